What follows belongs to an exercise in optimizing a design on an open flow for small area, a short achievable clock period and few clock cycles per item; a production flow would make more cautious choices.
RTL that was checked went through simulation tests only; none was proved equivalent to the original.
Runs are listed by start time; runs that overlapped did not see each other's results, and the first one shown may already differ from the original design.
Some runs may be left out. An edit can pass the tests and still lose a function that they never use.
Function not checked in runs 3 to 6, 9 and 21: the RTL went through the layout flow alone.
Power and IR drop assume default switching activity.

File: flow/design.v
`default_nettype none
package resizer_pixel_pkg;
   typedef logic [7:0] chan_t;
   typedef struct packed {
      chan_t r;
      chan_t g;
      chan_t b;
   } pixel_t;
   typedef logic [95:0] col_t;    
   typedef logic [383:0] window_t;    
   typedef struct packed {
      logic [31:0] tdata;
   } stream_in_t;
endpackage
`default_nettype wire
`default_nettype none
package resizer_frame_pkg;
   localparam int FRAME_W = 16;
   localparam int FRAME_H = 10;
   localparam int WIN     = 4;       
   typedef logic [3:0]          x_t;
   typedef logic [3:0]          y_t;
   typedef logic [1:0]          slot_t;    
   typedef logic [4:0]          rows_t;    
   typedef enum logic [1:0] {
      WR_IDLE,
      WR_ACCEPT,
      WR_HOLD
   } wr_state_t;
   typedef enum logic [1:0] {
      RD_WAIT,
      RD_PRIME,
      RD_RUN,
      RD_CLEAR
   } rd_state_t;
endpackage
`default_nettype wire
`timescale 1ns/1ns
`default_nettype none
module frame_write_ctrl
(
   input  wire logic       i_clk,
   input  wire logic       i_rstn,
   input  wire logic       i_s_tvalid,
   input  resizer_pixel_pkg::stream_in_t      i_s_tdata,
   output logic            o_s_tready,
   input  resizer_frame_pkg::rows_t           i_rows_retired,
   input  wire logic       i_frame_done,
   output logic            o_wr_en,
   output resizer_frame_pkg::x_t              o_wr_x,
   output resizer_frame_pkg::slot_t           o_wr_slot,
   output resizer_pixel_pkg::pixel_t          o_wr_pixel,
   output logic            o_row_done
);
   resizer_frame_pkg::wr_state_t state;
   resizer_frame_pkg::x_t        wr_x;
   resizer_frame_pkg::y_t        wr_y;
   logic      accept;
   logic      last_x;
   logic      last_y;
   resizer_pixel_pkg::pixel_t    pix;
   assign o_s_tready = (state == resizer_frame_pkg::WR_ACCEPT) &&
                       (resizer_frame_pkg::rows_t'(wr_y) < i_rows_retired + resizer_frame_pkg::rows_t'(resizer_frame_pkg::WIN));
   assign accept     = i_s_tvalid && o_s_tready;
   assign last_x     = (wr_x == resizer_frame_pkg::x_t'(resizer_frame_pkg::FRAME_W - 1));
   assign last_y     = (wr_y == resizer_frame_pkg::y_t'(resizer_frame_pkg::FRAME_H - 1));
   assign pix.r = i_s_tdata.tdata[7:0];
   assign pix.g = i_s_tdata.tdata[15:8];
   assign pix.b = i_s_tdata.tdata[23:16];
   always_ff @(posedge i_clk) begin
      if (!i_rstn) begin
         state <= resizer_frame_pkg::WR_IDLE;
         wr_x  <= '0;
         wr_y  <= '0;
      end else begin
         case (state)
            resizer_frame_pkg::WR_IDLE: begin
               state <= resizer_frame_pkg::WR_ACCEPT;
            end
            resizer_frame_pkg::WR_ACCEPT: begin
               if (accept && last_x && last_y) begin
                  state <= resizer_frame_pkg::WR_HOLD;    
               end
            end
            resizer_frame_pkg::WR_HOLD: begin
               if (i_frame_done) begin
                  state <= resizer_frame_pkg::WR_ACCEPT;
               end
            end
            default: begin
               state <= resizer_frame_pkg::WR_IDLE;
            end
         endcase
         if (accept) begin
            if (last_x) begin
               wr_x <= '0;
               wr_y <= last_y ? '0 : wr_y + 1'b1;
            end else begin
               wr_x <= wr_x + 1'b1;
            end
         end
      end
   end
   always_ff @(posedge i_clk) begin
      if (!i_rstn) begin
         o_wr_en    <= 1'b0;
         o_row_done <= 1'b0;
      end else begin
         o_wr_en    <= accept;
         o_row_done <= accept && last_x;
      end
   end
   always_ff @(posedge i_clk) begin
      if (accept) begin
         o_wr_x     <= wr_x;
         o_wr_slot  <= resizer_frame_pkg::slot_t'(wr_y);
         o_wr_pixel <= pix;
      end
   end
endmodule
`default_nettype wire
`timescale 1ns/1ns
`default_nettype none
module line_store
(
   input  wire logic            i_clk,
   input  wire logic            i_rstn,
   input  wire logic            i_clear,
   input  wire logic            i_wr_en,
   input  resizer_frame_pkg::x_t                   i_wr_x,
   input  resizer_frame_pkg::slot_t                i_wr_slot,
   input  resizer_pixel_pkg::pixel_t               i_wr_pixel,
   input  wire logic            i_row_done,
   input  wire logic            i_rd_en,
   input  resizer_frame_pkg::x_t                   i_rd_x,
   input  logic [7:0]                      i_rd_slots,
   output resizer_pixel_pkg::col_t                 o_rd_col,
   output logic                 o_rd_valid,
   output resizer_frame_pkg::rows_t                o_rows_written
);
   logic [23:0] mem [0:63];    
   always_ff @(posedge i_clk) begin
      if (i_wr_en) begin
         mem[{i_wr_slot, i_wr_x}] <= i_wr_pixel;
      end
   end
   always_ff @(posedge i_clk) begin
      if (i_rd_en) begin
         for (int i = 0; i < resizer_frame_pkg::WIN; i++) begin
            o_rd_col[24*i +: 24] <= mem[{i_rd_slots[2*i +: 2], i_rd_x}];    
         end
      end
   end
   always_ff @(posedge i_clk) begin
      if (!i_rstn) begin
         o_rd_valid <= 1'b0;
      end else begin
         o_rd_valid <= i_rd_en;
      end
   end
   always_ff @(posedge i_clk) begin
      if (!i_rstn || i_clear) begin
         o_rows_written <= '0;
      end else if (i_row_done) begin
         o_rows_written <= o_rows_written + 1'b1;
      end
   end
endmodule
`default_nettype wire
`timescale 1ns/1ns
`default_nettype none
module window_reader
(
   input  wire logic       i_clk,
   input  wire logic       i_rstn,
   input  resizer_frame_pkg::rows_t           i_rows_written,
   output logic            o_rd_en,
   output resizer_frame_pkg::x_t              o_rd_x,
   output logic [7:0]      o_rd_slots,
   input  resizer_pixel_pkg::col_t            i_rd_col,
   input  wire logic       i_rd_valid,
   output logic            o_m_tvalid,
   output resizer_pixel_pkg::window_t         o_m_tdata,
   output logic            o_m_tlast,
   input  wire logic       i_m_tready,
   output resizer_frame_pkg::rows_t           o_rows_retired,
   output logic            o_frame_done
);
   resizer_frame_pkg::rd_state_t state;
   resizer_frame_pkg::y_t        anchor_y;
   resizer_frame_pkg::x_t        col_q;          
   resizer_frame_pkg::rows_t     need_rows;
   logic      last_col;
   logic      last_row;
   logic      want_rd;
   logic      col_avail;
   logic      col_hold;       
   logic      consume;
   logic      m_hs;
   logic      tag_prime;
   logic      tag_row_end;
   logic      tag_last;
   logic      out_row_end;
   resizer_pixel_pkg::window_t   win_q;
   resizer_pixel_pkg::window_t   win_next;
   assign need_rows = (anchor_y > resizer_frame_pkg::y_t'(resizer_frame_pkg::FRAME_H - resizer_frame_pkg::WIN)) ? resizer_frame_pkg::rows_t'(resizer_frame_pkg::FRAME_H) :
                      resizer_frame_pkg::rows_t'(anchor_y) + resizer_frame_pkg::rows_t'(resizer_frame_pkg::WIN);
   assign last_col  = (col_q == resizer_frame_pkg::x_t'(resizer_frame_pkg::FRAME_W - 1));
   assign last_row  = (anchor_y == resizer_frame_pkg::y_t'(resizer_frame_pkg::FRAME_H - 1));
   always_comb begin
      resizer_frame_pkg::rows_t row_y;
      for (int i = 0; i < resizer_frame_pkg::WIN; i++) begin
         row_y = resizer_frame_pkg::rows_t'(anchor_y) + resizer_frame_pkg::rows_t'(i);
         if (row_y > resizer_frame_pkg::rows_t'(resizer_frame_pkg::FRAME_H - 1)) begin
            row_y = resizer_frame_pkg::rows_t'(resizer_frame_pkg::FRAME_H - 1);    
         end
         o_rd_slots[2*i +: 2] = resizer_frame_pkg::slot_t'(row_y);
      end
   end
   always_comb begin
      if (state == resizer_frame_pkg::RD_PRIME) begin
         o_rd_x = col_q;
      end else if (col_q > resizer_frame_pkg::x_t'(resizer_frame_pkg::FRAME_W - resizer_frame_pkg::WIN)) begin
         o_rd_x = resizer_frame_pkg::x_t'(resizer_frame_pkg::FRAME_W - 1);
      end else begin
         o_rd_x = col_q + resizer_frame_pkg::x_t'(resizer_frame_pkg::WIN - 1);
      end
   end
   assign want_rd   = (state == resizer_frame_pkg::RD_PRIME) || (state == resizer_frame_pkg::RD_RUN);
   assign col_avail = i_rd_valid || col_hold;
   assign m_hs      = o_m_tvalid && i_m_tready;
   assign consume   = col_avail && (tag_prime || !o_m_tvalid || i_m_tready);
   assign o_rd_en   = want_rd && (!col_avail || consume);
   always_ff @(posedge i_clk) begin
      if (!i_rstn) begin
         state       <= resizer_frame_pkg::RD_WAIT;
         anchor_y    <= '0;
         col_q       <= '0;
         col_hold    <= 1'b0;
         tag_prime   <= 1'b0;
         tag_row_end <= 1'b0;
         tag_last    <= 1'b0;
      end else begin
         col_hold <= col_avail && !consume;
         if (o_rd_en) begin
            tag_prime   <= (state == resizer_frame_pkg::RD_PRIME);
            tag_row_end <= (state == resizer_frame_pkg::RD_RUN) && last_col;
            tag_last    <= (state == resizer_frame_pkg::RD_RUN) && last_col && last_row;
         end
         case (state)
            resizer_frame_pkg::RD_WAIT: begin
               if (i_rows_written >= need_rows) begin
                  state <= resizer_frame_pkg::RD_PRIME;
               end
            end
            resizer_frame_pkg::RD_PRIME: begin
               if (o_rd_en) begin
                  if (col_q == resizer_frame_pkg::x_t'(resizer_frame_pkg::WIN - 2)) begin
                     state <= resizer_frame_pkg::RD_RUN;
                     col_q <= '0;
                  end else begin
                     col_q <= col_q + 1'b1;
                  end
               end
            end
            resizer_frame_pkg::RD_RUN: begin
               if (o_rd_en) begin
                  if (last_col) begin
                     col_q <= '0;
                     if (last_row) begin
                        state <= resizer_frame_pkg::RD_CLEAR;
                     end else begin
                        anchor_y <= anchor_y + 1'b1;
                        state    <= resizer_frame_pkg::RD_WAIT;
                     end
                  end else begin
                     col_q <= col_q + 1'b1;
                  end
               end
            end
            resizer_frame_pkg::RD_CLEAR: begin
               if (o_frame_done) begin
                  anchor_y <= '0;
                  state    <= resizer_frame_pkg::RD_WAIT;
               end
            end
            default: begin
               state <= resizer_frame_pkg::RD_WAIT;
            end
         endcase
      end
   end
   always_comb begin
      win_next[96*(resizer_frame_pkg::WIN-1) +: 96] = i_rd_col;
      for (int j = 0; j < resizer_frame_pkg::WIN - 1; j++) begin
         win_next[96*j +: 96] = win_q[96*(j + 1) +: 96];
      end
   end
   always_ff @(posedge i_clk) begin
      if (consume) begin
         win_q <= win_next;
         if (!tag_prime) begin
            o_m_tdata <= win_next;
         end
      end
   end
   always_ff @(posedge i_clk) begin
      if (!i_rstn) begin
         o_m_tvalid   <= 1'b0;
         o_m_tlast    <= 1'b0;
         out_row_end  <= 1'b0;
         o_frame_done <= 1'b0;
      end else begin
         if (consume && !tag_prime) begin
            o_m_tvalid  <= 1'b1;
            o_m_tlast   <= tag_last;
            out_row_end <= tag_row_end;
         end else if (m_hs) begin
            o_m_tvalid  <= 1'b0;
            o_m_tlast   <= 1'b0;
            out_row_end <= 1'b0;
         end
         o_frame_done <= m_hs && o_m_tlast;
      end
   end
   always_ff @(posedge i_clk) begin
      if (!i_rstn || o_frame_done) begin
         o_rows_retired <= '0;
      end else if (m_hs && out_row_end) begin
         o_rows_retired <= o_rows_retired + 1'b1;
      end
   end
endmodule
`default_nettype wire
`timescale 1ns/1ns
`default_nettype none
module bicubic_window_gen
(
   input  wire logic       i_clk,
   input  wire logic       i_rstn,
   input  wire logic       i_s_tvalid,
   input  resizer_pixel_pkg::stream_in_t      i_s_tdata,
   output logic            o_s_tready,
   output logic            o_m_tvalid,
   output resizer_pixel_pkg::window_t         o_m_tdata,
   output logic            o_m_tlast,
   input  wire logic       i_m_tready
);
   logic            wr_en;
   resizer_frame_pkg::x_t              wr_x;
   resizer_frame_pkg::slot_t           wr_slot;
   resizer_pixel_pkg::pixel_t          wr_pixel;
   logic            row_done;
   resizer_frame_pkg::rows_t           rows_written;
   resizer_frame_pkg::rows_t           rows_retired;
   logic            frame_done;
   logic            rd_en;
   resizer_frame_pkg::x_t              rd_x;
   logic [7:0]      rd_slots;    
   resizer_pixel_pkg::col_t            rd_col;
   logic            rd_valid;
   frame_write_ctrl u_write (
      .i_clk          (i_clk),
      .i_rstn         (i_rstn),
      .i_s_tvalid     (i_s_tvalid),
      .i_s_tdata      (i_s_tdata),
      .o_s_tready     (o_s_tready),
      .i_rows_retired (rows_retired),
      .i_frame_done   (frame_done),
      .o_wr_en        (wr_en),
      .o_wr_x         (wr_x),
      .o_wr_slot      (wr_slot),
      .o_wr_pixel     (wr_pixel),
      .o_row_done     (row_done)
   );
   line_store u_lines (
      .i_clk          (i_clk),
      .i_rstn         (i_rstn),
      .i_clear        (frame_done),    
      .i_wr_en        (wr_en),
      .i_wr_x         (wr_x),
      .i_wr_slot      (wr_slot),
      .i_wr_pixel     (wr_pixel),
      .i_row_done     (row_done),
      .i_rd_en        (rd_en),
      .i_rd_x         (rd_x),
      .i_rd_slots     (rd_slots),
      .o_rd_col       (rd_col),
      .o_rd_valid     (rd_valid),
      .o_rows_written (rows_written)
   );
   window_reader u_reader (
      .i_clk          (i_clk),
      .i_rstn         (i_rstn),
      .i_rows_written (rows_written),
      .o_rd_en        (rd_en),
      .o_rd_x         (rd_x),
      .o_rd_slots     (rd_slots),
      .i_rd_col       (rd_col),
      .i_rd_valid     (rd_valid),
      .o_m_tvalid     (o_m_tvalid),
      .o_m_tdata      (o_m_tdata),
      .o_m_tlast      (o_m_tlast),
      .i_m_tready     (i_m_tready),
      .o_rows_retired (rows_retired),
      .o_frame_done   (frame_done)
   );
endmodule
`default_nettype wire
File: flow/run.sh
#!/bin/bash
# synth_recipe.tcl (not shown) runs the flow's synth.tcl, then flattens the netlist and writes it again
# the make line also repeats each setting of config.mk as NAME=value (left out here)
make -C /OpenROAD-flow-scripts/flow DESIGN_CONFIG=/design/flow/config.mk WORK_HOME=/design/flow/orfs CLKGATE_MAP_FILE= SYNTH_SCRIPT=/design/flow/synth_recipe.tcl finish
File: flow/config.mk
export PLATFORM = sky130hd
export DESIGN_NAME = bicubic_window_gen
export DESIGN_NICKNAME = bicubic_window_gen
export VERILOG_FILES = /design/flow/design.v
export SDC_FILE = /design/flow/constraint.sdc
export NUM_CORES = 4
export LEC_CHECK = 0
export CAP_MARGIN = 20
export CORE_MARGIN = 6
export CORE_UTILIZATION = 40
export SLEW_MARGIN = 20
File: flow/constraint.sdc
create_clock -name core_clock -period 5.5 [get_ports {i_clk}]
set_input_delay 1.1000 -clock core_clock [delete_from_list [all_inputs] [get_ports {i_clk}]]
set_output_delay 1.1000 -clock core_clock [all_outputs]
set_load 0.01 [all_outputs]
==> impl_metrics.py, run 1 <==
metrics = {
    "outcome": {
        "status": "complete, no violations",
    },
    "floorplanning": {
        "die-width_um": 482.7,
        "initial_core_util": 0.4029,
        "die_area_mm2": 0.2330,
        "core_area_mm2": 0.2199,
        "ioPinCount": 423,
        "dieHeight_um": 482.7,
        "rows": 172,
    },
    "sta": {
        "finalHoldViolCount": 0,
        "finalSetupTns_ps": 0,
        "finalMaxSlewViolations": 0,
        "setup_viol": 0,
        "rsz0062_at_grt": "no",
        "max_slew.worst_pin.slew_ps": 1237,
        "clock.fmax_mhz": 208.6,
        "finalClockSkew_ps": 69.81,
        "max_slew_margin": 0.1752,
        "fin_crit_sh": 0.8715,
        "period_needed_ps": 4793,
    },
    "clock_network": {
        "clk_latency_ps": 890,
        "cts_resized": 0,
        "clock_path_buffers": 3,
        "cts-root-buf": "clkbuf_16",
        "cts_sinks": 2375,
        "cts_tree": "built",
        "numCtsBuffers": 227,
        "cts.clk_slew.worst_paths_ps": 70,
        "holdBufCountCts": 0,
        "h-tree-depth": 4,
        "post_cts_buffers": 0,
    },
    "logic_synthesis": {
        "synthCells": 5220,
        "ys.warnings.count": 3,
        "syn-num-nets": 5283,
        "synth_area_mm2": 0.08861,
        "synth_flop_cell": "edfxtp_1",
        "synth_edf_count": 2334,
        "post_synth_num_cell_types": 67,
        "synth-seq-cells": 2375,
        "post_synth.cell_area_avg_um2": 16.98,
        "yosysSeqAreaShare": 0.8002,
        "ys_async_sr_fraction": 0,
    },
    "place": {
        "gp_congestion": 0.8132,
        "dp_cells": 8448,
        "hpwl_mm": 143.0,
        "portBuffers": 414,
    },
    "routing": {
        "drt_iter0_drc": 5626,
        "wl_per_cell_um": 26.78,
        "vias": 50331,
        "drt_pass1_iterations": 6,
        "drt-vias-per-instance": 5.667,
        "wl_mm": 237.9,
        "post-route-drc-count": 0,
        "detail-route-antenna-nets": 0,
    },
    "pwr": {
        "pwr_density_cell_mw_per_mm2": 428.2,
        "p_int_w": 0.03221,
        "p_leak_nw": 34.46,
        "switching_power_w": 0.01256,
        "p_comb_frac": 0.181,
        "power_switching_share": 0.2805,
        "ir_drop_mv": 0.3427,
        "p_clk_frac": 0.341,
        "p_seq_frac": 0.478,
    },
    "final_layout": {
        "layout_commonest_cell": "edfxtp_1",
        "instances_no_fill": 8882,
        "final_cell_mix": "2334 x edfxtp_1, 511 x nand2_1, 414 x clkdlybuf4s50_1",
        "drive_above_1_share": 0.1079,
        "finalNetCount": 5782,
        "area_growth_pct": 17.98,
    },
    "setup_path": {
        "r2r-start": "u_reader.col_q[1]",
        "path_max_fanout": 52,
        "rr_endpoint": "u_lines.o_rd_col[34]",
        "crit_chain": "inv_1 > ha_1 > or2_4 > nand3_4 > buf_12 > buf_12 > buf_12 > a21oi_1 > a32o_1 > o22ai_1 > nor3_1 > a221oi_1",
        "critPathKind": "flop to flop",
        "cp_common_cell": "buf_12",
        "start_kind": "flop",
        "crit_arrival_ps": 5330,
        "worstPathRequired_ps": 6030,
        "cpPeakStageDelay_ps": 770,
        "crit_slowest_cell": "nor3_1",
        "crit_path_end_kind": "flop",
        "r2r_slack_ps": 710,
        "setup.worst_path.start": "u_reader.col_q[1]",
        "worst-r2r-cell-count": 12,
    },
    "min_path": {
        "min_from": "u_reader.win_q[166]",
        "hold_path_end": "u_reader.o_m_tdata[70]",
        "min-delay-path-class": "flop to flop",
        "hold_path_depth": 0,
    },
    "grt": {
        "use_met3": 0.03681,
        "grt_overflow": 0,
        "grt_first_pass_wirelength_mm": 338.8,
        "antenna_found_initial": 4,
        "grt_pass1_vias": 48308,
        "grt-busiest-layer": "met2",
        "grt_usage": 0.1974,
        "use_met1": 0.2708,
        "grt_max_degree": 111,
        "use_met2": 0.3230,
    },
    "flow_run": {
        "maxCapViolations": 0,
    },
}
Yosys cell counts, types with 47 or more instances:
cell type | n | share of area
edfxtp_1 | 2334 | 0.79
nand2_1 | 513 | 0.022
a21oi_1 | 405 | 0.023
a221oi_1 | 344 | 0.034
mux2i_1 | 249 | 0.028
clkbuf_1 | 151 | 0.0064
nor2_1 | 145 | 0.0061
buf_2 | 115 | 0.0065
nand4_1 | 108 | 0.0076
o211ai_1 | 104 | 0.0088
inv_1 | 96 | 0.0041
o22ai_1 | 96 | 0.0068
buf_4 | 63 | 0.0053
a32o_1 | 50 | 0.0056
or4_1 | 47 | 0.0040
final cells by class:
class,instances,area (µm²)
Tap cell,2958,3701
Fill cell,18412,115400
Clock buffer,281,5883
Antenna cell,9,22.52
Timing Repair Buffer,624,6259
Multi-Input combinational cell,2393,15910
Inverter,98,370.4
Sequential cell,2375,70910
Clock inverter,144,1485
through the flow:
step / cell area (µm²) / hold WS, ps / setup WS [ps] / power, W / util
after floorplan: 88640 / 400.3 / -5174 / 0.02662 / -
after global placement: 97140 / 400.7 / 998.3 / 0.02970 / 0.4417
after detailed placement: 97140 / 404.5 / 869.3 / 0.02986 / 0.4417
after CTS: 104500 / 395.5 / 857.8 / 0.04504 / 0.4752
after global routing: 104500 / 408.3 / 661.9 / 0.04634 / 0.4752
final: 104500 / 401.0 / 706.5 / 0.04476 / 0.4753
how the worst max path moves through the flow:
stage,cells after the start,slack (ps),end
floorplan,2,-5170,u_reader.o_m_tdata[0]
global placement,12,1000,u_lines.o_rd_col[6]
detailed placement,12,870,u_lines.o_rd_col[34]
CTS,12,860,u_lines.o_rd_col[34]
global route,12,660,u_lines.o_rd_col[34]
finish,12,710,u_lines.o_rd_col[34]
critical path: cells and delay by family, from the launching register on:
kind	cells	cell delay, ps
buf+inv	4	940
simple gates	3	1810
flops	1	570
compound gates	4	680
fa+ha+maj	1	350
metal layers:
metal	share of wire	vias to the layer above
met5	0.000050	-
met1	0.41	25699
li1	-	21908
met4	0.029	2
met2	0.47	2334
met3	0.085	388
registers in the layout (all words and copies together) (netlist names), 2 cells and up:
register                 count
u_lines.mem               1536
u_reader.o_m_tdata         384
u_reader.win_q             288
u_lines.o_rd_col            96
u_write.o_wr_pixel          24
u_lines.o_rows_written       5
u_reader.o_rows_retired      5
u_reader.anchor_y            4
u_reader.col_q               4
u_write.o_wr_x               4
u_write.wr_x                 4
u_write.wr_y                 4
u_reader.state               2
u_write.o_wr_slot            2
u_write.state                2
power groups by stage:
stage	logic (W)	clock network (W)	registers, W
after CTS	0.00809	0.0155	0.0214
after detailed placement	0.00807	0	0.0218
after global routing	0.00863	0.0163	0.0214
after global placement	0.00794	0	0.0218
after floorplan	0.00467	0	0.0219
final	0.00811	0.0153	0.0214
cell families after synthesis:
kind of cell	count (synthesis)	synth area share
muxes	249	0.02813
xor gates and xnor gates	16	0.001582
and+or+nand+nor	944	0.04973
other	1	0.00004232
buffers and inverters	452	0.02430
adders and majority gates	27	0.003812
AOI/OAI and AO/OA	1156	0.09218
DFF	2375	0.8002
Testbench counts, summed over its fixed seeds: cycles 12,224, windows 5,120.
==> run 2: changes to the inputs <==
==> flow/design.v (replaced) <==
`default_nettype none
package resizer_pixel_pkg;
   typedef logic [7:0] chan_t;
   typedef struct packed {
      chan_t r;
      chan_t g;
      chan_t b;
   } pixel_t;
   typedef logic [95:0] col_t;    
   typedef logic [383:0] window_t;    
   typedef struct packed {
      logic [31:0] tdata;
   } stream_in_t;
endpackage
`default_nettype wire
`default_nettype none
package resizer_frame_pkg;
   localparam int FRAME_W = 16;
   localparam int FRAME_H = 10;
   localparam int WIN     = 4;       
   typedef logic [3:0]          x_t;
   typedef logic [3:0]          y_t;
   typedef logic [1:0]          slot_t;    
   typedef logic [4:0]          rows_t;    
   typedef enum logic [1:0] {
      WR_IDLE,
      WR_ACCEPT,
      WR_HOLD
   } wr_state_t;
   typedef enum logic [1:0] {
      RD_WAIT,
      RD_PRIME,
      RD_RUN,
      RD_CLEAR
   } rd_state_t;
endpackage
`default_nettype wire
`timescale 1ns/1ns
`default_nettype none
module bicubic_window_gen
(
   input  wire logic       i_clk,
   input  wire logic       i_rstn,
   input  wire logic       i_s_tvalid,
   input  resizer_pixel_pkg::stream_in_t      i_s_tdata,
   output logic            o_s_tready,
   output logic            o_m_tvalid,
   output resizer_pixel_pkg::window_t         o_m_tdata,
   output logic            o_m_tlast,
   input  wire logic       i_m_tready
);
   localparam int DEPTH = 52;
   logic [23:0] sr [0:DEPTH-1];
   logic [23:0] pix;
   logic [7:0]  p;
   logic [7:0]  ic;
   logic        ahead;      
   logic        ov;         
   logic        rdy;        
   logic        slot_free;
   logic        accept;
   logic        split;
   logic        last_win;
   logic [DEPTH-1:0] en;
   assign pix       = {i_s_tdata.tdata[7:0], i_s_tdata.tdata[15:8], i_s_tdata.tdata[23:16]};
   assign last_win  = (p == 8'd223);
   assign slot_free = !ov || i_m_tready;
   assign o_s_tready = rdy && slot_free;
   assign accept    = i_s_tvalid && o_s_tready;
   assign split     = ahead && !last_win && i_m_tready && !i_s_tvalid;
   always_comb begin
      for (int d = 0; d < DEPTH; d++) begin
         en[d] = accept || (split && (8'(d) >= ic));
      end
   end
   always_ff @(posedge i_clk) begin
      if (en[0]) sr[0] <= pix;
      for (int d = 1; d < DEPTH; d++) begin
         if (en[d]) sr[d] <= sr[d-1];
      end
   end
   always_ff @(posedge i_clk) begin
      if (!i_rstn) begin
         rdy   <= 1'b0;
         ov    <= 1'b0;
         ahead <= 1'b0;
         ic    <= 8'd0;
         p     <= 8'd12;
      end else begin
         rdy <= 1'b1;
         if (ahead && last_win) begin
            if (ov && i_m_tready) begin
               ahead <= 1'b0;
               ic    <= ic + 8'(accept);
               p     <= 8'd12 + ic + 8'(accept);
               ov    <= accept && (ic == 8'd51);
            end
         end else if (accept || split) begin
            p <= p + 8'd1;
            if (ahead) begin
               ov <= 1'b1;
               if (accept) ic <= ic + 8'd1;
            end else begin
               ov <= (p >= 8'd63);
               if (ic == 8'd159) begin
                  ic    <= 8'd0;
                  ahead <= 1'b1;
               end else begin
                  ic <= ic + 8'd1;
               end
            end
         end else if (i_m_tready) begin
            ov <= 1'b0;
         end
      end
   end
   logic [1:0] rcl;    
   logic [1:0] ccl;    
   logic [23:0] t   [0:3][0:3];
   logic [23:0] rc  [0:3][0:3];
   always_comb begin
      rcl = (p[7:4] >= 4'd11) ? 2'(p[7:4] - 4'd10) : 2'd0;
      ccl = (p[3:0] >= 4'd13) ? 2'(p[3:0] - 4'd12) : 2'd0;
      for (int i = 0; i < 4; i++) begin
         for (int j = 0; j < 4; j++) begin
            t[i][j] = sr[16*(3-i) + (3-j)];
         end
      end
      for (int i = 0; i < 4; i++) begin
         for (int j = 0; j < 4; j++) begin
            if (i + int'(rcl) > 3) rc[i][j] = t[3 - int'(rcl)][j];
            else                   rc[i][j] = t[i][j];
         end
      end
      for (int i = 0; i < 4; i++) begin
         for (int j = 0; j < 4; j++) begin
            if (j + int'(ccl) > 3) o_m_tdata[96*j + 24*i +: 24] = rc[i][3 - int'(ccl)];
            else                   o_m_tdata[96*j + 24*i +: 24] = rc[i][j];
         end
      end
   end
   assign o_m_tvalid = ov;
   assign o_m_tlast  = last_win;
endmodule
`default_nettype wire
==> impl_metrics.py, run 2 <==
metrics = {
    "sta": {
        "rsz0062_at_grt": "no",
        "period_needed_ps": 5422,
        "fin_crit_sh": 0.9857,
        "finalClockSkew_ps": 34.94,
        "finalMaxSlewViolations": 0,
        "finalSetupTns_ps": 0,
        "max_slew_margin": 0.2612,
        "whs_ps": 398.3,
        "setup_viol": 0,
        "max_slew.worst_pin.slew_ps": 1097,
        "finalHoldViolCount": 0,
        "clock.fmax_mhz": 184.4,
    },
    "final_layout": {
        "largestRegisters": "sr (1248), ic (8), p (8)",
        "instances_no_fill": 5422,
        "drive_above_1_share": 0.1193,
        "area_growth_pct": 22.30,
        "top_register": "sr",
        "layout_commonest_cell": "edfxtp_1",
        "final_cell_mix": "1248 x edfxtp_1, 414 x clkdlybuf4s50_1, 359 x nand2_1",
        "finalNetCount": 3729,
        "largest_reg_flops": 1248,
    },
    "routing": {
        "vias": 33426,
        "detail-route-antenna-nets": 0,
        "drt-vias-per-instance": 6.165,
        "drt_pass1_iterations": 9,
        "wl_mm": 193.4,
        "post-route-drc-count": 0,
        "wl_per_cell_um": 35.67,
        "drt_iter0_drc": 5294,
    },
    "setup_path": {
        "start_kind": "flop",
        "r2r-start": "p[4]",
        "worstPathRequired_ps": 4400,
        "critPathKind": "flop to output port",
        "crit_path_end_kind": "output port",
        "worst-r2r-cell-count": 8,
        "crit_arrival_ps": 4320,
        "path_max_fanout": 34,
        "rr_endpoint": "sr[0][7]",
        "r2r_slack_ps": 1860,
    },
    "place": {
        "portBuffers": 414,
        "gp_congestion": 0.9747,
        "hpwl_mm": 137.9,
        "dp_cells": 5186,
    },
    "pwr": {
        "ir_drop_mv": 0.3186,
        "p_total_w": 0.02147,
        "pwr_density_cell_mw_per_mm2": 351.2,
        "p_leak_nw": 21.09,
    },
    "grt": {
        "antenna_found_initial": 12,
        "grt_overflow": 0,
        "grt_pass1_vias": 31377,
        "grt_first_pass_wirelength_mm": 257.7,
        "grt_usage": 0.2786,
        "grt_max_degree": 92,
    },
    "outcome": {
        "status": "complete, no violations",
    },
    "floorplanning": {
        "rows": 129,
        "dieHeight_um": 365.5,
        "ioPinCount": 423,
        "die-width_um": 365.5,
        "initial_core_util": 0.4038,
        "core_area_mm2": 0.1238,
        "die_area_mm2": 0.1336,
    },
    "logic_synthesis": {
        "synthCells": 3211,
        "synth.most_common_cell": "edfxtp_1",
        "synth_commonest_cells": "1248 x edfxtp_1, 360 x nand2_1, 167 x o21ai_0",
        "synth_area_mm2": 0.04999,
        "synth_top_area_share": 0.7497,
        "synth_top_cell_by_area": "edfxtp_1",
        "ys_async_sr_fraction": 0,
        "synth-seq-cells": 1267,
        "post_synth_num_cell_types": 71,
        "synth_edf_count": 1248,
        "post_synth.cell_area_avg_um2": 15.57,
        "synth_flop_cell": "edfxtp_1",
        "syn-num-nets": 3255,
        "synth_area_leaders": "edfxtp_1 75%, mux2i_1 3.0%, nand2_1 2.7%",
        "ys.warnings.count": 4,
        "yosysSeqAreaShare": 0.7573,
    },
    "min_path": {
        "min-delay-path-class": "flop to flop",
        "min_from": "sr[44][5]",
        "hold_path_end": "sr[45][5]",
        "hold_path_depth": 0,
    },
    "clock_network": {
        "clk_latency_ps": 760,
        "clock_path_buffers": 3,
        "cts_sinks": 1267,
        "numCtsBuffers": 131,
        "cts-root-buf": "clkbuf_16",
        "cts.clk_slew.worst_paths_ps": 60,
        "holdBufCountCts": 0,
        "h-tree-depth": 4,
        "cts_tree": "built",
    },
    "flow_run": {
        "maxCapViolations": 0,
    },
}
-- run 2: cell types whose count changed in the layout (fill, tap and decap cells not counted), moves of 92 or more --
cell	before	now
o21ai_0	12	139
mux2i_1	249	149
edfxtp_1	2334	1248
nand2_1	511	359
o22ai_1	95	3
a221oi_1	344	16
a21oi_1	402	77
nand4_1	108	9
clkbuf_16	227	135
-- run 2: critical path, stage by stage (launching register included) --
cell and delay (ps):
dfxtp_4 730, buf_6 400, o21ai_2 240, a221oi_1 490
a2bb2oi_1 550, o221ai_1 510, clkdlybuf4s50_1 610
-- run 2: area by class of cell --
type,instances,area (µm²)
clock buffer,165,3501
inverter,20,75.07
timing repair buffer,558,5454
fill,10403,62670
antenna,4,10.01
multi-input combinational,1707,11590
clock inverter,64,585.6
tap,1637,2048
sequential,1267,37870
-- run 2: how the worst max path moves through the flow --
stage | cells after the start | slack, ps | end | start
floorplan | 5 | 1300 | sr[10][0] | i_m_tready
detailed placement | 7 | 830 | o_m_tdata[374] | p[4]
CTS | 7 | 20 | o_m_tdata[374] | p[4]
global placement | 7 | 840 | o_m_tdata[374] | p[4]
finish | 6 | 80 | o_m_tdata[361] | p[4]
global route | 6 | 20 | o_m_tdata[265] | p[4]
-- run 2: report_power, final --
group	switching [W]	internal [W]
Clock	0.00370	0.00490
Sequential	0.000255	0.0110
Combinational	0.00101	0.000606
Total	0.00497	0.0165
-- run 2: kinds of logic after synthesis --
| family | Yosys count | synth area share |
|---|---|---|
| flops | 1267 | 0.7573 |
| simple gates | 677 | 0.06080 |
| fa+ha+maj | 8 | 0.002003 |
| mux | 198 | 0.04095 |
| compound gates | 818 | 0.1190 |
| buf+inv | 238 | 0.01897 |
| xor+xnor | 5 | 0.0008761 |
-- run 2: repair_timing --
item                       4_1_cts  5_1_grt
setup endpoints to repair        0       14
hold endpoints to repair         0        0
gates resized for setup          0        8
setup buffers                    0        2
-- run 2: metrics by stage --
stage          worst slack [ps]  instance area [µm²]  utilization
2_1_floorplan              1300                49990            -
3_3_place_gp              841.7                56970       0.4602
3_5_place_dp              827.7                56970       0.4602
4_1_cts                   17.88                61060       0.4932
5_1_grt                   18.28                61120       0.4937
6_report                  78.43                61130       0.4938
-- run 2: per-layer routing --
layer  wire length (µm)  vias to the layer above  track usage
li1                   -                    13657            -
met1              72720                    16935       0.3572
met2              85910                     2373       0.4330
met3              21440                      453      0.07737
met4              13150                        8       0.1484
met5                168                        -     0.007625
Testbench counts for the RTL of run 2, summed over its fixed seeds: cycles 5,544, windows 5,120.
==> run 3: changes to the inputs <==
--- a/flow/design.v
+++ b/flow/design.v
@@ -63,7 +63,6 @@
    logic        last_win;
    logic [DEPTH-1:0] en;
    assign pix       = {i_s_tdata.tdata[7:0], i_s_tdata.tdata[15:8], i_s_tdata.tdata[23:16]};
-   assign last_win  = (p == 8'd223);
    assign slot_free = !ov || i_m_tready;
    assign o_s_tready = rdy && slot_free;
    assign accept    = i_s_tvalid && o_s_tready;
@@ -79,67 +78,91 @@
          if (en[d]) sr[d] <= sr[d-1];
       end
    end
+   logic [7:0] p_n;
+   logic [7:0] ic_n;
+   logic       ahead_n;
+   logic       ov_n;
+   always_comb begin
+      p_n     = p;
+      ic_n    = ic;
+      ahead_n = ahead;
+      ov_n    = ov;
+      if (ahead && last_win) begin
+         if (ov && i_m_tready) begin
+            ahead_n = 1'b0;
+            ic_n    = ic + 8'(accept);
+            p_n     = 8'd12 + ic + 8'(accept);
+            ov_n    = accept && (ic == 8'd51);
+         end
+      end else if (accept || split) begin
+         p_n = p + 8'd1;
+         if (ahead) begin
+            ov_n = 1'b1;
+            if (accept) ic_n = ic + 8'd1;
+         end else begin
+            ov_n = (p >= 8'd63);
+            if (ic == 8'd159) begin
+               ic_n    = 8'd0;
+               ahead_n = 1'b1;
+            end else begin
+               ic_n = ic + 8'd1;
+            end
+         end
+      end else if (i_m_tready) begin
+         ov_n = 1'b0;
+      end
+   end
+   logic [3:1] rs;
+   logic [3:1] cs;
+   logic       last_q;
    always_ff @(posedge i_clk) begin
       if (!i_rstn) begin
-         rdy   <= 1'b0;
-         ov    <= 1'b0;
-         ahead <= 1'b0;
-         ic    <= 8'd0;
-         p     <= 8'd12;
+         rdy    <= 1'b0;
+         ov     <= 1'b0;
+         ahead  <= 1'b0;
+         ic     <= 8'd0;
+         p      <= 8'd12;
+         rs     <= '0;
+         cs     <= '0;
+         last_q <= 1'b0;
       end else begin
-         rdy <= 1'b1;
-         if (ahead && last_win) begin
-            if (ov && i_m_tready) begin
-               ahead <= 1'b0;
-               ic    <= ic + 8'(accept);
-               p     <= 8'd12 + ic + 8'(accept);
-               ov    <= accept && (ic == 8'd51);
-            end
-         end else if (accept || split) begin
-            p <= p + 8'd1;
-            if (ahead) begin
-               ov <= 1'b1;
-               if (accept) ic <= ic + 8'd1;
-            end else begin
-               ov <= (p >= 8'd63);
-               if (ic == 8'd159) begin
-                  ic    <= 8'd0;
-                  ahead <= 1'b1;
-               end else begin
-                  ic <= ic + 8'd1;
-               end
-            end
-         end else if (i_m_tready) begin
-            ov <= 1'b0;
-         end
+         rdy    <= 1'b1;
+         ov     <= ov_n;
+         ahead  <= ahead_n;
+         ic     <= ic_n;
+         p      <= p_n;
+         rs[1]  <= (p_n[7:4] == 4'd11);
+         rs[2]  <= (p_n[7:4] == 4'd12);
+         rs[3]  <= (p_n[7:4] == 4'd13);
+         cs[1]  <= (p_n[3:0] == 4'd13);
+         cs[2]  <= (p_n[3:0] == 4'd14);
+         cs[3]  <= (p_n[3:0] == 4'd15);
+         last_q <= (p_n == 8'd223);
       end
    end
-   logic [1:0] rcl;    
-   logic [1:0] ccl;    
+   assign last_win = last_q;
    logic [23:0] t   [0:3][0:3];
    logic [23:0] rc  [0:3][0:3];
    always_comb begin
-      rcl = (p[7:4] >= 4'd11) ? 2'(p[7:4] - 4'd10) : 2'd0;
-      ccl = (p[3:0] >= 4'd13) ? 2'(p[3:0] - 4'd12) : 2'd0;
       for (int i = 0; i < 4; i++) begin
          for (int j = 0; j < 4; j++) begin
             t[i][j] = sr[16*(3-i) + (3-j)];
          end
       end
-      for (int i = 0; i < 4; i++) begin
-         for (int j = 0; j < 4; j++) begin
-            if (i + int'(rcl) > 3) rc[i][j] = t[3 - int'(rcl)][j];
-            else                   rc[i][j] = t[i][j];
-         end
+      for (int j = 0; j < 4; j++) begin
+         rc[0][j] = t[0][j];
+         rc[1][j] = rs[3] ? t[0][j] : t[1][j];
+         rc[2][j] = rs[3] ? t[0][j] : rs[2] ? t[1][j] : t[2][j];
+         rc[3][j] = rs[3] ? t[0][j] : rs[2] ? t[1][j] : rs[1] ? t[2][j] : t[3][j];
       end
       for (int i = 0; i < 4; i++) begin
-         for (int j = 0; j < 4; j++) begin
-            if (j + int'(ccl) > 3) o_m_tdata[96*j + 24*i +: 24] = rc[i][3 - int'(ccl)];
-            else                   o_m_tdata[96*j + 24*i +: 24] = rc[i][j];
-         end
+         o_m_tdata[24*i +: 24]      = rc[i][0];
+         o_m_tdata[96 + 24*i +: 24]  = cs[3] ? rc[i][0] : rc[i][1];
+         o_m_tdata[192 + 24*i +: 24] = cs[3] ? rc[i][0] : cs[2] ? rc[i][1] : rc[i][2];
+         o_m_tdata[288 + 24*i +: 24] = cs[3] ? rc[i][0] : cs[2] ? rc[i][1] : cs[1] ? rc[i][2] : rc[i][3];
       end
    end
    assign o_m_tvalid = ov;
-   assign o_m_tlast  = last_win;
+   assign o_m_tlast  = last_q;
 endmodule
 `default_nettype wire
--- a/flow/config.mk
+++ b/flow/config.mk
@@ -7,5 +7,6 @@
 export LEC_CHECK = 0
 export CAP_MARGIN = 20
 export CORE_MARGIN = 6
-export CORE_UTILIZATION = 40
+export CORE_UTILIZATION = 60
+export SETUP_SLACK_MARGIN = 2.0
 export SLEW_MARGIN = 20
==> impl_metrics.py, run 3 <==
metrics = {
    "outcome": {
        "status": "stopped before the end",
        "lastStage": "global routing (5_1_grt)",
        "stop_error": "[ERROR GRT-0232] Routing congestion too high. Check the congestion heatmap in the GUI.",
    },
    "logic_synthesis": {
        "synth-seq-cells": 1274,
        "synth_commonest_cells": "1248 x edfxtp_1, 384 x o21ai_0, 312 x nand2_1",
        "yosysSeqAreaShare": 0.7516,
        "synth_top_cell_by_area": "edfxtp_1",
        "synth_area_mm2": 0.05055,
        "ys.warnings.count": 4,
        "syn-num-nets": 3510,
        "synth.most_common_cell": "edfxtp_1",
        "synth_flop_cell": "edfxtp_1",
        "synth_top_area_share": 0.7413,
        "post_synth.cell_area_avg_um2": 14.58,
        "synth_area_leaders": "edfxtp_1 74%, mux2i_1 5.3%, o21ai_0 3.8%",
        "synthCells": 3468,
        "ys_async_sr_fraction": 0,
        "synth_edf_count": 1248,
        "post_synth_num_cell_types": 66,
    },
    "clock_network": {
        "cts_sinks": 1274,
        "numCtsBuffers": 117,
        "holdBufCountCts": 0,
        "h-tree-depth": 3,
        "cts-root-buf": "clkbuf_16",
        "clock_path_buffers": 3,
    },
    "floorplanning": {
        "dieHeight_um": 302.3,
        "die-width_um": 302.3,
        "initial_core_util": 0.6108,
        "rows": 105,
        "ioPinCount": 423,
    },
    "place": {
        "gp_congestion": 1.042,
        "hpwl_mm": 112.7,
        "portBuffers": 414,
    },
    "sta": {
        "worstEndpointGrtRepair": "o_m_tdata[190]",
        "worstEpCategory": "primary output",
    },
    "grt": {
        "grt_overflow": 91,
        "grt_max_degree": 51,
        "grt_usage": 0.6509,
        "antenna_found_initial": 32,
    },
}
## run 3: timing repair
action / CTS
gates cloned: 64
resized for setup: 1667
setup buffers: 202
pin swaps: 186
endpoints found under the setup margin: 602
## run 3: logic make-up after synthesis
group | Yosys count | share of synthesized area
XOR/XNOR | 5 | 0.0008662
multiplexers | 276 | 0.05490
AO/OA/AOI/OAI | 867 | 0.1005
AND/OR/NAND/NOR | 736 | 0.06561
adder cells (fa/ha/maj) | 6 | 0.001485
flip-flops | 1274 | 0.7516
buffers and inverters | 304 | 0.02505
## run 3: worst min-delay path by stage
stage	from	end	slack (ps)	cells past startpoint
after floorplan	sr[9][0]	sr[10][0]	400	0
after global placement	sr[46][6]	sr[47][6]	400	0
after detailed placement	sr[9][15]	sr[10][15]	400	0
after CTS	sr[40][15]	sr[41][15]	400	0
## run 3: metal layers
| layer | overflow | GRT usage |
|---|---|---|
| met5 | 0 | 0.2689 |
| met3 | 4 | 0.4956 |
| met4 | 45 | 0.6044 |
| met2 | 40 | 0.8191 |
| met1 | 2 | 0.6594 |
## run 3: stage by stage
stage,instances,util,power (W),cell area [µm²],setup WS (ps)
after global placement,4834,0.6782,0.01435,56130,1017
after CTS,5316,0.7961,0.02282,65890,1580
after floorplan,3468,-,0.01285,50590,1550
after detailed placement,4834,0.6782,0.01441,56130,779.2
## run 3: power by group through the flow
stage          logic, W  clock network, W  registers (W)
3_5_place_dp    0.00244                 0         0.0120
3_3_place_gp    0.00241                 0         0.0119
4_1_cts         0.00276           0.00826         0.0118
2_1_floorplan   0.00113                 0         0.0117
==> run 4: changes to the inputs <==
==> flow/design.v (replaced) <==
`default_nettype none
package resizer_pixel_pkg;
   typedef logic [7:0] chan_t;
   typedef struct packed {
      chan_t r;
      chan_t g;
      chan_t b;
   } pixel_t;
   typedef logic [95:0] col_t;    
   typedef logic [383:0] window_t;    
   typedef struct packed {
      logic [31:0] tdata;
   } stream_in_t;
endpackage
`default_nettype wire
`default_nettype none
package resizer_frame_pkg;
   localparam int FRAME_W = 16;
   localparam int FRAME_H = 10;
   localparam int WIN     = 4;       
   typedef logic [3:0]          x_t;
   typedef logic [3:0]          y_t;
   typedef logic [1:0]          slot_t;    
   typedef logic [4:0]          rows_t;    
   typedef enum logic [1:0] {
      WR_IDLE,
      WR_ACCEPT,
      WR_HOLD
   } wr_state_t;
   typedef enum logic [1:0] {
      RD_WAIT,
      RD_PRIME,
      RD_RUN,
      RD_CLEAR
   } rd_state_t;
endpackage
`default_nettype wire
`timescale 1ns/1ns
`default_nettype none
module bicubic_window_gen
(
   input  wire logic       i_clk,
   input  wire logic       i_rstn,
   input  wire logic       i_s_tvalid,
   input  resizer_pixel_pkg::stream_in_t      i_s_tdata,
   output logic            o_s_tready,
   output logic            o_m_tvalid,
   output resizer_pixel_pkg::window_t         o_m_tdata,
   output logic            o_m_tlast,
   input  wire logic       i_m_tready
);
   localparam int DEPTH = 51;
   logic [23:0] sr [0:DEPTH-1];
   logic [23:0] pix;
   logic [23:0] skid_d;
   logic        skid_v;
   logic [23:0] item;         
   logic        item_v;
   logic [7:0]  p;
   logic [7:0]  ic;
   logic        ahead;      
   logic        ov;         
   logic        rdy;        
   logic        last_q;     
   logic        slot_free;
   logic        accept;
   logic        take;       
   logic        split;      
   logic        shift;
   logic [DEPTH-1:0] en;
   assign pix        = {i_s_tdata.tdata[7:0], i_s_tdata.tdata[15:8], i_s_tdata.tdata[23:16]};
   assign o_s_tready = rdy && !skid_v;
   assign accept     = i_s_tvalid && o_s_tready;
   assign item_v     = skid_v || i_s_tvalid;
   assign item       = skid_v ? skid_d : pix;
   assign slot_free  = !ov || i_m_tready;
   assign take       = rdy && item_v && slot_free;
   assign split      = ahead && !last_q && i_m_tready && !item_v;
   assign shift      = take || split;
   always_comb begin
      for (int d = 0; d < DEPTH; d++) begin
         en[d] = take || (split && (8'(d) >= ic));
      end
   end
   always_ff @(posedge i_clk) begin
      if (en[0]) sr[0] <= item;
      for (int d = 1; d < DEPTH; d++) begin
         if (en[d]) sr[d] <= sr[d-1];
      end
   end
   always_ff @(posedge i_clk) begin
      if (!skid_v) skid_d <= pix;
   end
   logic [7:0] p_n;
   logic [7:0] ic_n;
   logic       ahead_n;
   logic       ov_n;
   logic [7:0] q_n;
   always_comb begin
      p_n     = p;
      ic_n    = ic;
      ahead_n = ahead;
      ov_n    = ov;
      if (ahead && last_q) begin
         if (ov && i_m_tready) begin
            ahead_n = 1'b0;
            ic_n    = ic + 8'(take);
            p_n     = 8'd12 + ic + 8'(take);
            ov_n    = take && (ic == 8'd51);
         end
      end else if (shift) begin
         p_n = p + 8'd1;
         if (ahead) begin
            ov_n = 1'b1;
            if (take) ic_n = ic + 8'd1;
         end else begin
            ov_n = (p >= 8'd63);
            if (ic == 8'd159) begin
               ic_n    = 8'd0;
               ahead_n = 1'b1;
            end else begin
               ic_n = ic + 8'd1;
            end
         end
      end else if (i_m_tready) begin
         ov_n = 1'b0;
      end
      q_n = p_n + 8'd1;    
   end
   logic [3:1] rs;       
   logic       ld;       
   logic       dup;      
   always_ff @(posedge i_clk) begin
      if (!i_rstn) begin
         rdy    <= 1'b0;
         ov     <= 1'b0;
         ahead  <= 1'b0;
         ic     <= 8'd0;
         p      <= 8'd12;
         last_q <= 1'b0;
         skid_v <= 1'b0;
         rs     <= '0;
         ld     <= 1'b0;
         dup    <= 1'b0;
      end else begin
         rdy    <= 1'b1;
         ov     <= ov_n;
         ahead  <= ahead_n;
         ic     <= ic_n;
         p      <= p_n;
         last_q <= (p_n == 8'd223);
         skid_v <= (skid_v || accept) && !take;
         rs[1]  <= (q_n[7:4] == 4'd13);
         rs[2]  <= (q_n[7:4] >= 4'd12) && (q_n[7:4] <= 4'd13);
         rs[3]  <= (q_n[7:4] >= 4'd11) && (q_n[7:4] <= 4'd13);
         ld     <= (q_n[3:0] == 4'd0);
         dup    <= (q_n[3:0] >= 4'd13);
      end
   end
   logic [23:0] t   [0:3][0:3];    
   logic [23:0] tc  [0:3][0:3];    
   always_comb begin
      for (int i = 0; i < 4; i++) begin
         for (int j = 0; j < 4; j++) begin
            if (i == 3 && j == 3) t[i][j] = item;
            else                  t[i][j] = sr[50 - 16*i - j];
         end
      end
      for (int j = 0; j < 4; j++) begin
         tc[0][j] = t[0][j];
         for (int i = 1; i < 4; i++) begin
            tc[i][j] = rs[i] ? tc[i-1][j] : t[i][j];
         end
      end
   end
   always_ff @(posedge i_clk) begin
      if (shift) begin
         for (int i = 0; i < 4; i++) begin
            for (int j = 0; j < 3; j++) begin
               o_m_tdata[96*j + 24*i +: 24] <= ld ? tc[i][j] : o_m_tdata[96*(j+1) + 24*i +: 24];
            end
         end
      end
      if (shift && !dup) begin
         for (int i = 0; i < 4; i++) begin
            o_m_tdata[288 + 24*i +: 24] <= tc[i][3];
         end
      end
   end
   assign o_m_tvalid = ov;
   assign o_m_tlast  = last_q;
endmodule
`default_nettype wire
==> flow/flow/run.sh (new file) <==
#!/bin/bash
set -euo pipefail
export BUFFER_PORTS_ARGS="-buffer_cell sky130_fd_sc_hd__buf_1"
bash standard.sh finish > flow_standard.log 2>&1
==> flow/standard.sh (new file) <==
#!/bin/bash
# synth_recipe.tcl (not shown) runs the flow's synth.tcl, then flattens the netlist and writes it again
# the make line also repeats each setting of config.mk as NAME=value (left out here)
make -C /OpenROAD-flow-scripts/flow DESIGN_CONFIG=/design/flow/config.mk WORK_HOME=/design/flow/orfs CLKGATE_MAP_FILE= SYNTH_SCRIPT=/design/flow/synth_recipe.tcl "${@:-finish}"
--- a/flow/config.mk
+++ b/flow/config.mk
@@ -7,6 +7,6 @@
 export LEC_CHECK = 0
 export CAP_MARGIN = 20
 export CORE_MARGIN = 6
-export CORE_UTILIZATION = 60
-export SETUP_SLACK_MARGIN = 2.0
+export CORE_UTILIZATION = 45
+export SETUP_SLACK_MARGIN = 2.5
 export SLEW_MARGIN = 20
removed: flow/run.sh
==> impl_metrics.py, run 4 <==
metrics = {
    "sta": {
        "clock.fmax_mhz": 330.8,
        "finalMaxSlewViolations": 0,
        "finalClockSkew_ps": 22.02,
        "setup_viol": 0,
        "finalHoldViolCount": 0,
        "finalSetupTns_ps": 0,
        "max_slew.worst_pin.slew_ps": 1094,
        "rsz0062_at_grt": "yes",
        "period_needed_ps": 3023,
        "fin_crit_sh": 0.5496,
        "max_slew_margin": 0.2498,
    },
    "setup_path": {
        "cpPeakStageDelay_ps": 810,
        "r2r-start": "ic[1]",
        "start_kind": "flop",
        "worstPathRequired_ps": 5850,
        "r2r_slack_ps": 2480,
        "rr_endpoint": "sr[28][15]",
        "path_max_fanout": 24,
        "crit_chain": "inv_1 > ha_1 > nor2_1 > a21o_1 > nand2_2",
        "crit_path_end_kind": "flop",
        "critPathKind": "flop to flop",
        "crit_arrival_ps": 3380,
        "worst-r2r-cell-count": 5,
        "crit_slowest_cell": "dfxtp_1",
    },
    "final_layout": {
        "fillers": 9853,
        "instances_no_fill": 5243,
        "area_growth_pct": 17.37,
        "largest_reg_flops": 1224,
        "final_cell_mix": "1608 x edfxtp_1, 413 x buf_1, 264 x nor2_1",
        "top_register": "sr",
        "finalNetCount": 3495,
        "layout_commonest_cell": "edfxtp_1",
        "drive_above_1_share": 0.1594,
        "largestRegisters": "sr (1224), o_m_tdata (384), skid_d (24)",
    },
    "grt": {
        "grt_first_pass_wirelength_mm": 196.4,
        "grt_max_degree": 187,
        "grt_usage": 0.2007,
        "grt_overflow": 0,
        "grt_pass1_vias": 27182,
        "antenna_found_initial": 15,
    },
    "routing": {
        "drt-vias-per-instance": 5.351,
        "post-route-drc-count": 0,
        "wl_per_cell_um": 27.44,
        "drt_iter0_drc": 3050,
        "vias": 28055,
        "detail-route-antenna-nets": 0,
        "drt_pass1_iterations": 5,
        "wl_mm": 143.9,
    },
    "clock_network": {
        "cts_tree": "built",
        "cts.clk_slew.worst_paths_ps": 60,
        "numCtsBuffers": 166,
        "clk_latency_ps": 760,
        "cts-root-buf": "clkbuf_16",
        "holdBufCountCts": 0,
        "cts_sinks": 1658,
        "h-tree-depth": 4,
        "clock_path_buffers": 3,
    },
    "min_path": {
        "hold_path_end": "sr[24][11]",
        "hold_path_depth": 0,
        "min-delay-path-class": "flop to flop",
        "min_from": "sr[23][11]",
    },
    "floorplanning": {
        "dieHeight_um": 369.2,
        "initial_core_util": 0.4555,
        "ioPinCount": 423,
        "rows": 130,
        "die_area_mm2": 0.1363,
        "core_area_mm2": 0.1261,
        "die-width_um": 369.2,
    },
    "logic_synthesis": {
        "synth_area_leaders": "edfxtp_1 84%, mux2_2 3.8%, mux2i_1 2.9%",
        "synth_commonest_cells": "1608 x edfxtp_1, 264 x nor2_1, 259 x a21oi_1",
        "syn-num-nets": 2951,
        "synth-seq-cells": 1658,
        "yosysSeqAreaShare": 0.8583,
        "synth_top_cell_by_area": "edfxtp_1",
        "post_synth.cell_area_avg_um2": 19.74,
        "synthCells": 2909,
        "synth_flop_cell": "edfxtp_1",
        "synth_top_area_share": 0.8409,
        "ys_async_sr_fraction": 0,
        "synth_edf_count": 1608,
        "ys.warnings.count": 4,
        "synth_area_mm2": 0.05742,
        "post_synth_num_cell_types": 65,
        "synth.most_common_cell": "edfxtp_1",
    },
    "pwr": {
        "pwr_density_cell_mw_per_mm2": 398.7,
        "p_leak_nw": 21.65,
        "ir_drop_mv": 0.3099,
    },
    "place": {
        "portBuffers": 414,
        "hpwl_mm": 97.94,
        "gp_congestion": 0.8301,
        "dp_cells": 4898,
    },
    "outcome": {
        "status": "complete, no violations",
    },
    "flow_run": {
        "maxCapViolations": 0,
    },
}
## run 4: cell families (layout without fill, tap and decap cells)
family	after synthesis	in the layout	share of synthesized area
AO/OA/AOI/OAI	357	369	0.03403
other	0	4	0
XOR/XNOR	10	10	0.001525
multiplexers	361	361	0.06711
adder cells (fa/ha/maj)	6	6	0.001307
AND/OR/NAND/NOR	368	369	0.02767
buffers and inverters	149	816	0.01002
flip-flops	1658	1658	0.8583
## run 4: cell type report
cell class	instances	area, µm²	area share
Clock inverter	80	743.2	0.01103
Antenna cell	4	10.01	0.0001485
Sequential cell	1658	49300	0.7315
Tap cell	1650	2064	0.03063
Multi-Input combinational cell	1115	8229	0.1221
Clock buffer	224	4526	0.06715
Inverter	30	117.6	0.001745
Timing Repair Buffer	482	2404	0.03566
## run 4: critical path: cells and delay by family (launching register included)
family,cells,cell delay (ps)
simple gates,2,1110
flops,1,810
fa+ha+maj,1,310
buf+inv,1,140
compound gates,1,240
## run 4: where the power goes
group | switching [W] | total [W] | internal (W)
sequential | 0.000290 | 0.0149 | 0.0146
clock | 0.00467 | 0.0109 | 0.00620
combinational | 0.000816 | 0.00109 | 0.000270
total | 0.00578 | 0.0269 | 0.0211
## run 4: metal layers
layer / up-vias / track usage / part of all wire
met3: 160 / 0.07034 / 0.11
met1: 14250 / 0.2987 / 0.43
li1: 12437 / - / -
met4: 0 / 0.04801 / 0.020
met2: 1208 / 0.2861 / 0.44
met5: - / 0 / 0
## run 4: per-stage QoR
| stage | setup slack, ps | power, W | instance area (µm²) | util | hold slack, ps |
|---|---|---|---|---|---|
| 2_1_floorplan | 1327 | 0.01558 | 57540 | - | 400.3 |
| 3_3_place_gp | 1491 | 0.01617 | 61460 | 0.4875 | 400.3 |
| 6_report | 2477 | 0.02687 | 67400 | 0.5347 | 403.9 |
| 4_1_cts | 2263 | 0.02707 | 66850 | 0.5303 | 403.3 |
| 3_5_place_dp | 1379 | 0.01621 | 61510 | 0.4880 | 404.5 |
| 5_1_grt | 2332 | 0.02778 | 67390 | 0.5346 | 410.8 |
## run 4: timing repair
item	4_1_cts	5_1_grt
resized for setup	10	23
setup buffers	3	19
endpoints found under the setup margin	644	465
endpoints found under the hold margin	0	0
cloned	0	13
pin swaps	9	20
## run 4: worst max-delay path by stage
stage                    start         end  slack, ps  cells after the start
floorplan           i_m_tready       rs[2]       1330                      8
global placement    i_m_tready       rs[2]       1490                     12
detailed placement  i_m_tready  sr[25][15]       1380                      5
CTS                     skid_v   sr[3][17]       2260                      8
global route            skid_v    sr[6][9]       2330                      8
finish                   ic[1]  sr[28][15]       2480                      5
==> run 5: changes to the inputs <==
--- a/flow/design.v
+++ b/flow/design.v
@@ -62,6 +62,7 @@
    logic        ov;         
    logic        rdy;        
    logic        last_q;     
+   logic        run_a;      
    logic        slot_free;
    logic        accept;
    logic        take;       
@@ -75,11 +76,11 @@
    assign item       = skid_v ? skid_d : pix;
    assign slot_free  = !ov || i_m_tready;
    assign take       = rdy && item_v && slot_free;
-   assign split      = ahead && !last_q && i_m_tready && !item_v;
-   assign shift      = take || split;
+   assign split      = run_a && i_m_tready && !item_v;
+   assign shift      = (i_m_tready && (run_a || (rdy && item_v))) || (!ov && rdy && item_v);
    always_comb begin
       for (int d = 0; d < DEPTH; d++) begin
-         en[d] = take || (split && (8'(d) >= ic));
+         en[d] = shift && (i_s_tvalid || skid_v || (8'(d) >= ic));
       end
    end
    always_ff @(posedge i_clk) begin
@@ -138,6 +139,7 @@
          ic     <= 8'd0;
          p      <= 8'd12;
          last_q <= 1'b0;
+         run_a  <= 1'b0;
          skid_v <= 1'b0;
          rs     <= '0;
          ld     <= 1'b0;
@@ -149,6 +151,7 @@
          ic     <= ic_n;
          p      <= p_n;
          last_q <= (p_n == 8'd223);
+         run_a  <= ahead_n && (p_n != 8'd223);
          skid_v <= (skid_v || accept) && !take;
          rs[1]  <= (q_n[7:4] == 4'd13);
          rs[2]  <= (q_n[7:4] >= 4'd12) && (q_n[7:4] <= 4'd13);
==> impl_metrics.py, run 5 <==
metrics = {
    "grt": {
        "antenna_found_initial": 17,
        "grt_first_pass_wirelength_mm": 201.3,
        "grt_max_degree": 136,
        "grt_overflow": 0,
        "grt_pass1_vias": 27600,
        "grt_usage": 0.2050,
    },
    "floorplanning": {
        "ioPinCount": 423,
        "core_area_mm2": 0.1261,
        "initial_core_util": 0.4556,
        "die-width_um": 369.3,
        "die_area_mm2": 0.1364,
        "rows": 130,
        "dieHeight_um": 369.3,
    },
    "logic_synthesis": {
        "ys.warnings.count": 4,
        "yosysSeqAreaShare": 0.8585,
        "synth_top_area_share": 0.8407,
        "synth.most_common_cell": "edfxtp_1",
        "synth_commonest_cells": "1608 x edfxtp_1, 276 x nor2_1, 273 x a21oi_1",
        "syn-num-nets": 2952,
        "synth_top_cell_by_area": "edfxtp_1",
        "synth-seq-cells": 1659,
        "ys_async_sr_fraction": 0,
        "synth_flop_cell": "edfxtp_1",
        "synthCells": 2910,
        "synth_area_leaders": "edfxtp_1 84%, mux2_2 3.8%, mux2i_1 3.0%",
        "post_synth.cell_area_avg_um2": 19.74,
        "synth_edf_count": 1608,
        "post_synth_num_cell_types": 65,
        "synth_area_mm2": 0.05744,
    },
    "place": {
        "hpwl_mm": 99.24,
        "portBuffers": 414,
        "gp_congestion": 0.8546,
        "dp_cells": 4906,
    },
    "sta": {
        "rsz0062_at_grt": "yes",
        "fin_crit_sh": 0.5450,
        "max_slew.worst_pin.slew_ps": 1023,
        "clock.fmax_mhz": 333.6,
        "finalMaxSlewViolations": 0,
        "setup_viol": 0,
        "finalHoldViolCount": 0,
        "period_needed_ps": 2998,
        "max_slew_margin": 0.2987,
        "finalSetupTns_ps": 0,
        "whs_ps": 389.8,
        "finalClockSkew_ps": 37.28,
    },
    "setup_path": {
        "worstPathRequired_ps": 5890,
        "crit_arrival_ps": 3380,
        "r2r_slack_ps": 2540,
        "rr_endpoint": "sr[36][13]",
        "crit_slowest_cell": "o21ai_4",
        "crit_buf_inv": 3,
        "cpPeakStageDelay_ps": 840,
        "cp_top_family": "compound AO/OA/AOI/OAI gates",
        "crit_path_end_kind": "flop",
        "crit_chain": "buf_1 > inv_1 > o21ai_4 > nand2_4 > inv_16 > nand2_4 > o21ai_4",
        "r2r-start": "ic[1]",
        "critPathKind": "input port to flop",
        "worst-r2r-cell-count": 5,
        "path_max_fanout": 26,
        "start_kind": "input port",
    },
    "final_layout": {
        "final_cell_mix": "1608 x edfxtp_1, 414 x buf_1, 270 x nor2_1",
        "area_growth_pct": 17.36,
        "largest_reg_flops": 1224,
        "drive_above_1_share": 0.1633,
        "instances_no_fill": 5244,
        "fin_util": 0.5347,
        "top_register": "sr",
        "layout_commonest_cell": "edfxtp_1",
        "largestRegisters": "sr (1224), o_m_tdata (384), skid_d (24)",
        "finalNetCount": 3492,
    },
    "clock_network": {
        "cts_tree": "built",
        "cts_sinks": 1659,
        "h-tree-depth": 4,
        "cts-root-buf": "clkbuf_16",
        "cts.clk_slew.worst_paths_ps": 60,
        "clock_path_buffers": 3,
        "numCtsBuffers": 166,
        "clk_latency_ps": 780,
    },
    "pwr": {
        "p_leak_nw": 21.60,
        "ir_drop_mv": 0.3931,
        "p_total_w": 0.02670,
        "pwr_density_cell_mw_per_mm2": 396.1,
    },
    "routing": {
        "drt_pass1_iterations": 5,
        "vias": 28301,
        "detail-route-antenna-nets": 0,
        "wl_mm": 144.3,
        "drt-vias-per-instance": 5.397,
        "post-route-drc-count": 0,
        "wl_per_cell_um": 27.52,
        "drt_iter0_drc": 3158,
    },
    "flow_run": {
        "maxCapViolations": 0,
    },
    "min_path": {
        "min-delay-path-class": "flop to flop",
        "hold_path_depth": 0,
        "min_from": "sr[25][23]",
        "hold_path_end": "sr[26][23]",
    },
    "outcome": {
        "status": "complete, no violations",
    },
}
## run 5: how the worst max path moves through the flow
stage	from	to	slack [ps]	depth (start not counted)
floorplan	i_s_tvalid	sr[1][0]	1770	7
global placement	i_m_tready	sr[32][11]	1240	7
detailed placement	i_m_tready	sr[32][15]	1180	7
CTS	skid_v	o_s_tready	2510	3
global route	rdy	sr[46][12]	2420	6
finish	i_m_tready	sr[46][13]	2500	7
## run 5: timing repair
item | in CTS | in global routing
setup endpoints to repair | 850 | 322
pin swaps | 5 | 0
cloned | 10 | 3
hold buffers | 0 | 0
gates resized for setup | 16 | 13
setup buffers | 12 | 1
endpoints found under the hold margin | 0 | 0
## run 5: layout make-up
type | instances | area, µm²
multi-input combinational | 1107 | 8315
inverter | 37 | 158.9
antenna | 6 | 15.01
timing repair buffer | 478 | 2216
sequential | 1659 | 49330
clock inverter | 90 | 844.6
timing repair inverter | 1 | 8.758
clock buffer | 216 | 4456
tap | 1650 | 2064
fill | 9866 | 58650
## run 5: through the flow
stage          cell area (µm²)  worst slack, ps
2_1_floorplan            57850             1769
3_3_place_gp             61640             1237
3_5_place_dp             61640             1176
4_1_cts                  67300             2507
5_1_grt                  67390             2418
6_report                 67410             2502
## run 5: logic make-up after synthesis
group                    count (synthesis)  share of synthesized area
flip-flops                            1659                     0.8585
adder cells (fa/ha/maj)                  6                   0.001307
buffers and inverters                  156                    0.01087
multiplexers                           363                    0.06745
XOR/XNOR                                 6                  0.0009149
AO/OA/AOI/OAI                          345                    0.03324
AND/OR/NAND/NOR                        375                    0.02773
## run 5: layer usage
layer	global-route usage	part of all wire	vias to the layer above
met5	0	0	-
li1	-	-	12435
met3	0.05026	0.091	159
met4	0.04302	0.017	0
met1	0.3045	0.44	14535
met2	0.3122	0.46	1172
## run 5: worst reg2reg max path: stages, from the launching register on
cell and delay (ps):
dfxtp_2 470, inv_1 140, ha_1 280, inv_1 270
a21o_1 560, o21ai_4 870
## run 5: power by group
| part | leakage, nW | total, W | switching, W | internal (W) |
|---|---|---|---|---|
| clock | 2.59 | 0.0110 | 0.00469 | 0.00627 |
| combinational | 3.71 | 0.00100 | 0.000752 | 0.000248 |
| sequential | 15.3 | 0.0147 | 0.000262 | 0.0145 |
==> run 6: changes to the inputs <==
--- a/flow/design.v
+++ b/flow/design.v
@@ -61,6 +61,8 @@
    logic        ahead;      
    logic        ov;         
    logic        rdy;        
+   logic        ordy;       
+   logic        skid_v_n;
    logic        last_q;     
    logic        run_a;      
    logic        slot_free;
@@ -70,13 +72,14 @@
    logic        shift;
    logic [DEPTH-1:0] en;
    assign pix        = {i_s_tdata.tdata[7:0], i_s_tdata.tdata[15:8], i_s_tdata.tdata[23:16]};
-   assign o_s_tready = rdy && !skid_v;
+   assign o_s_tready = ordy;
    assign accept     = i_s_tvalid && o_s_tready;
    assign item_v     = skid_v || i_s_tvalid;
    assign item       = skid_v ? skid_d : pix;
    assign slot_free  = !ov || i_m_tready;
    assign take       = rdy && item_v && slot_free;
    assign split      = run_a && i_m_tready && !item_v;
+   assign skid_v_n   = (skid_v || accept) && !take;
    assign shift      = (i_m_tready && (run_a || (rdy && item_v))) || (!ov && rdy && item_v);
    always_comb begin
       for (int d = 0; d < DEPTH; d++) begin
@@ -141,6 +144,7 @@
          last_q <= 1'b0;
          run_a  <= 1'b0;
          skid_v <= 1'b0;
+         ordy   <= 1'b0;
          rs     <= '0;
          ld     <= 1'b0;
          dup    <= 1'b0;
@@ -152,7 +156,8 @@
          p      <= p_n;
          last_q <= (p_n == 8'd223);
          run_a  <= ahead_n && (p_n != 8'd223);
-         skid_v <= (skid_v || accept) && !take;
+         skid_v <= skid_v_n;
+         ordy   <= !skid_v_n;
          rs[1]  <= (q_n[7:4] == 4'd13);
          rs[2]  <= (q_n[7:4] >= 4'd12) && (q_n[7:4] <= 4'd13);
          rs[3]  <= (q_n[7:4] >= 4'd11) && (q_n[7:4] <= 4'd13);
==> flow/flow/run.sh (replaced) <==
#!/bin/bash
set -euo pipefail
export BUFFER_PORTS_ARGS="-buffer_cell sky130_fd_sc_hd__buf_1"
export CTS_ARGS="-sink_clustering_enable -repair_clock_nets -dont_use_dummy_load -sink_clustering_size 24"
bash standard.sh finish > flow_standard.log 2>&1
==> impl_metrics.py, run 6 <==
metrics = {
    "setup_path": {
        "crit_slowest_cell": "dfxtp_2",
        "worst-r2r-cell-count": 8,
        "cp_common_cell": "nor2_1",
        "path_max_fanout": 17,
        "critPathKind": "flop to flop",
        "r2r_slack_ps": 2530,
        "rr_endpoint": "run_a",
        "critical_path_depth": 8,
        "r2r-start": "ic[3]",
        "cp_top_family": "simple AND/OR/NAND/NOR gates",
        "crit_arrival_ps": 3590,
        "crit_buf_inv": 1,
        "worstPathRequired_ps": 6120,
        "cpPeakStageDelay_ps": 670,
        "crit_chain": "buf_4 > or2_2 > nor2_1 > xnor2_1 > nor2_1 > a211oi_2 > nand2_2 > o31a_1",
        "setup.worst_path.start": "ic[3]",
        "crit_path_end_kind": "flop",
        "start_kind": "flop",
        "crit_end": "run_a",
    },
    "logic_synthesis": {
        "synth_flop_cell": "edfxtp_1",
        "post_synth.cell_area_avg_um2": 19.75,
        "synth_area_leaders": "edfxtp_1 84%, mux2_2 3.8%, mux2i_1 3.0%",
        "synth_commonest_cells": "1608 x edfxtp_1, 283 x nor2_1, 273 x a21oi_1",
        "ys.warnings.count": 4,
        "synth_edf_count": 1608,
        "syn-num-nets": 2946,
        "yosysSeqAreaShare": 0.8600,
        "synth_top_area_share": 0.8418,
        "ys_async_sr_fraction": 0,
        "synth_area_mm2": 0.05736,
        "synth_top_cell_by_area": "edfxtp_1",
        "post_synth_num_cell_types": 58,
        "synthCells": 2904,
        "synth.most_common_cell": "edfxtp_1",
        "synth-seq-cells": 1660,
    },
    "routing": {
        "wl_mm": 153.8,
        "wl_per_cell_um": 29.69,
        "vias": 28743,
        "drt_pass1_iterations": 5,
        "drt_iter0_drc": 3229,
        "detail-route-antenna-nets": 0,
        "post-route-drc-count": 0,
        "drt-vias-per-instance": 5.549,
    },
    "floorplanning": {
        "core_area_mm2": 0.1261,
        "rows": 130,
        "dieHeight_um": 369.0,
        "die_area_mm2": 0.1362,
        "die-width_um": 369.0,
        "initial_core_util": 0.4550,
        "ioPinCount": 423,
    },
    "sta": {
        "max_slew_margin": 0.2182,
        "period_needed_ps": 2972,
        "finalSetupTns_ps": 0,
        "clock.fmax_mhz": 336.5,
        "finalHoldViolCount": 0,
        "max_slew.worst_pin.slew_ps": 1140,
        "rsz0062_at_grt": "yes",
        "finalClockSkew_ps": 57.81,
        "setup_viol": 0,
        "finalMaxSlewViolations": 0,
        "fin_crit_sh": 0.5403,
    },
    "place": {
        "dp_cells": 4891,
        "hpwl_mm": 101.2,
        "portBuffers": 414,
        "gp_congestion": 0.8382,
    },
    "final_layout": {
        "layout_commonest_cell": "edfxtp_1",
        "top_register": "sr",
        "instances_no_fill": 5180,
        "area_growth_pct": 17.54,
        "finalNetCount": 3570,
        "largestRegisters": "sr (1224), o_m_tdata (384), skid_d (24)",
        "largest_reg_flops": 1224,
        "fillers": 9789,
        "final_cell_mix": "1608 x edfxtp_1, 413 x buf_1, 274 x nor2_1",
        "drive_above_1_share": 0.1730,
    },
    "clock_network": {
        "cts_tree": "built",
        "clk_latency_ps": 770,
        "h-tree-depth": 4,
        "cts-root-buf": "clkbuf_16",
        "cts_sinks": 1660,
        "holdBufCountCts": 0,
        "cts.clk_slew.worst_paths_ps": 60,
        "clock_path_buffers": 3,
        "numCtsBuffers": 162,
    },
    "grt": {
        "grt_overflow": 0,
        "antenna_found_initial": 18,
        "grt_usage": 0.2182,
        "grt_pass1_vias": 27857,
        "grt_max_degree": 170,
        "grt_first_pass_wirelength_mm": 210.1,
    },
    "min_path": {
        "min-delay-path-class": "flop to flop",
    },
    "flow_run": {
        "maxCapViolations": 0,
    },
    "pwr": {
        "ir_drop_mv": 0.2759,
        "pwr_density_cell_mw_per_mm2": 371.7,
        "p_leak_nw": 21.27,
    },
    "outcome": {
        "status": "complete, no violations",
    },
}
## run 6: worst min path at each step
stage          startpoint   endpoint  slack (ps)  depth (start not counted)
2_1_floorplan    sr[9][0]  sr[10][0]         400                          0
3_3_place_gp     sr[9][1]  sr[10][1]         400                          0
3_5_place_dp     sr[9][0]  sr[10][0]         400                          0
4_1_cts         sr[39][5]  sr[40][5]         370                          0
5_1_grt         sr[36][2]  sr[37][2]         370                          0
6_report        sr[39][5]  sr[40][5]         370                          0
## run 6: what timing repair did
action / 4_1_cts / 5_1_grt
setup buffers: 63 / 27
resized for setup: 28 / 16
hold endpoints to repair: 0 / 0
setup endpoints to repair: 1289 / 561
pin swaps: 12 / 7
cloned: 29 / 4
## run 6: power breakdown
group | total (W) | internal [W] | switching (W)
Combinational | 0.00108 | 0.000313 | 0.000767
Clock | 0.00932 | 0.00515 | 0.00417
Sequential | 0.0147 | 0.0144 | 0.000238
Total | 0.0251 | 0.0199 | 0.00518
## run 6: metrics by stage
stage,setup slack [ps],instance area [µm²],util,power [W],hold WS [ps]
5_1_grt,2425,67410,0.5347,0.02584,372.0
3_3_place_gp,1201,61630,0.4889,0.01580,400.1
6_report,2528,67420,0.5348,0.02506,373.2
2_1_floorplan,1892,58030,-,0.01532,400.3
3_5_place_dp,1070,61660,0.4891,0.01584,404.5
4_1_cts,2354,67020,0.5316,0.02524,366.5
## run 6: area by class of cell
| class | instances | area (µm²) | share of cell area |
|---|---|---|---|
| repair inverters | 2 | 15.01 | 0.0002227 |
| repair buffers | 544 | 3187 | 0.04727 |
| flip-flops and latches | 1660 | 49350 | 0.7319 |
| inverters | 35 | 165.2 | 0.002450 |
| clock buffers | 162 | 4054 | 0.06013 |
| multi-input cells | 1123 | 8577 | 0.1272 |
| diodes | 4 | 10.01 | 0.0001485 |
| well taps | 1650 | 2064 | 0.03062 |
## run 6: cell families after synthesis
| kind of cell | synth area share |
|---|---|
| AO/OA/AOI/OAI | 0.03244 |
| XOR/XNOR | 0.001222 |
| adder cells (fa/ha/maj) | 0.001309 |
| buffers and inverters | 0.01045 |
| flip-flops | 0.8600 |
| multiplexers | 0.06736 |
| AND/OR/NAND/NOR | 0.02727 |
## run 6: routing by layer
| metal | wire length (µm) | vias up | share of wire | global-route usage |
|---|---|---|---|---|
| met5 | 27 | - | 0.00018 | 0 |
| met4 | 2666 | 4 | 0.017 | 0.04997 |
| met3 | 14670 | 173 | 0.095 | 0.05945 |
| met2 | 72370 | 1244 | 0.47 | 0.3405 |
| met1 | 64080 | 14826 | 0.42 | 0.3109 |
| li1 | - | 12496 | - | - |
==> run 7: changes to the inputs <==
--- a/flow/design.v
+++ b/flow/design.v
@@ -95,45 +95,52 @@
    always_ff @(posedge i_clk) begin
       if (!skid_v) skid_d <= pix;
    end
+   logic       trans;      
+   logic [7:0] p1, p2, i12, i13, i14;
+   logic       ic_last;    
    logic [7:0] p_n;
    logic [7:0] ic_n;
    logic       ahead_n;
    logic       ov_n;
-   logic [7:0] q_n;
-   always_comb begin
-      p_n     = p;
-      ic_n    = ic;
-      ahead_n = ahead;
-      ov_n    = ov;
-      if (ahead && last_q) begin
-         if (ov && i_m_tready) begin
-            ahead_n = 1'b0;
-            ic_n    = ic + 8'(take);
-            p_n     = 8'd12 + ic + 8'(take);
-            ov_n    = take && (ic == 8'd51);
-         end
-      end else if (shift) begin
-         p_n = p + 8'd1;
-         if (ahead) begin
-            ov_n = 1'b1;
-            if (take) ic_n = ic + 8'd1;
-         end else begin
-            ov_n = (p >= 8'd63);
-            if (ic == 8'd159) begin
-               ic_n    = 8'd0;
-               ahead_n = 1'b1;
-            end else begin
-               ic_n = ic + 8'd1;
-            end
-         end
-      end else if (i_m_tready) begin
-         ov_n = 1'b0;
-      end
-      q_n = p_n + 8'd1;    
-   end
    logic [3:1] rs;       
    logic       ld;       
    logic       dup;      
+   logic [3:1] rs_p2;
+   logic       ld_p2, dup_p2, ld_i13, dup_i13, ld_i14, dup_i14;
+   assign trans   = ahead && last_q && ov && i_m_tready;
+   assign p1      = p + 8'd1;
+   assign p2      = p + 8'd2;
+   assign i12     = ic + 8'd12;
+   assign i13     = ic + 8'd13;
+   assign i14     = ic + 8'd14;
+   assign ic_last = (ic == 8'd159);
+   assign rs_p2[1] = (p2[7:4] == 4'd13);
+   assign rs_p2[2] = (p2[7:4] >= 4'd12) && (p2[7:4] <= 4'd13);
+   assign rs_p2[3] = (p2[7:4] >= 4'd11) && (p2[7:4] <= 4'd13);
+   assign ld_p2    = (p2[3:0] == 4'd0);
+   assign dup_p2   = (p2[3:0] >= 4'd13);
+   assign ld_i13   = (i13[3:0] == 4'd0);
+   assign dup_i13  = (i13[3:0] >= 4'd13);
+   assign ld_i14   = (i14[3:0] == 4'd0);
+   assign dup_i14  = (i14[3:0] >= 4'd13);
+   always_comb begin
+      if (trans) begin
+         p_n     = take ? i13 : i12;
+         ic_n    = ic + 8'(take);
+         ahead_n = 1'b0;
+         ov_n    = take && (ic == 8'd51);
+      end else if (shift) begin
+         p_n     = p1;
+         ic_n    = (!ahead && ic_last) ? 8'd0 : ic + 8'(take);
+         ahead_n = ahead || ic_last;
+         ov_n    = ahead || (p >= 8'd63);
+      end else begin
+         p_n     = p;
+         ic_n    = ic;
+         ahead_n = ahead;
+         ov_n    = ov && !i_m_tready;
+      end
+   end
    always_ff @(posedge i_clk) begin
       if (!i_rstn) begin
          rdy    <= 1'b0;
@@ -147,22 +154,28 @@
          ordy   <= 1'b0;
          rs     <= '0;
          ld     <= 1'b0;
-         dup    <= 1'b0;
+         dup    <= 1'b1;
       end else begin
          rdy    <= 1'b1;
          ov     <= ov_n;
          ahead  <= ahead_n;
          ic     <= ic_n;
          p      <= p_n;
-         last_q <= (p_n == 8'd223);
-         run_a  <= ahead_n && (p_n != 8'd223);
          skid_v <= skid_v_n;
          ordy   <= !skid_v_n;
-         rs[1]  <= (q_n[7:4] == 4'd13);
-         rs[2]  <= (q_n[7:4] >= 4'd12) && (q_n[7:4] <= 4'd13);
-         rs[3]  <= (q_n[7:4] >= 4'd11) && (q_n[7:4] <= 4'd13);
-         ld     <= (q_n[3:0] == 4'd0);
-         dup    <= (q_n[3:0] >= 4'd13);
+         if (trans) begin
+            last_q <= 1'b0;
+            run_a  <= 1'b0;
+            rs     <= '0;
+            ld     <= take ? ld_i14 : ld_i13;
+            dup    <= take ? dup_i14 : dup_i13;
+         end else if (shift) begin
+            last_q <= (p == 8'd222);
+            run_a  <= ahead ? (p != 8'd222) : ic_last;
+            rs     <= rs_p2;
+            ld     <= ld_p2;
+            dup    <= dup_p2;
+         end
       end
    end
    logic [23:0] t   [0:3][0:3];    
--- a/flow/config.mk
+++ b/flow/config.mk
@@ -8,5 +8,5 @@
 export CAP_MARGIN = 20
 export CORE_MARGIN = 6
 export CORE_UTILIZATION = 45
-export SETUP_SLACK_MARGIN = 2.5
+export SETUP_SLACK_MARGIN = 3.4
 export SLEW_MARGIN = 20
==> impl_metrics.py, run 7 <==
metrics = {
    "sta": {
        "clock.fmax_mhz": 390.9,
        "finalHoldViolCount": 0,
        "worst_slack_ps": 2942,
        "finalSetupTns_ps": 0,
        "max_slew_margin": 0.2726,
        "max_slew.worst_pin.slew_ps": 1091,
        "rsz0062_at_grt": "yes",
        "whs_ps": 362.2,
        "finalMaxSlewViolations": 0,
        "period_needed_ps": 2558,
        "setup_viol": 0,
        "fin_crit_sh": 0.4652,
        "finalClockSkew_ps": 61.77,
    },
    "setup_path": {
        "crit_path_end_kind": "output port",
        "r2r_slack_ps": 3090,
        "setup.worst_path.start": "o_m_tdata[158]",
        "cpPeakStageDelay_ps": 530,
        "rr_endpoint": "sr[1][22]",
        "crit_end": "o_m_tdata[158]",
        "crit_slowest_cell": "edfxtp_1",
        "cp_top_family": "flip-flops",
        "crit_chain": "buf_1",
        "crit_buf_inv": 1,
        "worstPathRequired_ps": 4400,
        "path_max_fanout": 2,
        "start_kind": "flop",
        "critical_path_depth": 1,
        "critPathKind": "flop to output port",
        "crit_arrival_ps": 1460,
        "r2r-start": "ov",
        "worst-r2r-cell-count": 12,
    },
    "logic_synthesis": {
        "post_synth.cell_area_avg_um2": 19.58,
        "synth_flop_cell": "edfxtp_1",
        "ys.warnings.count": 4,
        "post_synth_num_cell_types": 60,
        "yosysSeqAreaShare": 0.8525,
        "synth_top_cell_by_area": "edfxtp_1",
        "synth-seq-cells": 1660,
        "synth.most_common_cell": "edfxtp_1",
        "synth_commonest_cells": "1608 x edfxtp_1, 273 x nor2_1, 271 x a21oi_1",
        "synthCells": 2956,
        "synth_area_leaders": "edfxtp_1 83%, mux2_2 3.7%, mux2i_1 2.9%",
        "synth_edf_count": 1608,
        "syn-num-nets": 3010,
        "ys_async_sr_fraction": 0,
        "synth_area_mm2": 0.05786,
        "synth_top_area_share": 0.8345,
    },
    "grt": {
        "grt_first_pass_wirelength_mm": 234.5,
        "grt_max_degree": 140,
        "grt_pass1_vias": 30329,
        "grt_overflow": 0,
        "grt_usage": 0.2452,
        "antenna_found_initial": 23,
    },
    "pwr": {
        "ir_drop_mv": 0.3646,
        "p_leak_nw": 26.04,
        "pwr_density_cell_mw_per_mm2": 337.9,
    },
    "final_layout": {
        "area_growth_pct": 31.57,
        "largest_reg_flops": 1224,
        "top_register": "sr",
        "instances_no_fill": 5612,
        "drive_above_1_share": 0.3754,
        "largestRegisters": "sr (1224), o_m_tdata (384), skid_d (24)",
        "final_cell_mix": "1608 x edfxtp_1, 290 x clkbuf_2, 259 x nor2_1",
        "multi_input_area_mm2": 0.01015,
        "layout_commonest_cell": "edfxtp_1",
        "finalNetCount": 4004,
        "seq_area_mm2": 0.04937,
        "fillers": 8877,
    },
    "routing": {
        "drt_pass1_iterations": 6,
        "post-route-drc-count": 0,
        "drt_iter0_drc": 4506,
        "drt-vias-per-instance": 5.792,
        "vias": 32502,
        "wl_mm": 185.6,
        "detail-route-antenna-nets": 0,
        "wl_per_cell_um": 33.07,
    },
    "floorplanning": {
        "rows": 131,
        "die-width_um": 370.6,
        "die_area_mm2": 0.1373,
        "core_area_mm2": 0.1275,
        "dieHeight_um": 370.6,
        "ioPinCount": 423,
        "initial_core_util": 0.4538,
    },
    "clock_network": {
        "clock_path_buffers": 3,
        "numCtsBuffers": 162,
        "clk_latency_ps": 790,
        "cts.clk_slew.worst_paths_ps": 60,
        "h-tree-depth": 4,
        "cts-root-buf": "clkbuf_16",
        "cts_sinks": 1660,
        "cts_tree": "built",
    },
    "min_path": {
        "min-delay-path-class": "flop to flop",
    },
    "place": {
        "portBuffers": 414,
        "hpwl_mm": 98.62,
        "dpl_worst_slack_ps": 1539,
        "gp_congestion": 0.8396,
        "dp_cells": 4954,
    },
    "outcome": {
        "status": "complete, no violations",
    },
    "flow_run": {
        "maxCapViolations": 0,
    },
}
-- run 7: cell types whose count changed in the layout (fill, tap and decap cells not counted), sizes merged, moves of 9 or more --
| cell | change |
|---|---|
| buf | +50 |
| o22ai | +13 |
| nor2 | -9 |
| clkbuf | +321 |
| ha | +12 |
| nand2 | +18 |
| nand3 | +11 |
| xnor2 | +13 |
-- run 7: what timing repair did --
item | 4_1_cts | 5_1_grt
gates resized for setup | 575 | 473
setup buffers | 249 | 127
hold buffers | 0 | 0
pin swaps | 63 | 26
endpoints found under the setup margin | 2283 | 1764
cloned | 78 | 40
-- run 7: kinds of logic after synthesis --
logic type,Yosys count,synth area share
buf+inv,160,0.01239
xor+xnor,27,0.004087
flops,1660,0.8525
simple gates,377,0.02701
fa+ha+maj,18,0.003892
compound gates,354,0.03373
mux,360,0.06643
-- run 7: metal layers --
| metal | GRT usage | vias to the layer above | part of all wire |
|---|---|---|---|
| met1 | 0.3451 | 16721 | 0.39 |
| met4 | 0.07257 | 0 | 0.035 |
| met2 | 0.3826 | 2018 | 0.47 |
| li1 | - | 13439 | - |
| met3 | 0.06213 | 324 | 0.11 |
| met5 | 0 | - | 0 |
-- run 7: where the power goes --
part           switching, W  internal [W]
sequential         0.000262        0.0144
combinational      0.000899      0.000694
clock               0.00428       0.00515
total               0.00544        0.0203
-- run 7: layout make-up --
class,instances,area share
Antenna cell,2,0.00006574
Clock buffer,162,0.05325
Inverter,37,0.002284
Multi-Input combinational cell,1170,0.1333
Sequential cell,1660,0.6485
Tap cell,1662,0.02732
Timing Repair Buffer,917,0.1351
Timing Repair inverter,2,0.0002301
-- run 7: stage by stage --
step                      instance area, µm²  utilization  total power [W]
final                                  76130       0.5970          0.02573
after global routing                   76130       0.5970          0.02638
after CTS                              72620       0.5695          0.02551
after detailed placement               61970       0.4860          0.01574
after global placement                 61870       0.4852          0.01570
after floorplan                        58120            -          0.01522
-- run 7: worst min-delay path by stage --
stage | start | to | slack, ps | cells past startpoint
2_1_floorplan | sr[9][0] | sr[10][0] | 400 | 0
4_1_cts | sr[45][17] | sr[46][17] | 370 | 0
3_5_place_dp | sr[9][10] | sr[10][10] | 400 | 0
6_report | sr[11][17] | sr[12][17] | 360 | 0
5_1_grt | sr[45][17] | sr[46][17] | 380 | 0
3_3_place_gp | sr[38][17] | sr[39][17] | 400 | 0
Testbench counts for the RTL of run 7, summed over its fixed seeds: cycles 5,544, windows 5,120.
==> run 8: changes to the inputs <==
--- a/flow/config.mk
+++ b/flow/config.mk
@@ -8,5 +8,5 @@
 export CAP_MARGIN = 20
 export CORE_MARGIN = 6
 export CORE_UTILIZATION = 45
-export SETUP_SLACK_MARGIN = 3.4
+export SETUP_SLACK_MARGIN = 3.0
 export SLEW_MARGIN = 20
==> impl_metrics.py, run 8 <==
metrics = {
    "outcome": {
        "status": "complete, no violations",
    },
    "sta": {
        "setup_viol": 0,
        "max_slew_margin": 0.2635,
        "period_needed_ps": 2556,
        "finalClockSkew_ps": 78.22,
        "clock.fmax_mhz": 391.2,
        "fin_crit_sh": 0.4648,
        "finalSetupTns_ps": 0,
        "worst_slack_ps": 2944,
        "finalMaxSlewViolations": 0,
        "rsz0062_at_grt": "yes",
        "finalHoldViolCount": 0,
        "max_slew.worst_pin.slew_ps": 1105,
    },
    "place": {
        "hpwl_mm": 98.62,
        "portBuffers": 414,
        "gp_congestion": 0.8396,
        "dpl_worst_slack_ps": 1539,
    },
    "floorplanning": {
        "core_area_mm2": 0.1275,
        "dieHeight_um": 370.6,
        "die-width_um": 370.6,
        "initial_core_util": 0.4538,
        "rows": 131,
        "ioPinCount": 423,
        "die_area_mm2": 0.1373,
    },
    "pwr": {
        "ir_drop_mv": 0.3580,
        "switching_power_w": 0.005095,
        "p_leak_nw": 22.21,
        "power_switching_share": 0.2040,
        "p_int_w": 0.01988,
        "p_comb_frac": 0.039,
        "pwr_density_cell_mw_per_mm2": 363.7,
        "p_seq_frac": 0.588,
        "p_clk_frac": 0.373,
        "p_total_w": 0.02497,
    },
    "grt": {
        "antenna_found_initial": 22,
        "grt_max_degree": 140,
        "grt_pass1_vias": 28267,
        "grt_usage": 0.2184,
        "grt_overflow": 0,
        "grt_first_pass_wirelength_mm": 210.9,
    },
    "final_layout": {
        "drive_above_1_share": 0.2163,
        "largest_reg_flops": 1224,
        "layout_commonest_cell": "edfxtp_1",
        "finalNetCount": 3639,
        "largestRegisters": "sr (1224), o_m_tdata (384), skid_d (24)",
        "area_growth_pct": 18.67,
        "top_register": "sr",
        "final_cell_mix": "1608 x edfxtp_1, 304 x buf_1, 265 x nor2_1",
    },
    "logic_synthesis": {
        "synth-simple-area-share": 0.02701,
        "synth_top_area_share": 0.8345,
        "synthAdderAreaFrac": 0.003892,
        "post_synth.cell_area_avg_um2": 19.58,
        "synth_compound_area_frac": 0.03373,
        "synth_edf_count": 1608,
        "syn-num-nets": 3010,
        "synth_commonest_cells": "1608 x edfxtp_1, 273 x nor2_1, 271 x a21oi_1",
        "synth_area_mm2": 0.05786,
        "synthCells": 2956,
        "synth_comb_area_leader": "multiplexers",
        "synth-seq-cells": 1660,
        "synth_xor_area_frac": 0.004087,
        "post_synth_num_cell_types": 60,
        "synth_area_leaders": "edfxtp_1 83%, mux2_2 3.7%, mux2i_1 2.9%",
        "synthMuxAreaShare": 0.06643,
        "yosysSeqAreaShare": 0.8525,
        "ys.warnings.count": 4,
        "synth_top_cell_by_area": "edfxtp_1",
        "synth.most_common_cell": "edfxtp_1",
        "synth_flop_cell": "edfxtp_1",
        "ys_async_sr_fraction": 0,
    },
    "clock_network": {
        "numCtsBuffers": 162,
        "cts-root-buf": "clkbuf_16",
        "cts.clk_slew.worst_paths_ps": 60,
        "h-tree-depth": 4,
        "holdBufCountCts": 0,
        "cts_sinks": 1660,
        "clock_path_buffers": 3,
        "cts_tree": "built",
        "clk_latency_ps": 790,
    },
    "min_path": {
        "min-delay-path-class": "flop to flop",
        "hold_path_depth": 0,
        "min_from": "sr[45][17]",
        "hold_path_end": "sr[46][17]",
    },
    "routing": {
        "wl_mm": 155.4,
        "vias": 29216,
        "detail-route-antenna-nets": 0,
        "wl_per_cell_um": 29.62,
        "drt-vias-per-instance": 5.568,
        "post-route-drc-count": 0,
        "drt_iter0_drc": 3272,
        "drt_pass1_iterations": 6,
    },
    "setup_path": {
        "path_max_fanout": 2,
        "crit_chain": "buf_1",
        "rr_endpoint": "sr[43][7]",
        "crit_slowest_cell": "edfxtp_1",
        "crit_buf_inv": 1,
        "worstPathRequired_ps": 4400,
        "crit_path_end_kind": "output port",
        "start_kind": "flop",
        "critPathKind": "flop to output port",
        "worst-r2r-cell-count": 4,
        "cpPeakStageDelay_ps": 530,
        "r2r-start": "ic[2]",
        "r2r_slack_ps": 3030,
        "crit_arrival_ps": 1460,
        "cp_top_family": "flip-flops",
    },
    "flow_run": {
        "maxCapViolations": 0,
    },
}
run 8: through the flow:
stage | hold WS, ps | std cells | instance area, µm² | utilization
global placement | 400.4 | 4950 | 61870 | 0.4852
detailed placement | 404.5 | 4954 | 61970 | 0.4860
global route | 376.5 | 5245 | 68660 | 0.5384
floorplan | 400.3 | 2956 | 58120 | -
CTS | 367.2 | 5210 | 68000 | 0.5333
finish | 373.7 | 5247 | 68670 | 0.5385
run 8: power by group through the flow:
| stage | clock [W] | sequential, W | combinational [W] |
|---|---|---|---|
| 2_1_floorplan | 0 | 0.0149 | 0.000370 |
| 3_3_place_gp | 0 | 0.0149 | 0.000776 |
| 3_5_place_dp | 0 | 0.0149 | 0.000802 |
| 4_1_cts | 0.00950 | 0.0147 | 0.000946 |
| 5_1_grt | 0.00998 | 0.0147 | 0.00104 |
| 6_report | 0.00931 | 0.0147 | 0.000985 |
run 8: how the worst max path moves through the flow:
stage                   start  depth (start not counted)  slack, ps              to
6_report       o_m_tdata[158]                          1       2940  o_m_tdata[158]
5_1_grt        o_m_tdata[182]                          1       2910  o_m_tdata[182]
3_5_place_dp       i_s_tvalid                          7       1540       sr[1][17]
4_1_cts                skid_v                          5       2830      sr[29][10]
3_3_place_gp       i_s_tvalid                          7       1580      sr[15][12]
2_1_floorplan      i_s_tvalid                          6       1690        sr[9][0]
run 8: logic make-up after synthesis:
family / count (synthesis)
multiplexers: 360
AND/OR/NAND/NOR: 377
XOR/XNOR: 27
adder cells (fa/ha/maj): 18
flip-flops: 1660
AO/OA/AOI/OAI: 354
buffers and inverters: 160
run 8: final cells by class:
class	instances	area [µm²]
Timing Repair Buffer	559	3759
Inverter	37	176.4
Timing Repair inverter	1	8.758
Tap cell	1662	2079
Multi-Input combinational cell	1164	9234
Sequential cell	1660	49350
Fill cell	9885	58850
Clock buffer	162	4054
Antenna cell	2	5.005
run 8: timing repair:
item / CTS / global route
setup endpoints to repair: 1549 / 773
hold endpoints to repair: 0 / 0
pin swaps: 32 / 12
cloned: 30 / 2
setup buffers: 64 / 32
resized for setup: 212 / 95
run 8: routing by layer:
metal	vias up	track usage	wire, µm
li1	12654	-	-
met1	14965	0.3083	64570
met2	1373	0.3274	69710
met5	-	0	27
met4	4	0.05612	3919
met3	220	0.07763	17200
==> run 9: changes to the inputs <==
--- a/flow/design.v
+++ b/flow/design.v
@@ -80,10 +80,18 @@
    assign take       = rdy && item_v && slot_free;
    assign split      = run_a && i_m_tready && !item_v;
    assign skid_v_n   = (skid_v || accept) && !take;
-   assign shift      = (i_m_tready && (run_a || (rdy && item_v))) || (!ov && rdy && item_v);
+   logic       sh_tv;      
+   logic       sh_c0, sh_e0;
+   logic [DEPTH-1:0] kc, ke;
+   assign sh_tv = (i_m_tready && (run_a || rdy)) || (!ov && rdy);
+   assign sh_c0 = run_a || (rdy && skid_v);
+   assign sh_e0 = !ov && rdy && skid_v;
+   assign shift = i_s_tvalid ? sh_tv : (sh_e0 || (sh_c0 && i_m_tready));
    always_comb begin
       for (int d = 0; d < DEPTH; d++) begin
-         en[d] = shift && (i_s_tvalid || skid_v || (8'(d) >= ic));
+         kc[d] = (skid_v || (8'(d) >= ic)) && sh_c0;
+         ke[d] = (skid_v || (8'(d) >= ic)) && sh_e0;
+         en[d] = i_s_tvalid ? sh_tv : (ke[d] || (kc[d] && i_m_tready));
       end
    end
    always_ff @(posedge i_clk) begin
==> impl_metrics.py, run 9 <==
metrics = {
    "final_layout": {
        "fillers": 9785,
        "top_register": "sr",
        "largestRegisters": "sr (1224), o_m_tdata (384), skid_d (24)",
        "drive_above_1_share": 0.2233,
        "layout_commonest_cell": "edfxtp_1",
        "finalNetCount": 3706,
        "multi_input_area_mm2": 0.009437,
        "area_growth_pct": 20.12,
        "final_cell_mix": "1608 x edfxtp_1, 331 x buf_1, 260 x nor2_1",
        "largest_reg_flops": 1224,
        "seq_area_mm2": 0.04936,
    },
    "logic_synthesis": {
        "synth_top_cell_by_area": "edfxtp_1",
        "yosysSeqAreaShare": 0.8527,
        "synth_xor_area_frac": 0.003331,
        "synth_edf_count": 1608,
        "synthMuxAreaShare": 0.06714,
        "synth_flop_cell": "edfxtp_1",
        "syn-num-nets": 3012,
        "ys.warnings.count": 4,
        "ys_async_sr_fraction": 0,
        "synth_top_area_share": 0.8347,
        "synthAdderAreaFrac": 0.003893,
        "post_synth.cell_area_avg_um2": 19.56,
        "synth_compound_area_frac": 0.03547,
        "synth-seq-cells": 1660,
        "synth_area_leaders": "edfxtp_1 83%, mux2_2 3.7%, mux2i_1 3.0%",
        "synth.most_common_cell": "edfxtp_1",
        "synth_area_mm2": 0.05785,
        "post_synth_num_cell_types": 64,
        "synthCells": 2958,
        "synth_commonest_cells": "1608 x edfxtp_1, 282 x a21oi_1, 265 x nor2_1",
        "synth_comb_area_leader": "multiplexers",
        "synth-simple-area-share": 0.02574,
    },
    "routing": {
        "drt_pass1_iterations": 5,
        "wl_per_cell_um": 29.94,
        "drt-vias-per-instance": 5.590,
        "post-route-drc-count": 0,
        "drt_iter0_drc": 3591,
        "wl_mm": 159.2,
        "detail-route-antenna-nets": 0,
        "vias": 29727,
    },
    "floorplanning": {
        "core_area_mm2": 0.1275,
        "dieHeight_um": 370.5,
        "ioPinCount": 423,
        "die-width_um": 370.5,
        "initial_core_util": 0.4536,
        "die_area_mm2": 0.1373,
        "rows": 131,
    },
    "place": {
        "gp_congestion": 0.9014,
        "dpl_worst_slack_ps": 940.5,
        "portBuffers": 414,
        "hpwl_mm": 101.3,
    },
    "sta": {
        "period_needed_ps": 2598,
        "finalClockSkew_ps": 46.57,
        "worst_slack_ps": 2902,
        "max_slew.worst_pin.slew_ps": 1114,
        "max_slew_margin": 0.2571,
        "finalSetupTns_ps": 0,
        "clock.fmax_mhz": 385.0,
        "fin_crit_sh": 0.4723,
        "setup_viol": 0,
        "finalHoldViolCount": 0,
        "finalMaxSlewViolations": 0,
        "rsz0062_at_grt": "yes",
    },
    "clock_network": {
        "cts_tree": "built",
        "cts_sinks": 1660,
        "holdBufCountCts": 0,
        "numCtsBuffers": 166,
        "h-tree-depth": 4,
        "cts-root-buf": "clkbuf_16",
        "clk_latency_ps": 760,
        "clock_path_buffers": 3,
        "cts.clk_slew.worst_paths_ps": 60,
    },
    "min_path": {
        "hold_path_depth": 0,
        "min-delay-path-class": "flop to flop",
    },
    "flow_run": {
        "maxCapViolations": 0,
    },
    "outcome": {
        "status": "complete, no violations",
    },
    "grt": {
        "grt_first_pass_wirelength_mm": 215.7,
        "grt_usage": 0.2252,
        "grt_overflow": 0,
        "grt_pass1_vias": 28466,
        "antenna_found_initial": 19,
        "grt_max_degree": 167,
    },
    "setup_path": {
        "worstPathRequired_ps": 5910,
        "start_kind": "flop",
        "worst-r2r-cell-count": 4,
        "path_max_fanout": 10,
        "critPathKind": "flop to flop",
        "crit_arrival_ps": 3000,
        "crit_path_end_kind": "flop",
    },
    "pwr": {
        "p_total_w": 0.02512,
        "p_leak_nw": 22.24,
        "ir_drop_mv": 0.2629,
        "pwr_density_cell_mw_per_mm2": 361.5,
    },
}
[run 9: cell count changes after synthesis, sizes merged, moves of 5 or more]
cell / change
nand3: -6
a31oi: +5
nor2: -8
inv: +6
nand2: -10
nand4: -6
clkbuf: +17
a22oi: +8
buf: -17
nor2b: -5
a21oi: +8
o22ai: -9
[run 9: through the flow]
| step | utilization | instance area, µm² | cells | hold slack [ps] |
|---|---|---|---|---|
| after global placement | 0.4858 | 61950 | 4951 | 400.1 |
| after detailed placement | 0.4859 | 61970 | 4952 | 404.5 |
| after floorplan | - | 58210 | 2958 | 400.3 |
| after global routing | 0.5448 | 69470 | 5312 | 386.1 |
| final | 0.5449 | 69480 | 5318 | 382.4 |
| after CTS | 0.5395 | 68800 | 5276 | 383.2 |
[run 9: path summary, 6_finish.rpt]
| kind | slack, ps | from | end |
|---|---|---|---|
| hold / removal | 380 | sr[14][22] | sr[15][22] |
| hold reg to reg | 380 | sr[14][22] | sr[15][22] |
| setup / recovery | 2900 | ic[6] | sr[45][21] |
| setup reg to reg | 2900 | ic[6] | sr[45][21] |
[run 9: layout make-up]
cell class / count / share of cell area
antenna: 6 / 0.0002161
sequential: 1660 / 0.7104
multi-input combinational: 1168 / 0.1358
inverter: 43 / 0.002773
timing repair inverter: 4 / 0.0004682
tap: 1662 / 0.02993
clock buffer: 166 / 0.05979
timing repair buffer: 609 / 0.06061
[run 9: repair_timing]
action / CTS / global route
setup buffers: 116 / 35
endpoints found under the setup margin: 1857 / 868
resized for setup: 202 / 95
gates cloned: 42 / 1
pin swaps: 46 / 12
[run 9: per-layer routing]
layer / vias up / track usage / share of wire
met2: 1500 / 0.3384 / 0.45
met1: 15157 / 0.3059 / 0.40
met5: - / 0 / 0.000063
li1: 12851 / - / -
met3: 217 / 0.09507 / 0.12
met4: 2 / 0.05966 / 0.024
[run 9: logic make-up (layout without fill, tap and decap cells)]
group	Yosys count	count (layout)
AO/OA/AOI/OAI	374	407
XOR/XNOR	22	22
adder cells (fa/ha/maj)	18	18
buffers and inverters	166	822
flip-flops	1660	1660
multiplexers	364	364
other	0	6
AND/OR/NAND/NOR	354	357
[run 9: power by group]
part | internal (W) | switching [W] | total (W)
logic | 0.000327 | 0.000764 | 0.00109
registers | 0.0144 | 0.000222 | 0.0146
clock network | 0.00527 | 0.00415 | 0.00942
[run 9: critical path: stages (launching register included)]
cell and delay [ps]:
dfxtp_1 500, nor2_1 500, and4_1 310, nand3_1 460, nand3_2 470
==> run 10: changes to the inputs <==
--- a/flow/design.v
+++ b/flow/design.v
@@ -80,18 +80,10 @@
    assign take       = rdy && item_v && slot_free;
    assign split      = run_a && i_m_tready && !item_v;
    assign skid_v_n   = (skid_v || accept) && !take;
-   logic       sh_tv;      
-   logic       sh_c0, sh_e0;
-   logic [DEPTH-1:0] kc, ke;
-   assign sh_tv = (i_m_tready && (run_a || rdy)) || (!ov && rdy);
-   assign sh_c0 = run_a || (rdy && skid_v);
-   assign sh_e0 = !ov && rdy && skid_v;
-   assign shift = i_s_tvalid ? sh_tv : (sh_e0 || (sh_c0 && i_m_tready));
+   assign shift      = (i_m_tready && (run_a || (rdy && item_v))) || (!ov && rdy && item_v);
    always_comb begin
       for (int d = 0; d < DEPTH; d++) begin
-         kc[d] = (skid_v || (8'(d) >= ic)) && sh_c0;
-         ke[d] = (skid_v || (8'(d) >= ic)) && sh_e0;
-         en[d] = i_s_tvalid ? sh_tv : (ke[d] || (kc[d] && i_m_tready));
+         en[d] = shift && (i_s_tvalid || skid_v || (8'(d) >= ic));
       end
    end
    always_ff @(posedge i_clk) begin
--- a/flow/config.mk
+++ b/flow/config.mk
@@ -5,6 +5,7 @@
 export SDC_FILE = /design/flow/constraint.sdc
 export NUM_CORES = 4
 export LEC_CHECK = 0
+export ABC_CLOCK_PERIOD_IN_PS = 2000
 export CAP_MARGIN = 20
 export CORE_MARGIN = 6
 export CORE_UTILIZATION = 45
==> impl_metrics.py, run 10 <==
metrics = {
    "logic_synthesis": {
        "synth.most_common_cell": "edfxtp_1",
        "synth_comb_area_leader": "multiplexers",
        "synthCells": 2956,
        "synth_compound_area_frac": 0.03373,
        "synth_xor_area_frac": 0.004087,
        "ys.warnings.count": 4,
        "synthMuxAreaShare": 0.06643,
        "synth_area_leaders": "edfxtp_1 83%, mux2_2 3.7%, mux2i_1 2.9%",
        "synth-seq-cells": 1660,
        "synth_top_cell_by_area": "edfxtp_1",
        "synth_top_area_share": 0.8345,
        "synth_edf_count": 1608,
        "synth_flop_cell": "edfxtp_1",
        "ys_async_sr_fraction": 0,
        "post_synth_num_cell_types": 60,
        "post_synth.cell_area_avg_um2": 19.58,
        "synth-simple-area-share": 0.02701,
        "syn-num-nets": 3010,
        "synth_commonest_cells": "1608 x edfxtp_1, 273 x nor2_1, 271 x a21oi_1",
        "yosysSeqAreaShare": 0.8525,
        "synthAdderAreaFrac": 0.003892,
        "synth_area_mm2": 0.05786,
    },
    "final_layout": {
        "largest_reg_flops": 1224,
        "top_register": "sr",
        "drive_above_1_share": 0.2163,
        "fin_util": 0.5385,
        "final_cell_mix": "1608 x edfxtp_1, 304 x buf_1, 265 x nor2_1",
        "area_growth_pct": 18.67,
        "layout_commonest_cell": "edfxtp_1",
        "seq_area_mm2": 0.04935,
        "multi_input_area_mm2": 0.009234,
        "finalNetCount": 3639,
        "fillers": 9885,
        "largestRegisters": "sr (1224), o_m_tdata (384), skid_d (24)",
        "instances_no_fill": 5247,
    },
    "sta": {
        "fin_crit_sh": 0.4648,
        "setup_viol": 0,
        "finalClockSkew_ps": 78.22,
        "rsz0062_at_grt": "yes",
        "period_needed_ps": 2556,
        "worst_slack_ps": 2944,
        "finalMaxSlewViolations": 0,
        "finalSetupTns_ps": 0,
        "max_slew_margin": 0.2635,
        "finalHoldViolCount": 0,
        "max_slew.worst_pin.slew_ps": 1105,
        "clock.fmax_mhz": 391.2,
    },
    "grt": {
        "grt_pass1_vias": 28267,
        "antenna_found_initial": 22,
        "grt_usage": 0.2184,
        "grt-busiest-layer": "met2",
        "grt_max_degree": 140,
        "use_met1": 0.3083,
        "use_met2": 0.3274,
        "use_met3": 0.07763,
        "grt_first_pass_wirelength_mm": 210.9,
        "grt_overflow": 0,
    },
    "routing": {
        "post-route-drc-count": 0,
        "drt_iter0_drc": 3272,
        "drt-vias-per-instance": 5.568,
        "detail-route-antenna-nets": 0,
        "drt_pass1_iterations": 6,
        "vias": 29216,
        "wl_per_cell_um": 29.62,
        "wl_mm": 155.4,
    },
    "setup_path": {
        "crit_arrival_ps": 1460,
        "crit_buf_inv": 1,
        "worstPathRequired_ps": 4400,
        "cp_top_family": "flip-flops",
        "start_kind": "flop",
        "path_max_fanout": 2,
        "r2r_slack_ps": 3030,
        "crit_chain": "buf_1",
        "crit_slowest_cell": "edfxtp_1",
        "critPathKind": "flop to output port",
        "crit_path_end_kind": "output port",
        "cpPeakStageDelay_ps": 530,
    },
    "place": {
        "hpwl_mm": 98.62,
        "portBuffers": 414,
        "dp_cells": 4954,
        "dpl_worst_slack_ps": 1539,
        "gp_congestion": 0.8396,
    },
    "clock_network": {
        "cts_sinks": 1660,
        "numCtsBuffers": 162,
        "clk_latency_ps": 790,
        "cts_tree": "built",
        "cts-root-buf": "clkbuf_16",
        "clock_path_buffers": 3,
        "h-tree-depth": 4,
        "cts.clk_slew.worst_paths_ps": 60,
        "holdBufCountCts": 0,
    },
    "floorplanning": {
        "initial_core_util": 0.4538,
        "rows": 131,
        "die_area_mm2": 0.1373,
        "dieHeight_um": 370.6,
        "ioPinCount": 423,
        "core_area_mm2": 0.1275,
        "die-width_um": 370.6,
    },
    "flow_run": {
        "maxCapViolations": 0,
    },
    "pwr": {
        "pwr_density_cell_mw_per_mm2": 363.7,
        "p_leak_nw": 22.21,
        "ir_drop_mv": 0.3580,
    },
    "outcome": {
        "status": "complete, no violations",
    },
    "min_path": {
        "min-delay-path-class": "flop to flop",
    },
}
run 10: worst paths after layout:
path | start | endpoint | cells after the start
setup / recovery | o_m_tdata[158] | o_m_tdata[158] | 1
hold / removal | sr[45][17] | sr[46][17] | 0
setup reg to reg | ic[2] | sr[43][7] | 4
hold reg to reg | sr[45][17] | sr[46][17] | 0
run 10: per-layer routing:
metal	share of wire	wire, µm
met2	0.45	69710
met5	0.00017	27
met4	0.025	3919
met3	0.11	17200
met1	0.42	64570
run 10: stage by stage:
stage	hold WS [ps]	cell area (µm²)	total power [W]
after global routing	376.5	68660	0.02573
after floorplan	400.3	58120	0.01522
after detailed placement	404.5	61970	0.01574
after global placement	400.4	61870	0.01570
after CTS	367.2	68000	0.02513
final	373.7	68670	0.02497
run 10: cells by family after synthesis:
family / Yosys count
XOR/XNOR: 27
flip-flops: 1660
buffers and inverters: 160
adder cells (fa/ha/maj): 18
AO/OA/AOI/OAI: 354
AND/OR/NAND/NOR: 377
multiplexers: 360
run 10: final cells by class:
type                       count  share of cell area
antenna                        2          0.00007288
clock buffer                 162             0.05904
inverter                      37            0.002569
multi-input combinational   1164              0.1345
sequential                  1660              0.7187
tap                         1662             0.03028
timing repair buffer         559             0.05474
timing repair inverter         1           0.0001275
run 10: power breakdown:
part | internal (W) | switching, W | total, W
Combinational | 0.000292 | 0.000693 | 0.000985
Clock | 0.00514 | 0.00416 | 0.00931
Sequential | 0.0144 | 0.000237 | 0.0147
run 10: repair_timing:
| action | CTS | global route |
|---|---|---|
| pin swaps | 32 | 12 |
| setup buffers | 64 | 32 |
| endpoints found under the setup margin | 1549 | 773 |
| gates cloned | 30 | 2 |
| resized for setup | 212 | 95 |
Testbench counts for the RTL of run 10, summed over its fixed seeds: cycles 5,544, windows 5,120.
==> run 11: changes to the inputs <==
==> flow/flow/run.sh (replaced) <==
#!/bin/bash
set -euo pipefail
export BUFFER_PORTS_ARGS="-buffer_cell sky130_fd_sc_hd__buf_1"
export CTS_ARGS="-sink_clustering_enable -repair_clock_nets -dont_use_dummy_load -sink_clustering_size 22 -sink_clustering_max_diameter 100"
bash standard.sh finish > flow_standard.log 2>&1
--- a/flow/config.mk
+++ b/flow/config.mk
@@ -5,7 +5,6 @@
 export SDC_FILE = /design/flow/constraint.sdc
 export NUM_CORES = 4
 export LEC_CHECK = 0
-export ABC_CLOCK_PERIOD_IN_PS = 2000
 export CAP_MARGIN = 20
 export CORE_MARGIN = 6
 export CORE_UTILIZATION = 45
==> impl_metrics.py, run 11 <==
metrics = {
    "outcome": {
        "status": "complete, no violations",
    },
    "pwr": {
        "p_seq_frac": 0.661,
        "p_comb_frac": 0.046,
        "p_leak_nw": 21.06,
        "power_switching_share": 0.2090,
        "ir_drop_mv": 0.2686,
        "p_clk_frac": 0.293,
        "switching_power_w": 0.004633,
        "p_int_w": 0.01754,
        "pwr_density_cell_mw_per_mm2": 332.3,
    },
    "setup_path": {
        "crit_slowest_cell": "mux2i_1",
        "critPathKind": "flop to flop",
        "start_kind": "flop",
        "cpPeakStageDelay_ps": 800,
        "crit_path_end_kind": "flop",
        "crit_chain": "buf_16 > mux2i_1 > a21oi_1 > mux2_2",
        "path_max_fanout": 11,
        "r2r_slack_ps": 2920,
        "crit_buf_inv": 1,
        "crit_arrival_ps": 3030,
        "worstPathRequired_ps": 5950,
        "cp_top_family": "multiplexers",
    },
    "routing": {
        "wl_mm": 157.3,
        "drt_pass1_iterations": 5,
        "wl_per_cell_um": 30.33,
        "vias": 29111,
        "drt-vias-per-instance": 5.612,
        "detail-route-antenna-nets": 0,
        "post-route-drc-count": 0,
        "drt_iter0_drc": 3602,
    },
    "final_layout": {
        "largestRegisters": "sr (1224), o_m_tdata (384), skid_d (24)",
        "drive_above_1_share": 0.1760,
        "area_growth_pct": 15.29,
        "fin_util": 0.5232,
        "multi_input_area_mm2": 0.009250,
        "finalNetCount": 3579,
        "largest_reg_flops": 1224,
        "final_cell_mix": "1608 x edfxtp_1, 402 x buf_1, 265 x nor2_1",
        "top_register": "sr",
        "seq_area_mm2": 0.04935,
        "layout_commonest_cell": "edfxtp_1",
        "fillers": 10094,
    },
    "logic_synthesis": {
        "synth_edf_count": 1608,
        "synthCells": 2956,
        "post_synth_num_cell_types": 60,
        "ys.warnings.count": 4,
        "yosysSeqAreaShare": 0.8525,
        "post_synth.cell_area_avg_um2": 19.58,
        "synth.most_common_cell": "edfxtp_1",
        "synth-seq-cells": 1660,
        "synth_area_mm2": 0.05786,
        "ys_async_sr_fraction": 0,
        "synth_commonest_cells": "1608 x edfxtp_1, 273 x nor2_1, 271 x a21oi_1",
        "synth_flop_cell": "edfxtp_1",
        "synth_area_leaders": "edfxtp_1 83%, mux2_2 3.7%, mux2i_1 2.9%",
        "synth_top_cell_by_area": "edfxtp_1",
        "syn-num-nets": 3010,
        "synth_top_area_share": 0.8345,
    },
    "floorplanning": {
        "ioPinCount": 423,
        "die-width_um": 370.6,
        "die_area_mm2": 0.1373,
        "rows": 131,
        "initial_core_util": 0.4538,
        "dieHeight_um": 370.6,
        "core_area_mm2": 0.1275,
    },
    "clock_network": {
        "cts_tree": "built",
        "numCtsBuffers": 87,
        "cts_sinks": 1660,
        "clk_latency_ps": 700,
        "h-tree-depth": 3,
        "cts.clk_slew.worst_paths_ps": 90,
        "cts-root-buf": "clkbuf_16",
        "clock_path_buffers": 3,
    },
    "grt": {
        "grt_max_degree": 140,
        "antenna_found_initial": 25,
        "grt_overflow": 0,
        "grt_pass1_vias": 27862,
        "grt_first_pass_wirelength_mm": 212.3,
        "grt_usage": 0.2200,
    },
    "sta": {
        "rsz0062_at_grt": "yes",
        "finalClockSkew_ps": 73.30,
        "finalMaxSlewViolations": 0,
        "finalHoldViolCount": 0,
        "max_slew.worst_pin.slew_ps": 1095,
        "clock.fmax_mhz": 387.1,
        "finalSetupTns_ps": 0,
        "max_slew_margin": 0.2697,
        "setup_viol": 0,
        "fin_crit_sh": 0.4697,
        "period_needed_ps": 2583,
    },
    "place": {
        "hpwl_mm": 98.62,
        "gp_congestion": 0.8396,
        "portBuffers": 414,
    },
    "flow_run": {
        "maxCapViolations": 0,
    },
    "min_path": {
        "min-delay-path-class": "flop to flop",
    },
}
-- run 11: cells by family after synthesis --
kind of cell / synth area share
buffers and inverters: 0.01239
and+or+nand+nor: 0.02701
xor gates and xnor gates: 0.004087
muxes: 0.06643
DFF: 0.8525
AOI/OAI and AO/OA: 0.03373
adders and majority gates: 0.003892
-- run 11: final cells by class --
class | instances | share of cell area
Antenna cell | 2 | 0.00007502
Clock buffer | 87 | 0.03263
Inverter | 37 | 0.002644
Multi-Input combinational cell | 1163 | 0.1387
Sequential cell | 1660 | 0.7398
Tap cell | 1662 | 0.03117
Timing Repair Buffer | 574 | 0.05480
Timing Repair inverter | 2 | 0.0002626
-- run 11: power by group through the flow --
| stage | sequential (W) | clock (W) | combinational (W) |
|---|---|---|---|
| 6_report | 0.0147 | 0.00651 | 0.00101 |
| 4_1_cts | 0.0146 | 0.00666 | 0.000987 |
| 3_5_place_dp | 0.0149 | 0 | 0.000802 |
| 5_1_grt | 0.0147 | 0.00709 | 0.00107 |
| 3_3_place_gp | 0.0149 | 0 | 0.000776 |
| 2_1_floorplan | 0.0149 | 0 | 0.000370 |
-- run 11: worst paths after layout --
| check | startpoint | endpoint | cells past startpoint |
|---|---|---|---|
| worst max-delay path | rs[1] | o_m_tdata[248] | 4 |
| worst min-delay path | sr[9][5] | sr[10][5] | 0 |
| worst min register to register | sr[9][5] | sr[10][5] | 0 |
| worst max register to register | rs[1] | o_m_tdata[248] | 4 |
-- run 11: stage by stage --
| step | cell area, µm² | power, W | worst slack [ps] | instances | hold slack (ps) |
|---|---|---|---|---|---|
| global placement | 61870 | 0.01570 | 1583 | 4950 | 400.4 |
| global route | 66710 | 0.02285 | 2942 | 5185 | 369.3 |
| detailed placement | 61970 | 0.01574 | 1539 | 4954 | 404.5 |
| floorplan | 58120 | 0.01522 | 1687 | 2956 | 400.3 |
| finish | 66710 | 0.02217 | 2917 | 5187 | 362.3 |
| CTS | 66240 | 0.02229 | 2858 | 5151 | 372.3 |
-- run 11: timing repair --
action / CTS / global route
gates cloned: 33 / 3
pin swaps: 39 / 7
setup buffers: 77 / 31
hold buffers: 0 / 0
endpoints found under the hold margin: 0 / 0
gates resized for setup: 152 / 30
setup endpoints to repair: 1418 / 611
-- run 11: layer usage --
metal / routed length (µm) / up-vias / part of all wire / global-route usage
met5: 0 / - / 0 / 0
met4: 3332 / 0 / 0.021 / 0.04819
met3: 17510 / 142 / 0.11 / 0.06880
met2: 71590 / 1441 / 0.46 / 0.3373
met1: 64870 / 15010 / 0.41 / 0.3138
li1: - / 12518 / - / -
==> run 12: changes to the inputs <==
==> flow/flow/run.sh (replaced) <==
#!/bin/bash
set -euo pipefail
export BUFFER_PORTS_ARGS="-buffer_cell sky130_fd_sc_hd__buf_1"
export CTS_ARGS="-sink_clustering_enable -repair_clock_nets -dont_use_dummy_load -sink_clustering_size 24"
bash standard.sh finish > flow_standard.log 2>&1
--- a/flow/config.mk
+++ b/flow/config.mk
@@ -7,6 +7,6 @@
 export LEC_CHECK = 0
 export CAP_MARGIN = 20
 export CORE_MARGIN = 6
-export CORE_UTILIZATION = 45
+export CORE_UTILIZATION = 58
 export SETUP_SLACK_MARGIN = 3.0
 export SLEW_MARGIN = 20
==> impl_metrics.py, run 12 <==
metrics = {
    "setup_path": {
        "critPathKind": "flop to output port",
        "crit_slowest_cell": "edfxtp_1",
        "start_kind": "flop",
        "r2r_slack_ps": 2960,
        "crit_chain": "buf_6",
        "cp_top_family": "flip-flops",
        "crit_arrival_ps": 1460,
        "worstPathRequired_ps": 4400,
        "path_max_fanout": 2,
        "crit_buf_inv": 1,
        "crit_path_end_kind": "output port",
        "cpPeakStageDelay_ps": 530,
    },
    "floorplanning": {
        "ioPinCount": 423,
        "initial_core_util": 0.5871,
        "dieHeight_um": 327.9,
        "die-width_um": 327.9,
        "core_area_mm2": 0.09856,
        "rows": 115,
        "die_area_mm2": 0.1075,
    },
    "clock_network": {
        "numCtsBuffers": 161,
        "cts_sinks": 1660,
        "clock_path_buffers": 3,
        "clk_latency_ps": 760,
        "cts_tree": "built",
        "cts-root-buf": "clkbuf_16",
        "h-tree-depth": 4,
        "cts.clk_slew.worst_paths_ps": 60,
    },
    "grt": {
        "grt_first_pass_wirelength_mm": 211.8,
        "antenna_found_initial": 14,
        "grt_max_degree": 156,
        "grt_overflow": 0,
        "grt_usage": 0.2818,
        "grt_pass1_vias": 28300,
    },
    "routing": {
        "vias": 29103,
        "drt_pass1_iterations": 5,
        "detail-route-antenna-nets": 0,
        "drt-vias-per-instance": 6.024,
        "wl_per_cell_um": 32.01,
        "wl_mm": 154.7,
        "post-route-drc-count": 0,
        "drt_iter0_drc": 3500,
    },
    "pwr": {
        "ir_drop_mv": 0.2540,
        "p_total_w": 0.02482,
        "power_switching_share": 0.2023,
        "p_int_w": 0.01980,
        "pwr_density_cell_mw_per_mm2": 370.2,
        "p_comb_frac": 0.037,
        "p_leak_nw": 21.62,
        "p_clk_frac": 0.371,
        "switching_power_w": 0.005021,
        "p_seq_frac": 0.592,
    },
    "sta": {
        "max_slew.worst_pin.slew_ps": 1264,
        "finalClockSkew_ps": 66.53,
        "period_needed_ps": 2556,
        "finalMaxSlewViolations": 0,
        "rsz0062_at_grt": "yes",
        "max_slew_margin": 0.1571,
        "finalSetupTns_ps": 0,
        "fin_crit_sh": 0.4647,
        "setup_viol": 0,
        "clock.fmax_mhz": 391.3,
        "finalHoldViolCount": 0,
    },
    "logic_synthesis": {
        "yosysSeqAreaShare": 0.8525,
        "synth_comb_area_leader": "multiplexers",
        "synthMuxAreaShare": 0.06643,
        "synth-simple-area-share": 0.02701,
        "synth_xor_area_frac": 0.004087,
        "synthCells": 2956,
        "synth_area_mm2": 0.05786,
        "synth_edf_count": 1608,
        "synth_top_area_share": 0.8345,
        "ys.warnings.count": 4,
        "post_synth.cell_area_avg_um2": 19.58,
        "synthAdderAreaFrac": 0.003892,
        "synth_commonest_cells": "1608 x edfxtp_1, 273 x nor2_1, 271 x a21oi_1",
        "synth-seq-cells": 1660,
        "synth_area_leaders": "edfxtp_1 83%, mux2_2 3.7%, mux2i_1 2.9%",
        "synth_top_cell_by_area": "edfxtp_1",
        "synth_flop_cell": "edfxtp_1",
        "syn-num-nets": 3010,
        "ys_async_sr_fraction": 0,
        "post_synth_num_cell_types": 60,
        "synth_compound_area_frac": 0.03373,
        "synth.most_common_cell": "edfxtp_1",
    },
    "flow_run": {
        "maxCapViolations": 0,
    },
    "final_layout": {
        "multi_input_area_mm2": 0.008828,
        "largestRegisters": "sr (1224), o_m_tdata (384), skid_d (24)",
        "seq_area_mm2": 0.04935,
        "finalNetCount": 3600,
        "fillers": 6482,
        "drive_above_1_share": 0.1831,
        "instances_no_fill": 4831,
        "largest_reg_flops": 1224,
        "layout_commonest_cell": "edfxtp_1",
        "area_growth_pct": 15.86,
        "top_register": "sr",
        "diodes": 0,
        "final_cell_mix": "1608 x edfxtp_1, 378 x buf_1, 264 x nor2_1",
    },
    "place": {
        "gp_congestion": 0.8999,
        "dp_cells": 4584,
        "portBuffers": 414,
        "hpwl_mm": 101.7,
    },
    "min_path": {
        "min-delay-path-class": "flop to flop",
    },
    "outcome": {
        "status": "complete, no violations",
    },
}
-- run 12: cell counts after synthesis --
Identical to the previous run, type by type.
-- run 12: layout make-up --
type                       instances  share of cell area
sequential                      1660              0.7361
multi-input combinational       1154              0.1317
clock buffer                     161             0.06009
timing repair buffer             530             0.04529
tap                             1287             0.02402
inverter                          37            0.002575
timing repair inverter             2           0.0002426
-- run 12: power by group through the flow --
stage | combinational, W | sequential (W) | clock, W
after floorplan | 0.000370 | 0.0149 | 0
after global placement | 0.000773 | 0.0149 | 0
after detailed placement | 0.000796 | 0.0149 | 0
after CTS | 0.000887 | 0.0147 | 0.00936
after global routing | 0.000956 | 0.0147 | 0.00986
final | 0.000907 | 0.0147 | 0.00922
-- run 12: per-stage QoR --
| step | setup slack (ps) | instance area [µm²] | utilization | hold WS, ps |
|---|---|---|---|---|
| 2_1_floorplan | 1687 | 58120 | - | 400.3 |
| 3_3_place_gp | 1350 | 61330 | 0.6223 | 400.0 |
| 3_5_place_dp | 1322 | 61420 | 0.6231 | 404.5 |
| 4_1_cts | 2852 | 66630 | 0.6760 | 383.3 |
| 5_1_grt | 2878 | 67040 | 0.6802 | 386.4 |
| 6_report | 2944 | 67040 | 0.6802 | 381.3 |
-- run 12: path summary, 6_finish.rpt --
check / startpoint / end / cells after the start
worst max-delay path: o_m_tdata[331] / o_m_tdata[331] / 1
worst max register to register: ic[6] / sr[39][12] / 5
worst min register to register: sr[43][13] / sr[44][13] / 0
worst min-delay path: sr[43][13] / sr[44][13] / 0
-- run 12: kinds of logic after synthesis --
logic type | after synthesis
adders and majority gates | 18
and+or+nand+nor | 377
xor gates and xnor gates | 27
buffers and inverters | 160
AOI/OAI and AO/OA | 354
DFF | 1660
muxes | 360
-- run 12: per-layer routing --
metal | GRT usage | wire length (µm) | vias up
li1 | - | - | 12529
met1 | 0.3984 | 61220 | 14821
met2 | 0.4546 | 74940 | 1523
met4 | 0.08091 | 4470 | 0
met3 | 0.05769 | 14020 | 230
met5 | 0 | 0 | -
-- run 12: repair_timing --
item,CTS,global route
hold buffers,0,0
endpoints found under the setup margin,1441,940
gates resized for setup,119,55
setup buffers,47,19
cloned,18,2
pin swaps,25,6
==> run 13: changes to the inputs <==
==> flow/flow/run.sh (replaced) <==
#!/bin/bash
set -euo pipefail
export BUFFER_PORTS_ARGS="-buffer_cell sky130_fd_sc_hd__buf_1"
export CTS_ARGS="-sink_clustering_enable -repair_clock_nets -dont_use_dummy_load -sink_clustering_size 22 -sink_clustering_max_diameter 100"
bash standard.sh finish > flow_standard.log 2>&1
--- a/flow/config.mk
+++ b/flow/config.mk
@@ -7,6 +7,7 @@
 export LEC_CHECK = 0
 export CAP_MARGIN = 20
 export CORE_MARGIN = 6
-export CORE_UTILIZATION = 58
-export SETUP_SLACK_MARGIN = 3.0
+export CORE_UTILIZATION = 45
+export SETUP_SLACK_MARGIN = 3.1
 export SLEW_MARGIN = 20
+export TNS_END_PERCENT = 10
==> impl_metrics.py, run 13 <==
metrics = {
    "setup_path": {
        "r2r_slack_ps": 2890,
        "crit_buf_inv": 1,
        "worstPathRequired_ps": 5920,
        "cpPeakStageDelay_ps": 880,
        "crit_chain": "buf_4 > mux2i_1 > a21oi_1 > mux2_2",
        "path_max_fanout": 11,
        "crit_path_end_kind": "flop",
        "crit_arrival_ps": 3030,
        "start_kind": "flop",
        "crit_slowest_cell": "mux2i_1",
        "critPathKind": "flop to flop",
        "cp_top_family": "multiplexers",
    },
    "logic_synthesis": {
        "synth-seq-cells": 1660,
        "syn-num-nets": 3010,
        "post_synth_num_cell_types": 60,
        "synth.most_common_cell": "edfxtp_1",
        "synth_top_area_share": 0.8345,
        "synthCells": 2956,
        "ys.warnings.count": 4,
        "synth_edf_count": 1608,
        "synth_commonest_cells": "1608 x edfxtp_1, 273 x nor2_1, 271 x a21oi_1",
        "synth_flop_cell": "edfxtp_1",
        "ys_async_sr_fraction": 0,
        "post_synth.cell_area_avg_um2": 19.58,
        "synth_area_mm2": 0.05786,
        "synth_area_leaders": "edfxtp_1 83%, mux2_2 3.7%, mux2i_1 2.9%",
        "synth_top_cell_by_area": "edfxtp_1",
        "yosysSeqAreaShare": 0.8525,
    },
    "clock_network": {
        "cts.clk_slew.worst_paths_ps": 90,
        "holdBufCountCts": 0,
        "clock_path_buffers": 3,
        "cts_sinks": 1660,
        "h-tree-depth": 3,
        "clk_latency_ps": 650,
        "cts-root-buf": "clkbuf_16",
        "cts_tree": "built",
        "numCtsBuffers": 87,
    },
    "outcome": {
        "status": "complete, no violations",
    },
    "place": {
        "gp_congestion": 0.8172,
        "hpwl_mm": 100.0,
        "portBuffers": 414,
        "place_area_mm2": 0.06207,
    },
    "sta": {
        "max_slew.worst_pin.slew_ps": 1091,
        "finalSetupTns_ps": 0,
        "finalClockSkew_ps": 87.30,
        "setup_viol": 0,
        "clock.fmax_mhz": 382.5,
        "period_needed_ps": 2615,
        "fin_crit_sh": 0.4754,
        "finalHoldViolCount": 0,
        "rsz0062_at_grt": "yes",
        "finalMaxSlewViolations": 0,
        "max_slew_margin": 0.2516,
    },
    "final_layout": {
        "top_register": "sr",
        "fillers": 10150,
        "final_area_mm2": 0.06661,
        "final_cell_mix": "1608 x edfxtp_1, 410 x buf_1, 263 x nor2_1",
        "drive_above_1_share": 0.1649,
        "area_growth_pct": 15.11,
        "layout_commonest_cell": "edfxtp_1",
        "largest_reg_flops": 1224,
        "finalNetCount": 3574,
        "largestRegisters": "sr (1224), o_m_tdata (384), skid_d (24)",
        "fin_util": 0.5223,
    },
    "grt": {
        "grt_usage": 0.2197,
        "grt_overflow": 0,
        "grt_first_pass_wirelength_mm": 212.5,
        "grt_max_degree": 169,
        "grt_pass1_vias": 27778,
        "antenna_found_initial": 17,
    },
    "floorplanning": {
        "die-width_um": 370.6,
        "initial_core_util": 0.4538,
        "dieHeight_um": 370.6,
        "rows": 131,
        "core_area_mm2": 0.1275,
        "ioPinCount": 423,
        "die_area_mm2": 0.1373,
    },
    "routing": {
        "drt-vias-per-instance": 5.602,
        "wl_mm": 155.9,
        "wl_per_cell_um": 30.08,
        "vias": 29033,
        "drt_pass1_iterations": 6,
        "drt_iter0_drc": 3372,
        "post-route-drc-count": 0,
        "detail-route-antenna-nets": 0,
    },
    "pwr": {
        "p_leak_nw": 20.97,
        "p_total_w": 0.02216,
        "pwr_density_cell_mw_per_mm2": 332.8,
        "ir_drop_mv": 0.2334,
    },
    "min_path": {
        "min-delay-path-class": "flop to flop",
    },
    "flow_run": {
        "maxCapViolations": 0,
    },
}
## run 13: cell types whose count changed in the layout (fill, tap and decap cells not counted), sizes merged, moves of 2 or more
cell / previous run / this run
bufbuf: 0 / 4
buf: 512 / 561
diode: 0 / 3
o21ai: 34 / 31
a21oi: 277 / 287
nor2: 274 / 276
clkbuf: 179 / 87
a31oi: 11 / 15
## run 13: cells by family (layout without fill, tap and decap cells)
kind of cell,count (synthesis),in the layout,synth area share
buffers and inverters,160,691,0.01239
xor gates and xnor gates,27,27,0.004087
and+or+nand+nor,377,380,0.02701
DFF,1660,1660,0.8525
other,0,3,0
adders and majority gates,18,18,0.003892
muxes,360,360,0.06643
AOI/OAI and AO/OA,354,382,0.03373
## run 13: worst reg2reg max path, cell delays in order, from the launching register on
cell and delay, ps:
dfxtp_4 530, buf_4 250, mux2i_1 880, a21oi_1 380, mux2_2 360
## run 13: cell type report
| cell class | instances | area, µm² | share of cell area |
|---|---|---|---|
| Sequential cell | 1660 | 49350 | 0.7409 |
| Multi-Input combinational cell | 1167 | 9163 | 0.1376 |
| Timing Repair Buffer | 565 | 3637 | 0.05461 |
| Clock buffer | 87 | 2177 | 0.03268 |
| Tap cell | 1662 | 2079 | 0.03122 |
| Inverter | 37 | 176.4 | 0.002649 |
| Timing Repair inverter | 2 | 17.52 | 0.0002630 |
| Antenna cell | 3 | 7.507 | 0.0001127 |
## run 13: through the flow
| step | hold slack, ps | instances | setup WS [ps] |
|---|---|---|---|
| floorplan | 400.3 | 2956 | 1676 |
| global placement | 400.1 | 4943 | 1495 |
| detailed placement | 404.5 | 4952 | 1428 |
| CTS | 330.4 | 5179 | 2839 |
| global route | 322.5 | 5180 | 2798 |
| finish | 326.7 | 5183 | 2885 |
## run 13: routing by layer
metal / track usage / vias up / part of all wire
li1: - / 12518 / -
met1: 0.3132 / 15030 / 0.42
met2: 0.3356 / 1343 / 0.45
met3: 0.07343 / 142 / 0.11
met4: 0.04364 / 0 / 0.019
met5: 0 / - / 0
## run 13: final timing paths
check / from / end / cells past startpoint
setup / recovery: rs[1] / o_m_tdata[145] / 4
hold / removal: sr[11][6] / sr[12][6] / 0
setup reg to reg: rs[1] / o_m_tdata[145] / 4
hold reg to reg: sr[11][6] / sr[12][6] / 0
## run 13: power breakdown
group	switching (W)	internal, W	total [W]
registers	0.000241	0.0144	0.0147
clock network	0.00370	0.00282	0.00652
logic	0.000697	0.000296	0.000993
## run 13: repair_timing
action	4_1_cts	5_1_grt
setup endpoints to repair	1715	1218
endpoints found under the hold margin	0	0
cloned	37	0
gates resized for setup	120	19
pin swaps	54	1
setup buffers	103	1
==> run 14: changes to the inputs <==
--- a/flow/config.mk
+++ b/flow/config.mk
@@ -7,7 +7,6 @@
 export LEC_CHECK = 0
 export CAP_MARGIN = 20
 export CORE_MARGIN = 6
-export CORE_UTILIZATION = 45
-export SETUP_SLACK_MARGIN = 3.1
+export CORE_UTILIZATION = 58
+export SETUP_SLACK_MARGIN = 3.0
 export SLEW_MARGIN = 20
-export TNS_END_PERCENT = 10
==> impl_metrics.py, run 14 <==
metrics = {
    "outcome": {
        "status": "complete, no violations",
    },
    "pwr": {
        "ir_drop_mv": 0.2768,
        "switching_power_w": 0.004522,
        "p_total_w": 0.02195,
        "p_int_w": 0.01743,
        "p_leak_nw": 20.61,
        "power_switching_share": 0.2060,
        "p_clk_frac": 0.290,
        "p_comb_frac": 0.042,
        "pwr_density_cell_mw_per_mm2": 336.9,
        "p_seq_frac": 0.668,
    },
    "logic_synthesis": {
        "post_synth_num_cell_types": 60,
        "ys.warnings.count": 4,
        "synth_area_mm2": 0.05786,
        "synth.most_common_cell": "edfxtp_1",
        "synth_top_area_share": 0.8345,
        "synth_flop_cell": "edfxtp_1",
        "synth_area_leaders": "edfxtp_1 83%, mux2_2 3.7%, mux2i_1 2.9%",
        "yosysSeqAreaShare": 0.8525,
        "synthCells": 2956,
        "synth-seq-cells": 1660,
        "synth_edf_count": 1608,
        "synth_top_cell_by_area": "edfxtp_1",
        "post_synth.cell_area_avg_um2": 19.58,
        "synth_commonest_cells": "1608 x edfxtp_1, 273 x nor2_1, 271 x a21oi_1",
        "syn-num-nets": 3010,
        "ys_async_sr_fraction": 0,
    },
    "setup_path": {
        "crit_chain": "buf_4 > o21a_4 > o21ai_4 > bufinv_16 > o21ai_4 > inv_1 > o21ai_2 > o21ai_4",
        "cpPeakStageDelay_ps": 370,
        "path_max_fanout": 12,
        "rr_endpoint": "sr[34][0]",
        "r2r-start": "ic[6]",
        "worst-r2r-cell-count": 6,
        "critPathKind": "input port to flop",
        "r2r_slack_ps": 2980,
        "crit_slowest_cell": "inv_1",
        "cp_common_cell": "o21ai_4",
        "start_kind": "input port",
        "worstPathRequired_ps": 5780,
        "crit_path_end_kind": "flop",
        "crit_arrival_ps": 2830,
    },
    "routing": {
        "detail-route-antenna-nets": 0,
        "drt-vias-per-instance": 5.989,
        "post-route-drc-count": 0,
        "vias": 28495,
        "drt_pass1_iterations": 6,
        "wl_mm": 153.1,
        "drt_iter0_drc": 3624,
        "wl_per_cell_um": 32.18,
    },
    "sta": {
        "clock.fmax_mhz": 392.5,
        "max_slew_margin": 0.1848,
        "worst_slack_ps": 2953,
        "finalMaxSlewViolations": 0,
        "finalHoldViolCount": 0,
        "setup_viol": 0,
        "finalClockSkew_ps": 36.33,
        "fin_crit_sh": 0.4632,
        "rsz0062_at_grt": "yes",
        "finalSetupTns_ps": 0,
        "max_slew.worst_pin.slew_ps": 1223,
        "period_needed_ps": 2547,
    },
    "final_layout": {
        "finalNetCount": 3522,
        "instances_no_fill": 4758,
        "fillers": 6695,
        "area_growth_pct": 12.58,
        "largest_reg_flops": 1224,
        "largestRegisters": "sr (1224), o_m_tdata (384), skid_d (24)",
        "final_cell_mix": "1608 x edfxtp_1, 406 x buf_1, 265 x nor2_1",
        "multi_input_area_mm2": 0.008766,
        "layout_commonest_cell": "edfxtp_1",
        "seq_area_mm2": 0.04935,
        "drive_above_1_share": 0.1526,
        "top_register": "sr",
        "fin_util": 0.6610,
    },
    "floorplanning": {
        "die-width_um": 327.9,
        "initial_core_util": 0.5871,
        "rows": 115,
        "ioPinCount": 423,
        "core_area_mm2": 0.09856,
        "dieHeight_um": 327.9,
        "die_area_mm2": 0.1075,
    },
    "grt": {
        "grt-busiest-layer": "met2",
        "antenna_found_initial": 16,
        "grt_first_pass_wirelength_mm": 208.7,
        "grt_usage": 0.2763,
        "grt_overflow": 0,
        "grt_max_degree": 156,
        "use_met3": 0.04584,
        "use_met2": 0.4575,
        "grt_pass1_vias": 27479,
        "use_met1": 0.3952,
    },
    "flow_run": {
        "maxCapViolations": 0,
    },
    "place": {
        "dp_cells": 4584,
        "hpwl_mm": 101.7,
        "dpl_worst_slack_ps": 1322,
        "gp_congestion": 0.8999,
        "portBuffers": 414,
    },
    "min_path": {
        "hold_path_depth": 0,
        "min-delay-path-class": "flop to flop",
        "hold_path_end": "sr[39][5]",
        "min_from": "sr[38][5]",
    },
    "clock_network": {
        "h-tree-depth": 3,
        "cts_sinks": 1660,
        "cts.clk_slew.worst_paths_ps": 80,
        "cts_tree": "built",
        "clk_latency_ps": 670,
        "numCtsBuffers": 85,
        "clock_path_buffers": 3,
        "cts-root-buf": "clkbuf_16",
    },
}
run 14: cell counts after synthesis:
No cell type changed its count.
run 14: area by class of cell:
cell class | instances | area share
Antenna cell | 5 | 0.0001921
Clock buffer | 85 | 0.03265
Inverter | 37 | 0.002650
Multi-Input combinational cell | 1154 | 0.1346
Sequential cell | 1660 | 0.7575
Tap cell | 1287 | 0.02472
Timing Repair Buffer | 527 | 0.04732
Timing Repair inverter | 3 | 0.0003841
run 14: worst max path at each step:
stage	startpoint	endpoint	slack (ps)	depth (start not counted)
after floorplan	i_s_tvalid	sr[9][0]	1690	6
after detailed placement	i_s_tvalid	sr[2][11]	1320	8
after global routing	o_m_tdata[206]	o_m_tdata[206]	2950	1
after CTS	ic[1]	sr[28][13]	2910	4
after global placement	i_s_tvalid	sr[2][11]	1350	8
final	i_s_tvalid	sr[25][4]	2950	8
run 14: kinds of logic (layout without fill, tap and decap cells):
family                   Yosys count  after routing  synth area share
XOR/XNOR                          27             27          0.004087
other                              0              5                 0
adder cells (fa/ha/maj)           18             18          0.003892
buffers and inverters            160            652           0.01239
AND/OR/NAND/NOR                  377            378           0.02701
flip-flops                      1660           1660            0.8525
multiplexers                     360            360           0.06643
AO/OA/AOI/OAI                    354            371           0.03373
run 14: critical path, delay by kind of cell:
| family | cells | cell delay, ps |
|---|---|---|
| buffers and inverters | 3 | 760 |
| AO/OA/AOI/OAI | 5 | 950 |
run 14: power by group through the flow:
stage	registers (W)	logic, W	clock network (W)
floorplan	0.0149	0.000370	0
global placement	0.0149	0.000773	0
detailed placement	0.0149	0.000796	0
CTS	0.0147	0.000894	0.00652
global route	0.0147	0.000966	0.00694
finish	0.0147	0.000916	0.00637
run 14: metal layers:
| metal | routed length (µm) | vias to the layer above |
|---|---|---|
| met3 | 13030 | 158 |
| met2 | 75280 | 1321 |
| li1 | - | 12382 |
| met1 | 61360 | 14632 |
| met4 | 3423 | 2 |
| met5 | 13 | - |
run 14: what timing repair did:
item                                   4_1_cts  5_1_grt
pin swaps                                   28       16
cloned                                      18        3
endpoints found under the hold margin        0        0
hold buffers                                 0        0
setup buffers                               46       17
resized for setup                           94       25
setup endpoints to repair                 1438      602
run 14: stage by stage:
stage	area, µm²	hold slack, ps
floorplan	58120	400.3
global placement	61330	400.0
detailed placement	61420	404.5
CTS	64700	393.6
global route	65130	395.8
finish	65150	392.9
==> run 15: changes to the inputs <==
--- a/flow/config.mk
+++ b/flow/config.mk
@@ -8,5 +8,5 @@
 export CAP_MARGIN = 20
 export CORE_MARGIN = 6
 export CORE_UTILIZATION = 58
-export SETUP_SLACK_MARGIN = 3.0
+export SETUP_SLACK_MARGIN = 2.8
 export SLEW_MARGIN = 20
==> impl_metrics.py, run 15 <==
metrics = {
    "final_layout": {
        "top_register": "sr",
        "largestRegisters": "sr (1224), o_m_tdata (384), skid_d (24)",
        "layout_commonest_cell": "edfxtp_1",
        "area_growth_pct": 11.34,
        "final_cell_mix": "1608 x edfxtp_1, 413 x buf_1, 266 x nor2_1",
        "largest_reg_flops": 1224,
        "fin_util": 0.6536,
        "finalNetCount": 3487,
        "drive_above_1_share": 0.1376,
        "final_area_mm2": 0.06442,
    },
    "flow_run": {
        "maxCapViolations": 0,
    },
    "pwr": {
        "pwr_density_cell_mw_per_mm2": 339.7,
        "p_int_w": 0.01738,
        "p_seq_frac": 0.670,
        "p_leak_nw": 20.31,
        "p_comb_frac": 0.039,
        "power_switching_share": 0.2058,
        "ir_drop_mv": 0.2765,
        "p_clk_frac": 0.291,
        "p_total_w": 0.02189,
        "switching_power_w": 0.004503,
    },
    "sta": {
        "clock.fmax_mhz": 348.1,
        "finalHoldViolCount": 0,
        "max_slew.worst_pin.slew_ps": 1216,
        "fin_crit_sh": 0.5223,
        "finalSetupTns_ps": 0,
        "finalClockSkew_ps": 41.97,
        "period_needed_ps": 2873,
        "finalMaxSlewViolations": 0,
        "whs_ps": 393.2,
        "rsz0062_at_grt": "yes",
        "max_slew_margin": 0.1893,
        "setup_viol": 0,
    },
    "logic_synthesis": {
        "ys_async_sr_fraction": 0,
        "synth.most_common_cell": "edfxtp_1",
        "post_synth.cell_area_avg_um2": 19.58,
        "synth_top_cell_by_area": "edfxtp_1",
        "post_synth_num_cell_types": 60,
        "synth_flop_cell": "edfxtp_1",
        "ys.warnings.count": 4,
        "synth_commonest_cells": "1608 x edfxtp_1, 273 x nor2_1, 271 x a21oi_1",
        "synth_area_mm2": 0.05786,
        "synth_top_area_share": 0.8345,
        "synth_edf_count": 1608,
        "synth-seq-cells": 1660,
        "synthCells": 2956,
        "syn-num-nets": 3010,
        "yosysSeqAreaShare": 0.8525,
        "synth_area_leaders": "edfxtp_1 83%, mux2_2 3.7%, mux2i_1 2.9%",
    },
    "routing": {
        "wl_per_cell_um": 32.11,
        "drt_iter0_drc": 3535,
        "detail-route-antenna-nets": 0,
        "drt-vias-per-instance": 5.991,
        "post-route-drc-count": 0,
        "drt_pass1_iterations": 5,
        "wl_mm": 151.6,
        "vias": 28282,
    },
    "floorplanning": {
        "die-width_um": 327.9,
        "dieHeight_um": 327.9,
        "core_area_mm2": 0.09856,
        "die_area_mm2": 0.1075,
        "initial_core_util": 0.5871,
        "rows": 115,
        "ioPinCount": 423,
    },
    "min_path": {
        "hold_path_end": "sr[39][5]",
        "min_from": "sr[38][5]",
        "min-delay-path-class": "flop to flop",
        "hold_path_depth": 0,
    },
    "setup_path": {
        "worst-r2r-cell-count": 4,
        "start_kind": "flop",
        "cpPeakStageDelay_ps": 640,
        "crit_path_end_kind": "flop",
        "crit_arrival_ps": 3200,
        "worstPathRequired_ps": 5830,
        "r2r-start": "ic[3]",
        "path_max_fanout": 15,
        "crit_buf_inv": 0,
        "crit_chain": "ha_1 > and3_1 > nand2_1 > o2bb2ai_4",
        "setup.worst_path.start": "ic[3]",
        "r2r_slack_ps": 2630,
        "critPathKind": "flop to flop",
        "rr_endpoint": "sr[29][2]",
        "cp_top_family": "simple AND/OR/NAND/NOR gates",
        "crit_slowest_cell": "dfxtp_2",
    },
    "place": {
        "hpwl_mm": 101.7,
        "place_area_mm2": 0.06142,
        "gp_congestion": 0.8999,
        "portBuffers": 414,
    },
    "grt": {
        "use_met2": 0.4499,
        "grt_usage": 0.2733,
        "grt_first_pass_wirelength_mm": 206.5,
        "use_met3": 0.04699,
        "grt_pass1_vias": 27276,
        "grt_max_degree": 156,
        "use_met1": 0.3908,
        "antenna_found_initial": 15,
        "grt_overflow": 0,
        "grt-busiest-layer": "met2",
    },
    "clock_network": {
        "numCtsBuffers": 85,
        "clock_path_buffers": 3,
        "cts_tree": "built",
        "holdBufCountCts": 0,
        "clk_latency_ps": 670,
        "cts.clk_slew.worst_paths_ps": 90,
        "h-tree-depth": 3,
        "cts_sinks": 1660,
        "cts-root-buf": "clkbuf_16",
    },
    "outcome": {
        "status": "complete, no violations",
    },
}
[run 15: cell counts after synthesis]
No cell type changed its count.
[run 15: per-stage QoR]
stage	instances	worst slack [ps]
6_report	4721	2627
5_1_grt	4718	2632
4_1_cts	4707	2638
3_3_place_gp	4581	1350
3_5_place_dp	4584	1322
2_1_floorplan	2956	1687
[run 15: cells by family after synthesis]
logic type / synth area share
simple gates: 0.02701
flops: 0.8525
fa+ha+maj: 0.003892
compound gates: 0.03373
xor+xnor: 0.004087
mux: 0.06643
buf+inv: 0.01239
[run 15: how the worst max path moves through the flow]
| stage | to | slack [ps] | cells past startpoint |
|---|---|---|---|
| 6_report | sr[29][2] | 2630 | 4 |
| 2_1_floorplan | sr[9][0] | 1690 | 6 |
| 3_5_place_dp | sr[2][11] | 1320 | 8 |
| 3_3_place_gp | sr[2][11] | 1350 | 8 |
| 4_1_cts | sr[5][9] | 2640 | 5 |
| 5_1_grt | sr[29][5] | 2630 | 4 |
[run 15: routing by layer]
layer  wire, µm  vias up
met5         13        -
met4       3570        2
met3      12870      163
met2      74160     1312
met1      60960    14494
li1           -    12311
[run 15: area by class of cell]
type                            instances  area [µm²]
Antenna cell                            3       7.507
Clock buffer                           85        2127
Fill cell                            6763       34140
Inverter                               37       172.7
Multi-Input combinational cell       1153        8656
Sequential cell                      1660       49350
Tap cell                             1287        1610
Timing Repair Buffer                  494        2489
Timing Repair inverter                  2       16.27
[run 15: power by group through the flow]
stage,sequential [W],combinational (W),clock (W)
after CTS,0.0147,0.000855,0.00652
after detailed placement,0.0149,0.000796,0
after global routing,0.0147,0.000907,0.00695
after global placement,0.0149,0.000773,0
after floorplan,0.0149,0.000370,0
final,0.0147,0.000857,0.00636
[run 15: what timing repair did]
action	4_1_cts	5_1_grt
setup buffers	23	7
pin swaps	23	2
setup endpoints to repair	1230	614
resized for setup	46	27
gates cloned	15	4
==> run 16: changes to the inputs <==
--- a/flow/config.mk
+++ b/flow/config.mk
@@ -8,5 +8,5 @@
 export CAP_MARGIN = 20
 export CORE_MARGIN = 6
 export CORE_UTILIZATION = 58
-export SETUP_SLACK_MARGIN = 2.8
+export SETUP_SLACK_MARGIN = 3.2
 export SLEW_MARGIN = 20
==> impl_metrics.py, run 16 <==
metrics = {
    "outcome": {
        "status": "complete, no violations",
    },
    "logic_synthesis": {
        "synth_edf_count": 1608,
        "post_synth_num_cell_types": 60,
        "synth_area_leaders": "edfxtp_1 83%, mux2_2 3.7%, mux2i_1 2.9%",
        "synth_flop_cell": "edfxtp_1",
        "synth_area_mm2": 0.05786,
        "syn-num-nets": 3010,
        "synthCells": 2956,
        "synth_top_cell_by_area": "edfxtp_1",
        "synth.most_common_cell": "edfxtp_1",
        "yosysSeqAreaShare": 0.8525,
        "ys.warnings.count": 4,
        "post_synth.cell_area_avg_um2": 19.58,
        "synth_top_area_share": 0.8345,
        "synth-seq-cells": 1660,
        "synth_commonest_cells": "1608 x edfxtp_1, 273 x nor2_1, 271 x a21oi_1",
        "ys_async_sr_fraction": 0,
    },
    "place": {
        "dpl_worst_slack_ps": 1322,
        "gp_congestion": 0.8999,
        "hpwl_mm": 101.7,
        "portBuffers": 414,
    },
    "final_layout": {
        "area_growth_pct": 17.40,
        "fillers": 6350,
        "largestRegisters": "sr (1224), o_m_tdata (384), skid_d (24)",
        "top_register": "sr",
        "multi_input_area_mm2": 0.009285,
        "final_cell_mix": "1608 x edfxtp_1, 263 x nor2_1, 257 x clkbuf_2",
        "largest_reg_flops": 1224,
        "seq_area_mm2": 0.04936,
        "finalNetCount": 3671,
        "drive_above_1_share": 0.2974,
        "layout_commonest_cell": "edfxtp_1",
    },
    "setup_path": {
        "crit_arrival_ps": 1400,
        "crit_path_end_kind": "output port",
        "crit_buf_inv": 1,
        "critPathKind": "flop to output port",
        "crit_slowest_cell": "edfxtp_1",
        "r2r_slack_ps": 3170,
        "start_kind": "flop",
        "worstPathRequired_ps": 4400,
        "cpPeakStageDelay_ps": 540,
        "worst-r2r-cell-count": 7,
        "rr_endpoint": "sr[33][18]",
        "crit_chain": "clkbuf_2",
        "path_max_fanout": 2,
        "cp_top_family": "flip-flops",
        "r2r-start": "ic[2]",
    },
    "pwr": {
        "ir_drop_mv": 0.2787,
        "p_leak_nw": 22.63,
        "pwr_density_cell_mw_per_mm2": 325.3,
        "p_clk_frac": 0.288,
        "switching_power_w": 0.004568,
        "p_comb_frac": 0.048,
        "p_int_w": 0.01753,
        "power_switching_share": 0.2067,
        "p_seq_frac": 0.664,
    },
    "min_path": {
        "hold_path_end": "sr[39][5]",
        "min-delay-path-class": "flop to flop",
        "hold_path_depth": 0,
        "min_from": "sr[38][5]",
    },
    "routing": {
        "post-route-drc-count": 0,
        "drt_iter0_drc": 3807,
        "wl_per_cell_um": 31.88,
        "drt-vias-per-instance": 5.991,
        "wl_mm": 156.4,
        "vias": 29393,
        "detail-route-antenna-nets": 0,
        "drt_pass1_iterations": 6,
    },
    "sta": {
        "finalMaxSlewViolations": 0,
        "max_slew.worst_pin.slew_ps": 1177,
        "fin_crit_sh": 0.4540,
        "setup_viol": 0,
        "clock.fmax_mhz": 400.5,
        "period_needed_ps": 2497,
        "rsz0062_at_grt": "yes",
        "finalSetupTns_ps": 0,
        "max_slew_margin": 0.2153,
        "finalClockSkew_ps": 37.71,
        "worst_slack_ps": 3003,
        "finalHoldViolCount": 0,
    },
    "clock_network": {
        "clock_path_buffers": 3,
        "h-tree-depth": 3,
        "cts.clk_slew.worst_paths_ps": 90,
        "numCtsBuffers": 85,
        "clk_latency_ps": 670,
        "cts_sinks": 1660,
        "cts_tree": "built",
        "holdBufCountCts": 0,
        "cts-root-buf": "clkbuf_16",
    },
    "grt": {
        "grt_usage": 0.2816,
        "antenna_found_initial": 13,
        "grt_max_degree": 156,
        "grt_first_pass_wirelength_mm": 212.5,
        "grt_overflow": 0,
        "grt_pass1_vias": 28163,
    },
    "floorplanning": {
        "dieHeight_um": 327.9,
        "ioPinCount": 423,
        "die_area_mm2": 0.1075,
        "rows": 115,
        "initial_core_util": 0.5871,
        "core_area_mm2": 0.09856,
        "die-width_um": 327.9,
    },
    "flow_run": {
        "maxCapViolations": 0,
    },
}
[run 16: cell counts after synthesis]
No cell type changed its count.
[run 16: what timing repair did]
item	4_1_cts	5_1_grt
setup endpoints to repair	2224	1287
cloned	22	4
hold endpoints to repair	0	0
gates resized for setup	393	323
pin swaps	37	10
setup buffers	132	75
[run 16: worst max path at each step]
stage,startpoint,endpoint,cells past startpoint
after CTS,o_m_tdata[235],o_m_tdata[235],1
after global placement,i_s_tvalid,sr[2][11],8
after detailed placement,i_s_tvalid,sr[2][11],8
after floorplan,i_s_tvalid,sr[9][0],6
final,o_m_tdata[235],o_m_tdata[235],1
after global routing,o_m_tdata[206],o_m_tdata[206],1
[run 16: cell type report]
| cell class | count | share of cell area |
|---|---|---|
| flip-flops and latches | 1660 | 0.7265 |
| multi-input cells | 1155 | 0.1367 |
| repair buffers | 674 | 0.07842 |
| clock buffers | 85 | 0.03131 |
| well taps | 1287 | 0.02370 |
| inverters | 37 | 0.002707 |
| repair inverters | 4 | 0.0004973 |
| diodes | 4 | 0.0001473 |
[run 16: per-layer routing]
| layer | vias to the layer above | wire [µm] | global-route usage |
|---|---|---|---|
| met1 | 15029 | 62030 | 0.4021 |
| met2 | 1489 | 76730 | 0.4625 |
| met3 | 191 | 13330 | 0.04699 |
| met5 | - | 16 | 0 |
| met4 | 2 | 4292 | 0.07176 |
| li1 | 12682 | - | - |
[run 16: logic make-up after synthesis]
| group | Yosys count | share of synthesized area |
|---|---|---|
| multiplexers | 360 | 0.06643 |
| adder cells (fa/ha/maj) | 18 | 0.003892 |
| flip-flops | 1660 | 0.8525 |
| AO/OA/AOI/OAI | 354 | 0.03373 |
| AND/OR/NAND/NOR | 377 | 0.02701 |
| XOR/XNOR | 27 | 0.004087 |
| buffers and inverters | 160 | 0.01239 |
[run 16: power by group through the flow]
stage / clock network (W) / registers (W) / logic (W)
6_report: 0.00637 / 0.0147 / 0.00105
5_1_grt: 0.00696 / 0.0147 / 0.00110
4_1_cts: 0.00652 / 0.0147 / 0.000990
3_5_place_dp: 0 / 0.0149 / 0.000796
3_3_place_gp: 0 / 0.0149 / 0.000773
2_1_floorplan: 0 / 0.0149 / 0.000370
[run 16: through the flow]
step	util	instance area, µm²	hold slack [ps]	instances	total power [W]
after detailed placement	0.6231	61420	404.5	4584	0.01574
final	0.6892	67930	393.0	4906	0.02210
after global placement	0.6223	61330	400.0	4581	0.01571
after CTS	0.6759	66620	393.6	4823	0.02217
after global routing	0.6891	67920	395.8	4902	0.02277
after floorplan	-	58120	400.3	2956	0.01522
==> run 17: changes to the inputs <==
--- a/flow/config.mk
+++ b/flow/config.mk
@@ -7,6 +7,6 @@
 export LEC_CHECK = 0
 export CAP_MARGIN = 20
 export CORE_MARGIN = 6
-export CORE_UTILIZATION = 58
-export SETUP_SLACK_MARGIN = 3.2
+export CORE_UTILIZATION = 66
+export SETUP_SLACK_MARGIN = 3.0
 export SLEW_MARGIN = 20
==> impl_metrics.py, run 17 <==
metrics = {
    "outcome": {
        "status": "complete, no violations",
    },
    "grt": {
        "grt_pass1_vias": 27651,
        "grt_usage": 0.3118,
        "grt_max_degree": 183,
        "grt_overflow": 0,
        "grt_first_pass_wirelength_mm": 207.4,
        "antenna_found_initial": 15,
    },
    "logic_synthesis": {
        "synth_area_leaders": "edfxtp_1 83%, mux2_2 3.7%, mux2i_1 2.9%",
        "synth_flop_cell": "edfxtp_1",
        "synth_edf_count": 1608,
        "synth-seq-cells": 1660,
        "synth_area_mm2": 0.05786,
        "synth.most_common_cell": "edfxtp_1",
        "synth_commonest_cells": "1608 x edfxtp_1, 273 x nor2_1, 271 x a21oi_1",
        "post_synth.cell_area_avg_um2": 19.58,
        "syn-num-nets": 3010,
        "ys_async_sr_fraction": 0,
        "ys.warnings.count": 4,
        "synth_top_cell_by_area": "edfxtp_1",
        "synth_top_area_share": 0.8345,
        "yosysSeqAreaShare": 0.8525,
        "post_synth_num_cell_types": 60,
        "synthCells": 2956,
    },
    "pwr": {
        "p_total_w": 0.02192,
        "ir_drop_mv": 0.3153,
        "switching_power_w": 0.004498,
        "power_switching_share": 0.2052,
        "p_comb_frac": 0.041,
        "pwr_density_cell_mw_per_mm2": 336.9,
        "p_seq_frac": 0.670,
        "p_int_w": 0.01742,
        "p_leak_nw": 20.62,
        "p_clk_frac": 0.289,
    },
    "routing": {
        "detail-route-antenna-nets": 0,
        "drt-vias-per-instance": 6.332,
        "drt_pass1_iterations": 6,
        "wl_per_cell_um": 32.92,
        "vias": 29362,
        "wl_mm": 152.6,
        "post-route-drc-count": 0,
        "drt_iter0_drc": 4325,
    },
    "floorplanning": {
        "rows": 108,
        "die_area_mm2": 0.09492,
        "core_area_mm2": 0.08675,
        "dieHeight_um": 308.1,
        "die-width_um": 308.1,
        "initial_core_util": 0.6670,
        "ioPinCount": 423,
    },
    "clock_network": {
        "h-tree-depth": 3,
        "clk_latency_ps": 660,
        "cts_tree": "built",
        "cts.clk_slew.worst_paths_ps": 90,
        "numCtsBuffers": 85,
        "cts-root-buf": "clkbuf_16",
        "clock_path_buffers": 3,
        "cts_sinks": 1660,
    },
    "sta": {
        "worst_slack_ps": 2995,
        "clock.fmax_mhz": 399.2,
        "finalMaxSlewViolations": 0,
        "fin_crit_sh": 0.4555,
        "finalSetupTns_ps": 0,
        "period_needed_ps": 2505,
        "finalClockSkew_ps": 53.63,
        "rsz0062_at_grt": "yes",
        "max_slew.worst_pin.slew_ps": 1051,
        "whs_ps": 400.4,
        "finalHoldViolCount": 0,
        "max_slew_margin": 0.2995,
        "setup_viol": 0,
    },
    "final_layout": {
        "area_growth_pct": 12.42,
        "largestRegisters": "sr (1224), o_m_tdata (384), skid_d (24)",
        "final_area_mm2": 0.06505,
        "finalNetCount": 3535,
        "final_cell_mix": "1608 x edfxtp_1, 410 x buf_1, 263 x nor2_1",
        "top_register": "sr",
        "layout_commonest_cell": "edfxtp_1",
        "largest_reg_flops": 1224,
        "drive_above_1_share": 0.1555,
    },
    "setup_path": {
        "start_kind": "input port",
        "cpPeakStageDelay_ps": 240,
        "critPathKind": "input port to flop",
        "worstPathRequired_ps": 5640,
        "r2r-start": "ic[1]",
        "path_max_fanout": 133,
        "crit_path_end_kind": "flop",
        "rr_endpoint": "sr[26][20]",
        "r2r_slack_ps": 3020,
        "crit_chain": "clkbuf_2 > o21a_4 > o21ai_4 > bufinv_16 > buf_4 > buf_12",
        "crit_slowest_cell": "bufinv_16",
        "worst-r2r-cell-count": 4,
        "crit_arrival_ps": 2650,
    },
    "place": {
        "portBuffers": 414,
        "place_area_mm2": 0.06117,
        "gp_congestion": 0.9035,
        "hpwl_mm": 99.11,
        "dpl_worst_slack_ps": 1291,
    },
    "min_path": {
        "min_from": "sr[11][22]",
        "hold_path_depth": 0,
        "min-delay-path-class": "flop to flop",
        "hold_path_end": "sr[12][22]",
    },
    "flow_run": {
        "maxCapViolations": 0,
    },
}
run 17: cell counts after synthesis:
Identical to the previous run, type by type.
run 17: layer usage:
layer | GRT usage | up-vias | part of all wire
li1 | - | 12387 | -
met5 | 0 | - | 0.000046
met3 | 0.06086 | 191 | 0.12
met4 | 0.06205 | 2 | 0.024
met2 | 0.5064 | 1857 | 0.48
met1 | 0.4560 | 14925 | 0.37
run 17: how the worst max path moves through the flow:
stage / start / end / slack, ps
finish: i_s_tvalid / o_m_tdata[83] / 2990
CTS: i_s_tvalid / sr[29][9] / 2890
global placement: i_s_tvalid / sr[1][11] / 1430
floorplan: i_s_tvalid / sr[9][0] / 1690
global route: o_m_tdata[363] / o_m_tdata[363] / 2950
detailed placement: i_m_tready / sr[1][11] / 1290
run 17: power groups by stage:
| stage | Sequential [W] | Combinational, W | Clock (W) |
|---|---|---|---|
| floorplan | 0.0149 | 0.000370 | 0 |
| global placement | 0.0149 | 0.000743 | 0 |
| detailed placement | 0.0150 | 0.000764 | 0 |
| CTS | 0.0147 | 0.000894 | 0.00640 |
| global route | 0.0147 | 0.000951 | 0.00686 |
| finish | 0.0147 | 0.000907 | 0.00634 |
run 17: worst max-delay path: cells and delay by family:
family	cells	cell delay, ps
AO/OA/AOI/OAI	2	460
buffers and inverters	4	710
run 17: area by class of cell:
cell class	instances	area (µm²)
Inverter	37	176.4
Clock buffer	85	2127
Timing Repair inverter	3	25.02
Timing Repair Buffer	537	3079
Sequential cell	1660	49350
Antenna cell	3	7.507
Multi-Input combinational cell	1157	8838
Fill cell	5021	21700
Tap cell	1155	1445
run 17: logic make-up (layout without fill, tap and decap cells):
kind of cell | Yosys count | in the layout | synth area share
buf+inv | 160 | 662 | 0.01239
simple gates | 377 | 377 | 0.02701
other cells | 0 | 3 | 0
mux | 360 | 360 | 0.06643
compound gates | 354 | 375 | 0.03373
flops | 1660 | 1660 | 0.8525
xor+xnor | 27 | 27 | 0.004087
fa+ha+maj | 18 | 18 | 0.003892
run 17: metrics by stage:
| step | util | cells |
|---|---|---|
| 2_1_floorplan | - | 2956 |
| 3_3_place_gp | 0.7049 | 4451 |
| 3_5_place_dp | 0.7052 | 4452 |
| 4_1_cts | 0.7464 | 4619 |
| 5_1_grt | 0.7498 | 4634 |
| 6_report | 0.7498 | 4637 |
run 17: what timing repair did:
item	in CTS	in global routing
hold endpoints to repair	0	0
setup buffers	58	14
pin swaps	32	3
endpoints found under the setup margin	1635	667
gates cloned	24	1
resized for setup	94	30
hold buffers	0	0
==> run 18: changes to the inputs <==
--- a/flow/config.mk
+++ b/flow/config.mk
@@ -7,6 +7,6 @@
 export LEC_CHECK = 0
 export CAP_MARGIN = 20
 export CORE_MARGIN = 6
-export CORE_UTILIZATION = 66
+export CORE_UTILIZATION = 72
 export SETUP_SLACK_MARGIN = 3.0
 export SLEW_MARGIN = 20
==> impl_metrics.py, run 18 <==
metrics = {
    "setup_path": {
        "worstPathRequired_ps": 5890,
        "start_kind": "flop",
        "rr_endpoint": "o_m_tdata[146]",
        "crit_arrival_ps": 2970,
        "cpPeakStageDelay_ps": 620,
        "r2r-start": "rs[1]",
        "crit_path_end_kind": "flop",
        "crit_slowest_cell": "dfxtp_4",
        "path_max_fanout": 57,
        "critPathKind": "flop to flop",
        "crit_chain": "buf_16 > mux2i_2 > a21oi_1 > mux2_2",
        "r2r_slack_ps": 2930,
        "crit_buf_inv": 1,
        "cp_top_family": "multiplexers",
        "worst-r2r-cell-count": 4,
    },
    "clock_network": {
        "holdBufCountCts": 0,
        "cts-root-buf": "clkbuf_16",
        "cts_sinks": 1660,
        "clock_path_buffers": 3,
        "clk_latency_ps": 670,
        "h-tree-depth": 3,
        "cts.clk_slew.worst_paths_ps": 90,
        "numCtsBuffers": 85,
        "cts_tree": "built",
    },
    "outcome": {
        "status": "complete, no violations",
    },
    "sta": {
        "max_slew_margin": 0.2569,
        "period_needed_ps": 2574,
        "setup_viol": 0,
        "finalSetupTns_ps": 0,
        "finalClockSkew_ps": 72.10,
        "finalMaxSlewViolations": 0,
        "rsz0062_at_grt": "yes",
        "finalHoldViolCount": 0,
        "fin_crit_sh": 0.4680,
        "max_slew.worst_pin.slew_ps": 1115,
        "clock.fmax_mhz": 388.5,
    },
    "floorplanning": {
        "dieHeight_um": 295.5,
        "ioPinCount": 423,
        "die-width_um": 295.5,
        "rows": 103,
        "die_area_mm2": 0.08731,
        "core_area_mm2": 0.07926,
        "initial_core_util": 0.7301,
    },
    "pwr": {
        "p_clk_frac": 0.292,
        "ir_drop_mv": 0.2959,
        "p_int_w": 0.01745,
        "switching_power_w": 0.004651,
        "pwr_density_cell_mw_per_mm2": 338.5,
        "power_switching_share": 0.2104,
        "p_comb_frac": 0.043,
        "p_leak_nw": 20.78,
        "p_seq_frac": 0.665,
    },
    "grt": {
        "grt_first_pass_wirelength_mm": 216.5,
        "grt_usage": 0.3552,
        "grt_pass1_vias": 29486,
        "grt_overflow": 0,
        "grt_max_degree": 194,
        "antenna_found_initial": 18,
    },
    "final_layout": {
        "layout_commonest_cell": "edfxtp_1",
        "largestRegisters": "sr (1224), o_m_tdata (384), skid_d (24)",
        "area_growth_pct": 12.85,
        "largest_reg_flops": 1224,
        "instances_no_fill": 4547,
        "top_register": "sr",
        "drive_above_1_share": 0.1651,
        "fillers": 3680,
        "final_cell_mix": "1608 x edfxtp_1, 406 x buf_1, 264 x nor2_1",
        "finalNetCount": 3550,
    },
    "place": {
        "dp_cells": 4344,
        "hpwl_mm": 96.88,
        "portBuffers": 414,
        "gp_congestion": 0.9177,
    },
    "min_path": {
        "hold_path_end": "sr[41][19]",
        "min_from": "sr[40][19]",
        "hold_path_depth": 0,
        "min-delay-path-class": "flop to flop",
    },
    "logic_synthesis": {
        "synth_top_area_share": 0.8345,
        "syn-num-nets": 3010,
        "synthCells": 2956,
        "ys.warnings.count": 4,
        "synth_commonest_cells": "1608 x edfxtp_1, 273 x nor2_1, 271 x a21oi_1",
        "yosysSeqAreaShare": 0.8525,
        "post_synth.cell_area_avg_um2": 19.58,
        "synth_top_cell_by_area": "edfxtp_1",
        "synth.most_common_cell": "edfxtp_1",
        "post_synth_num_cell_types": 60,
        "synth_edf_count": 1608,
        "synth_flop_cell": "edfxtp_1",
        "synth-seq-cells": 1660,
        "ys_async_sr_fraction": 0,
        "synth_area_leaders": "edfxtp_1 83%, mux2_2 3.7%, mux2i_1 2.9%",
        "synth_area_mm2": 0.05786,
    },
    "routing": {
        "post-route-drc-count": 0,
        "detail-route-antenna-nets": 0,
        "drt_pass1_iterations": 6,
        "drt_iter0_drc": 4620,
        "drt-vias-per-instance": 6.703,
        "vias": 30479,
        "wl_mm": 159.0,
        "wl_per_cell_um": 34.97,
    },
    "flow_run": {
        "maxCapViolations": 0,
    },
}
## run 18: cell counts after synthesis
Identical to the previous run, type by type.
## run 18: worst max path at each step
stage                     cells after the start  startpoint  slack (ps)             end
final                                         4       rs[1]        2930  o_m_tdata[146]
after global routing                          4       rs[1]        2920  o_m_tdata[360]
after CTS                                     5       ic[6]        2970      sr[45][14]
after detailed placement                      7  i_m_tready        1400   o_m_tdata[88]
after global placement                        7  i_m_tready        1520   o_m_tdata[64]
after floorplan                               6  i_s_tvalid        1690        sr[9][0]
## run 18: metal layers
metal	track usage	vias to the layer above	routed length, µm
met5	0	-	11
met4	0.1588	2	8912
met3	0.08677	394	21990
met2	0.5716	2535	76760
met1	0.4722	15105	51350
li1	-	12443	-
## run 18: final cells by class
type / instances / area, µm² / area share
Antenna cell: 3 / 7.507 / 0.0001150
Clock buffer: 85 / 2127 / 0.03257
Inverter: 37 / 166.4 / 0.002548
Multi-Input combinational cell: 1162 / 9021 / 0.1382
Sequential cell: 1660 / 49350 / 0.7558
Tap cell: 1050 / 1314 / 0.02012
Timing Repair Buffer: 548 / 3297 / 0.05049
Timing Repair inverter: 2 / 16.27 / 0.0002491
## run 18: worst register-to-register path: cells and delay by family (launching register included)
family	cells	cell delay (ps)
AOI/OAI and AO/OA	1	250
muxes	2	1010
DFF	1	620
buffers and inverters	1	420
## run 18: what timing repair did
| action | in CTS | in global routing |
|---|---|---|
| pin swaps | 41 | 5 |
| gates cloned | 30 | 0 |
| setup buffers | 78 | 7 |
| resized for setup | 127 | 54 |
| endpoints found under the setup margin | 1622 | 990 |
## run 18: cell families (layout without fill, tap and decap cells)
logic type / Yosys count / after routing / synth area share
DFF: 1660 / 1660 / 0.8525
and+or+nand+nor: 377 / 378 / 0.02701
muxes: 360 / 360 / 0.06643
AOI/OAI and AO/OA: 354 / 379 / 0.03373
buffers and inverters: 160 / 672 / 0.01239
xor gates and xnor gates: 27 / 27 / 0.004087
adders and majority gates: 18 / 18 / 0.003892
other: 0 / 3 / 0
## run 18: power by group through the flow
| stage | sequential [W] | combinational [W] | clock [W] |
|---|---|---|---|
| 3_5_place_dp | 0.0150 | 0.000761 | 0 |
| 3_3_place_gp | 0.0149 | 0.000731 | 0 |
| 6_report | 0.0147 | 0.000959 | 0.00644 |
| 2_1_floorplan | 0.0149 | 0.000370 | 0 |
| 5_1_grt | 0.0147 | 0.000989 | 0.00694 |
| 4_1_cts | 0.0147 | 0.000919 | 0.00636 |
## run 18: per-stage QoR
| step | util | instance area [µm²] | total power (W) | hold slack (ps) | worst slack [ps] |
|---|---|---|---|---|---|
| floorplan | - | 58120 | 0.01522 | 400.3 | 1687 |
| global placement | 0.7698 | 61010 | 0.01566 | 400.3 | 1524 |
| detailed placement | 0.7703 | 61050 | 0.01571 | 404.5 | 1404 |
| CTS | 0.8205 | 65030 | 0.02196 | 378.8 | 2969 |
| global route | 0.8238 | 65290 | 0.02266 | 389.5 | 2925 |
| finish | 0.8239 | 65300 | 0.02210 | 387.4 | 2926 |
==> run 19: changes to the inputs <==
==> flow/flow/run.sh (replaced) <==
#!/bin/bash
set -euo pipefail
export BUFFER_PORTS_ARGS="-buffer_cell sky130_fd_sc_hd__buf_1"
export CTS_ARGS="-sink_clustering_enable -repair_clock_nets -dont_use_dummy_load -sink_clustering_size 30 -sink_clustering_max_diameter 70"
bash standard.sh finish > flow_standard.log 2>&1
--- a/flow/config.mk
+++ b/flow/config.mk
@@ -7,6 +7,6 @@
 export LEC_CHECK = 0
 export CAP_MARGIN = 20
 export CORE_MARGIN = 6
-export CORE_UTILIZATION = 72
+export CORE_UTILIZATION = 66
 export SETUP_SLACK_MARGIN = 3.0
 export SLEW_MARGIN = 20
==> impl_metrics.py, run 19 <==
metrics = {
    "setup_path": {
        "r2r-start": "rs[1]",
        "start_kind": "flop",
        "crit_slowest_cell": "dfxtp_4",
        "cpPeakStageDelay_ps": 640,
        "r2r_slack_ps": 2980,
        "worst-r2r-cell-count": 4,
        "crit_chain": "buf_4 > mux2i_1 > a21oi_1 > mux2_2",
        "path_max_fanout": 20,
        "critPathKind": "flop to flop",
        "crit_arrival_ps": 2940,
        "crit_path_end_kind": "flop",
        "rr_endpoint": "o_m_tdata[375]",
        "worstPathRequired_ps": 5910,
    },
    "sta": {
        "finalHoldViolCount": 0,
        "setup_viol": 0,
        "finalSetupTns_ps": 0,
        "worst_slack_ps": 2978,
        "finalMaxSlewViolations": 0,
        "max_slew.worst_pin.slew_ps": 1040,
        "max_slew_margin": 0.3069,
        "fin_crit_sh": 0.4585,
        "period_needed_ps": 2522,
        "finalClockSkew_ps": 72.18,
        "clock.fmax_mhz": 396.6,
        "rsz0062_at_grt": "yes",
    },
    "routing": {
        "drt_iter0_drc": 4466,
        "vias": 29164,
        "wl_per_cell_um": 32.46,
        "drt-vias-per-instance": 6.325,
        "post-route-drc-count": 0,
        "detail-route-antenna-nets": 0,
        "wl_mm": 149.7,
        "drt_pass1_iterations": 6,
    },
    "grt": {
        "grt_pass1_vias": 27350,
        "grt_overflow": 0,
        "grt_max_degree": 183,
        "antenna_found_initial": 17,
        "grt_first_pass_wirelength_mm": 204.8,
        "grt_usage": 0.3079,
    },
    "final_layout": {
        "diodes": 0,
        "instances_no_fill": 4611,
        "top_register": "sr",
        "final_cell_mix": "1608 x edfxtp_1, 403 x buf_1, 265 x nor2_1",
        "layout_commonest_cell": "edfxtp_1",
        "largest_reg_flops": 1224,
        "drive_above_1_share": 0.1496,
        "finalNetCount": 3512,
        "fin_util": 0.7427,
        "area_growth_pct": 11.35,
        "largestRegisters": "sr (1224), o_m_tdata (384), skid_d (24)",
    },
    "logic_synthesis": {
        "synth_compound_area_frac": 0.03373,
        "synth_area_leaders": "edfxtp_1 83%, mux2_2 3.7%, mux2i_1 2.9%",
        "yosysSeqAreaShare": 0.8525,
        "synth.most_common_cell": "edfxtp_1",
        "synth_flop_cell": "edfxtp_1",
        "ys_async_sr_fraction": 0,
        "synth-seq-cells": 1660,
        "ys.warnings.count": 4,
        "synth_xor_area_frac": 0.004087,
        "synth_commonest_cells": "1608 x edfxtp_1, 273 x nor2_1, 271 x a21oi_1",
        "synthMuxAreaShare": 0.06643,
        "synth_top_area_share": 0.8345,
        "synth_top_cell_by_area": "edfxtp_1",
        "post_synth.cell_area_avg_um2": 19.58,
        "synth_edf_count": 1608,
        "synth_comb_area_leader": "multiplexers",
        "synthCells": 2956,
        "synthAdderAreaFrac": 0.003892,
        "synth_area_mm2": 0.05786,
        "synth-simple-area-share": 0.02701,
        "syn-num-nets": 3010,
        "post_synth_num_cell_types": 60,
    },
    "outcome": {
        "status": "complete, no violations",
    },
    "clock_network": {
        "cts.clk_slew.worst_paths_ps": 100,
        "cts_sinks": 1660,
        "numCtsBuffers": 70,
        "clock_path_buffers": 3,
        "clk_latency_ps": 660,
        "cts-root-buf": "clkbuf_16",
        "holdBufCountCts": 0,
        "cts_tree": "built",
        "h-tree-depth": 3,
    },
    "min_path": {
        "min_from": "sr[29][9]",
        "hold_path_end": "sr[30][9]",
        "hold_path_depth": 0,
        "min-delay-path-class": "flop to flop",
    },
    "place": {
        "hpwl_mm": 99.11,
        "gp_congestion": 0.9035,
        "portBuffers": 414,
        "dp_cells": 4452,
        "dpl_worst_slack_ps": 1291,
    },
    "pwr": {
        "ir_drop_mv": 0.2896,
        "pwr_density_cell_mw_per_mm2": 331.0,
        "p_leak_nw": 20.37,
    },
    "floorplanning": {
        "ioPinCount": 423,
        "die-width_um": 308.1,
        "initial_core_util": 0.6670,
        "die_area_mm2": 0.09492,
        "dieHeight_um": 308.1,
        "core_area_mm2": 0.08675,
        "rows": 108,
    },
    "flow_run": {
        "maxCapViolations": 0,
    },
}
[run 19: cell counts after synthesis]
No cell type changed its count.
[run 19: where the power goes]
part | internal (W) | total [W] | switching, W
logic | 0.000232 | 0.000889 | 0.000658
clock network | 0.00230 | 0.00576 | 0.00346
registers | 0.0144 | 0.0147 | 0.000261
[run 19: logic make-up after synthesis]
kind of cell               after synthesis
DFF                                   1660
AOI/OAI and AO/OA                      354
and+or+nand+nor                        377
adders and majority gates               18
muxes                                  360
buffers and inverters                  160
xor gates and xnor gates                27
[run 19: worst max-delay path: cells and delay by family (launching register included)]
| family | cells | cell delay [ps] |
|---|---|---|
| multiplexers | 2 | 940 |
| buffers and inverters | 1 | 380 |
| AO/OA/AOI/OAI | 1 | 350 |
| flip-flops | 1 | 640 |
[run 19: stage by stage]
step	hold WS [ps]	power [W]	instance area (µm²)
floorplan	400.3	0.01522	58120
global placement	400.3	0.01568	61150
detailed placement	404.5	0.01572	61170
CTS	373.2	0.02137	64240
global route	374.9	0.02189	64430
finish	374.9	0.02132	64430
[run 19: timing repair]
item	4_1_cts	5_1_grt
endpoints found under the setup margin	1609	480
pin swaps	31	4
setup buffers	55	10
cloned	23	1
gates resized for setup	91	30
[run 19: area by class of cell]
class | count | area, µm²
flip-flops and latches | 1660 | 49350
well taps | 1155 | 1445
multi-input cells | 1156 | 8775
repair buffers | 530 | 2905
repair inverters | 3 | 25.02
fillers | 5125 | 22320
clock buffers | 70 | 1752
inverters | 37 | 176.4
[run 19: worst max path at each step]
stage / start / endpoint / depth (start not counted)
detailed placement: i_m_tready / sr[1][11] / 7
floorplan: i_s_tvalid / sr[9][0] / 6
global route: o_m_tdata[363] / o_m_tdata[363] / 1
global placement: i_s_tvalid / sr[1][11] / 7
finish: rs[1] / o_m_tdata[375] / 4
CTS: i_s_tvalid / sr[29][9] / 6
[run 19: metal layers]
layer  up-vias  share of wire  global-route usage
li1      12355              -                   -
met1     14861           0.38              0.4464
met2      1780           0.49              0.5039
met3       168           0.11             0.05791
met4         0          0.024             0.06547
met5         -              0                   0
==> run 20: changes to the inputs <==
==> flow/flow/run.sh (replaced) <==
#!/bin/bash
set -euo pipefail
export BUFFER_PORTS_ARGS="-buffer_cell sky130_fd_sc_hd__buf_1"
export CTS_ARGS="-sink_clustering_enable -repair_clock_nets -dont_use_dummy_load -sink_clustering_size 22 -sink_clustering_max_diameter 100"
bash standard.sh finish > flow_standard.log 2>&1
--- a/flow/config.mk
+++ b/flow/config.mk
@@ -8,5 +8,5 @@
 export CAP_MARGIN = 20
 export CORE_MARGIN = 6
 export CORE_UTILIZATION = 66
-export SETUP_SLACK_MARGIN = 3.0
+export SETUP_SLACK_MARGIN = 3.1
 export SLEW_MARGIN = 20
==> impl_metrics.py, run 20 <==
metrics = {
    "setup_path": {
        "critPathKind": "flop to output port",
        "cpPeakStageDelay_ps": 590,
        "cp_top_family": "flip-flops",
        "crit_chain": "buf_6",
        "worstPathRequired_ps": 4400,
        "crit_slowest_cell": "edfxtp_1",
        "start_kind": "flop",
        "crit_path_end_kind": "output port",
        "crit_buf_inv": 1,
        "crit_arrival_ps": 1410,
        "path_max_fanout": 2,
    },
    "sta": {
        "rsz0062_at_grt": "yes",
        "finalHoldViolCount": 0,
        "whs_ps": 405.0,
        "finalSetupTns_ps": 0,
        "period_needed_ps": 2510,
        "max_slew.worst_pin.slew_ps": 959.8,
        "setup_viol": 0,
        "max_slew_margin": 0.3601,
        "clock.fmax_mhz": 398.5,
        "finalClockSkew_ps": 50.67,
        "fin_crit_sh": 0.4563,
        "finalMaxSlewViolations": 0,
    },
    "clock_network": {
        "cts-root-buf": "clkbuf_16",
        "clk_latency_ps": 660,
        "cts_sinks": 1660,
        "clock_path_buffers": 3,
        "numCtsBuffers": 85,
        "cts_tree": "built",
        "holdBufCountCts": 0,
        "h-tree-depth": 3,
        "cts.clk_slew.worst_paths_ps": 90,
    },
    "grt": {
        "grt_usage": 0.3147,
        "grt_first_pass_wirelength_mm": 209.4,
        "grt_pass1_vias": 27895,
        "grt_max_degree": 183,
        "antenna_found_initial": 15,
        "grt_overflow": 0,
    },
    "pwr": {
        "pwr_density_cell_mw_per_mm2": 334.5,
        "p_leak_nw": 21.03,
        "ir_drop_mv": 0.3147,
    },
    "final_layout": {
        "largest_reg_flops": 1224,
        "final_cell_mix": "1608 x edfxtp_1, 371 x buf_1, 262 x nor2_1",
        "layout_commonest_cell": "edfxtp_1",
        "area_growth_pct": 13.62,
        "finalNetCount": 3568,
        "drive_above_1_share": 0.1831,
        "top_register": "sr",
        "largestRegisters": "sr (1224), o_m_tdata (384), skid_d (24)",
        "fillers": 4939,
    },
    "min_path": {
        "min-delay-path-class": "flop to flop",
    },
    "logic_synthesis": {
        "synth.most_common_cell": "edfxtp_1",
        "synth-simple-area-share": 0.02701,
        "ys_async_sr_fraction": 0,
        "synth_compound_area_frac": 0.03373,
        "synth_commonest_cells": "1608 x edfxtp_1, 273 x nor2_1, 271 x a21oi_1",
        "synth_top_cell_by_area": "edfxtp_1",
        "ys.warnings.count": 4,
        "synth_flop_cell": "edfxtp_1",
        "synthMuxAreaShare": 0.06643,
        "synthAdderAreaFrac": 0.003892,
        "synth_area_mm2": 0.05786,
        "yosysSeqAreaShare": 0.8525,
        "synth_xor_area_frac": 0.004087,
        "synth-seq-cells": 1660,
        "post_synth_num_cell_types": 60,
        "synth_comb_area_leader": "multiplexers",
        "syn-num-nets": 3010,
        "synth_top_area_share": 0.8345,
        "post_synth.cell_area_avg_um2": 19.58,
        "synth_area_leaders": "edfxtp_1 83%, mux2_2 3.7%, mux2i_1 2.9%",
        "synth_edf_count": 1608,
        "synthCells": 2956,
    },
    "place": {
        "gp_congestion": 0.9035,
        "portBuffers": 414,
        "hpwl_mm": 99.11,
    },
    "outcome": {
        "status": "complete, no violations",
    },
    "floorplanning": {
        "ioPinCount": 423,
        "die_area_mm2": 0.09492,
        "dieHeight_um": 308.1,
        "rows": 108,
        "core_area_mm2": 0.08675,
        "die-width_um": 308.1,
        "initial_core_util": 0.6670,
    },
    "routing": {
        "detail-route-antenna-nets": 0,
        "wl_per_cell_um": 33.02,
        "post-route-drc-count": 0,
        "drt-vias-per-instance": 6.369,
        "drt_pass1_iterations": 6,
        "drt_iter0_drc": 4224,
        "vias": 29745,
        "wl_mm": 154.2,
    },
    "flow_run": {
        "maxCapViolations": 0,
    },
}
==> run 20: cell counts after synthesis <==
Identical to the previous run, type by type.
==> run 20: logic make-up (layout without fill, tap and decap cells) <==
group / after synthesis / in the layout
DFF: 1660 / 1660
buffers and inverters: 160 / 693
other: 0 / 3
and+or+nand+nor: 377 / 377
xor gates and xnor gates: 27 / 27
AOI/OAI and AO/OA: 354 / 377
muxes: 360 / 360
adders and majority gates: 18 / 18
==> run 20: path summary, 6_finish.rpt <==
path	slack, ps	cells after the start	end	start
max	2990	1	o_m_tdata[363]	o_m_tdata[363]
min	410	0	sr[25][8]	sr[24][8]
max reg2reg	3060	8	sr[49][4]	ic[1]
min reg2reg	410	0	sr[25][8]	sr[24][8]
==> run 20: final cells by class <==
| class | instances | area, µm² | area share |
|---|---|---|---|
| clock buffer | 85 | 2127 | 0.03235 |
| multi-input combinational | 1159 | 9002 | 0.1369 |
| timing repair buffer | 567 | 3597 | 0.05472 |
| antenna | 3 | 7.507 | 0.0001142 |
| timing repair inverter | 4 | 33.78 | 0.0005139 |
| inverter | 37 | 176.4 | 0.002683 |
| tap | 1155 | 1445 | 0.02198 |
| sequential | 1660 | 49350 | 0.7507 |
==> run 20: report_power, final <==
group	switching (W)	internal [W]	leakage [nW]	total [W]
clock	0.00359	0.00276	1.05	0.00635
sequential	0.000265	0.0144	15.3	0.0147
combinational	0.000676	0.000280	4.66	0.000956
==> run 20: layer usage <==
| metal | GRT usage | share of wire | wire (µm) | vias to the layer above |
|---|---|---|---|---|
| met5 | 0 | 0 | 0 | - |
| met4 | 0.07064 | 0.027 | 4165 | 0 |
| met3 | 0.06477 | 0.12 | 18940 | 206 |
| met2 | 0.5084 | 0.48 | 74440 | 1969 |
| met1 | 0.4568 | 0.37 | 56640 | 15090 |
| li1 | - | - | - | 12480 |
==> run 20: per-stage QoR <==
step | utilization | cell area, µm² | std cells | power, W | setup WS (ps)
final | 0.7578 | 65740 | 4670 | 0.02199 | 2990
after global routing | 0.7577 | 65740 | 4667 | 0.02258 | 2946
after CTS | 0.7514 | 65190 | 4640 | 0.02198 | 2996
after detailed placement | 0.7052 | 61170 | 4452 | 0.01572 | 1291
after global placement | 0.7049 | 61150 | 4451 | 0.01568 | 1432
after floorplan | - | 58120 | 2956 | 0.01522 | 1687
==> run 20: what timing repair did <==
action                     in CTS  in global routing
setup buffers                  77                 24
setup endpoints to repair    1762                799
hold endpoints to repair        0                  0
gates cloned                   26                  3
resized for setup             147                 78
pin swaps                      37                  8
==> run 21: changes to the inputs <==
--- a/flow/design.v
+++ b/flow/design.v
@@ -83,7 +83,7 @@
    assign shift      = (i_m_tready && (run_a || (rdy && item_v))) || (!ov && rdy && item_v);
    always_comb begin
       for (int d = 0; d < DEPTH; d++) begin
-         en[d] = shift && (i_s_tvalid || skid_v || (8'(d) >= ic));
+         en[d] = shift && (i_s_tvalid || skid_v || (6'(d) >= ic[5:0]));    
       end
    end
    always_ff @(posedge i_clk) begin
@@ -110,9 +110,9 @@
    assign trans   = ahead && last_q && ov && i_m_tready;
    assign p1      = p + 8'd1;
    assign p2      = p + 8'd2;
-   assign i12     = ic + 8'd12;
-   assign i13     = ic + 8'd13;
-   assign i14     = ic + 8'd14;
+   assign i12     = 8'(ic[5:0]) + 8'd12;
+   assign i13     = 8'(ic[5:0]) + 8'd13;
+   assign i14     = 8'(ic[5:0]) + 8'd14;
    assign ic_last = (ic == 8'd159);
    assign rs_p2[1] = (p2[7:4] == 4'd13);
    assign rs_p2[2] = (p2[7:4] >= 4'd12) && (p2[7:4] <= 4'd13);
@@ -126,9 +126,9 @@
    always_comb begin
       if (trans) begin
          p_n     = take ? i13 : i12;
-         ic_n    = ic + 8'(take);
+         ic_n    = 8'(ic[5:0]) + 8'(take);
          ahead_n = 1'b0;
-         ov_n    = take && (ic == 8'd51);
+         ov_n    = take && (ic[5:0] == 6'd51);
       end else if (shift) begin
          p_n     = p1;
          ic_n    = (!ahead && ic_last) ? 8'd0 : ic + 8'(take);
--- a/flow/config.mk
+++ b/flow/config.mk
@@ -8,5 +8,5 @@
 export CAP_MARGIN = 20
 export CORE_MARGIN = 6
 export CORE_UTILIZATION = 66
-export SETUP_SLACK_MARGIN = 3.1
+export SETUP_SLACK_MARGIN = 3.0
 export SLEW_MARGIN = 20
==> impl_metrics.py, run 21 <==
metrics = {
    "outcome": {
        "status": "complete, no violations",
    },
    "clock_network": {
        "h-tree-depth": 3,
        "cts_tree": "built",
        "clock_path_buffers": 3,
        "cts-root-buf": "clkbuf_16",
        "cts.clk_slew.worst_paths_ps": 80,
        "holdBufCountCts": 0,
        "clk_latency_ps": 650,
        "cts_sinks": 1660,
        "numCtsBuffers": 85,
    },
    "floorplanning": {
        "initial_core_util": 0.6668,
        "die-width_um": 308.3,
        "rows": 108,
        "die_area_mm2": 0.09504,
        "dieHeight_um": 308.3,
        "ioPinCount": 423,
        "core_area_mm2": 0.08689,
    },
    "sta": {
        "setup_viol": 0,
        "finalMaxSlewViolations": 0,
        "finalSetupTns_ps": 0,
        "finalHoldViolCount": 0,
        "max_slew.worst_pin.slew_ps": 969.5,
        "clock.fmax_mhz": 392.2,
        "rsz0062_at_grt": "yes",
        "period_needed_ps": 2550,
        "max_slew_margin": 0.3352,
        "worst_slack_ps": 2950,
        "finalClockSkew_ps": 36.93,
        "fin_crit_sh": 0.4636,
    },
    "grt": {
        "grt_pass1_vias": 27486,
        "grt_overflow": 0,
        "grt_usage": 0.2955,
        "antenna_found_initial": 20,
        "grt_max_degree": 163,
        "grt_first_pass_wirelength_mm": 198.4,
    },
    "setup_path": {
        "start_kind": "flop",
        "rr_endpoint": "sr[33][1]",
        "worst-r2r-cell-count": 8,
        "worstPathRequired_ps": 5820,
        "crit_path_end_kind": "flop",
        "r2r_slack_ps": 2950,
        "r2r-start": "ic[3]",
        "critPathKind": "flop to flop",
        "crit_arrival_ps": 2870,
        "path_max_fanout": 23,
    },
    "min_path": {
        "min_from": "sr[7][0]",
        "hold_path_depth": 0,
        "hold_path_end": "sr[8][0]",
        "min-delay-path-class": "flop to flop",
    },
    "final_layout": {
        "instances_no_fill": 4602,
        "finalNetCount": 3501,
        "area_growth_pct": 11.10,
        "final_area_mm2": 0.06437,
        "top_register": "sr",
        "largestRegisters": "sr (1224), o_m_tdata (384), skid_d (24)",
        "largest_reg_flops": 1224,
        "layout_commonest_cell": "edfxtp_1",
        "final_cell_mix": "1608 x edfxtp_1, 410 x buf_1, 266 x a21oi_1",
        "fillers": 5205,
        "seq_area_mm2": 0.04935,
        "multi_input_area_mm2": 0.008611,
        "drive_above_1_share": 0.1475,
    },
    "pwr": {
        "p_leak_nw": 20.43,
        "power_switching_share": 0.2052,
        "pwr_density_cell_mw_per_mm2": 340.5,
        "ir_drop_mv": 0.3165,
        "p_seq_frac": 0.671,
        "p_clk_frac": 0.287,
        "p_int_w": 0.01742,
        "switching_power_w": 0.004497,
        "p_comb_frac": 0.042,
    },
    "logic_synthesis": {
        "synth_commonest_cells": "1608 x edfxtp_1, 297 x a21oi_1, 282 x nor2_1",
        "synth_edf_count": 1608,
        "synth.most_common_cell": "edfxtp_1",
        "yosysSeqAreaShare": 0.8514,
        "ys_async_sr_fraction": 0,
        "synth_top_cell_by_area": "edfxtp_1",
        "synth_flop_cell": "edfxtp_1",
        "post_synth.cell_area_avg_um2": 19.50,
        "post_synth_num_cell_types": 60,
        "synth-seq-cells": 1660,
        "synth_top_area_share": 0.8334,
        "ys.warnings.count": 4,
        "syn-num-nets": 3027,
        "synth_area_mm2": 0.05794,
        "synth_area_leaders": "edfxtp_1 83%, mux2_2 3.8%, mux2i_1 2.9%",
        "synthCells": 2971,
    },
    "place": {
        "place_area_mm2": 0.06130,
        "hpwl_mm": 99.19,
        "portBuffers": 414,
        "dpl_worst_slack_ps": 1626,
        "gp_congestion": 0.9067,
        "dp_cells": 4469,
    },
    "flow_run": {
        "maxCapViolations": 0,
    },
    "routing": {
        "wl_per_cell_um": 31.16,
        "post-route-drc-count": 0,
        "vias": 28727,
        "wl_mm": 143.4,
        "drt_pass1_iterations": 6,
        "drt-vias-per-instance": 6.242,
        "drt_iter0_drc": 3723,
        "detail-route-antenna-nets": 0,
    },
}
[run 21: critical path, cell delays in order, from the launching register on]
cell     delay, ps
dfxtp_2        450
inv_1          310
ha_4           290
inv_1          100
nor2_1         220
a21oi_1        150
o21a_1         230
nor2_2         150
buf_8          280
[run 21: layout make-up]
type / instances / share of cell area
flip-flops and latches: 1660 / 0.7667
multi-input cells: 1157 / 0.1338
repair buffers: 503 / 0.04131
clock buffers: 85 / 0.03305
well taps: 1155 / 0.02245
inverters: 38 / 0.002605
diodes: 4 / 0.0001555
[run 21: what timing repair did]
item,CTS,global route
pin swaps,16,3
gates cloned,15,0
gates resized for setup,82,22
endpoints found under the setup margin,1602,916
setup buffers,21,8
[run 21: power groups by stage]
stage	sequential, W	combinational, W	clock (W)
floorplan	0.0149	0.000420	0
global placement	0.0150	0.000822	0
detailed placement	0.0150	0.000855	0
CTS	0.0147	0.000917	0.00639
global route	0.0147	0.000973	0.00687
finish	0.0147	0.000921	0.00630
[run 21: cell families after synthesis]
logic type / share of synthesized area
DFF: 0.8514
adders and majority gates: 0.004319
xor gates and xnor gates: 0.002570
and+or+nand+nor: 0.02777
AOI/OAI and AO/OA: 0.03464
muxes: 0.06654
buffers and inverters: 0.01274
[run 21: worst max path at each step]
stage	from	depth (start not counted)	slack [ps]	to
3_3_place_gp	i_m_tready	5	1700	o_m_tdata[366]
2_1_floorplan	i_m_tready	5	2010	o_m_tdata[288]
3_5_place_dp	i_m_tready	5	1630	sr[23][2]
6_report	ic[3]	8	2950	sr[33][1]
5_1_grt	skid_v	10	2810	ic[7]
4_1_cts	ic[4]	5	2870	sr[2][13]
[run 21: metal layers]
metal	up-vias	wire length (µm)	GRT usage
met5	-	27	0
met2	1584	69060	0.4756
li1	12308	-	-
met1	14638	56030	0.4293
met3	193	13530	0.04762
met4	4	4742	0.08836
[run 21: per-stage QoR]
step,hold WS (ps),utilization,total power [W]
after global placement,400.2,0.7040,0.01579
after CTS,385.7,0.7387,0.02200
final,387.5,0.7408,0.02192
after floorplan,400.3,-,0.01530
after detailed placement,404.5,0.7055,0.01584
after global routing,396.7,0.7407,0.02258

## what the ideal ports hide
The flow's constraints put no driver on any port. The routed layouts listed below were extracted and timed again, unchanged, in two steps.
Step 1: set_driving_cell puts a clkbuf_16 on i_clk and a buf_2 on each other input, an assumption about the parent block.
Step 2 also shifts input and output timing later by t, the mid clock arrival at the registers, as if the neighbouring blocks saw the same clock.
a / b / c = no drivers / after step 1 / after step 2; a / b = the first two.
run | shift t [ns] | setup WS [ns] | clock arrival spread, ns | pins driven straight from the clock port
run 1 | 0.942 | 0.707 / 0.707 / 0.707 | 0.075 / 0.075 | 1
run 2 | 0.814 | 0.078 / 0.004 / 0.818 | 0.036 / 0.036 | 1
run 4 | 0.826 | 2.477 / 2.477 / 1.728 | 0.029 / 0.029 | 1
run 5 | 0.829 | 2.502 / 2.494 / 1.665 | 0.038 / 0.038 | 1
run 6 | 0.817 | 2.528 / 2.502 / 1.685 | 0.059 / 0.059 | 1
run 7 | 0.837 | 2.942 / 2.869 / 2.248 | 0.063 / 0.063 | 1
run 8 | 0.825 | 2.944 / 2.874 / 2.179 | 0.082 / 0.082 | 1
run 9 | 0.803 | 2.902 / 2.848 / 2.133 | 0.054 / 0.054 | 1
run 10 | 0.825 | 2.944 / 2.874 / 2.179 | 0.082 / 0.082 | 1
run 11 | 0.721 | 2.917 / 2.917 / 2.238 | 0.106 / 0.106 | 1
run 12 | 0.801 | 2.944 / 2.868 / 2.235 | 0.067 / 0.067 | 1
run 13 | 0.704 | 2.885 / 2.879 / 2.202 | 0.138 / 0.138 | 1
run 14 | 0.720 | 2.953 / 2.932 / 2.270 | 0.046 / 0.045 | 1
run 15 | 0.724 | 2.627 / 2.627 / 2.079 | 0.053 / 0.053 | 1
run 16 | 0.720 | 3.003 / 2.928 / 2.388 | 0.050 / 0.050 | 1
run 17 | 0.702 | 2.995 / 2.945 / 2.321 | 0.059 / 0.058 | 1
run 18 | 0.706 | 2.926 / 2.914 / 2.346 | 0.073 / 0.073 | 1
run 19 | 0.695 | 2.978 / 2.923 / 2.351 | 0.072 / 0.072 | 1
run 20 | 0.698 | 2.990 / 2.924 / 2.370 | 0.058 / 0.058 | 1
run 21 | 0.698 | 2.950 / 2.950 / 2.310 | 0.047 / 0.047 | 1
After both steps every run listed still meets setup and hold. The setup slack of run 6, which loses most, moves by -0.026 ns with the drivers and by -0.843 ns with both steps.
